This design comes from an exercise in tuning for small area and a short achievable clock period on the open sky130 flow, not from production work.
RTL that was checked went through simulation tests only; none was proved equivalent to the original.
Order is by start time. A run may have started before the one above it ended, and the first run may already hold edits.
Not every run is shown, and edits may drop behaviour that the tests do not exercise.
The RTL of runs 5 and 6 was laid out without a check of its function.
Power figures rest on the tool's default switching activity, not on a simulated workload.

==> design/flow/run.sh <==
#!/bin/bash
# synth_recipe.tcl (not shown) runs the flow's synth.tcl, then flattens the netlist and writes it again
# the make line also repeats each setting of config.mk as NAME=value (left out here)
make -C /OpenROAD-flow-scripts/flow DESIGN_CONFIG=/design/flow/config.mk WORK_HOME=/design/flow/orfs CLKGATE_MAP_FILE= SYNTH_SCRIPT=/design/flow/synth_recipe.tcl finish
==> design/flow/config.mk <==
export PLATFORM = sky130hd
export DESIGN_NAME = xillybus_apfifo_bridge
export DESIGN_NICKNAME = xillybus_apfifo_bridge
export VERILOG_FILES = /design/flow/design.v
export SDC_FILE = /design/flow/constraint.sdc
export NUM_CORES = 4
export LEC_CHECK = 0
export CAP_MARGIN = 20
export CORE_MARGIN = 2
export CORE_UTILIZATION = 40
export SLEW_MARGIN = 20
==> design/flow/constraint.sdc <==
create_clock -name core_clock -period 5.0 [get_ports {bus_clk}]
set_input_delay 1.0000 -clock core_clock [delete_from_list [all_inputs] [get_ports {bus_clk}]]
set_output_delay 1.0000 -clock core_clock [all_outputs]
set_load 0.01 [all_outputs]
==> design/flow/design.v <==
module xillybus_apfifo_bridge #(
   parameter int DATA_W = 128,
   parameter int ADDR_W = 4
) (
   input  logic              bus_clk,
   input  logic              reset,
   input  logic              user_w_write_128_wren,
   input  logic [DATA_W-1:0] user_w_write_128_data,
   output logic              user_w_write_128_full,
   input  logic              user_w_write_128_open,
   input  logic              user_r_read_128_rden,
   output logic [DATA_W-1:0] user_r_read_128_data,
   output logic              user_r_read_128_empty,
   output logic              user_r_read_128_eof,
   input  logic              user_r_read_128_open,
   output logic [DATA_W-1:0] in_dout,
   output logic              in_empty_n,
   input  logic              in_read,
   output logic              in_closed,
   input  logic [DATA_W-1:0] out_din,
   output logic              out_full_n,
   input  logic              out_write,
   input  logic              out_last,
   output logic              overflow
);
   localparam int                DEPTH    = 1 << ADDR_W;
   localparam logic [ADDR_W:0]   FULL_CNT = (ADDR_W + 1)'(DEPTH);
   localparam logic [ADDR_W:0]   CNT_ONE  = (ADDR_W + 1)'(1);
   localparam logic [ADDR_W-1:0] PTR_ONE  = ADDR_W'(1);
   typedef enum logic [1:0] {
      RD_CLOSED = 2'd0,
      RD_STREAM = 2'd1,
      RD_DRAIN  = 2'd2,
      RD_EOF    = 2'd3
   } rd_state_t;
   logic [DATA_W-1:0] mem_a [DEPTH];
   logic [ADDR_W-1:0] wptr_a, rptr_a;
   logic [ADDR_W:0]   cnt_a;
   logic              full_a, empty_a, push_a, pop_a, drop_a;
   assign full_a  = (cnt_a == FULL_CNT);
   assign empty_a = (cnt_a == '0);
   assign pop_a   = in_read && !empty_a;
   assign push_a  = user_w_write_128_wren && (!full_a || pop_a);
   assign drop_a  = user_w_write_128_wren && !push_a;
   always_ff @(posedge bus_clk) begin
      if (push_a) mem_a[wptr_a] <= user_w_write_128_data;
   end
   always_ff @(posedge bus_clk) begin
      if (reset) begin
         wptr_a <= '0;
         rptr_a <= '0;
         cnt_a  <= '0;
      end else begin
         if (push_a) wptr_a <= wptr_a + PTR_ONE;
         if (pop_a)  rptr_a <= rptr_a + PTR_ONE;
         case ({push_a, pop_a})
            2'b10:   cnt_a <= cnt_a + CNT_ONE;
            2'b01:   cnt_a <= cnt_a - CNT_ONE;
            default: cnt_a <= cnt_a;
         endcase
      end
   end
   assign user_w_write_128_full = full_a;
   assign in_dout               = mem_a[rptr_a];
   assign in_empty_n            = !empty_a;
   assign in_closed             = !user_w_write_128_open && empty_a;
   logic [DATA_W-1:0] mem_b [DEPTH];
   logic [ADDR_W-1:0] wptr_b, rptr_b;
   logic [ADDR_W:0]   cnt_b;
   logic              full_b, empty_b;
   logic              push_b, pop_b, drop_b, flush_b;
   logic [DATA_W-1:0] rd_data_q;
   logic              eof_q;
   rd_state_t         state, state_nxt;
   assign full_b  = (cnt_b == FULL_CNT);
   assign empty_b = (cnt_b == '0);
   always_comb begin
      state_nxt  = state;
      out_full_n = 1'b0;
      push_b     = 1'b0;
      pop_b      = 1'b0;
      drop_b     = 1'b0;
      flush_b    = 1'b0;
      case (state)
         RD_CLOSED: begin
            out_full_n = 1'b1;
            if (user_r_read_128_open) state_nxt = RD_STREAM;
         end
         RD_STREAM: begin
            out_full_n = !full_b;
            push_b     = out_write && !full_b;
            drop_b     = out_write && full_b;
            pop_b      = user_r_read_128_rden && !empty_b;
            if (push_b && out_last) state_nxt = RD_DRAIN;
         end
         RD_DRAIN: begin
            pop_b = user_r_read_128_rden && !empty_b;
            if (empty_b) state_nxt = RD_EOF;
         end
         RD_EOF: begin
            state_nxt = RD_EOF;
         end
         default: begin
            state_nxt = RD_CLOSED;
         end
      endcase
      if (!user_r_read_128_open) begin
         state_nxt = RD_CLOSED;
         flush_b   = 1'b1;
         push_b    = 1'b0;
         pop_b     = 1'b0;
         drop_b    = 1'b0;
      end
   end
   always_ff @(posedge bus_clk) begin
      if (push_b) mem_b[wptr_b] <= out_din;
   end
   always_ff @(posedge bus_clk) begin
      if (reset) begin
         state     <= RD_CLOSED;
         wptr_b    <= '0;
         rptr_b    <= '0;
         cnt_b     <= '0;
         rd_data_q <= '0;
         eof_q     <= 1'b0;
      end else begin
         state <= state_nxt;
         eof_q <= (state_nxt == RD_EOF);
         if (flush_b) begin
            wptr_b <= '0;
            rptr_b <= '0;
            cnt_b  <= '0;
         end else begin
            if (push_b) wptr_b <= wptr_b + PTR_ONE;
            if (pop_b) begin
               rptr_b    <= rptr_b + PTR_ONE;
               rd_data_q <= mem_b[rptr_b];
            end
            case ({push_b, pop_b})
               2'b10:   cnt_b <= cnt_b + CNT_ONE;
               2'b01:   cnt_b <= cnt_b - CNT_ONE;
               default: cnt_b <= cnt_b;
            endcase
         end
      end
   end
   assign user_r_read_128_data  = rd_data_q;
   assign user_r_read_128_empty = empty_b;
   assign user_r_read_128_eof   = eof_q;
   always_ff @(posedge bus_clk) begin
      if (reset)                 overflow <= 1'b0;
      else if (drop_a || drop_b) overflow <= 1'b1;
   end
endmodule
==> results.py, run 1 <==
metrics = {
    "timing": {
        "drv_slew": 0,
        "setup_viol": 0,
        "max_slew_margin": 0.208,
        "finalClockSkew_ns": 0.0740,
        "setup_tns_ns": 0,
        "period_minus_slack_ns": 4.83,
        "max_freq_mhz": 207,
        "tightest_slew_ns": 1.19,
        "rsz0062_at_grt": "no",
        "hold_viol": 0,
        "fin_crit_sh": 0.966,
    },
    "clocking": {
        "cts_root_buf": "clkbuf_16",
        "path_clk_slew_ns": 0.06,
        "numCtsBuffers": 426,
        "clk_path_buf_depth": 4,
        "cts_tree": "done",
        "clk_latency_ns": 0.97,
        "cts_hold_buf": 0,
        "htree_levels": 5,
        "clock-sinks": 4258,
    },
    "pwr": {
        "p_leak_nw": 56.6,
        "power_density_mw_per_mm2": 429,
        "vdd_drop_max_uv": 336,
    },
    "global_route": {
        "grt_usage": 0.186,
        "grt-ovfl-total": 0,
        "grt_pass1_wl_um": 553000,
        "antenna_found_initial": 78,
        "first_global_vias": 76700,
        "grt_max_degree": 85,
    },
    "logic_synthesis": {
        "async_flop_share": 0,
        "synthesis.area_mm2": 0.160,
        "synth.distinct_cells": 39,
        "syn_avg_cell_area_um2": 23.9,
        "ys.warnings.count": 1,
        "synthCells": 6676,
        "synth_flop_cell": "edfxtp_1",
        "ys_ff_latch": 4258,
        "syn_nets": 6966,
        "seq_area_frac_synth": 0.791,
        "synth_edf_count": 4096,
    },
    "hold_path": {
        "min_path_cells": 1,
        "min_path_type": "flop to flop",
        "hold_end": "rd_data_q[14]",
        "min_from": "rd_data_q[14]",
    },
    "setup_path": {
        "path_max_fanout": 23,
        "crit_arrival_ns": 3.83,
        "end_kind": "output port",
        "required_ns": 4.00,
        "r2r-end": "rd_data_q[46]",
        "regToRegStartpoint": "cnt_b[0]",
        "r2r_slack_ns": 1.72,
        "worstSetupPathType": "flop to output port",
        "reg2reg_depth": 6,
        "startpoint_type": "flop",
    },
    "finish": {
        "area_growth_pct": 18.1,
        "fillerInstances": 32000,
        "fin_util": 0.474,
        "drive_above_1_share": 0.262,
        "multi_input_comb_area_mm2": 0.0321,
        "nets": 7854,
        "seqCellArea_mm2": 0.126,
    },
    "drt": {
        "drcViolationCount": 0,
        "vias_per_cell": 5.53,
        "drtPass1Iterations": 5,
        "drtIter0Drc": 6631,
        "wl_um": 382000,
        "routedWlPerCell_um": 28.9,
        "vias": 73200,
        "ant_nets": 0,
    },
    "floorplan": {
        "ios": 528,
        "core_mm2": 0.398,
        "die_x_um": 636,
        "dieArea_mm2": 0.404,
        "rows": 232,
        "die_h_um": 636,
        "start_util": 0.401,
    },
    "run": {
        "maxCapViolations": 0,
    },
    "place": {
        "dp_hpwl_um": 215000,
        "place.gp.congestion": 0.756,
        "io_buffers": 527,
    },
    "status": {
        "status": "finished clean",
    },
}
==> synthesized netlist by cell type (all sizes together) (2+ instances only) <==
library cell  number  share of area
a211oi            64         0.0030
a21o               9        0.00042
a21oi             77         0.0025
a31oi              2       0.000078
and2               2       0.000078
buf              192         0.0062
clkbuf           164         0.0039
dfxtp            162          0.020
edfxtp          4096           0.77
fa                 2        0.00025
ha                23         0.0018
inv               20        0.00047
mux2i            322          0.020
mux4            1091           0.15
nand2            140         0.0033
nand2b             8        0.00031
nand3              6        0.00019
nand4              4        0.00016
nor2              58         0.0014
nor2b             66         0.0026
nor3               9        0.00028
nor4               2        0.00027
o21ai              3       0.000094
o221ai           123         0.0067
o22ai              5        0.00020
or3                2       0.000078
xnor2              7        0.00038
xor2              10        0.00055
==> logic make-up after synthesis <==
kind of cell	count (synthesis)	synth area share
flip-flops	4258	0.791
multiplexers	1413	0.174
buffers and inverters	376	0.0105
AND/OR/NAND/NOR	299	0.00870
AO/OA/AOI/OAI	288	0.0133
adder cells (fa/ha/maj)	25	0.00205
XOR/XNOR	17	0.000932
==> worst max-delay path by stage <==
stage | end | slack [ns] | depth (start not counted)
2_1_floorplan | mem_a[10][0] | -0.35 | 4
3_3_place_gp | cnt_b[4] | 0.72 | 11
3_5_place_dp | mem_b[13][68] | 0.86 | 6
4_1_cts | in_dout[64] | 0.03 | 6
5_1_grt | in_dout[43] | 0.01 | 7
6_report | in_dout[122] | 0.17 | 6
==> timing repair <==
item                                    in CTS  in global routing
gates resized for setup                      0                  1
setup buffers                                1                  0
endpoints found under the setup margin       2                  1
pin swaps                                    0                  0
==> critical path: stages, from the launching register on <==
cell	delay (ns)
dfxtp_4	0.53
buf_4	0.47
mux4_2	0.31
nor2b_1	0.13
a211oi_1	0.06
a21oi_1	0.64
clkdlybuf4s50_1	0.69
==> metal layers <==
layer  global-route usage  wire, um
met1                0.252    158000
met2                0.314    191000
met3               0.0320     22500
met4               0.0475      9720
met5                    0       377
==> metrics by stage <==
stage | area [um2] | setup slack, ns | std cells | power [mW] | hold slack (ns)
floorplan | 160000 | -0.355 | 6676 | 46.0 | 0.485
global placement | 174000 | 0.718 | 12400 | 49.5 | 0.445
detailed placement | 174000 | 0.858 | 12400 | 49.6 | 0.447
CTS | 189000 | 0.0273 | 13200 | 81.9 | 0.461
global route | 189000 | 0.0141 | 13200 | 83.6 | 0.474
finish | 189000 | 0.169 | 13200 | 81.0 | 0.458
==> sequential cells by signal, summed over array words and instances, names as in the netlist, named ones only <==
register   count
overflow       1
state          2
mem_a       2048
rptr_b         4
wptr_b         4
mem_b       2048
cnt_a          5
rd_data_q    128
rptr_a         4
wptr_a         4
cnt_b          5
eof_q          1
==> report_power, final <==
part / switching (mW) / internal, mW
logic: 4.37 / 4.71
registers: 0.161 / 39.5
clock network: 13.5 / 18.8
==> layout by cell type (no fill, tap or decap), types with 8 or more instances in the layout <==
| cell | netlist | layout |
|---|---|---|
| clkbuf_8 | 0 | 24 |
| xor2_1 | 10 | 10 |
| a21o_1 | 9 | 9 |
| nand2_1 | 140 | 138 |
| clkbuf_1 | 164 | 84 |
| edfxtp_1 | 4096 | 4096 |
| a211oi_1 | 64 | 64 |
| dfxtp_1 | 162 | 155 |
| diode_2 | 0 | 29 |
| inv_1 | 20 | 20 |
| nor2_1 | 58 | 33 |
| ha_1 | 23 | 23 |
| nor2b_1 | 66 | 66 |
| clkinv_1 | 0 | 66 |
| clkinv_2 | 0 | 93 |
| clkinv_4 | 0 | 10 |
| buf_12 | 0 | 142 |
| mux2i_1 | 322 | 322 |
| nand2b_1 | 8 | 8 |
| clkinvlp_4 | 0 | 17 |
| bufinv_16 | 0 | 51 |
| o221ai_1 | 123 | 123 |
| a21oi_1 | 75 | 74 |
| mux4_2 | 1091 | 1091 |
| inv_6 | 0 | 11 |
| clkdlybuf4s50_1 | 0 | 527 |
| nor3_4 | 0 | 8 |
| buf_4 | 15 | 144 |
| clkbuf_16 | 0 | 427 |
| nor2_4 | 0 | 25 |
==> cell type report <==
class	count	share of cell area
sequential	4258	0.669
clock inverter	264	0.0155
tap	5265	0.0349
multi-input combinational	2042	0.170
antenna	29	0.000385
timing repair buffer	816	0.0492
clock buffer	535	0.0601
inverter	20	0.000398
==> run 2, diff against run 1 <==
==> design/flow/design.v (replaced) <==
module xillybus_apfifo_bridge #(
   parameter int DATA_W = 128,
   parameter int ADDR_W = 4
) (
   input  logic              bus_clk,
   input  logic              reset,
   input  logic              user_w_write_128_wren,
   input  logic [DATA_W-1:0] user_w_write_128_data,
   output logic              user_w_write_128_full,
   input  logic              user_w_write_128_open,
   input  logic              user_r_read_128_rden,
   output logic [DATA_W-1:0] user_r_read_128_data,
   output logic              user_r_read_128_empty,
   output logic              user_r_read_128_eof,
   input  logic              user_r_read_128_open,
   output logic [DATA_W-1:0] in_dout,
   output logic              in_empty_n,
   input  logic              in_read,
   output logic              in_closed,
   input  logic [DATA_W-1:0] out_din,
   output logic              out_full_n,
   input  logic              out_write,
   input  logic              out_last,
   output logic              overflow
);
   localparam int DEPTH = 1 << ADDR_W;
   localparam int RA    = DEPTH - 1;           
   logic [RA-1:0][DATA_W-1:0] mem_a;
   logic [DATA_W-1:0]         head_a;
   logic [RA-1:0]             wsel_a, rsel_a;   
   logic [ADDR_W:0]           cnt_a;
   logic                      empty_a, one_a, full_a;   
   logic pop_a, push_a, drop_a, ramw_a, ramr_a, head_en_a;
   logic [ADDR_W:0] cnt_a_nxt;
   logic [DATA_W-1:0] ram_q_a;
   assign pop_a     = in_read && !empty_a;
   assign push_a    = user_w_write_128_wren && (!full_a || in_read);
   assign drop_a    = user_w_write_128_wren && full_a && !in_read;
   assign ramw_a    = push_a && !empty_a && !(one_a && in_read);
   assign ramr_a    = in_read && !empty_a && !one_a;
   assign head_en_a = pop_a || (user_w_write_128_wren && empty_a);
   always_comb begin
      ram_q_a = '0;
      for (int i = 0; i < RA; i++)
         ram_q_a = ram_q_a | ({DATA_W{rsel_a[i]}} & mem_a[i]);
   end
   always_comb begin
      cnt_a_nxt = cnt_a;
      case ({push_a, pop_a})
         2'b10:   cnt_a_nxt = cnt_a + 1'b1;
         2'b01:   cnt_a_nxt = cnt_a - 1'b1;
         default: cnt_a_nxt = cnt_a;
      endcase
   end
   always_ff @(posedge bus_clk) begin
      for (int i = 0; i < RA; i++)
         if (ramw_a && wsel_a[i]) mem_a[i] <= user_w_write_128_data;
      if (head_en_a) head_a <= ramr_a ? ram_q_a : user_w_write_128_data;
   end
   always_ff @(posedge bus_clk) begin
      if (reset) begin
         wsel_a  <= RA'(1);
         rsel_a  <= RA'(1);
         cnt_a   <= '0;
         empty_a <= 1'b1;
         one_a   <= 1'b0;
         full_a  <= 1'b0;
      end else begin
         if (ramw_a) wsel_a <= {wsel_a[RA-2:0], wsel_a[RA-1]};
         if (ramr_a) rsel_a <= {rsel_a[RA-2:0], rsel_a[RA-1]};
         cnt_a   <= cnt_a_nxt;
         empty_a <= (cnt_a_nxt == '0);
         one_a   <= (cnt_a_nxt == 1);
         full_a  <= (cnt_a_nxt == DEPTH);
      end
   end
   assign user_w_write_128_full = full_a;
   assign in_dout               = head_a;
   assign in_empty_n            = !empty_a;
   assign in_closed             = !user_w_write_128_open && empty_a;
   typedef enum logic [1:0] {
      RD_CLOSED = 2'd0,
      RD_STREAM = 2'd1,
      RD_DRAIN  = 2'd2,
      RD_EOF    = 2'd3
   } rd_state_t;
   logic [DEPTH-1:0][DATA_W-1:0] mem_b;
   logic [DEPTH-1:0]             wsel_b, rsel_b;
   logic [ADDR_W:0]              cnt_b;
   logic                         empty_b, full_b;
   logic [DATA_W-1:0]            rd_data_q, ram_q_b;
   logic                         eof_q, full_n_q;
   rd_state_t                    state, state_nxt;
   logic open_b, push_b, pop_b, drop_b, rd_en;
   logic [ADDR_W:0] cnt_b_nxt;
   assign open_b = user_r_read_128_open;
   assign pop_b  = open_b && user_r_read_128_rden && !empty_b;
   assign push_b = open_b && (state == RD_STREAM) && out_write && !full_b;
   assign drop_b = open_b && (state == RD_STREAM) && out_write && full_b;
   always_comb begin
      state_nxt = state;
      case (state)
         RD_CLOSED: state_nxt = RD_STREAM;
         RD_STREAM: if (push_b && out_last) state_nxt = RD_DRAIN;
         RD_DRAIN:  if (empty_b) state_nxt = RD_EOF;
         default:   state_nxt = RD_EOF;
      endcase
      if (!open_b) state_nxt = RD_CLOSED;
   end
   always_comb begin
      cnt_b_nxt = cnt_b;
      case ({push_b, pop_b})
         2'b10:   cnt_b_nxt = cnt_b + 1'b1;
         2'b01:   cnt_b_nxt = cnt_b - 1'b1;
         default: cnt_b_nxt = cnt_b;
      endcase
      if (!open_b) cnt_b_nxt = '0;
   end
   always_comb begin
      ram_q_b = '0;
      for (int i = 0; i < DEPTH; i++)
         ram_q_b = ram_q_b | ({DATA_W{rsel_b[i] && !reset}} & mem_b[i]);
   end
   assign rd_en = pop_b || reset;
   always_ff @(posedge bus_clk) begin
      for (int i = 0; i < DEPTH; i++)
         if (push_b && wsel_b[i]) mem_b[i] <= out_din;
      if (rd_en) rd_data_q <= ram_q_b;
   end
   always_ff @(posedge bus_clk) begin
      if (reset || !open_b) begin
         wsel_b <= DEPTH'(1);
         rsel_b <= DEPTH'(1);
      end else begin
         if (push_b) wsel_b <= {wsel_b[DEPTH-2:0], wsel_b[DEPTH-1]};
         if (pop_b)  rsel_b <= {rsel_b[DEPTH-2:0], rsel_b[DEPTH-1]};
      end
   end
   always_ff @(posedge bus_clk) begin
      if (reset) begin
         state    <= RD_CLOSED;
         cnt_b    <= '0;
         empty_b  <= 1'b1;
         full_b   <= 1'b0;
         eof_q    <= 1'b0;
         full_n_q <= 1'b1;
      end else begin
         state    <= state_nxt;
         cnt_b    <= cnt_b_nxt;
         empty_b  <= (cnt_b_nxt == '0);
         full_b   <= (cnt_b_nxt == DEPTH);
         eof_q    <= (state_nxt == RD_EOF);
         full_n_q <= (state_nxt == RD_CLOSED) ||
                     ((state_nxt == RD_STREAM) && (cnt_b_nxt != DEPTH));
      end
   end
   assign user_r_read_128_data  = rd_data_q;
   assign user_r_read_128_empty = empty_b;
   assign user_r_read_128_eof   = eof_q;
   assign out_full_n            = full_n_q;
   always_ff @(posedge bus_clk) begin
      if (reset)                 overflow <= 1'b0;
      else if (drop_a || drop_b) overflow <= 1'b1;
   end
endmodule
==> results.py, run 2 <==
metrics = {
    "global_route": {
        "grt_usage": 0.231,
        "first_global_vias": 85300,
        "grt-ovfl-total": 0,
        "grt_max_degree": 110,
        "antenna_found_initial": 71,
        "grt_pass1_wl_um": 645000,
    },
    "clocking": {
        "clock-sinks": 4306,
        "ctsResizeCount": 0,
        "cts_root_buf": "clkbuf_16",
        "numCtsBuffers": 420,
        "path_clk_slew_ns": 0.06,
        "htree_levels": 5,
        "post-cts-setup-buffer-count": 0,
        "clk_latency_ns": 0.99,
        "clk_path_buf_depth": 4,
        "cts_tree": "done",
        "cts_hold_buf": 0,
    },
    "drt": {
        "ant_nets": 0,
        "routedWlPerCell_um": 32.7,
        "wl_um": 461000,
        "drtPass1Iterations": 9,
        "vias": 85800,
        "drtIter0Drc": 11700,
        "drcViolationCount": 0,
        "vias_per_cell": 6.10,
    },
    "finish": {
        "reg_top3": "mem_b x2048, mem_a x1920",
        "drive_above_1_share": 0.102,
        "layout_common_cells": "edfxtp_1 (4224), a22oi_1 (1536), clkdlybuf4s50_1 (526)",
        "area_growth_pct": 17.4,
        "regMostFlops": "mem_b",
        "fillerInstances": 31100,
        "finalNonFillerCells": 14100,
        "mostFrequentLayoutCell": "edfxtp_1",
        "final_area_mm2": 0.179,
        "nets": 8946,
        "seqCellArea_mm2": 0.129,
        "fin_util": 0.472,
        "multi_input_comb_area_mm2": 0.0220,
        "largest_reg_flops": 2048,
    },
    "floorplan": {
        "ios": 528,
        "rows": 226,
        "dieArea_mm2": 0.386,
        "die_h_um": 621,
        "core_mm2": 0.379,
        "die_x_um": 621,
        "start_util": 0.402,
    },
    "logic_synthesis": {
        "synthCells": 7977,
        "yosysMostFrequentCell": "edfxtp_1",
        "synthAdderAreaFrac": 0.000706,
        "synth_compound_area_frac": 0.115,
        "synth.largest_area_cell": "edfxtp_1",
        "synthesis.area_mm2": 0.152,
        "ys_top_cells_by_count": "edfxtp_1 (4224), a22oi_1 (1536), clkbuf_1 (444)",
        "synth_area_leaders": "edfxtp_1 (83%), a22oi_1 (7.6%), clkbuf_1 (1.1%)",
        "synth_comb_area_leader": "compound AO/OA/AOI/OAI gates",
        "synth_xor_area_frac": 0.000608,
        "ys.warnings.count": 1,
        "yosys.area_share.simple": 0.0267,
        "muxShareOfSynthArea": 0.000205,
        "async_flop_share": 0,
        "seq_area_frac_synth": 0.843,
        "ys_ff_latch": 4306,
        "synth.distinct_cells": 56,
        "synth_flop_cell": "edfxtp_1",
        "syn_nets": 8250,
        "synth_top_area_share": 0.832,
        "syn_avg_cell_area_um2": 19.1,
        "synth_edf_count": 4224,
    },
    "timing": {
        "fin_crit_sh": 0.658,
        "max_slew_margin": 0.190,
        "setup_tns_ns": 0,
        "tightest_slew_ns": 1.21,
        "finalClockSkew_ns": 0.0658,
        "period_minus_slack_ns": 3.29,
        "hold_viol": 0,
        "setup_viol": 0,
        "timing.hold.ws_ns": 0.460,
        "drv_slew": 0,
        "max_freq_mhz": 304,
        "rsz0062_at_grt": "no",
        "setup_slack_ns": 1.71,
    },
    "setup_path": {
        "end_kind": "flop",
        "timing.critical_path.buf_inv": 1,
        "required_ns": 5.61,
        "startpoint_type": "flop",
        "path_max_fanout": 57,
        "crit_path_cell_trace": "buf_4 -> a22oi_1 -> nand4_1 -> nor2_1 -> o21ai_0",
        "crit_arrival_ns": 3.90,
        "critPathMaxStageDelay_ns": 1.12,
        "cpMaxStageDelayCell": "dfxtp_4",
        "worstSetupPathType": "flop to flop",
        "cp_top_family": "flip-flops",
    },
    "pwr": {
        "vdd_drop_max_uv": 376,
        "power_mw": 74.8,
        "p_leak_nw": 54.7,
        "power_density_mw_per_mm2": 418,
    },
    "place": {
        "place.gp.congestion": 0.796,
        "postPlaceCellArea_mm2": 0.166,
        "dp.cells": 13300,
        "io_buffers": 527,
        "dp_hpwl_um": 247000,
        "pre_cts_slack_ns": 0.810,
    },
    "status": {
        "status": "finished clean",
    },
    "hold_path": {
        "min_path_type": "flop to flop",
    },
    "run": {
        "maxCapViolations": 0,
    },
}
run 2: cell families after synthesis:
family	after synthesis
flip-flops	4306
AO/OA/AOI/OAI	2269
AND/OR/NAND/NOR	835
buffers and inverters	547
XOR/XNOR	9
adder cells (fa/ha/maj)	8
multiplexers	3
run 2: final timing paths:
path / startpoint / cells past startpoint / to / slack, ns
hold reg to reg: wsel_a[14] / 2 / wsel_a[14] / 0.46
setup / recovery: rsel_a[12] / 5 / head_a[127] / 1.71
hold / removal: wsel_a[14] / 2 / wsel_a[14] / 0.46
setup reg to reg: rsel_a[12] / 5 / head_a[127] / 1.71
run 2: final cells by class:
cell class	instances	area share
repair buffers	781	0.0472
inverters	40	0.00159
clock buffers	525	0.0612
clock inverters	250	0.0130
flip-flops and latches	4306	0.719
diodes	23	0.000322
multi-input cells	3124	0.123
well taps	5016	0.0351
run 2: routing by layer:
| layer | global-route usage | routed length (um) |
|---|---|---|
| met1 | 0.302 | 175000 |
| met5 | 0 | 274 |
| met2 | 0.398 | 231000 |
| met4 | 0.0691 | 13100 |
| met3 | 0.0364 | 41200 |
run 2: worst reg2reg max path: stages (launching register included):
cell,delay [ns]
dfxtp_4,1.12
buf_4,0.75
a22oi_1,0.24
nand4_1,0.15
nor2_1,0.05
o21ai_0,0.67
run 2: power by group:
part | leakage, nW | internal (mW) | switching, mW | total [mW]
combinational | 9.29 | 1.24 | 2.20 | 3.44
clock | 6.46 | 17.2 | 13.5 | 30.7
sequential | 38.9 | 40.3 | 0.373 | 40.7
==> run 3, diff against run 2 <==
--- a/design/flow/config.mk
+++ b/design/flow/config.mk
@@ -9,3 +9,4 @@
 export CORE_MARGIN = 2
 export CORE_UTILIZATION = 40
+export SETUP_SLACK_MARGIN = 2.4
 export SLEW_MARGIN = 20
==> results.py, run 3 <==
metrics = {
    "status": {
        "status": "finished clean",
    },
    "global_route": {
        "grt-ovfl-total": 0,
        "grt_usage": 0.229,
        "grt_pass1_wl_um": 641000,
        "first_global_vias": 85100,
        "grt_max_degree": 136,
        "antenna_found_initial": 72,
    },
    "floorplan": {
        "ios": 528,
        "start_util": 0.402,
        "die_h_um": 621,
        "die_x_um": 621,
        "dieArea_mm2": 0.386,
        "rows": 226,
        "core_mm2": 0.379,
    },
    "setup_path": {
        "cp_top_family": "flip-flops",
        "regToRegStartpoint": "state[1]",
        "path_max_fanout": 1,
        "end_kind": "output port",
        "cpMaxStageDelayCell": "edfxtp_1",
        "critPathMaxStageDelay_ns": 0.63,
        "crit_path_cell_trace": "buf_2",
        "r2r-end": "full_b",
        "timing.critical_path.buf_inv": 1,
        "r2r_slack_ns": 2.37,
        "required_ns": 4.00,
        "reg2reg_depth": 11,
        "crit_arrival_ns": 1.78,
        "startpoint_type": "flop",
        "worstSetupPathType": "flop to output port",
    },
    "finish": {
        "final_area_mm2": 0.179,
        "mostFrequentLayoutCell": "edfxtp_1",
        "fillerInstances": 31200,
        "layout_common_cells": "edfxtp_1 (4224), a22oi_1 (1536), clkbuf_16 (428)",
        "reg_top3": "mem_b x2048, mem_a x1920",
        "drive_above_1_share": 0.139,
        "area_growth_pct": 17.5,
        "largest_reg_flops": 2048,
        "nets": 8994,
        "regMostFlops": "mem_b",
    },
    "logic_synthesis": {
        "synth_area_leaders": "edfxtp_1 (83%), a22oi_1 (7.6%), clkbuf_1 (1.1%)",
        "synth.largest_area_cell": "edfxtp_1",
        "yosysMostFrequentCell": "edfxtp_1",
        "ys.warnings.count": 1,
        "syn_nets": 8250,
        "seq_area_frac_synth": 0.843,
        "synthesis.area_mm2": 0.152,
        "synth_edf_count": 4224,
        "ys_ff_latch": 4306,
        "synth.distinct_cells": 56,
        "async_flop_share": 0,
        "ys_top_cells_by_count": "edfxtp_1 (4224), a22oi_1 (1536), clkbuf_1 (444)",
        "synth_flop_cell": "edfxtp_1",
        "syn_avg_cell_area_um2": 19.1,
        "synthCells": 7977,
        "synth_top_area_share": 0.832,
    },
    "hold_path": {
        "min_path_cells": 2,
        "hold_end": "wsel_a[10]",
        "min_path_type": "flop to flop",
        "min_from": "wsel_a[10]",
    },
    "place": {
        "dp_hpwl_um": 236000,
        "place.gp.congestion": 0.800,
        "io_buffers": 527,
        "postPlaceCellArea_mm2": 0.166,
    },
    "timing": {
        "rsz0062_at_grt": "yes",
        "fin_crit_sh": 0.556,
        "max_slew_margin": 0.178,
        "hold_viol": 0,
        "max_freq_mhz": 360,
        "tightest_slew_ns": 1.23,
        "setup_viol": 0,
        "period_minus_slack_ns": 2.78,
        "finalClockSkew_ns": 0.0813,
        "drv_slew": 0,
        "setup_tns_ns": 0,
    },
    "pwr": {
        "p_leak_nw": 55.2,
        "vdd_drop_max_uv": 339,
        "power_density_mw_per_mm2": 418,
    },
    "clocking": {
        "clk_path_buf_depth": 4,
        "cts_root_buf": "clkbuf_16",
        "cts_tree": "done",
        "path_clk_slew_ns": 0.06,
        "numCtsBuffers": 420,
        "clk_latency_ns": 0.97,
        "htree_levels": 5,
        "clock-sinks": 4306,
    },
    "drt": {
        "wl_met3_um": 42600,
        "routedWlPerCell_um": 32.6,
        "drtIter0Drc": 11500,
        "vias": 86100,
        "vias_per_cell": 6.10,
        "top_layer": "met5",
        "drcViolationCount": 0,
        "drt-met1-wl_um": 174000,
        "ant_nets": 0,
        "drtPass1Iterations": 7,
        "met2_wirelength_um": 229000,
        "wl_um": 459000,
    },
    "run": {
        "maxCapViolations": 0,
    },
}
==> run 3: cell count changes in the layout (fill, tap and decap cells not counted), sizes merged, moves of 2 or more <==
cell,delta
buf,+259
clkbuf,-12
clkdlybuf4s15,+41
clkdlybuf4s50,-268
clkinv,+2
clkinvlp,+27
dlygate4sd2,+4
inv,-21
nor2b,+3
==> run 3: what timing repair did <==
item	4_1_cts	5_1_grt
hold buffers	0	0
endpoints found under the hold margin	0	0
cloned	9	2
setup buffers	48	14
pin swaps	12	13
endpoints found under the setup margin	3071	273
resized for setup	1033	45
==> run 3: how the worst max path moves through the flow <==
stage,cells after the start,from,end
after floorplan,6,in_read,mem_a[0]
after global placement,8,in_read,mem_a[245]
after detailed placement,8,in_read,mem_a[250]
after CTS,1,rd_data_q[21],user_r_read_128_data[21]
after global routing,1,head_a[101],in_dout[101]
final,1,rd_data_q[25],user_r_read_128_data[25]
==> run 3: logic make-up after synthesis <==
group | count (synthesis) | synth area share
xor+xnor | 9 | 0.000608
simple gates | 835 | 0.0267
fa+ha+maj | 8 | 0.000706
flops | 4306 | 0.843
mux | 3 | 0.000205
compound gates | 2269 | 0.115
buf+inv | 547 | 0.0137
==> run 3: area by class of cell <==
class                      instances  area (um2)  share of cell area
antenna                           22        55.1            0.000307
clock buffer                     511       11000              0.0614
clock inverter                   255        2350              0.0131
inverter                          40         264             0.00147
multi-input combinational       3129       22300               0.125
sequential                      4306      129000               0.718
tap                             5016        6280              0.0350
timing repair buffer             820        8200              0.0458
timing repair inverter             4        20.0            0.000112
==> run 3: layer usage <==
layer | track usage | up-vias
met3 | 0.0380 | 798
met1 | 0.298 | 45200
li1 | - | 35300
met2 | 0.393 | 4802
met5 | 0 | -
met4 | 0.0684 | 52
==> run 3: worst reg2reg max path, stage by stage, from the launching register on <==
cell and delay, ns:
dfxtp_2 0.31, nand4b_1 0.20, nor2_2 0.17, clkinv_2 0.10
buf_12 0.14, ha_4 0.17, buf_4 0.14, a211oi_2 0.29
o311ai_1 0.23, o2bb2ai_2 0.19, or3_4 0.42, a211oi_2 0.19
==> run 3: per-stage QoR <==
stage	std cells	power (mW)	setup WS, ns	hold slack, ns	utilization
after floorplan	7977	42.6	1.15	0.432	-
after global placement	13200	44.8	0.622	0.442	0.436
after detailed placement	13200	44.9	0.583	0.451	0.436
after CTS	14100	75.1	2.14	0.399	0.471
after global routing	14100	76.7	2.21	0.449	0.472
final	14100	74.8	2.22	0.466	0.472
==> run 3: report_power, final <==
group / internal [mW] / total [mW] / switching [mW]
sequential: 40.3 / 40.6 / 0.305
combinational: 1.05 / 3.36 / 2.31
clock: 17.3 / 30.8 / 13.5
==> run 4, diff against run 3 <==
--- a/design/flow/config.mk
+++ b/design/flow/config.mk
@@ -9,4 +9,4 @@
 export CORE_MARGIN = 2
 export CORE_UTILIZATION = 40
-export SETUP_SLACK_MARGIN = 2.4
+export SETUP_SLACK_MARGIN = 2.8
 export SLEW_MARGIN = 20
==> results.py, run 4 <==
metrics = {
    "status": {
        "status": "finished clean",
    },
    "clocking": {
        "path_clk_slew_ns": 0.06,
        "htree_levels": 5,
        "cts_tree": "done",
        "clock-sinks": 4306,
        "clk_path_buf_depth": 4,
        "clk_latency_ns": 1.00,
        "numCtsBuffers": 420,
        "cts_root_buf": "clkbuf_16",
    },
    "finish": {
        "fillerInstances": 30100,
        "final_area_mm2": 0.188,
        "layout_common_cells": "edfxtp_1 (4224), a22oi_1 (1536), clkbuf_16 (511)",
        "largest_reg_flops": 2048,
        "nets": 9405,
        "regMostFlops": "mem_b",
        "drive_above_1_share": 0.183,
        "area_growth_pct": 23.4,
        "mostFrequentLayoutCell": "edfxtp_1",
        "reg_top3": "mem_b x2048, mem_a x1920",
    },
    "run": {
        "maxCapViolations": 0,
    },
    "setup_path": {
        "cpMaxStageDelayCell": "edfxtp_1",
        "startpoint_type": "flop",
        "worstSetupPathType": "flop to output port",
        "critPathMaxStageDelay_ns": 0.64,
        "end_kind": "output port",
        "required_ns": 4.00,
        "crit_arrival_ns": 1.79,
        "crit_path_cell_trace": "buf_2",
        "cp_top_family": "flip-flops",
        "path_max_fanout": 1,
        "timing.critical_path.buf_inv": 1,
    },
    "pwr": {
        "p_leak_nw": 59.1,
        "p_sw_frac": 0.219,
        "vdd_drop_max_uv": 335,
        "switchingPower_mw": 16.6,
        "power_mw": 75.6,
        "p_seq_frac": 0.536,
        "p_comb_frac": 0.054,
        "p_int_mw": 59.1,
        "p_clk_frac": 0.410,
        "power_density_mw_per_mm2": 402,
    },
    "logic_synthesis": {
        "ys_ff_latch": 4306,
        "syn_avg_cell_area_um2": 19.1,
        "synth_area_leaders": "edfxtp_1 (83%), a22oi_1 (7.6%), clkbuf_1 (1.1%)",
        "synth_top_area_share": 0.832,
        "seq_area_frac_synth": 0.843,
        "async_flop_share": 0,
        "synth.distinct_cells": 56,
        "ys_top_cells_by_count": "edfxtp_1 (4224), a22oi_1 (1536), clkbuf_1 (444)",
        "synthesis.area_mm2": 0.152,
        "yosysMostFrequentCell": "edfxtp_1",
        "syn_nets": 8250,
        "synth_edf_count": 4224,
        "ys.warnings.count": 1,
        "synthCells": 7977,
        "synth_flop_cell": "edfxtp_1",
        "synth.largest_area_cell": "edfxtp_1",
    },
    "global_route": {
        "grt-ovfl-total": 0,
        "grt-busiest-layer": "met2",
        "met1_usage": 0.319,
        "grt_usage": 0.248,
        "grt_pass1_wl_um": 683000,
        "grt_max_degree": 136,
        "first_global_vias": 86800,
        "antenna_found_initial": 71,
        "grt_util_met2": 0.421,
        "gr-usage-met3": 0.0437,
    },
    "floorplan": {
        "dieArea_mm2": 0.386,
        "rows": 226,
        "core_mm2": 0.379,
        "die_x_um": 621,
        "ios": 528,
        "die_h_um": 621,
        "start_util": 0.402,
    },
    "timing": {
        "setup_tns_ns": 0,
        "max_freq_mhz": 358,
        "rsz0062_at_grt": "yes",
        "fin_crit_sh": 0.558,
        "drv_slew": 0,
        "hold_viol": 0,
        "tightest_slew_ns": 1.08,
        "setup_viol": 0,
        "finalClockSkew_ns": 0.0962,
        "period_minus_slack_ns": 2.79,
        "timing.hold.ws_ns": 0.453,
        "max_slew_margin": 0.281,
    },
    "drt": {
        "drcViolationCount": 0,
        "wl_um": 513000,
        "vias": 90700,
        "vias_per_cell": 6.24,
        "routedWlPerCell_um": 35.3,
        "drtPass1Iterations": 8,
        "drtIter0Drc": 13500,
        "ant_nets": 0,
    },
    "place": {
        "io_buffers": 527,
        "dp_hpwl_um": 236000,
        "postPlaceCellArea_mm2": 0.166,
        "place.gp.congestion": 0.800,
    },
    "hold_path": {
        "min_path_type": "primary input to flop",
    },
}
-- run 4: what timing repair did --
item	CTS	global route
hold buffers	0	0
pin swaps	30	21
endpoints found under the setup margin	4586	2242
setup buffers	206	73
resized for setup	1455	169
cloned	105	100
-- run 4: cells by family after synthesis --
family / count (synthesis) / share of synthesized area
fa+ha+maj: 8 / 0.000706
flops: 4306 / 0.843
mux: 3 / 0.000205
buf+inv: 547 / 0.0137
compound gates: 2269 / 0.115
simple gates: 835 / 0.0267
xor+xnor: 9 / 0.000608
-- run 4: worst paths after layout --
kind,startpoint,to,slack (ns),cells after the start
max,rd_data_q[25],user_r_read_128_data[25],2.21,1
min,user_r_read_128_open,full_b,0.45,2
min reg2reg,wsel_b[4],wsel_b[4],0.47,2
max reg2reg,state[1],full_b,2.25,14
-- run 4: cell type report --
type / count / area [um2] / share of cell area
flip-flops and latches: 4306 / 129000 / 0.684
multi-input cells: 3131 / 22600 / 0.120
repair buffers: 1229 / 16900 / 0.0899
clock buffers: 511 / 11000 / 0.0585
well taps: 5016 / 6280 / 0.0334
clock inverters: 255 / 2350 / 0.0125
inverters: 40 / 273 / 0.00145
diodes: 36 / 90.1 / 0.000479
repair inverters: 4 / 27.5 / 0.000146
-- run 4: per-stage QoR --
step	setup WS [ns]	cells	util
floorplan	1.15	7977	-
global placement	0.622	13200	0.436
detailed placement	0.583	13200	0.436
CTS	2.14	14300	0.486
global route	2.16	14500	0.496
finish	2.21	14500	0.496
-- run 4: power by group through the flow --
| stage | clock, mW | combinational, mW | sequential [mW] |
|---|---|---|---|
| 6_report | 31.0 | 4.05 | 40.6 |
| 5_1_grt | 32.6 | 4.26 | 40.6 |
| 4_1_cts | 31.2 | 3.82 | 40.6 |
| 3_5_place_dp | 0 | 3.49 | 41.4 |
| 3_3_place_gp | 0 | 3.44 | 41.4 |
| 2_1_floorplan | 0 | 1.19 | 41.4 |
-- run 4: routing by layer --
metal  share of wire  vias up
li1                -    36200
met1            0.36    47200
met2            0.49     6218
met3            0.11     1033
met4           0.043       48
met5         0.00061        -
==> run 5, diff against run 4 <==
==> design/flow/design.v (replaced) <==
module xillybus_apfifo_bridge #(
   parameter int DATA_W = 128,
   parameter int ADDR_W = 4
) (
   input  logic              bus_clk,
   input  logic              reset,
   input  logic              user_w_write_128_wren,
   input  logic [DATA_W-1:0] user_w_write_128_data,
   output logic              user_w_write_128_full,
   input  logic              user_w_write_128_open,
   input  logic              user_r_read_128_rden,
   output logic [DATA_W-1:0] user_r_read_128_data,
   output logic              user_r_read_128_empty,
   output logic              user_r_read_128_eof,
   input  logic              user_r_read_128_open,
   output logic [DATA_W-1:0] in_dout,
   output logic              in_empty_n,
   input  logic              in_read,
   output logic              in_closed,
   input  logic [DATA_W-1:0] out_din,
   output logic              out_full_n,
   input  logic              out_write,
   input  logic              out_last,
   output logic              overflow
);
   localparam int DEPTH = 1 << ADDR_W;
   localparam int RA    = DEPTH - 1;           
   logic [RA-1:0][DATA_W-1:0] mem_a;
   logic [DATA_W-1:0]         head_a;
   logic [RA-1:0]             wsel_a, rsel_a;   
   logic [DEPTH-1:0]          therm_a;          
   logic wren, rd_a, empty_a, one_a, full_a, ge2_a;
   logic pop_a, push_a, drop_a, ramw_a;
   logic head_in_a, head_hold_a;
   logic [RA-1:0]     head_ram_a;
   logic [DEPTH-1:0]  therm_a_nxt;
   logic [DATA_W-1:0] head_a_nxt;
   assign wren    = user_w_write_128_wren;
   assign rd_a    = in_read;
   assign empty_a = !therm_a[0];
   assign one_a   = therm_a[0] && !therm_a[1];
   assign ge2_a   = therm_a[1];
   assign full_a  = therm_a[DEPTH-1];
   assign pop_a  = rd_a && !empty_a;
   assign push_a = wren && (!full_a || rd_a);
   assign drop_a = wren && full_a && !rd_a;
   assign ramw_a = push_a && !empty_a && !(one_a && rd_a);
   assign head_ram_a  = rsel_a & {RA{rd_a && ge2_a}};
   assign head_in_a   = (rd_a && one_a) || (wren && empty_a);
   assign head_hold_a = !(rd_a && !empty_a) && !(wren && empty_a);
   always_comb begin
      head_a_nxt = ({DATA_W{head_in_a}} & user_w_write_128_data) | ({DATA_W{head_hold_a}} & head_a);
      for (int i = 0; i < RA; i++)
         head_a_nxt = head_a_nxt | ({DATA_W{head_ram_a[i]}} & mem_a[i]);
   end
   always_comb begin
      case ({push_a, pop_a})
         2'b10:   therm_a_nxt = {therm_a[DEPTH-2:0], 1'b1};
         2'b01:   therm_a_nxt = {1'b0, therm_a[DEPTH-1:1]};
         default: therm_a_nxt = therm_a;
      endcase
   end
   always_ff @(posedge bus_clk) begin
      for (int i = 0; i < RA; i++)
         if (ramw_a && wsel_a[i]) mem_a[i] <= user_w_write_128_data;
      head_a <= head_a_nxt;
   end
   always_ff @(posedge bus_clk) begin
      if (reset) begin
         wsel_a  <= RA'(1);
         rsel_a  <= RA'(1);
         therm_a <= '0;
      end else begin
         if (ramw_a)           wsel_a <= {wsel_a[RA-2:0], wsel_a[RA-1]};
         if (rd_a && ge2_a)    rsel_a <= {rsel_a[RA-2:0], rsel_a[RA-1]};
         therm_a <= therm_a_nxt;
      end
   end
   assign user_w_write_128_full = therm_a[DEPTH-1];
   assign in_dout               = head_a;
   assign in_empty_n            = therm_a[0];
   assign in_closed             = !user_w_write_128_open && !therm_a[0];
   typedef enum logic [1:0] {
      RD_CLOSED = 2'd0,
      RD_STREAM = 2'd1,
      RD_DRAIN  = 2'd2,
      RD_EOF    = 2'd3
   } rd_state_t;
   logic [DEPTH-1:0][DATA_W-1:0] mem_b;
   logic [DEPTH-1:0]             wsel_b, rsel_b;
   logic [DEPTH-1:0]             therm_b;     
   logic [DATA_W-1:0]            rd_data_q, rd_data_nxt;
   logic                         empty_q, eof_q, full_n_q;
   rd_state_t                    state, state_nxt;
   logic open_b, empty_b, full_b, push_b, pop_b, drop_b, rd_hold;
   logic [DEPTH-1:0] rd_sel;
   logic [DEPTH-1:0] therm_b_nxt;
   assign open_b  = user_r_read_128_open;
   assign empty_b = !therm_b[0];
   assign full_b  = therm_b[DEPTH-1];
   assign pop_b  = open_b && user_r_read_128_rden && !empty_b;
   assign push_b = open_b && (state == RD_STREAM) && out_write && !full_b;
   assign drop_b = open_b && (state == RD_STREAM) && out_write && full_b;
   always_comb begin
      state_nxt = state;
      case (state)
         RD_CLOSED: state_nxt = RD_STREAM;
         RD_STREAM: if (push_b && out_last) state_nxt = RD_DRAIN;
         RD_DRAIN:  if (empty_b) state_nxt = RD_EOF;
         default:   state_nxt = RD_EOF;
      endcase
      if (!open_b) state_nxt = RD_CLOSED;
   end
   always_comb begin
      case ({push_b, pop_b})
         2'b10:   therm_b_nxt = {therm_b[DEPTH-2:0], 1'b1};
         2'b01:   therm_b_nxt = {1'b0, therm_b[DEPTH-1:1]};
         default: therm_b_nxt = therm_b;
      endcase
      if (!open_b) therm_b_nxt = '0;
   end
   assign rd_sel  = rsel_b & {DEPTH{pop_b && !reset}};
   assign rd_hold = !pop_b && !reset;
   always_comb begin
      rd_data_nxt = {DATA_W{rd_hold}} & rd_data_q;
      for (int i = 0; i < DEPTH; i++)
         rd_data_nxt = rd_data_nxt | ({DATA_W{rd_sel[i]}} & mem_b[i]);
   end
   always_ff @(posedge bus_clk) begin
      for (int i = 0; i < DEPTH; i++)
         if (push_b && wsel_b[i]) mem_b[i] <= out_din;
      rd_data_q <= rd_data_nxt;
   end
   always_ff @(posedge bus_clk) begin
      if (reset || !open_b) begin
         wsel_b <= DEPTH'(1);
         rsel_b <= DEPTH'(1);
      end else begin
         if (push_b) wsel_b <= {wsel_b[DEPTH-2:0], wsel_b[DEPTH-1]};
         if (pop_b)  rsel_b <= {rsel_b[DEPTH-2:0], rsel_b[DEPTH-1]};
      end
   end
   always_ff @(posedge bus_clk) begin
      if (reset) begin
         state    <= RD_CLOSED;
         therm_b  <= '0;
         empty_q  <= 1'b1;
         eof_q    <= 1'b0;
         full_n_q <= 1'b1;
      end else begin
         state    <= state_nxt;
         therm_b  <= therm_b_nxt;
         empty_q  <= !therm_b_nxt[0];
         eof_q    <= (state_nxt == RD_EOF);
         full_n_q <= (state_nxt == RD_CLOSED) ||
                     ((state_nxt == RD_STREAM) && !therm_b_nxt[DEPTH-1]);
      end
   end
   assign user_r_read_128_data  = rd_data_q;
   assign user_r_read_128_empty = empty_q;
   assign user_r_read_128_eof   = eof_q;
   assign out_full_n            = full_n_q;
   always_ff @(posedge bus_clk) begin
      if (reset)                 overflow <= 1'b0;
      else if (drop_a || drop_b) overflow <= 1'b1;
   end
endmodule
--- a/design/flow/config.mk
+++ b/design/flow/config.mk
@@ -8,5 +8,7 @@
 export CAP_MARGIN = 20
 export CORE_MARGIN = 2
-export CORE_UTILIZATION = 40
-export SETUP_SLACK_MARGIN = 2.8
+export CORE_UTILIZATION = 55
+export CTS_CLUSTER_DIAMETER = 80
+export CTS_CLUSTER_SIZE = 30
+export SETUP_SLACK_MARGIN = 2.5
 export SLEW_MARGIN = 20
==> results.py, run 5 <==
metrics = {
    "setup_path": {
        "critPathMaxStageDelay_ns": 0.40,
        "crit_start": "therm_a[0]",
        "startpoint_type": "flop",
        "cpMaxStageDelayCell": "dfxtp_4",
        "end_kind": "output port",
        "crit_path_cell_trace": "nor2_1 -> buf_2",
        "path_max_fanout": 3,
        "regToRegStartpoint": "rsel_b[15]",
        "crit_arrival_ns": 1.53,
        "required_ns": 4.00,
        "worstSetupPathType": "flop to output port",
    },
    "clocking": {
        "path_clk_slew_ns": 0.10,
        "htree_levels": 4,
        "clk_path_buf_depth": 4,
        "cts_root_buf": "clkbuf_16",
        "clock-sinks": 4324,
        "cts_tree": "done",
        "clk_latency_ns": 0.92,
        "numCtsBuffers": 179,
    },
    "logic_synthesis": {
        "synth_comb_area_leader": "compound AO/OA/AOI/OAI gates",
        "syn_nets": 8454,
        "yosysMostFrequentCell": "edfxtp_1",
        "ys_top_cells_by_count": "edfxtp_1 (3968), a22oi_1 (724), a22o_1 (571)",
        "synth_area_leaders": "edfxtp_1 (78%), dfxtp_1 (4.7%), a22oi_1 (3.6%)",
        "synth_flop_cell": "edfxtp_1",
        "seq_area_frac_synth": 0.827,
        "synthAdderAreaFrac": 0.000246,
        "ys_ff_latch": 4324,
        "syn_avg_cell_area_um2": 18.7,
        "ys.warnings.count": 1,
        "synthCells": 8186,
        "async_flop_share": 0,
        "muxShareOfSynthArea": 0.000918,
        "synth_top_area_share": 0.780,
        "yosys.area_share.simple": 0.0277,
        "synth_xor_area_frac": 0,
        "synth_compound_area_frac": 0.127,
        "synth.distinct_cells": 40,
        "synth_edf_count": 3968,
        "synthesis.area_mm2": 0.153,
        "synth.largest_area_cell": "edfxtp_1",
    },
    "floorplan": {
        "dieArea_mm2": 0.282,
        "die_h_um": 531,
        "rows": 193,
        "die_x_um": 531,
        "core_mm2": 0.276,
        "ios": 528,
        "start_util": 0.553,
    },
    "status": {
        "status": "finished clean",
    },
    "drt": {
        "vias": 86200,
        "routedWlPerCell_um": 35.8,
        "ant_nets": 0,
        "vias_per_cell": 6.87,
        "drtIter0Drc": 12600,
        "wl_um": 449000,
        "drtPass1Iterations": 9,
        "drcViolationCount": 0,
    },
    "global_route": {
        "met1_usage": 0.439,
        "grt_usage": 0.312,
        "antenna_found_initial": 53,
        "first_global_vias": 83300,
        "gr-usage-met3": 0.0417,
        "grt-busiest-layer": "met2",
        "grt_pass1_wl_um": 627000,
        "grt-ovfl-total": 0,
        "grt_util_met2": 0.515,
        "grt_max_degree": 150,
    },
    "pwr": {
        "vdd_drop_max_uv": 278,
        "power_density_mw_per_mm2": 356,
        "p_leak_nw": 52.8,
    },
    "hold_path": {
        "min_from": "head_a[85]",
        "min_path_type": "flop to flop",
    },
    "timing": {
        "finalClockSkew_ns": 0.0455,
        "hold_viol": 0,
        "setup_slack_ns": 2.47,
        "period_minus_slack_ns": 2.53,
        "drv_slew": 0,
        "rsz0062_at_grt": "yes",
        "fin_crit_sh": 0.506,
        "tightest_slew_ns": 1.18,
        "max_slew_margin": 0.214,
        "setup_tns_ns": 0,
        "setup_viol": 0,
        "max_freq_mhz": 396,
    },
    "place": {
        "io_buffers": 527,
        "pre_cts_slack_ns": 0.479,
        "dp_hpwl_um": 228000,
        "dp.cells": 12100,
        "place.gp.congestion": 0.813,
    },
    "finish": {
        "layout_common_cells": "edfxtp_1 (3968), a22oi_1 (724), a22o_1 (571)",
        "regMostFlops": "mem_b",
        "area_growth_pct": 11.6,
        "finalNonFillerCells": 12600,
        "multi_input_comb_area_mm2": 0.0241,
        "largest_reg_flops": 2048,
        "mostFrequentLayoutCell": "edfxtp_1",
        "reg_top3": "mem_b x2048, mem_a x1920",
        "seqCellArea_mm2": 0.127,
        "fillerInstances": 19700,
        "nets": 8943,
        "drive_above_1_share": 0.137,
    },
    "run": {
        "maxCapViolations": 0,
    },
}
==> run 5: changes by cell type in the layout (fill, tap and decap cells not counted), moves of 67 or more <==
| cell | before | now |
|---|---|---|
| and4_1 | 0 | 119 |
| a41o_1 | 128 | 0 |
| a211oi_1 | 0 | 120 |
| a221oi_1 | 127 | 544 |
| edfxtp_1 | 4224 | 3968 |
| buf_16 | 151 | 17 |
| clkbuf_16 | 511 | 189 |
| clkinv_1 | 99 | 2 |
| a22o_1 | 128 | 571 |
| nand4_1 | 256 | 46 |
| dfxtp_2 | 9 | 183 |
| clkinv_2 | 81 | 14 |
| a22oi_1 | 1536 | 724 |
==> run 5: cell families after synthesis <==
logic type,after synthesis
simple gates,843
fa+ha+maj,3
buf+inv,595
mux,14
compound gates,2407
flops,4324
==> run 5: worst paths after layout <==
check             endpoint  slack, ns  depth (start not counted)
min reg2reg     head_a[85]       0.46                          2
max              in_closed       2.47                          2
max reg2reg  rd_data_q[50]       2.53                          5
min             head_a[85]       0.46                          2
==> run 5: cell type report <==
class,instances,area share
clock buffers,264,0.0296
well taps,3705,0.0272
flip-flops and latches,4324,0.744
repair buffers,863,0.0525
multi-input cells,3269,0.141
clock inverters,64,0.00357
repair inverters,1,0.0000440
inverters,37,0.00150
diodes,23,0.000338
==> run 5: worst max-delay path, delay by kind of cell, from the launching register on <==
family / cells / cell delay (ns)
flops: 1 / 0.40
simple gates: 1 / 0.09
buf+inv: 1 / 0.13
==> run 5: routing by layer <==
metal	wire [um]	share of wire	up-vias
li1	-	-	35400
met1	176000	0.39	45500
met2	219000	0.49	4649
met3	40900	0.091	580
met4	12800	0.029	34
met5	221	0.00049	-
==> run 5: what timing repair did <==
action / CTS / global route
endpoints found under the setup margin: 4331 / 178
hold buffers: 0 / 0
resized for setup: 1455 / 7
gates cloned: 11 / 0
pin swaps: 6 / 1
setup buffers: 96 / 11
==> run 5: through the flow <==
stage / hold slack [ns] / util / power, mW / cell area (um2)
2_1_floorplan: 0.432 / - / 41.4 / 153000
3_3_place_gp: 0.445 / 0.592 / 42.9 / 164000
3_5_place_dp: 0.449 / 0.593 / 43.0 / 164000
4_1_cts: 0.462 / 0.616 / 60.8 / 170000
5_1_grt: 0.482 / 0.617 / 62.2 / 170000
6_report: 0.463 / 0.617 / 60.6 / 170000
==> run 5: power breakdown <==
part / leakage [nW] / internal [mW] / switching, mW
Sequential: 38.7 / 39.8 / 0.306
Combinational: 11.3 / 0.757 / 1.32
Clock: 2.74 / 7.47 / 11.0
Total: 52.8 / 48.0 / 12.6
==> run 6, diff against run 5 <==
--- a/design/flow/design.v
+++ b/design/flow/design.v
@@ -54,4 +54,12 @@
          head_a_nxt = head_a_nxt | ({DATA_W{head_ram_a[i]}} & mem_a[i]);
    end
+   logic [ADDR_W-1:0] wptr_a;
+   logic [RA-1:0]     we_a, hold_a;
+   always_comb begin
+      for (int i = 0; i < RA; i++) begin
+         we_a[i]   = ramw_a && wsel_a[i];
+         hold_a[i] = !(ramw_a && (wptr_a == ADDR_W'(i)));
+      end
+   end
    always_comb begin
       case ({push_a, pop_a})
@@ -63,5 +71,5 @@
    always_ff @(posedge bus_clk) begin
       for (int i = 0; i < RA; i++)
-         if (ramw_a && wsel_a[i]) mem_a[i] <= user_w_write_128_data;
+         mem_a[i] <= ({DATA_W{we_a[i]}} & user_w_write_128_data) | ({DATA_W{hold_a[i]}} & mem_a[i]);
       head_a <= head_a_nxt;
    end
@@ -69,8 +77,10 @@
       if (reset) begin
          wsel_a  <= RA'(1);
+         wptr_a  <= '0;
          rsel_a  <= RA'(1);
          therm_a <= '0;
       end else begin
          if (ramw_a)           wsel_a <= {wsel_a[RA-2:0], wsel_a[RA-1]};
+         if (ramw_a)           wptr_a <= (wptr_a == ADDR_W'(RA - 1)) ? '0 : wptr_a + 1'b1;
          if (rd_a && ge2_a)    rsel_a <= {rsel_a[RA-2:0], rsel_a[RA-1]};
          therm_a <= therm_a_nxt;
@@ -112,4 +122,12 @@
       if (!open_b) state_nxt = RD_CLOSED;
    end
+   logic [ADDR_W-1:0] wptr_b;
+   logic [DEPTH-1:0]  we_b, hold_b;
+   always_comb begin
+      for (int i = 0; i < DEPTH; i++) begin
+         we_b[i]   = push_b && wsel_b[i];
+         hold_b[i] = !(push_b && (wptr_b == ADDR_W'(i)));
+      end
+   end
    always_comb begin
       case ({push_b, pop_b})
@@ -129,5 +147,5 @@
    always_ff @(posedge bus_clk) begin
       for (int i = 0; i < DEPTH; i++)
-         if (push_b && wsel_b[i]) mem_b[i] <= out_din;
+         mem_b[i] <= ({DATA_W{we_b[i]}} & out_din) | ({DATA_W{hold_b[i]}} & mem_b[i]);
       rd_data_q <= rd_data_nxt;
    end
@@ -135,7 +153,9 @@
       if (reset || !open_b) begin
          wsel_b <= DEPTH'(1);
+         wptr_b <= '0;
          rsel_b <= DEPTH'(1);
       end else begin
          if (push_b) wsel_b <= {wsel_b[DEPTH-2:0], wsel_b[DEPTH-1]};
+         if (push_b) wptr_b <= wptr_b + 1'b1;
          if (pop_b)  rsel_b <= {rsel_b[DEPTH-2:0], rsel_b[DEPTH-1]};
       end
==> results.py, run 6 <==
metrics = {
    "status": {
        "status": "finished clean",
    },
    "floorplan": {
        "dieArea_mm2": 0.284,
        "die_h_um": 533,
        "ios": 528,
        "rows": 194,
        "start_util": 0.552,
        "die_x_um": 533,
        "core_mm2": 0.279,
    },
    "place": {
        "io_buffers": 527,
        "pre_cts_slack_ns": 0.774,
        "place.gp.congestion": 0.827,
        "dp_hpwl_um": 304000,
    },
    "drt": {
        "vias_per_cell": 7.82,
        "routedWlPerCell_um": 39.7,
        "vias": 130000,
        "wl_um": 658000,
        "drtIter0Drc": 18900,
        "drtPass1Iterations": 9,
        "ant_nets": 0,
        "drcViolationCount": 0,
    },
    "clocking": {
        "clock-sinks": 4332,
        "clk_path_buf_depth": 4,
        "htree_levels": 4,
        "cts_tree": "done",
        "numCtsBuffers": 181,
        "clk_latency_ns": 0.95,
        "path_clk_slew_ns": 0.12,
        "cts_root_buf": "clkbuf_16",
        "cts_hold_buf": 0,
    },
    "logic_synthesis": {
        "syn_avg_cell_area_um2": 11.4,
        "synth_area_leaders": "dfxtp_1 (56%), a22o_1 (27%), a221oi_1 (3.4%)",
        "ys_ff_latch": 4332,
        "synth_edf_count": 0,
        "async_flop_share": 0,
        "synth.largest_area_cell": "dfxtp_1",
        "synthCells": 13400,
        "yosysMostFrequentCell": "a22o_1",
        "syn_nets": 13700,
        "synth_flop_cell": "dfxtp_1",
        "ys.warnings.count": 1,
        "seq_area_frac_synth": 0.564,
        "synth_top_area_share": 0.564,
        "ys_top_cells_by_count": "a22o_1 (4695), dfxtp_1 (4332), clkbuf_1 (943)",
        "synth.distinct_cells": 43,
        "synthesis.area_mm2": 0.154,
    },
    "finish": {
        "regMostFlops": "mem_b",
        "reg_top3": "mem_b x2048, mem_a x1920",
        "multi_input_comb_area_mm2": 0.0595,
        "layout_common_cells": "a22o_1 (4694), dfxtp_1 (4046), a22oi_1 (601)",
        "mostFrequentLayoutCell": "a22o_1",
        "area_growth_pct": 9.87,
        "nets": 13000,
        "seqCellArea_mm2": 0.0874,
        "largest_reg_flops": 2048,
        "fillerInstances": 22400,
        "drive_above_1_share": 0.112,
    },
    "global_route": {
        "grt_pass1_wl_um": 923000,
        "grt_max_degree": 130,
        "grt_usage": 0.437,
        "first_global_vias": 124000,
        "antenna_found_initial": 94,
        "grt-ovfl-total": 0,
    },
    "timing": {
        "max_slew_margin": 0.129,
        "tightest_slew_ns": 1.31,
        "finalClockSkew_ns": 0.0400,
        "rsz0062_at_grt": "yes",
        "setup_slack_ns": 2.37,
        "fin_crit_sh": 0.526,
        "hold_viol": 0,
        "setup_tns_ns": 0,
        "max_freq_mhz": 380,
        "drv_slew": 0,
        "period_minus_slack_ns": 2.63,
        "setup_viol": 0,
    },
    "setup_path": {
        "startpoint_type": "flop",
        "worstSetupPathType": "flop to flop",
        "r2r_slack_ns": 2.37,
        "regToRegStartpoint": "rsel_a[4]",
        "end_kind": "flop",
        "crit_arrival_ns": 3.53,
        "path_max_fanout": 44,
        "required_ns": 5.90,
        "r2r-end": "head_a[16]",
        "reg2reg_depth": 5,
    },
    "pwr": {
        "power_mw": 59.9,
        "p_leak_nw": 64.0,
        "power_density_mw_per_mm2": 354,
        "vdd_drop_max_uv": 260,
    },
    "hold_path": {
        "hold_end": "wsel_b[0]",
        "min_path_type": "flop to flop",
        "min_from": "wsel_b[0]",
        "min_path_cells": 1,
    },
    "run": {
        "maxCapViolations": 0,
    },
}
run 6: cell count changes in the layout (fill, tap and decap cells not counted), sizes merged, moves of 108 or more:
cell,before,now
a22o,571,4696
a22oi,724,611
and4,120,10
buf,590,698
dfxtp,356,4332
edfxtp,3968,0
run 6: critical path, cell delays in order, from the launching register on:
cell and delay, ns:
dfxtp_4 1.07, buf_4 0.60, a222oi_1 0.13, and3_1 0.22, a31oi_1 0.35, a221o_1 0.16
run 6: metal layers:
metal | vias up | share of wire | global-route usage | wire length [um]
li1 | 51600 | - | - | -
met1 | 65600 | 0.37 | 0.555 | 242000
met2 | 10000 | 0.44 | 0.678 | 288000
met3 | 2386 | 0.12 | 0.104 | 81100
met4 | 80 | 0.071 | 0.256 | 46600
met5 | - | 0.00080 | 0 | 525
run 6: worst max-delay path by stage:
stage                     slack [ns]               endpoint        start
after floorplan                 2.48            mem_a[1387]      in_read
after global placement          0.78            mem_a[1007]      in_read
after detailed placement        0.77             mem_a[898]      in_read
after CTS                       2.28  user_w_write_128_full  therm_a[15]
after global routing            2.39             in_empty_n   therm_a[0]
final                           2.37             head_a[16]    rsel_a[4]
run 6: through the flow:
step           hold WS, ns  cells  cell area, um2   util
2_1_floorplan        0.427  13400          154000      -
3_3_place_gp         0.435  16100          160000  0.575
3_5_place_dp         0.445  16100          160000  0.575
4_1_cts              0.460  16500          169000  0.605
5_1_grt              0.488  16600          169000  0.606
6_report             0.472  16600          169000  0.606
run 6: area by class of cell:
cell class,instances,area share
Antenna cell,59,0.000874
Clock buffer,221,0.0298
Clock inverter,67,0.00512
Inverter,24,0.000607
Multi-Input combinational cell,7165,0.352
Sequential cell,4332,0.517
Tap cell,3724,0.0276
Timing Repair Buffer,985,0.0669
run 6: logic make-up after synthesis:
kind of cell | share of synthesized area
compound gates | 0.356
flops | 0.564
fa+ha+maj | 0.000569
buf+inv | 0.0553
xor+xnor | 0.000171
simple gates | 0.0237
mux | 0.000846
run 6: timing repair:
action / 4_1_cts / 5_1_grt
endpoints found under the setup margin: 3439 / 1078
pin swaps: 22 / 11
setup buffers: 108 / 6
gates cloned: 37 / 6
resized for setup: 1575 / 28
run 6: where the power goes:
group | switching (mW) | internal, mW | leakage (nW)
Sequential | 0.781 | 35.6 | 35.2
Clock | 11.6 | 8.01 | 2.87
Combinational | 2.13 | 1.79 | 26.0
Total | 14.5 | 45.4 | 64.0
==> run 7, diff against run 6 <==
--- a/design/flow/design.v
+++ b/design/flow/design.v
@@ -30,4 +30,5 @@
    logic [RA-1:0]             wsel_a, rsel_a;   
    logic [DEPTH-1:0]          therm_a;          
+   logic                      empty_a_q;        
    logic wren, rd_a, empty_a, one_a, full_a, ge2_a;
    logic pop_a, push_a, drop_a, ramw_a;
@@ -54,12 +55,4 @@
          head_a_nxt = head_a_nxt | ({DATA_W{head_ram_a[i]}} & mem_a[i]);
    end
-   logic [ADDR_W-1:0] wptr_a;
-   logic [RA-1:0]     we_a, hold_a;
-   always_comb begin
-      for (int i = 0; i < RA; i++) begin
-         we_a[i]   = ramw_a && wsel_a[i];
-         hold_a[i] = !(ramw_a && (wptr_a == ADDR_W'(i)));
-      end
-   end
    always_comb begin
       case ({push_a, pop_a})
@@ -71,18 +64,18 @@
    always_ff @(posedge bus_clk) begin
       for (int i = 0; i < RA; i++)
-         mem_a[i] <= ({DATA_W{we_a[i]}} & user_w_write_128_data) | ({DATA_W{hold_a[i]}} & mem_a[i]);
+         if (ramw_a && wsel_a[i]) mem_a[i] <= user_w_write_128_data;
       head_a <= head_a_nxt;
    end
    always_ff @(posedge bus_clk) begin
       if (reset) begin
-         wsel_a  <= RA'(1);
-         wptr_a  <= '0;
-         rsel_a  <= RA'(1);
-         therm_a <= '0;
+         wsel_a    <= RA'(1);
+         rsel_a    <= RA'(1);
+         therm_a   <= '0;
+         empty_a_q <= 1'b1;
       end else begin
          if (ramw_a)           wsel_a <= {wsel_a[RA-2:0], wsel_a[RA-1]};
-         if (ramw_a)           wptr_a <= (wptr_a == ADDR_W'(RA - 1)) ? '0 : wptr_a + 1'b1;
          if (rd_a && ge2_a)    rsel_a <= {rsel_a[RA-2:0], rsel_a[RA-1]};
-         therm_a <= therm_a_nxt;
+         therm_a   <= therm_a_nxt;
+         empty_a_q <= !therm_a_nxt[0];
       end
    end
@@ -90,5 +83,5 @@
    assign in_dout               = head_a;
    assign in_empty_n            = therm_a[0];
-   assign in_closed             = !user_w_write_128_open && !therm_a[0];
+   assign in_closed             = !user_w_write_128_open && empty_a_q;
    typedef enum logic [1:0] {
       RD_CLOSED = 2'd0,
@@ -122,12 +115,4 @@
       if (!open_b) state_nxt = RD_CLOSED;
    end
-   logic [ADDR_W-1:0] wptr_b;
-   logic [DEPTH-1:0]  we_b, hold_b;
-   always_comb begin
-      for (int i = 0; i < DEPTH; i++) begin
-         we_b[i]   = push_b && wsel_b[i];
-         hold_b[i] = !(push_b && (wptr_b == ADDR_W'(i)));
-      end
-   end
    always_comb begin
       case ({push_b, pop_b})
@@ -147,5 +132,5 @@
    always_ff @(posedge bus_clk) begin
       for (int i = 0; i < DEPTH; i++)
-         mem_b[i] <= ({DATA_W{we_b[i]}} & out_din) | ({DATA_W{hold_b[i]}} & mem_b[i]);
+         if (push_b && wsel_b[i]) mem_b[i] <= out_din;
       rd_data_q <= rd_data_nxt;
    end
@@ -153,9 +138,7 @@
       if (reset || !open_b) begin
          wsel_b <= DEPTH'(1);
-         wptr_b <= '0;
          rsel_b <= DEPTH'(1);
       end else begin
          if (push_b) wsel_b <= {wsel_b[DEPTH-2:0], wsel_b[DEPTH-1]};
-         if (push_b) wptr_b <= wptr_b + 1'b1;
          if (pop_b)  rsel_b <= {rsel_b[DEPTH-2:0], rsel_b[DEPTH-1]};
       end
==> results.py, run 7 <==
metrics = {
    "status": {
        "status": "finished clean",
    },
    "clocking": {
        "clk_path_buf_depth": 4,
        "path_clk_slew_ns": 0.10,
        "cts_tree": "done",
        "cts_hold_buf": 0,
        "cts_root_buf": "clkbuf_16",
        "numCtsBuffers": 180,
        "clock-sinks": 4325,
        "htree_levels": 4,
        "clk_latency_ns": 0.94,
    },
    "timing": {
        "hold_viol": 0,
        "fin_crit_sh": 0.516,
        "finalClockSkew_ns": 0.0374,
        "period_minus_slack_ns": 2.58,
        "setup_slack_ns": 2.42,
        "tightest_slew_ns": 1.11,
        "setup_tns_ns": 0,
        "setup_viol": 0,
        "drv_slew": 0,
        "max_freq_mhz": 387,
        "max_slew_margin": 0.260,
        "rsz0062_at_grt": "yes",
    },
    "global_route": {
        "grt_usage": 0.311,
        "grt-ovfl-total": 0,
        "met1_usage": 0.435,
        "grt-busiest-layer": "met2",
        "first_global_vias": 83100,
        "gr-usage-met3": 0.0538,
        "antenna_found_initial": 42,
        "grt_util_met2": 0.513,
        "grt_pass1_wl_um": 622000,
        "grt_max_degree": 105,
    },
    "logic_synthesis": {
        "seq_area_frac_synth": 0.831,
        "syn_nets": 8373,
        "ys_top_cells_by_count": "edfxtp_1 (3968), a22oi_1 (977), a221oi_1 (380)",
        "synth.distinct_cells": 48,
        "async_flop_share": 0,
        "synthesis.area_mm2": 0.152,
        "synthCells": 8104,
        "synth_area_leaders": "edfxtp_1 (78%), a22oi_1 (4.8%), dfxtp_1 (4.7%)",
        "synth_top_area_share": 0.784,
        "synth_edf_count": 3968,
        "yosysMostFrequentCell": "edfxtp_1",
        "synth_flop_cell": "edfxtp_1",
        "ys_ff_latch": 4325,
        "synth.largest_area_cell": "edfxtp_1",
        "syn_avg_cell_area_um2": 18.8,
        "ys.warnings.count": 1,
    },
    "setup_path": {
        "startpoint_type": "flop",
        "r2r_slack_ns": 2.52,
        "crit_start": "empty_a_q",
        "worstSetupPathType": "flop to output port",
        "required_ns": 4.00,
        "regToRegStartpoint": "rsel_a[11]",
        "crit_path_cell_trace": "nor2b_1 -> buf_2",
        "crit_arrival_ns": 1.58,
        "reg2reg_depth": 4,
        "timing.critical_path.buf_inv": 1,
        "cp_top_family": "flip-flops",
        "path_max_fanout": 1,
        "critPathMaxStageDelay_ns": 0.41,
        "cpMaxStageDelayCell": "dfxtp_4",
        "cp.depth": 2,
        "end_kind": "output port",
    },
    "pwr": {
        "vdd_drop_max_uv": 275,
        "power_mw": 60.7,
        "power_density_mw_per_mm2": 357,
        "p_leak_nw": 52.0,
    },
    "place": {
        "dp_hpwl_um": 221000,
        "place.gp.congestion": 0.788,
        "io_buffers": 527,
        "postPlaceCellArea_mm2": 0.163,
        "pre_cts_slack_ns": 0.793,
    },
    "drt": {
        "vias": 85600,
        "wl_um": 446000,
        "ant_nets": 0,
        "drtPass1Iterations": 8,
        "vias_per_cell": 6.90,
        "drcViolationCount": 0,
        "drtIter0Drc": 12300,
        "routedWlPerCell_um": 36.0,
    },
    "finish": {
        "layout_common_cells": "edfxtp_1 (3968), a22oi_1 (977), a221oi_1 (380)",
        "area_growth_pct": 12.0,
        "final_area_mm2": 0.170,
        "regMostFlops": "mem_b",
        "reg_top3": "mem_b x2048, mem_a x1920",
        "nets": 8827,
        "drive_above_1_share": 0.149,
        "largest_reg_flops": 2048,
        "mostFrequentLayoutCell": "edfxtp_1",
    },
    "floorplan": {
        "ios": 528,
        "die_x_um": 530,
        "die_h_um": 530,
        "start_util": 0.554,
        "rows": 192,
        "dieArea_mm2": 0.281,
        "core_mm2": 0.274,
    },
    "hold_path": {
        "min_from": "wsel_a[12]",
        "min_path_cells": 2,
        "min_path_type": "flop to flop",
    },
    "run": {
        "maxCapViolations": 0,
    },
}
[run 7: power by group]
part / internal [mW] / switching, mW
Combinational: 0.656 / 1.15
Sequential: 39.7 / 0.248
Clock: 7.89 / 11.1
Total: 48.2 / 12.5
[run 7: worst paths after layout]
check                to
min          wsel_a[12]
min reg2reg  wsel_a[12]
max reg2reg  head_a[27]
max           in_closed
[run 7: what timing repair did]
action | CTS | global route
endpoints found under the setup margin | 4361 | 641
pin swaps | 2 | 1
resized for setup | 1548 | 16
cloned | 20 | 1
setup buffers | 80 | 6
endpoints found under the hold margin | 0 | 0
[run 7: kinds of logic (layout without fill, tap and decap cells)]
family / Yosys count / count (layout) / share of synthesized area
buffers and inverters: 597 / 1197 / 0.0162
AOI/OAI and AO/OA: 2522 / 2522 / 0.131
and+or+nand+nor: 656 / 658 / 0.0214
other: 0 / 15 / 0
adders and majority gates: 4 / 4 / 0.000329
DFF: 4325 / 4325 / 0.831
[run 7: tightest hold or removal path, delay by kind of cell, from the launching register on]
| family | cells | cell delay, ns |
|---|---|---|
| AO/OA/AOI/OAI | 1 | 0.06 |
| AND/OR/NAND/NOR | 1 | 0.05 |
| flip-flops | 1 | 0.32 |
[run 7: per-stage QoR]
stage	std cells	util	hold WS, ns
floorplan	8104	-	0.432
detailed placement	12000	0.593	0.450
global placement	12000	0.593	0.445
finish	12400	0.620	0.472
global route	12400	0.620	0.491
CTS	12400	0.620	0.467
[run 7: final cells by class]
class / instances / area (um2)
Sequential cell: 4325 / 127000
Multi-Input combinational cell: 3184 / 23400
Tap cell: 3686 / 4610
Timing Repair Buffer: 827 / 9020
Clock inverter: 73 / 915
Clock buffer: 257 / 4990
Fill cell: 19400 / 104000
Timing Repair inverter: 1 / 5.00
Antenna cell: 15 / 37.5
Inverter: 39 / 256
[run 7: routing by layer]
metal	up-vias	wire length, um
met2	4578	217000
met1	45200	173000
li1	35200	-
met3	542	43300
met4	48	11800
met5	-	324
==> run 8, diff against run 7 <==
==> design/flow/flow/run.sh (new file) <==
#!/bin/bash
# Standard layout, except that the port buffers that global placement inserts on every
# input and output are buf_2 cells instead of the tool's default choice.
set -euo pipefail
export BUFFER_PORTS_ARGS="-buffer_cell sky130_fd_sc_hd__buf_2"
bash standard.sh > make_finish.log 2>&1
==> design/flow/standard.sh (new file) <==
#!/bin/bash
# synth_recipe.tcl (not shown) runs the flow's synth.tcl, then flattens the netlist and writes it again
# the make line also repeats each setting of config.mk as NAME=value (left out here)
make -C /OpenROAD-flow-scripts/flow DESIGN_CONFIG=/design/flow/config.mk WORK_HOME=/design/flow/orfs CLKGATE_MAP_FILE= SYNTH_SCRIPT=/design/flow/synth_recipe.tcl "${@:-finish}"
removed: design/flow/run.sh
==> results.py, run 8 <==
metrics = {
    "clocking": {
        "cts_hold_buf": 0,
        "cts_root_buf": "clkbuf_16",
        "path_clk_slew_ns": 0.11,
        "numCtsBuffers": 181,
        "htree_levels": 4,
        "cts_tree": "done",
        "clk_path_buf_depth": 4,
        "clk_latency_ns": 0.94,
        "clock-sinks": 4325,
    },
    "logic_synthesis": {
        "synth_top_area_share": 0.784,
        "yosys.area_share.simple": 0.0214,
        "ys.warnings.count": 1,
        "synth.distinct_cells": 48,
        "synth_edf_count": 3968,
        "synthAdderAreaFrac": 0.000329,
        "synth_comb_area_leader": "compound AO/OA/AOI/OAI gates",
        "muxShareOfSynthArea": 0,
        "synth_compound_area_frac": 0.131,
        "synthesis.area_mm2": 0.152,
        "yosysMostFrequentCell": "edfxtp_1",
        "syn_nets": 8373,
        "seq_area_frac_synth": 0.831,
        "synthCells": 8104,
        "synth_flop_cell": "edfxtp_1",
        "async_flop_share": 0,
        "synth_area_leaders": "edfxtp_1 (78%), a22oi_1 (4.8%), dfxtp_1 (4.7%)",
        "ys_ff_latch": 4325,
        "syn_avg_cell_area_um2": 18.8,
        "synth_xor_area_frac": 0,
        "synth.largest_area_cell": "edfxtp_1",
        "ys_top_cells_by_count": "edfxtp_1 (3968), a22oi_1 (977), a221oi_1 (380)",
    },
    "pwr": {
        "p_seq_frac": 0.659,
        "p_clk_frac": 0.314,
        "switchingPower_mw": 12.4,
        "power_density_mw_per_mm2": 361,
        "p_leak_nw": 51.6,
        "p_int_mw": 48.0,
        "p_comb_frac": 0.027,
        "p_sw_frac": 0.206,
        "vdd_drop_max_uv": 323,
    },
    "drt": {
        "drtIter0Drc": 13000,
        "ant_nets": 0,
        "met2_wirelength_um": 216000,
        "routedWlPerCell_um": 35.8,
        "wl_met3_um": 42600,
        "wl_um": 443000,
        "top_layer": "met5",
        "drcViolationCount": 0,
        "vias": 85500,
        "drtPass1Iterations": 9,
        "vias_per_cell": 6.90,
        "drt-met1-wl_um": 171000,
    },
    "floorplan": {
        "dieArea_mm2": 0.281,
        "start_util": 0.554,
        "core_mm2": 0.274,
        "die_h_um": 530,
        "rows": 192,
        "die_x_um": 530,
        "ios": 528,
    },
    "hold_path": {
        "min_path_cells": 3,
        "min_path_type": "primary input to flop",
    },
    "setup_path": {
        "reg2reg_depth": 7,
        "endpoint": "in_closed",
        "path_max_fanout": 1,
        "crit_arrival_ns": 1.59,
        "startpoint_type": "flop",
        "end_kind": "output port",
        "regToRegStartpoint": "state[1]",
        "r2r_slack_ns": 2.44,
        "crit_start": "empty_a_q",
        "r2r-end": "mem_b[1784]",
        "worstSetupPathType": "flop to output port",
        "required_ns": 4.00,
    },
    "finish": {
        "mostFrequentLayoutCell": "edfxtp_1",
        "fin_util": 0.611,
        "final_area_mm2": 0.168,
        "nets": 8799,
        "layout_common_cells": "edfxtp_1 (3968), a22oi_1 (977), buf_2 (452)",
        "drive_above_1_share": 0.163,
        "area_growth_pct": 10.3,
        "fillerInstances": 19700,
        "reg_top3": "mem_b x2048, mem_a x1920",
        "largest_reg_flops": 2048,
        "multi_input_comb_area_mm2": 0.0234,
        "regMostFlops": "mem_b",
        "seqCellArea_mm2": 0.127,
    },
    "timing": {
        "setup_viol": 0,
        "finalClockSkew_ns": 0.0511,
        "hold_viol": 0,
        "tightest_slew_ns": 1.17,
        "max_freq_mhz": 386,
        "period_minus_slack_ns": 2.59,
        "max_slew_margin": 0.220,
        "rsz0062_at_grt": "yes",
        "setup_tns_ns": 0,
        "drv_slew": 0,
        "fin_crit_sh": 0.518,
    },
    "place": {
        "dp_hpwl_um": 222000,
        "place.gp.congestion": 0.787,
        "io_buffers": 527,
        "postPlaceCellArea_mm2": 0.160,
    },
    "global_route": {
        "first_global_vias": 82900,
        "grt-ovfl-total": 0,
        "grt_pass1_wl_um": 617000,
        "grt_usage": 0.308,
        "grt_max_degree": 110,
        "antenna_found_initial": 55,
    },
    "status": {
        "status": "finished clean",
    },
    "run": {
        "maxCapViolations": 0,
    },
}
run 8: cell counts after synthesis:
Identical to the previous run, type by type.
run 8: per-stage QoR:
step	total power [mW]	instances	setup slack [ns]	hold WS, ns
after global placement	42.2	12000	0.890	0.441
after CTS	60.6	12300	2.34	0.315
after detailed placement	42.2	12000	0.917	0.447
after floorplan	41.2	8104	1.02	0.432
final	60.4	12400	2.41	0.365
after global routing	62.0	12400	2.38	0.382
run 8: worst min path at each step:
stage / from / end / slack (ns)
floorplan: wsel_b[15] / wsel_b[15] / 0.43
global placement: mem_b[354] / rd_data_q[98] / 0.44
detailed placement: wsel_a[13] / wsel_a[13] / 0.45
CTS: user_r_read_128_rden / rsel_b[0] / 0.31
global route: user_r_read_128_rden / rsel_b[0] / 0.38
finish: user_r_read_128_rden / rsel_b[0] / 0.37
run 8: area by class of cell:
class	instances	share of cell area
flip-flops and latches	4325	0.756
multi-input cells	3185	0.140
repair buffers	789	0.0393
clock buffers	259	0.0299
well taps	3686	0.0275
clock inverters	71	0.00531
inverters	39	0.00154
repair inverters	9	0.000388
diodes	21	0.000313
run 8: per-layer routing:
| metal | track usage | up-vias |
|---|---|---|
| li1 | - | 35100 |
| met5 | 0 | - |
| met3 | 0.0505 | 604 |
| met1 | 0.427 | 45200 |
| met4 | 0.0868 | 60 |
| met2 | 0.508 | 4463 |
run 8: cell families (layout without fill, tap and decap cells):
logic type,count (synthesis),count (layout)
AO/OA/AOI/OAI,2522,2522
adder cells (fa/ha/maj),4,4
buffers and inverters,597,1167
flip-flops,4325,4325
other,0,21
AND/OR/NAND/NOR,656,659
run 8: critical path, cell delays in order, from the launching register on:
cell and delay, ns:
dfxtp_4 0.41, nor2b_1 0.13, buf_2 0.13
run 8: repair_timing:
action / CTS / global route
gates cloned: 14 / 6
hold endpoints to repair: 0 / 0
gates resized for setup: 361 / 31
endpoints found under the setup margin: 3560 / 1123
setup buffers: 46 / 13
pin swaps: 1 / 4
run 8: power groups by stage:
stage          clock [mW]  sequential [mW]  combinational (mW)
2_1_floorplan           0             40.7               0.480
3_3_place_gp            0             40.6                1.52
3_5_place_dp            0             40.7                1.57
4_1_cts              19.2             39.8                1.63
5_1_grt              20.3             39.9                1.76
6_report             19.0             39.8                1.63
==> run 9, diff against run 8 <==
--- a/design/flow/config.mk
+++ b/design/flow/config.mk
@@ -8,7 +8,8 @@
 export CAP_MARGIN = 20
 export CORE_MARGIN = 2
-export CORE_UTILIZATION = 55
+export CORE_UTILIZATION = 65
 export CTS_CLUSTER_DIAMETER = 80
 export CTS_CLUSTER_SIZE = 30
+export PLACE_DENSITY = 0.7
 export SETUP_SLACK_MARGIN = 2.5
 export SLEW_MARGIN = 20
==> results.py, run 9 <==
metrics = {
    "status": {
        "status": "finished clean",
    },
    "clocking": {
        "cts_tree": "done",
        "numCtsBuffers": 168,
        "clock-sinks": 4325,
        "htree_levels": 4,
        "path_clk_slew_ns": 0.11,
        "clk_path_buf_depth": 3,
        "clk_latency_ns": 0.88,
        "cts_root_buf": "clkbuf_16",
    },
    "setup_path": {
        "end_kind": "output port",
        "worstSetupPathType": "flop to output port",
        "cp_top_family": "flip-flops",
        "r2r-end": "head_a[84]",
        "cp.depth": 2,
        "endpoint": "in_closed",
        "crit_path_cell_trace": "nor2b_1 -> buf_2",
        "timing.critical_path.buf_inv": 1,
        "crit_start": "empty_a_q",
        "path_max_fanout": 1,
        "reg2reg_depth": 5,
        "startpoint_type": "flop",
        "required_ns": 4.00,
        "critPathMaxStageDelay_ns": 0.42,
        "r2r_slack_ns": 2.49,
        "cpMaxStageDelayCell": "dfxtp_4",
        "regToRegStartpoint": "rsel_a[11]",
        "crit_arrival_ns": 1.53,
    },
    "floorplan": {
        "dieArea_mm2": 0.238,
        "rows": 177,
        "start_util": 0.653,
        "core_mm2": 0.233,
        "die_h_um": 488,
        "die_x_um": 488,
        "ios": 528,
    },
    "finish": {
        "layout_common_cells": "edfxtp_1 (3968), a22oi_1 (977), buf_2 (519)",
        "nets": 8780,
        "mostFrequentLayoutCell": "edfxtp_1",
        "reg_top3": "mem_b x2048, mem_a x1920",
        "area_growth_pct": 8.81,
        "regMostFlops": "mem_b",
        "drive_above_1_share": 0.150,
        "largest_reg_flops": 2048,
    },
    "drt": {
        "drt-met1-wl_um": 149000,
        "wl_um": 420000,
        "routedWlPerCell_um": 35.9,
        "wl_met3_um": 51300,
        "drtIter0Drc": 12900,
        "vias": 86200,
        "met2_wirelength_um": 203000,
        "ant_nets": 0,
        "drcViolationCount": 0,
        "drtPass1Iterations": 9,
        "top_layer": "met5",
        "vias_per_cell": 7.36,
    },
    "logic_synthesis": {
        "synthCells": 8104,
        "synth_edf_count": 3968,
        "async_flop_share": 0,
        "synth_top_area_share": 0.784,
        "ys_top_cells_by_count": "edfxtp_1 (3968), a22oi_1 (977), a221oi_1 (380)",
        "syn_avg_cell_area_um2": 18.8,
        "synth.distinct_cells": 48,
        "synth.largest_area_cell": "edfxtp_1",
        "ys_ff_latch": 4325,
        "synthesis.area_mm2": 0.152,
        "yosysMostFrequentCell": "edfxtp_1",
        "synth_area_leaders": "edfxtp_1 (78%), a22oi_1 (4.8%), dfxtp_1 (4.7%)",
        "syn_nets": 8373,
        "ys.warnings.count": 1,
        "synth_flop_cell": "edfxtp_1",
        "seq_area_frac_synth": 0.831,
    },
    "timing": {
        "hold_viol": 0,
        "finalClockSkew_ns": 0.0419,
        "drv_slew": 0,
        "setup_viol": 0,
        "period_minus_slack_ns": 2.53,
        "max_freq_mhz": 395,
        "rsz0062_at_grt": "yes",
        "tightest_slew_ns": 1.22,
        "fin_crit_sh": 0.507,
        "max_slew_margin": 0.186,
        "setup_tns_ns": 0,
    },
    "pwr": {
        "switchingPower_mw": 11.7,
        "power_density_mw_per_mm2": 354,
        "power_mw": 58.6,
        "vdd_drop_max_uv": 454,
        "p_int_mw": 46.9,
        "p_comb_frac": 0.027,
        "p_seq_frac": 0.680,
        "p_sw_frac": 0.200,
        "p_clk_frac": 0.293,
        "p_leak_nw": 51.0,
    },
    "hold_path": {
        "min_path_type": "primary input to flop",
    },
    "global_route": {
        "grt-ovfl-total": 0,
        "antenna_found_initial": 58,
        "first_global_vias": 83200,
        "grt_pass1_wl_um": 592000,
        "grt_usage": 0.348,
        "grt_max_degree": 150,
    },
    "place": {
        "dp_hpwl_um": 210000,
        "place.gp.congestion": 0.819,
        "io_buffers": 527,
    },
    "run": {
        "maxCapViolations": 0,
    },
}
[run 9: how the worst min path moves through the flow]
| stage | from | end | slack [ns] | depth (start not counted) |
|---|---|---|---|---|
| after floorplan | wsel_b[15] | wsel_b[15] | 0.43 | 2 |
| after global placement | wsel_a[14] | wsel_a[14] | 0.44 | 2 |
| after detailed placement | mem_b[290] | rd_data_q[34] | 0.45 | 2 |
| after CTS | out_last | eof_q | 0.32 | 2 |
| after global routing | out_last | eof_q | 0.34 | 2 |
| final | out_last | eof_q | 0.37 | 2 |
[run 9: cell type report]
| cell class | instances | area, um2 |
|---|---|---|
| clock buffers | 271 | 4720 |
| inverters | 39 | 265 |
| repair inverters | 12 | 77.6 |
| multi-input cells | 3186 | 23400 |
| fillers | 14300 | 67200 |
| well taps | 3043 | 3810 |
| flip-flops and latches | 4325 | 127000 |
| clock inverters | 35 | 324 |
| repair buffers | 779 | 6090 |
| diodes | 29 | 72.6 |
[run 9: stage by stage]
stage | instance area [um2] | cells | setup WS, ns | hold WS [ns] | utilization
finish | 165000 | 11700 | 2.47 | 0.371 | 0.711
global route | 165000 | 11700 | 2.42 | 0.345 | 0.711
CTS | 165000 | 11700 | 2.17 | 0.316 | 0.709
detailed placement | 159000 | 11300 | 1.12 | 0.449 | 0.682
global placement | 159000 | 11300 | 0.984 | 0.444 | 0.682
floorplan | 152000 | 8104 | 1.02 | 0.432 | -
[run 9: kinds of logic after synthesis]
family	share of synthesized area
buffers and inverters	0.0162
DFF	0.831
and+or+nand+nor	0.0214
AOI/OAI and AO/OA	0.131
adders and majority gates	0.000329
[run 9: routing by layer]
metal | track usage | vias to the layer above
met4 | 0.130 | 48
met1 | 0.476 | 44100
met2 | 0.564 | 6176
li1 | - | 35100
met3 | 0.0683 | 788
met5 | 0 | -
[run 9: timing repair]
item                                    4_1_cts  5_1_grt
cloned                                       21        2
hold buffers                                  0        0
setup buffers                                56       10
pin swaps                                     3        0
endpoints found under the setup margin     3933     2144
resized for setup                           150       38
[run 9: power groups by stage]
| stage | sequential, mW | combinational [mW] | clock [mW] |
|---|---|---|---|
| finish | 39.8 | 1.58 | 17.2 |
| global placement | 40.6 | 1.49 | 0 |
| global route | 39.9 | 1.70 | 18.4 |
| CTS | 39.8 | 1.56 | 17.3 |
| detailed placement | 40.6 | 1.55 | 0 |
| floorplan | 40.7 | 0.480 | 0 |
==> run 10, diff against run 9 <==
--- a/design/flow/design.v
+++ b/design/flow/design.v
@@ -95,4 +95,5 @@
    logic [DATA_W-1:0]            rd_data_q, rd_data_nxt;
    logic                         empty_q, eof_q, full_n_q;
+   logic                         can_push_q, can_drop_q;   
    rd_state_t                    state, state_nxt;
    logic open_b, empty_b, full_b, push_b, pop_b, drop_b, rd_hold;
@@ -103,6 +104,6 @@
    assign full_b  = therm_b[DEPTH-1];
    assign pop_b  = open_b && user_r_read_128_rden && !empty_b;
-   assign push_b = open_b && (state == RD_STREAM) && out_write && !full_b;
-   assign drop_b = open_b && (state == RD_STREAM) && out_write && full_b;
+   assign push_b = open_b && out_write && can_push_q;
+   assign drop_b = open_b && out_write && can_drop_q;
    always_comb begin
       state_nxt = state;
@@ -151,4 +152,6 @@
          eof_q    <= 1'b0;
          full_n_q <= 1'b1;
+         can_push_q <= 1'b0;
+         can_drop_q <= 1'b0;
       end else begin
          state    <= state_nxt;
@@ -158,4 +161,6 @@
          full_n_q <= (state_nxt == RD_CLOSED) ||
                      ((state_nxt == RD_STREAM) && !therm_b_nxt[DEPTH-1]);
+         can_push_q <= (state_nxt == RD_STREAM) && !therm_b_nxt[DEPTH-1];
+         can_drop_q <= (state_nxt == RD_STREAM) && therm_b_nxt[DEPTH-1];
       end
    end
--- a/design/flow/config.mk
+++ b/design/flow/config.mk
@@ -8,8 +8,7 @@
 export CAP_MARGIN = 20
 export CORE_MARGIN = 2
-export CORE_UTILIZATION = 65
+export CORE_UTILIZATION = 55
 export CTS_CLUSTER_DIAMETER = 80
 export CTS_CLUSTER_SIZE = 30
-export PLACE_DENSITY = 0.7
 export SETUP_SLACK_MARGIN = 2.5
 export SLEW_MARGIN = 20
==> results.py, run 10 <==
metrics = {
    "global_route": {
        "grt-ovfl-total": 0,
        "grt_pass1_wl_um": 620000,
        "grt_usage": 0.309,
        "first_global_vias": 82300,
        "antenna_found_initial": 85,
        "grt_max_degree": 119,
    },
    "pwr": {
        "switchingPower_mw": 12.5,
        "p_clk_frac": 0.313,
        "p_leak_nw": 52.4,
        "vdd_drop_max_uv": 399,
        "power_mw": 60.4,
        "power_density_mw_per_mm2": 361,
        "p_comb_frac": 0.027,
        "p_sw_frac": 0.207,
        "p_int_mw": 47.9,
        "p_seq_frac": 0.660,
    },
    "clocking": {
        "cts_tree": "done",
        "htree_levels": 4,
        "clk_latency_ns": 0.91,
        "clock-sinks": 4327,
        "numCtsBuffers": 186,
        "clk_path_buf_depth": 4,
        "cts_root_buf": "clkbuf_16",
        "path_clk_slew_ns": 0.10,
    },
    "timing": {
        "setup_tns_ns": 0,
        "setup_viol": 0,
        "drv_slew": 0,
        "finalClockSkew_ns": 0.0435,
        "max_freq_mhz": 396,
        "rsz0062_at_grt": "yes",
        "hold_viol": 0,
        "max_slew_margin": 0.224,
        "period_minus_slack_ns": 2.52,
        "fin_crit_sh": 0.505,
        "tightest_slew_ns": 1.16,
    },
    "hold_path": {
        "min_path_cells": 3,
        "min_path_type": "primary input to flop",
    },
    "setup_path": {
        "startpoint_type": "flop",
        "crit_arrival_ns": 1.52,
        "path_max_fanout": 1,
        "crit_path_cell_trace": "nor2b_4 -> buf_6",
        "critPathMaxStageDelay_ns": 0.40,
        "worstSetupPathType": "flop to output port",
        "end_kind": "output port",
        "cpMaxStageDelayCell": "dfxtp_4",
        "required_ns": 4.00,
        "reg2reg_depth": 5,
    },
    "finish": {
        "layout_common_cells": "edfxtp_1 (3968), a22o_1 (736), a22oi_1 (646)",
        "area_growth_pct": 10.2,
        "nets": 8743,
        "drive_above_1_share": 0.149,
        "reg_top3": "mem_b x2048, mem_a x1920",
        "fillerInstances": 19600,
        "largest_reg_flops": 2048,
        "regMostFlops": "mem_b",
        "mostFrequentLayoutCell": "edfxtp_1",
    },
    "logic_synthesis": {
        "synth.largest_area_cell": "edfxtp_1",
        "synthCells": 8011,
        "yosysMostFrequentCell": "edfxtp_1",
        "synth_top_area_share": 0.784,
        "async_flop_share": 0,
        "syn_avg_cell_area_um2": 19.0,
        "ys_top_cells_by_count": "edfxtp_1 (3968), a22o_1 (736), a22oi_1 (646)",
        "synth_edf_count": 3968,
        "synthesis.area_mm2": 0.152,
        "ys.warnings.count": 1,
        "synth_flop_cell": "edfxtp_1",
        "synth.distinct_cells": 40,
        "synth_area_leaders": "edfxtp_1 (78%), dfxtp_1 (4.7%), a22o_1 (4.2%)",
        "ys_ff_latch": 4327,
        "syn_nets": 8280,
        "seq_area_frac_synth": 0.832,
    },
    "drt": {
        "wl_um": 442000,
        "drcViolationCount": 0,
        "vias_per_cell": 6.90,
        "ant_nets": 0,
        "vias": 85300,
        "drtPass1Iterations": 10,
        "drtIter0Drc": 12100,
        "routedWlPerCell_um": 35.8,
    },
    "floorplan": {
        "rows": 192,
        "die_h_um": 530,
        "core_mm2": 0.274,
        "ios": 528,
        "start_util": 0.554,
        "dieArea_mm2": 0.280,
        "die_x_um": 530,
    },
    "run": {
        "maxCapViolations": 0,
    },
    "place": {
        "place.gp.congestion": 0.799,
        "io_buffers": 527,
        "dp_hpwl_um": 226000,
    },
    "status": {
        "status": "finished clean",
    },
}
## run 10: changes by cell type in the layout (fill, tap and decap cells not counted), sizes merged, moves of 51 or more
| cell | before | now |
|---|---|---|
| nand4 | 47 | 159 |
| a22o | 346 | 736 |
| a221oi | 380 | 592 |
| o21ai | 142 | 91 |
| a222oi | 307 | 187 |
| a21oi | 182 | 90 |
| a22oi | 977 | 646 |
| a31o | 102 | 24 |
## run 10: cell type report
type	instances	area (um2)	area share
sequential	4327	127000	0.756
tap	3686	4610	0.0275
timing repair inverter	13	77.6	0.000463
inverter	37	253	0.00151
clock buffer	260	5080	0.0303
multi-input combinational	3107	23400	0.140
antenna	48	120	0.000717
timing repair buffer	802	6420	0.0383
clock inverter	74	806	0.00481
## run 10: critical path, delay by kind of cell, from the launching register on
| kind | cells | cell delay (ns) |
|---|---|---|
| buf+inv | 1 | 0.10 |
| flops | 1 | 0.40 |
| simple gates | 1 | 0.14 |
## run 10: routing by layer
metal	global-route usage	vias up	routed length [um]
li1	-	35000	-
met1	0.437	45200	173000
met2	0.504	4478	214000
met3	0.0472	579	41900
met4	0.0848	58	12400
met5	0	-	372
## run 10: worst paths after layout
check / from / end / slack, ns
setup / recovery: empty_a_q / in_closed / 2.48
setup reg to reg: rsel_b[7] / rd_data_q[63] / 2.49
hold / removal: user_r_read_128_rden / rsel_b[0] / 0.40
hold reg to reg: mem_a[476] / head_a[92] / 0.47
## run 10: power by group through the flow
stage	clock network [mW]	logic, mW	registers, mW
after floorplan	0	0.480	40.7
after global placement	0	1.52	40.7
after detailed placement	0	1.59	40.7
after CTS	19.1	1.62	39.9
after global routing	20.2	1.77	39.9
final	18.9	1.64	39.9
## run 10: logic make-up (layout without fill, tap and decap cells)
| logic type | Yosys count | count (layout) | synth area share |
|---|---|---|---|
| other | 0 | 48 | 0 |
| adders and majority gates | 4 | 4 | 0.000329 |
| AOI/OAI and AO/OA | 2413 | 2414 | 0.131 |
| buffers and inverters | 580 | 1186 | 0.0156 |
| DFF | 4327 | 4327 | 0.832 |
| and+or+nand+nor | 687 | 689 | 0.0217 |
## run 10: through the flow
stage | instances | cell area (um2) | setup slack, ns | util | hold WS [ns]
after floorplan | 8011 | 152000 | 0.997 | - | 0.421
after global placement | 11900 | 160000 | 1.10 | 0.583 | 0.427
after detailed placement | 11900 | 160000 | 1.14 | 0.583 | 0.432
after CTS | 12300 | 167000 | 2.34 | 0.610 | 0.341
after global routing | 12300 | 167000 | 2.44 | 0.611 | 0.389
final | 12400 | 167000 | 2.48 | 0.611 | 0.400
## run 10: repair_timing
item / 4_1_cts / 5_1_grt
hold buffers: 0 / 0
endpoints found under the setup margin: 2537 / 798
setup buffers: 58 / 14
pin swaps: 2 / 1
resized for setup: 191 / 12
gates cloned: 15 / 2
==> run 11, diff against run 10 <==
--- a/design/flow/design.v
+++ b/design/flow/design.v
@@ -31,4 +31,5 @@
    logic [DEPTH-1:0]          therm_a;          
    logic                      empty_a_q;        
+   logic                      one_a_q, mid_a_q;   
    logic wren, rd_a, empty_a, one_a, full_a, ge2_a;
    logic pop_a, push_a, drop_a, ramw_a;
@@ -46,5 +47,5 @@
    assign push_a = wren && (!full_a || rd_a);
    assign drop_a = wren && full_a && !rd_a;
-   assign ramw_a = push_a && !empty_a && !(one_a && rd_a);
+   assign ramw_a = wren && (mid_a_q || (one_a_q && !rd_a) || (full_a && rd_a));
    assign head_ram_a  = rsel_a & {RA{rd_a && ge2_a}};
    assign head_in_a   = (rd_a && one_a) || (wren && empty_a);
@@ -73,4 +74,6 @@
          therm_a   <= '0;
          empty_a_q <= 1'b1;
+         one_a_q   <= 1'b0;
+         mid_a_q   <= 1'b0;
       end else begin
          if (ramw_a)           wsel_a <= {wsel_a[RA-2:0], wsel_a[RA-1]};
@@ -78,4 +81,6 @@
          therm_a   <= therm_a_nxt;
          empty_a_q <= !therm_a_nxt[0];
+         one_a_q   <= therm_a_nxt[0] && !therm_a_nxt[1];
+         mid_a_q   <= therm_a_nxt[1] && !therm_a_nxt[DEPTH-1];
       end
    end
--- a/design/flow/config.mk
+++ b/design/flow/config.mk
@@ -8,7 +8,8 @@
 export CAP_MARGIN = 20
 export CORE_MARGIN = 2
-export CORE_UTILIZATION = 55
+export CORE_UTILIZATION = 65
 export CTS_CLUSTER_DIAMETER = 80
 export CTS_CLUSTER_SIZE = 30
-export SETUP_SLACK_MARGIN = 2.5
+export PLACE_DENSITY = 0.7
+export SETUP_SLACK_MARGIN = 2.7
 export SLEW_MARGIN = 20
==> results.py, run 11 <==
metrics = {
    "clocking": {
        "clk_latency_ns": 0.89,
        "path_clk_slew_ns": 0.11,
        "cts_root_buf": "clkbuf_16",
        "htree_levels": 4,
        "numCtsBuffers": 168,
        "cts_tree": "done",
        "clk_path_buf_depth": 3,
        "clock-sinks": 4329,
    },
    "finish": {
        "reg_top3": "mem_b x2048, mem_a x1920",
        "mostFrequentLayoutCell": "edfxtp_1",
        "regMostFlops": "mem_b",
        "drive_above_1_share": 0.166,
        "area_growth_pct": 11.2,
        "largest_reg_flops": 2048,
        "layout_common_cells": "edfxtp_1 (3968), a22oi_1 (1536), nand2_1 (545)",
        "fin_util": 0.728,
        "nets": 9278,
    },
    "logic_synthesis": {
        "syn_nets": 8766,
        "synth.largest_area_cell": "edfxtp_1",
        "synth_flop_cell": "edfxtp_1",
        "synth_area_leaders": "edfxtp_1 (78%), a22oi_1 (7.6%), dfxtp_1 (4.7%)",
        "ys_top_cells_by_count": "edfxtp_1 (3968), a22oi_1 (1550), nand2_1 (575)",
        "yosysMostFrequentCell": "edfxtp_1",
        "seq_area_frac_synth": 0.829,
        "synth_top_area_share": 0.781,
        "synth.distinct_cells": 42,
        "syn_avg_cell_area_um2": 17.9,
        "synthCells": 8497,
        "ys_ff_latch": 4329,
        "async_flop_share": 0,
        "synthesis.area_mm2": 0.152,
        "synth_edf_count": 3968,
        "ys.warnings.count": 1,
    },
    "pwr": {
        "p_leak_nw": 53.9,
        "p_int_mw": 47.4,
        "switchingPower_mw": 12.1,
        "p_clk_frac": 0.295,
        "p_comb_frac": 0.033,
        "p_seq_frac": 0.672,
        "power_density_mw_per_mm2": 351,
        "p_sw_frac": 0.203,
        "vdd_drop_max_uv": 384,
    },
    "global_route": {
        "grt-busiest-layer": "met2",
        "antenna_found_initial": 61,
        "met1_usage": 0.495,
        "first_global_vias": 85500,
        "grt_pass1_wl_um": 611000,
        "grt-ovfl-total": 0,
        "grt_max_degree": 129,
        "grt_util_met2": 0.582,
        "gr-usage-met3": 0.0688,
        "grt_usage": 0.360,
    },
    "setup_path": {
        "path_max_fanout": 1,
        "required_ns": 4.00,
        "regToRegStartpoint": "can_push_q",
        "crit_path_cell_trace": "nor2b_1 -> buf_2",
        "crit_arrival_ns": 1.51,
        "crit_start": "empty_a_q",
        "end_kind": "output port",
        "critPathMaxStageDelay_ns": 0.36,
        "endpoint": "in_closed",
        "r2r-end": "mem_b[298]",
        "reg2reg_depth": 6,
        "worstSetupPathType": "flop to output port",
        "startpoint_type": "flop",
        "cpMaxStageDelayCell": "dfxtp_2",
        "r2r_slack_ns": 2.62,
    },
    "run": {
        "maxCapViolations": 0,
    },
    "timing": {
        "rsz0062_at_grt": "yes",
        "setup_tns_ns": 0,
        "setup_viol": 0,
        "period_minus_slack_ns": 2.51,
        "hold_viol": 0,
        "tightest_slew_ns": 1.22,
        "max_slew_margin": 0.185,
        "drv_slew": 0,
        "max_freq_mhz": 399,
        "finalClockSkew_ns": 0.0317,
        "fin_crit_sh": 0.502,
    },
    "drt": {
        "drcViolationCount": 0,
        "routedWlPerCell_um": 35.6,
        "vias": 88700,
        "drtPass1Iterations": 12,
        "vias_per_cell": 7.19,
        "drtIter0Drc": 15100,
        "wl_um": 438000,
        "ant_nets": 0,
    },
    "floorplan": {
        "core_mm2": 0.233,
        "dieArea_mm2": 0.238,
        "die_x_um": 488,
        "start_util": 0.654,
        "rows": 177,
        "die_h_um": 488,
        "ios": 528,
    },
    "hold_path": {
        "min_path_type": "flop to flop",
    },
    "place": {
        "dp_hpwl_um": 219000,
        "io_buffers": 527,
        "place.gp.congestion": 0.840,
    },
    "status": {
        "status": "finished clean",
    },
}
run 11: layout make-up:
cell class              count  area [um2]
diodes                     44         110
clock buffers             280        4890
clock inverters            36         345
fillers                 14000       63400
inverters                  37         260
multi-input cells        3590       24300
flip-flops and latches   4329      127000
well taps                3132        3920
repair buffers            867        8600
repair inverters           16         115
run 11: critical path: cells and delay by family, from the launching register on:
family	cells	cell delay, ns
buffers and inverters	1	0.13
DFF	1	0.36
and+or+nand+nor	1	0.12
run 11: worst min-delay path by stage:
stage | endpoint | slack [ns] | start | cells after the start
6_report | rd_data_q[29] | 0.45 | mem_b[797] | 2
5_1_grt | mem_b[1466] | 0.44 | out_din[58] | 1
4_1_cts | rsel_b[0] | 0.41 | reset | 3
3_5_place_dp | rd_data_q[10] | 0.44 | mem_b[1930] | 2
3_3_place_gp | rd_data_q[76] | 0.43 | mem_b[1996] | 2
2_1_floorplan | rd_data_q[106] | 0.43 | mem_b[2026] | 2
run 11: stage by stage:
| stage | hold slack [ns] | power, mW | setup slack [ns] | area, um2 | cells |
|---|---|---|---|---|---|
| final | 0.450 | 59.5 | 2.49 | 170000 | 12300 |
| after global routing | 0.444 | 60.8 | 2.45 | 169000 | 12300 |
| after CTS | 0.408 | 59.4 | 2.44 | 169000 | 12300 |
| after detailed placement | 0.440 | 42.3 | 1.01 | 160000 | 11800 |
| after global placement | 0.429 | 42.3 | 1.10 | 160000 | 11800 |
| after floorplan | 0.427 | 41.2 | 0.974 | 153000 | 8497 |
run 11: timing repair:
item                       4_1_cts  5_1_grt
hold buffers                     0        0
cloned                          22        8
resized for setup              701       36
setup buffers                  115       23
setup endpoints to repair     3297     1144
pin swaps                        8        6
run 11: cell families after synthesis:
family | after synthesis | share of synthesized area
multiplexers | 1 | 0.0000738
flip-flops | 4329 | 0.829
AO/OA/AOI/OAI | 2438 | 0.122
AND/OR/NAND/NOR | 1142 | 0.0329
adder cells (fa/ha/maj) | 4 | 0.000328
buffers and inverters | 583 | 0.0155
run 11: per-layer routing:
layer	wire length, um	part of all wire
met1	154000	0.35
met2	212000	0.48
met3	54600	0.12
met4	18000	0.041
met5	168	0.00038
run 11: power by group through the flow:
stage          sequential [mW]  clock [mW]  combinational (mW)
6_report                  40.0        17.5                1.94
5_1_grt                   40.0        18.7                2.07
3_5_place_dp              40.7           0                1.61
2_1_floorplan             40.7           0               0.503
4_1_cts                   40.0        17.5                1.89
3_3_place_gp              40.7           0                1.55
==> run 12, diff against run 11 <==
==> design/flow/flow/run.sh (replaced) <==
#!/bin/bash
# Standard layout, except that the port buffers that global placement inserts on every
# input and output are buf_2 cells instead of the tool's default choice, and clock tree
# synthesis places its buffers at most 200 um apart.
set -euo pipefail
export BUFFER_PORTS_ARGS="-buffer_cell sky130_fd_sc_hd__buf_2"
export CTS_BUF_DISTANCE=200
bash standard.sh > make_finish.log 2>&1
--- a/design/flow/config.mk
+++ b/design/flow/config.mk
@@ -8,8 +8,8 @@
 export CAP_MARGIN = 20
 export CORE_MARGIN = 2
-export CORE_UTILIZATION = 65
+export CORE_UTILIZATION = 60
 export CTS_CLUSTER_DIAMETER = 80
 export CTS_CLUSTER_SIZE = 30
-export PLACE_DENSITY = 0.7
-export SETUP_SLACK_MARGIN = 2.7
+export PLACE_DENSITY = 0.65
+export SETUP_SLACK_MARGIN = 2.6
 export SLEW_MARGIN = 20
==> results.py, run 12 <==
metrics = {
    "global_route": {
        "antenna_found_initial": 70,
        "grt-ovfl-total": 0,
        "grt_pass1_wl_um": 609000,
        "met1_usage": 0.451,
        "grt_max_degree": 129,
        "grt_usage": 0.329,
        "gr-usage-met3": 0.0514,
        "grt-busiest-layer": "met2",
        "grt_util_met2": 0.554,
        "first_global_vias": 83400,
    },
    "pwr": {
        "p_leak_nw": 53.2,
        "vdd_drop_max_uv": 372,
        "power_density_mw_per_mm2": 357,
        "power_mw": 60.0,
    },
    "finish": {
        "reg_top3": "mem_b x2048, mem_a x1920",
        "finalNonFillerCells": 12400,
        "nets": 9172,
        "area_growth_pct": 10.1,
        "drive_above_1_share": 0.145,
        "seqCellArea_mm2": 0.127,
        "final_area_mm2": 0.168,
        "fin_util": 0.663,
        "mostFrequentLayoutCell": "edfxtp_1",
        "layout_common_cells": "edfxtp_1 (3968), a22oi_1 (1541), nand2_1 (549)",
        "largest_reg_flops": 2048,
        "fillerInstances": 17000,
        "regMostFlops": "mem_b",
        "multi_input_comb_area_mm2": 0.0242,
    },
    "drt": {
        "vias_per_cell": 6.98,
        "vias": 86800,
        "drcViolationCount": 0,
        "ant_nets": 0,
        "routedWlPerCell_um": 34.9,
        "drtPass1Iterations": 10,
        "wl_um": 434000,
        "drtIter0Drc": 12100,
    },
    "clocking": {
        "path_clk_slew_ns": 0.11,
        "numCtsBuffers": 177,
        "clk_latency_ns": 0.88,
        "cts_hold_buf": 0,
        "htree_levels": 4,
        "cts_root_buf": "clkbuf_16",
        "cts_tree": "done",
        "clock-sinks": 4329,
        "clk_path_buf_depth": 4,
    },
    "logic_synthesis": {
        "synth_xor_area_frac": 0,
        "ys_top_cells_by_count": "edfxtp_1 (3968), a22oi_1 (1550), nand2_1 (575)",
        "ys_ff_latch": 4329,
        "ys.warnings.count": 1,
        "synthCells": 8497,
        "yosysMostFrequentCell": "edfxtp_1",
        "synth_compound_area_frac": 0.122,
        "seq_area_frac_synth": 0.829,
        "syn_avg_cell_area_um2": 17.9,
        "synthAdderAreaFrac": 0.000328,
        "muxShareOfSynthArea": 0.0000739,
        "syn_nets": 8766,
        "synth_flop_cell": "edfxtp_1",
        "synth_edf_count": 3968,
        "synth_top_area_share": 0.781,
        "synth.distinct_cells": 42,
        "yosys.area_share.simple": 0.0329,
        "synth_area_leaders": "edfxtp_1 (78%), a22oi_1 (7.6%), dfxtp_1 (4.7%)",
        "synthesis.area_mm2": 0.152,
        "synth.largest_area_cell": "edfxtp_1",
        "async_flop_share": 0,
        "synth_comb_area_leader": "compound AO/OA/AOI/OAI gates",
    },
    "floorplan": {
        "die_x_um": 508,
        "core_mm2": 0.253,
        "ios": 528,
        "dieArea_mm2": 0.258,
        "die_h_um": 508,
        "rows": 185,
        "start_util": 0.602,
    },
    "setup_path": {
        "r2r_slack_ns": 2.60,
        "end_kind": "output port",
        "reg2reg_depth": 5,
        "crit_arrival_ns": 1.49,
        "worstSetupPathType": "flop to output port",
        "startpoint_type": "flop",
        "r2r-end": "rd_data_q[72]",
        "path_max_fanout": 1,
        "regToRegStartpoint": "therm_b[0]",
        "required_ns": 4.00,
    },
    "timing": {
        "fin_crit_sh": 0.499,
        "max_freq_mhz": 401,
        "setup_slack_ns": 2.51,
        "tightest_slew_ns": 1.06,
        "setup_viol": 0,
        "max_slew_margin": 0.290,
        "hold_viol": 0,
        "finalClockSkew_ns": 0.0341,
        "rsz0062_at_grt": "yes",
        "setup_tns_ns": 0,
        "drv_slew": 0,
        "timing.hold.ws_ns": 0.470,
        "period_minus_slack_ns": 2.49,
    },
    "hold_path": {
        "min_from": "wsel_a[10]",
        "hold_end": "wsel_a[10]",
        "min_path_type": "flop to flop",
        "min_path_cells": 2,
    },
    "place": {
        "pre_cts_slack_ns": 1.09,
        "dp.cells": 12000,
        "io_buffers": 527,
        "postPlaceCellArea_mm2": 0.160,
        "place.gp.congestion": 0.792,
        "dp_hpwl_um": 215000,
    },
    "status": {
        "status": "finished clean",
    },
    "run": {
        "maxCapViolations": 0,
    },
}
[run 12: changes by cell type in the layout (fill, tap and decap cells not counted), sizes merged]
cell and change:
clkinv +2, bufinv +7, clkinvlp -5, inv +9
diode -13, and2 -1, bufbuf -1, buf -108
clkbuf -13, nand3 +1
[run 12: timing repair]
item | 4_1_cts | 5_1_grt
hold endpoints to repair | 0 | 0
cloned | 19 | 7
pin swaps | 4 | 6
endpoints found under the setup margin | 2614 | 1187
resized for setup | 368 | 51
setup buffers | 35 | 14
[run 12: cell families (layout without fill, tap and decap cells)]
group / Yosys count / count (layout)
AOI/OAI and AO/OA: 2438 / 2438
DFF: 4329 / 4329
buffers and inverters: 583 / 1127
muxes: 1 / 1
other: 0 / 31
adders and majority gates: 4 / 4
and+or+nand+nor: 1142 / 1147
[run 12: report_power, final]
part	internal [mW]	total (mW)	switching, mW	leakage, nW
combinational	0.560	1.71	1.15	11.8
sequential	39.7	39.9	0.251	38.7
clock	7.57	18.4	10.8	2.72
[run 12: cell type report]
| type | instances | area share |
|---|---|---|
| Clock inverter | 56 | 0.00399 |
| Timing Repair Buffer | 759 | 0.0394 |
| Timing Repair inverter | 9 | 0.000373 |
| Sequential cell | 4329 | 0.756 |
| Inverter | 37 | 0.00155 |
| Antenna cell | 31 | 0.000462 |
| Multi-Input combinational cell | 3590 | 0.144 |
| Clock buffer | 266 | 0.0296 |
| Tap cell | 3366 | 0.0251 |
[run 12: critical path: stages (launching register included)]
cell	delay (ns)
dfxtp_4	0.38
nor2b_1	0.11
buf_2	0.13
[run 12: worst max-delay path by stage]
stage	startpoint	endpoint	slack, ns
2_1_floorplan	in_read	mem_a[0]	0.97
3_3_place_gp	in_read	mem_a[1201]	1.12
3_5_place_dp	in_read	mem_a[847]	1.09
4_1_cts	can_push_q	mem_b[1617]	2.37
5_1_grt	empty_a_q	in_closed	2.47
6_report	empty_a_q	in_closed	2.51
[run 12: per-layer routing]
layer	share of wire	up-vias	wire, um
met5	0.00089	-	385
met4	0.032	62	13900
met3	0.11	708	45700
met2	0.49	5041	215000
met1	0.37	45200	159000
li1	-	35800	-
==> run 13, diff against run 12 <==
--- a/design/flow/config.mk
+++ b/design/flow/config.mk
@@ -8,8 +8,8 @@
 export CAP_MARGIN = 20
 export CORE_MARGIN = 2
-export CORE_UTILIZATION = 60
+export CORE_UTILIZATION = 65
 export CTS_CLUSTER_DIAMETER = 80
 export CTS_CLUSTER_SIZE = 30
-export PLACE_DENSITY = 0.65
-export SETUP_SLACK_MARGIN = 2.6
+export PLACE_DENSITY = 0.7
+export SETUP_SLACK_MARGIN = 2.7
 export SLEW_MARGIN = 20
==> results.py, run 13 <==
metrics = {
    "place": {
        "dp.cells": 11800,
        "place.gp.congestion": 0.840,
        "dp_hpwl_um": 219000,
        "io_buffers": 527,
    },
    "timing": {
        "hold_viol": 0,
        "drv_slew": 0,
        "tightest_slew_ns": 1.28,
        "setup_viol": 0,
        "finalClockSkew_ns": 0.0448,
        "max_freq_mhz": 403,
        "rsz0062_at_grt": "yes",
        "setup_tns_ns": 0,
        "max_slew_margin": 0.143,
        "fin_crit_sh": 0.496,
        "period_minus_slack_ns": 2.48,
    },
    "pwr": {
        "p_sw_frac": 0.202,
        "power_mw": 59.6,
        "switchingPower_mw": 12.1,
        "p_int_mw": 47.6,
        "vdd_drop_max_uv": 382,
        "p_clk_frac": 0.297,
        "power_density_mw_per_mm2": 352,
        "p_seq_frac": 0.671,
        "p_leak_nw": 53.8,
        "p_comb_frac": 0.033,
    },
    "global_route": {
        "antenna_found_initial": 68,
        "grt_pass1_wl_um": 610000,
        "grt_max_degree": 129,
        "grt_usage": 0.358,
        "first_global_vias": 85300,
        "grt-ovfl-total": 0,
    },
    "finish": {
        "finalNonFillerCells": 12300,
        "mostFrequentLayoutCell": "edfxtp_1",
        "drive_above_1_share": 0.165,
        "regMostFlops": "mem_b",
        "area_growth_pct": 11.1,
        "reg_top3": "mem_b x2048, mem_a x1920",
        "layout_common_cells": "edfxtp_1 (3968), a22oi_1 (1536), nand2_1 (545)",
        "largest_reg_flops": 2048,
        "fin_util": 0.727,
        "nets": 9270,
    },
    "setup_path": {
        "cp_top_family": "flip-flops",
        "endpoint": "in_closed",
        "timing.critical_path.buf_inv": 1,
        "regToRegStartpoint": "therm_a[15]",
        "crit_start": "empty_a_q",
        "required_ns": 4.00,
        "path_max_fanout": 1,
        "critPathMaxStageDelay_ns": 0.36,
        "startpoint_type": "flop",
        "cpMaxStageDelayCell": "dfxtp_2",
        "worstSetupPathType": "flop to output port",
        "crit_arrival_ns": 1.48,
        "end_kind": "output port",
        "reg2reg_depth": 8,
        "r2r-end": "mem_a[1718]",
        "r2r_slack_ns": 2.64,
        "cp.depth": 2,
        "crit_path_cell_trace": "nor2b_1 -> buf_2",
    },
    "floorplan": {
        "rows": 177,
        "dieArea_mm2": 0.238,
        "core_mm2": 0.233,
        "die_x_um": 488,
        "start_util": 0.654,
        "ios": 528,
        "die_h_um": 488,
    },
    "logic_synthesis": {
        "synth_top_area_share": 0.781,
        "async_flop_share": 0,
        "synthAdderAreaFrac": 0.000328,
        "synthesis.area_mm2": 0.152,
        "synth_compound_area_frac": 0.122,
        "synth_edf_count": 3968,
        "syn_avg_cell_area_um2": 17.9,
        "yosysMostFrequentCell": "edfxtp_1",
        "seq_area_frac_synth": 0.829,
        "muxShareOfSynthArea": 0.0000739,
        "synth.largest_area_cell": "edfxtp_1",
        "ys_top_cells_by_count": "edfxtp_1 (3968), a22oi_1 (1550), nand2_1 (575)",
        "synth.distinct_cells": 42,
        "syn_nets": 8766,
        "synth_flop_cell": "edfxtp_1",
        "synthCells": 8497,
        "synth_xor_area_frac": 0,
        "ys.warnings.count": 1,
        "yosys.area_share.simple": 0.0329,
        "ys_ff_latch": 4329,
        "synth_area_leaders": "edfxtp_1 (78%), a22oi_1 (7.6%), dfxtp_1 (4.7%)",
        "synth_comb_area_leader": "compound AO/OA/AOI/OAI gates",
    },
    "drt": {
        "top_layer": "met5",
        "routedWlPerCell_um": 35.4,
        "drtPass1Iterations": 10,
        "met2_wirelength_um": 210000,
        "drt-met1-wl_um": 155000,
        "drtIter0Drc": 14400,
        "vias_per_cell": 7.17,
        "wl_met3_um": 53100,
        "vias": 88300,
        "ant_nets": 0,
        "drcViolationCount": 0,
        "wl_um": 436000,
    },
    "hold_path": {
        "min_path_type": "flop to flop",
    },
    "clocking": {
        "path_clk_slew_ns": 0.11,
        "htree_levels": 4,
        "clk_latency_ns": 0.88,
        "clock-sinks": 4329,
        "cts_tree": "done",
        "cts_hold_buf": 0,
        "cts_root_buf": "clkbuf_16",
        "clk_path_buf_depth": 4,
        "numCtsBuffers": 172,
    },
    "run": {
        "maxCapViolations": 0,
    },
    "status": {
        "status": "finished clean",
    },
}
run 13: cell counts after synthesis:
No cell type changed its count.
run 13: power by group through the flow:
stage,Clock [mW],Combinational [mW],Sequential (mW)
finish,17.7,1.94,40.0
global route,18.8,2.07,40.0
CTS,17.7,1.90,40.0
detailed placement,0,1.61,40.7
global placement,0,1.55,40.7
floorplan,0,0.503,40.7
run 13: cell type report:
type                    count  area [um2]
diodes                     43         108
clock buffers             284        4990
inverters                  37         260
flip-flops and latches   4329      127000
clock inverters            31         287
well taps                3132        3920
fillers                 14000       63600
repair buffers            855        8360
repair inverters           16         113
multi-input cells        3590       24300
run 13: cells by family (layout without fill, tap and decap cells):
logic type / after synthesis / in the layout
DFF: 4329 / 4329
other: 0 / 43
AOI/OAI and AO/OA: 2438 / 2438
and+or+nand+nor: 1142 / 1147
buffers and inverters: 583 / 1223
muxes: 1 / 1
adders and majority gates: 4 / 4
run 13: through the flow:
stage / setup slack, ns / instance area (um2) / hold slack, ns
3_3_place_gp: 1.10 / 160000 / 0.429
6_report: 2.52 / 169000 / 0.453
4_1_cts: 2.43 / 169000 / 0.444
5_1_grt: 2.48 / 169000 / 0.468
3_5_place_dp: 1.01 / 160000 / 0.440
2_1_floorplan: 0.974 / 153000 / 0.427
run 13: how the worst min path moves through the flow:
stage / start / end / slack (ns) / cells past startpoint
2_1_floorplan: mem_b[2026] / rd_data_q[106] / 0.43 / 2
3_3_place_gp: mem_b[1996] / rd_data_q[76] / 0.43 / 2
3_5_place_dp: mem_b[1930] / rd_data_q[10] / 0.44 / 2
4_1_cts: out_din[58] / mem_b[1850] / 0.44 / 1
5_1_grt: out_din[58] / mem_b[1082] / 0.47 / 1
6_report: mem_b[797] / rd_data_q[29] / 0.45 / 2
run 13: layer usage:
| layer | vias to the layer above | track usage |
|---|---|---|
| li1 | 36000 | - |
| met3 | 790 | 0.0661 |
| met2 | 6272 | 0.583 |
| met5 | - | 0 |
| met1 | 45200 | 0.492 |
| met4 | 40 | 0.129 |
run 13: tightest hold or removal path, stage by stage (launching register included):
cell and delay, ns:
edfxtp_1 0.33, a22oi_1 0.06, nand2_1 0.05
run 13: what timing repair did:
| item | 4_1_cts | 5_1_grt |
|---|---|---|
| gates resized for setup | 697 | 40 |
| setup buffers | 107 | 23 |
| cloned | 20 | 6 |
| setup endpoints to repair | 3235 | 1384 |
| pin swaps | 10 | 7 |
==> run 14, diff against run 13 <==
--- a/design/flow/config.mk
+++ b/design/flow/config.mk
@@ -8,8 +8,8 @@
 export CAP_MARGIN = 20
 export CORE_MARGIN = 2
-export CORE_UTILIZATION = 65
+export CORE_UTILIZATION = 60
 export CTS_CLUSTER_DIAMETER = 80
 export CTS_CLUSTER_SIZE = 30
-export PLACE_DENSITY = 0.7
+export PLACE_DENSITY = 0.65
 export SETUP_SLACK_MARGIN = 2.7
 export SLEW_MARGIN = 20
==> results.py, run 14 <==
metrics = {
    "finish": {
        "largest_reg_flops": 2048,
        "mostFrequentLayoutCell": "edfxtp_1",
        "finalNonFillerCells": 12600,
        "final_area_mm2": 0.170,
        "fin_util": 0.670,
        "reg_top3": "mem_b x2048, mem_a x1920",
        "nets": 9269,
        "regMostFlops": "mem_b",
        "drive_above_1_share": 0.166,
        "area_growth_pct": 11.4,
        "layout_common_cells": "edfxtp_1 (3968), a22oi_1 (1536), nand2_1 (548)",
    },
    "floorplan": {
        "core_mm2": 0.253,
        "rows": 185,
        "die_h_um": 508,
        "die_x_um": 508,
        "dieArea_mm2": 0.258,
        "start_util": 0.602,
        "ios": 528,
    },
    "timing": {
        "max_freq_mhz": 403,
        "setup_tns_ns": 0,
        "setup_slack_ns": 2.52,
        "timing.hold.ws_ns": 0.469,
        "hold_viol": 0,
        "drv_slew": 0,
        "tightest_slew_ns": 1.06,
        "rsz0062_at_grt": "yes",
        "setup_viol": 0,
        "fin_crit_sh": 0.496,
        "max_slew_margin": 0.293,
        "finalClockSkew_ns": 0.0592,
        "period_minus_slack_ns": 2.48,
    },
    "setup_path": {
        "worstSetupPathType": "flop to output port",
        "crit_path_cell_trace": "nor2b_2 -> buf_2",
        "required_ns": 4.00,
        "end_kind": "output port",
        "crit_arrival_ns": 1.48,
        "cpMaxStageDelayCell": "dfxtp_2",
        "startpoint_type": "flop",
        "critPathMaxStageDelay_ns": 0.35,
        "path_max_fanout": 1,
    },
    "logic_synthesis": {
        "synth_edf_count": 3968,
        "syn_avg_cell_area_um2": 17.9,
        "ys_ff_latch": 4329,
        "yosysMostFrequentCell": "edfxtp_1",
        "ys.warnings.count": 1,
        "seq_area_frac_synth": 0.829,
        "async_flop_share": 0,
        "ys_top_cells_by_count": "edfxtp_1 (3968), a22oi_1 (1550), nand2_1 (575)",
        "synth_top_area_share": 0.781,
        "synthCells": 8497,
        "synth.distinct_cells": 42,
        "syn_nets": 8766,
        "synth.largest_area_cell": "edfxtp_1",
        "synth_flop_cell": "edfxtp_1",
        "synthesis.area_mm2": 0.152,
        "synth_area_leaders": "edfxtp_1 (78%), a22oi_1 (7.6%), dfxtp_1 (4.7%)",
    },
    "place": {
        "place.gp.congestion": 0.797,
        "pre_cts_slack_ns": 1.08,
        "dp.cells": 12000,
        "io_buffers": 527,
        "dp_hpwl_um": 218000,
        "postPlaceCellArea_mm2": 0.160,
    },
    "drt": {
        "routedWlPerCell_um": 35.3,
        "drcViolationCount": 0,
        "vias": 87500,
        "wl_um": 443000,
        "ant_nets": 0,
        "drtIter0Drc": 13800,
        "vias_per_cell": 6.97,
        "drtPass1Iterations": 10,
    },
    "clocking": {
        "path_clk_slew_ns": 0.11,
        "cts_tree": "done",
        "clk_latency_ns": 0.87,
        "htree_levels": 4,
        "numCtsBuffers": 174,
        "clock-sinks": 4329,
        "cts_root_buf": "clkbuf_16",
        "clk_path_buf_depth": 4,
    },
    "run": {
        "maxCapViolations": 0,
    },
    "pwr": {
        "power_density_mw_per_mm2": 352,
        "vdd_drop_max_uv": 406,
        "power_mw": 59.9,
        "p_leak_nw": 53.9,
    },
    "status": {
        "status": "finished clean",
    },
    "global_route": {
        "grt-ovfl-total": 0,
        "first_global_vias": 84900,
        "grt_max_degree": 129,
        "antenna_found_initial": 78,
        "grt_pass1_wl_um": 620000,
        "grt_usage": 0.335,
    },
    "hold_path": {
        "min_path_type": "flop to flop",
    },
}
[run 14: report_power, final]
part           internal (mW)  total (mW)  switching (mW)
clock                   7.27        18.0            10.7
sequential              39.7        39.9           0.252
combinational          0.748        1.93            1.19
total                   47.7        59.9            12.2
[run 14: path summary, 6_finish.rpt]
path                     from       endpoint  slack [ns]  cells after the start
setup / recovery    empty_a_q      in_closed        2.52                      2
hold / removal    mem_b[1948]  rd_data_q[28]        0.47                      2
setup reg to reg    rsel_a[5]    head_a[111]        2.65                      5
hold reg to reg   mem_b[1948]  rd_data_q[28]        0.47                      2
[run 14: cells by family after synthesis]
| kind of cell | share of synthesized area |
|---|---|
| muxes | 0.0000738 |
| AOI/OAI and AO/OA | 0.122 |
| DFF | 0.829 |
| buffers and inverters | 0.0155 |
| adders and majority gates | 0.000328 |
| and+or+nand+nor | 0.0329 |
[run 14: layout make-up]
type	count	area, um2
fill	16900	83600
antenna	46	115
clock inverter	43	469
timing repair inverter	7	47.5
tap	3366	4210
timing repair buffer	858	8450
inverter	37	260
clock buffer	275	4940
sequential	4329	127000
multi-input combinational	3593	24300
[run 14: timing repair]
action | in CTS | in global routing
resized for setup | 715 | 41
setup buffers | 112 | 28
pin swaps | 5 | 1
cloned | 22 | 3
hold buffers | 0 | 0
endpoints found under the setup margin | 2894 | 1023
hold endpoints to repair | 0 | 0
[run 14: critical path, delay by kind of cell (launching register included)]
family / cells / cell delay, ns
buffers and inverters: 1 / 0.13
AND/OR/NAND/NOR: 1 / 0.14
flip-flops: 1 / 0.35
[run 14: layer usage]
layer	global-route usage	vias to the layer above	wire length, um
met5	0	-	355
met3	0.0651	772	50200
met1	0.459	45200	162000
met2	0.546	5496	214000
li1	-	36000	-
met4	0.115	60	16600
==> run 15, diff against run 14 <==
--- a/design/flow/config.mk
+++ b/design/flow/config.mk
@@ -12,4 +12,4 @@
 export CTS_CLUSTER_SIZE = 30
 export PLACE_DENSITY = 0.65
-export SETUP_SLACK_MARGIN = 2.7
+export SETUP_SLACK_MARGIN = 2.55
 export SLEW_MARGIN = 20
==> results.py, run 15 <==
metrics = {
    "status": {
        "status": "finished clean",
    },
    "setup_path": {
        "critPathMaxStageDelay_ns": 0.81,
        "end_kind": "flop",
        "crit_arrival_ns": 3.24,
        "worstSetupPathType": "flop to flop",
        "path_max_fanout": 83,
        "reg2reg_depth": 5,
        "cp.depth": 5,
        "cpMaxStageDelayCell": "nor3_1",
        "timing.critical_path.buf_inv": 1,
        "crit_path_cell_trace": "buf_12 -> a22oi_1 -> nand3_1 -> nor3_1 -> o211ai_1",
        "required_ns": 5.71,
        "startpoint_type": "flop",
        "cp_top_family": "simple AND/OR/NAND/NOR gates",
    },
    "clocking": {
        "htree_levels": 4,
        "clk_latency_ns": 0.88,
        "cts_tree": "done",
        "numCtsBuffers": 176,
        "cts_hold_buf": 0,
        "cts_root_buf": "clkbuf_16",
        "path_clk_slew_ns": 0.11,
        "clock-sinks": 4329,
        "clk_path_buf_depth": 4,
    },
    "timing": {
        "timing.hold.ws_ns": 0.459,
        "hold_viol": 0,
        "rsz0062_at_grt": "yes",
        "period_minus_slack_ns": 2.52,
        "max_slew_margin": 0.215,
        "drv_slew": 0,
        "setup_tns_ns": 0,
        "max_freq_mhz": 396,
        "setup_viol": 0,
        "fin_crit_sh": 0.505,
        "finalClockSkew_ns": 0.0373,
        "tightest_slew_ns": 1.18,
        "setup_slack_ns": 2.48,
    },
    "finish": {
        "drive_above_1_share": 0.136,
        "layout_common_cells": "edfxtp_1 (3968), a22oi_1 (1541), nand2_1 (549)",
        "largest_reg_flops": 2048,
        "regMostFlops": "mem_b",
        "reg_top3": "mem_b x2048, mem_a x1920",
        "area_growth_pct": 9.43,
        "nets": 9176,
        "fillerInstances": 17100,
        "mostFrequentLayoutCell": "edfxtp_1",
        "finalNonFillerCells": 12400,
    },
    "floorplan": {
        "ios": 528,
        "core_mm2": 0.253,
        "die_h_um": 508,
        "rows": 185,
        "die_x_um": 508,
        "dieArea_mm2": 0.258,
        "start_util": 0.602,
    },
    "hold_path": {
        "min_path_type": "flop to flop",
        "min_path_cells": 2,
    },
    "global_route": {
        "grt_usage": 0.328,
        "antenna_found_initial": 61,
        "first_global_vias": 84300,
        "grt-ovfl-total": 0,
        "grt_pass1_wl_um": 608000,
        "grt_max_degree": 129,
    },
    "place": {
        "dp.cells": 12000,
        "place.gp.congestion": 0.812,
        "pre_cts_slack_ns": 0.783,
        "io_buffers": 527,
        "dp_hpwl_um": 218000,
    },
    "logic_synthesis": {
        "synth_area_leaders": "edfxtp_1 (78%), a22oi_1 (7.6%), dfxtp_1 (4.7%)",
        "synth.distinct_cells": 42,
        "synth_top_area_share": 0.781,
        "synthesis.area_mm2": 0.152,
        "synthCells": 8497,
        "syn_nets": 8766,
        "ys_ff_latch": 4329,
        "ys.warnings.count": 1,
        "ys_top_cells_by_count": "edfxtp_1 (3968), a22oi_1 (1550), nand2_1 (575)",
        "seq_area_frac_synth": 0.829,
        "syn_avg_cell_area_um2": 17.9,
        "synth.largest_area_cell": "edfxtp_1",
        "yosysMostFrequentCell": "edfxtp_1",
        "synth_edf_count": 3968,
        "async_flop_share": 0,
        "synth_flop_cell": "edfxtp_1",
    },
    "drt": {
        "drtPass1Iterations": 10,
        "vias": 86700,
        "ant_nets": 0,
        "routedWlPerCell_um": 34.6,
        "vias_per_cell": 6.97,
        "wl_um": 431000,
        "drcViolationCount": 0,
        "drtIter0Drc": 13400,
    },
    "pwr": {
        "power_mw": 59.7,
        "p_leak_nw": 52.9,
        "vdd_drop_max_uv": 349,
        "power_density_mw_per_mm2": 358,
    },
    "run": {
        "maxCapViolations": 0,
    },
}
-- run 15: worst reg2reg max path: stages, from the launching register on --
cell and delay, ns:
dfxtp_4 0.63, buf_12 0.43, a22oi_1 0.25, nand3_1 0.10
nor3_1 0.81, o211ai_1 0.16
-- run 15: timing repair --
item                                    4_1_cts  5_1_grt
resized for setup                           203       38
setup buffers                                36        8
endpoints found under the setup margin     2092     1370
gates cloned                                 14        3
pin swaps                                     4        4
-- run 15: through the flow --
step	area [um2]	utilization
finish	167000	0.658
detailed placement	160000	0.631
CTS	166000	0.657
global placement	160000	0.630
global route	167000	0.658
floorplan	153000	-
-- run 15: cells by family after synthesis --
| kind of cell | after synthesis | share of synthesized area |
|---|---|---|
| adders and majority gates | 4 | 0.000328 |
| AOI/OAI and AO/OA | 2438 | 0.122 |
| muxes | 1 | 0.0000738 |
| buffers and inverters | 583 | 0.0155 |
| DFF | 4329 | 0.829 |
| and+or+nand+nor | 1142 | 0.0329 |
-- run 15: layout make-up --
| cell class | instances | area, um2 | share of cell area |
|---|---|---|---|
| flip-flops and latches | 4329 | 127000 | 0.759 |
| multi-input cells | 3592 | 24200 | 0.145 |
| clock buffers | 267 | 4950 | 0.0296 |
| well taps | 3366 | 4210 | 0.0252 |
| clock inverters | 48 | 548 | 0.00328 |
| diodes | 32 | 80.1 | 0.000480 |
| repair buffers | 765 | 5850 | 0.0351 |
| repair inverters | 6 | 37.5 | 0.000225 |
| inverters | 37 | 260 | 0.00156 |
-- run 15: layer usage --
layer	up-vias	GRT usage	wire, um
met4	54	0.118	16900
met3	737	0.0563	44600
li1	35800	-	-
met1	45000	0.447	159000
met2	5169	0.538	210000
met5	-	0	354
-- run 15: path summary, 6_finish.rpt --
kind,from,to,slack (ns)
worst max-delay path,rsel_b[2],rd_data_q[45],2.48
worst max register to register,rsel_b[2],rd_data_q[45],2.48
worst min-delay path,mem_b[2026],rd_data_q[106],0.46
worst min register to register,mem_b[2026],rd_data_q[106],0.46
-- run 15: power breakdown --
part           internal, mW  total, mW  switching [mW]  leakage [nW]
Clock                  7.36       18.1            10.8          2.64
Sequential             39.7       39.9           0.237          38.7
Combinational         0.513       1.69            1.18          11.6
Total                  47.6       59.7            12.2          52.9
==> run 16, diff against run 15 <==
--- a/design/flow/config.mk
+++ b/design/flow/config.mk
@@ -8,8 +8,7 @@
 export CAP_MARGIN = 20
 export CORE_MARGIN = 2
-export CORE_UTILIZATION = 60
+export CORE_UTILIZATION = 55
 export CTS_CLUSTER_DIAMETER = 80
 export CTS_CLUSTER_SIZE = 30
-export PLACE_DENSITY = 0.65
-export SETUP_SLACK_MARGIN = 2.55
+export SETUP_SLACK_MARGIN = 2.6
 export SLEW_MARGIN = 20
==> results.py, run 16 <==
metrics = {
    "logic_synthesis": {
        "synth.distinct_cells": 42,
        "seq_area_frac_synth": 0.829,
        "syn_avg_cell_area_um2": 17.9,
        "synth.largest_area_cell": "edfxtp_1",
        "async_flop_share": 0,
        "synthesis.area_mm2": 0.152,
        "synth_flop_cell": "edfxtp_1",
        "syn_nets": 8766,
        "yosysMostFrequentCell": "edfxtp_1",
        "ys.warnings.count": 1,
        "synth_edf_count": 3968,
        "ys_top_cells_by_count": "edfxtp_1 (3968), a22oi_1 (1550), nand2_1 (575)",
        "synthCells": 8497,
        "synth_area_leaders": "edfxtp_1 (78%), a22oi_1 (7.6%), dfxtp_1 (4.7%)",
        "ys_ff_latch": 4329,
        "synth_top_area_share": 0.781,
    },
    "global_route": {
        "grt-ovfl-total": 0,
        "antenna_found_initial": 65,
        "grt_usage": 0.310,
        "grt_max_degree": 129,
        "grt_pass1_wl_um": 622000,
        "first_global_vias": 83500,
    },
    "setup_path": {
        "critPathMaxStageDelay_ns": 0.97,
        "worstSetupPathType": "flop to flop",
        "crit_path_cell_trace": "buf_4 -> a22oi_1 -> nand2_1 -> nor3_1 -> o211ai_1",
        "path_max_fanout": 34,
        "cpMaxStageDelayCell": "nor3_1",
        "crit_arrival_ns": 3.24,
        "startpoint_type": "flop",
        "r2r_slack_ns": 2.47,
        "reg2reg_depth": 5,
        "required_ns": 5.71,
        "regToRegStartpoint": "rsel_b[14]",
        "end_kind": "flop",
        "r2r-end": "rd_data_q[35]",
    },
    "timing": {
        "hold_viol": 0,
        "max_slew_margin": 0.169,
        "period_minus_slack_ns": 2.53,
        "finalClockSkew_ns": 0.0398,
        "max_freq_mhz": 395,
        "timing.hold.ws_ns": 0.455,
        "fin_crit_sh": 0.506,
        "drv_slew": 0,
        "setup_viol": 0,
        "rsz0062_at_grt": "yes",
        "setup_tns_ns": 0,
        "tightest_slew_ns": 1.24,
    },
    "place": {
        "place.gp.congestion": 0.802,
        "dp_hpwl_um": 224000,
        "io_buffers": 527,
    },
    "floorplan": {
        "ios": 528,
        "rows": 193,
        "dieArea_mm2": 0.281,
        "start_util": 0.552,
        "die_x_um": 531,
        "die_h_um": 531,
        "core_mm2": 0.276,
    },
    "hold_path": {
        "min_path_cells": 2,
        "hold_end": "rd_data_q[4]",
        "min_from": "mem_b[772]",
        "min_path_type": "flop to flop",
    },
    "finish": {
        "drive_above_1_share": 0.154,
        "fillerInstances": 19900,
        "nets": 9214,
        "layout_common_cells": "edfxtp_1 (3968), a22oi_1 (1541), nand2_1 (548)",
        "regMostFlops": "mem_b",
        "reg_top3": "mem_b x2048, mem_a x1920",
        "mostFrequentLayoutCell": "edfxtp_1",
        "area_growth_pct": 10.8,
        "largest_reg_flops": 2048,
    },
    "run": {
        "maxCapViolations": 0,
    },
    "clocking": {
        "path_clk_slew_ns": 0.11,
        "clock-sinks": 4329,
        "numCtsBuffers": 181,
        "cts_root_buf": "clkbuf_16",
        "clk_path_buf_depth": 4,
        "clk_latency_ns": 0.88,
        "cts_tree": "done",
        "htree_levels": 4,
    },
    "drt": {
        "vias_per_cell": 6.77,
        "vias": 86800,
        "drtIter0Drc": 12600,
        "ant_nets": 0,
        "wl_um": 449000,
        "drcViolationCount": 0,
        "routedWlPerCell_um": 35.0,
        "drtPass1Iterations": 10,
    },
    "pwr": {
        "vdd_drop_max_uv": 400,
        "p_leak_nw": 53.5,
        "power_density_mw_per_mm2": 359,
    },
    "status": {
        "status": "finished clean",
    },
}
## run 16: through the flow
step	power [mW]	setup slack [ns]	utilization	instances	cell area, um2
after floorplan	41.2	0.974	-	8497	153000
after global placement	42.3	1.15	0.582	12400	161000
after global routing	62.0	2.49	0.612	12800	169000
final	60.6	2.47	0.612	12800	169000
after CTS	60.7	2.39	0.610	12800	168000
after detailed placement	42.4	1.14	0.582	12400	161000
## run 16: kinds of logic after synthesis
group                    after synthesis  share of synthesized area
flip-flops                          4329                      0.829
AO/OA/AOI/OAI                       2438                      0.122
AND/OR/NAND/NOR                     1142                     0.0329
buffers and inverters                583                     0.0155
adder cells (fa/ha/maj)                4                   0.000328
multiplexers                           1                  0.0000738
## run 16: critical path: cells and delay by family, from the launching register on
kind            cells  cell delay [ns]
buf+inv             1             0.36
simple gates        2             1.04
flops               1             0.55
compound gates      2             0.36
## run 16: worst max path at each step
stage / cells after the start / from / endpoint
after floorplan: 5 / in_read / mem_a[0]
after global placement: 6 / in_read / mem_a[246]
after detailed placement: 7 / user_r_read_128_open / mem_b[1494]
after CTS: 4 / can_push_q / mem_b[404]
after global routing: 2 / empty_a_q / in_closed
final: 5 / rsel_b[14] / rd_data_q[35]
## run 16: timing repair
item | 4_1_cts | 5_1_grt
hold endpoints to repair | 0 | 0
resized for setup | 397 | 53
endpoints found under the setup margin | 2717 | 607
hold buffers | 0 | 0
pin swaps | 4 | 3
gates cloned | 22 | 6
setup buffers | 52 | 12
## run 16: routing by layer
metal / track usage / part of all wire / wire length, um / vias to the layer above
li1: - / - / - / 35900
met1: 0.426 / 0.38 / 172000 / 45800
met2: 0.526 / 0.50 / 224000 / 4498
met3: 0.0473 / 0.095 / 42500 / 553
met4: 0.0700 / 0.024 / 10600 / 50
met5: 0 / 0.00065 / 292 / -
## run 16: cell type report
type | instances | area, um2 | area share
Sequential cell | 4329 | 127000 | 0.751
Multi-Input combinational cell | 3594 | 24200 | 0.143
Timing Repair Buffer | 791 | 6900 | 0.0409
Clock buffer | 260 | 5120 | 0.0303
Tap cell | 3705 | 4640 | 0.0274
Clock inverter | 65 | 753 | 0.00446
Inverter | 37 | 260 | 0.00154
Antenna cell | 31 | 77.6 | 0.000459
Timing Repair inverter | 11 | 72.6 | 0.000430
## run 16: power by group
part | switching, mW | internal (mW) | leakage, nW | total (mW)
clock | 11.1 | 7.80 | 2.84 | 18.9
sequential | 0.266 | 39.7 | 38.7 | 40.0
combinational | 1.18 | 0.582 | 11.9 | 1.76
==> run 17, diff against run 16 <==
--- a/design/flow/config.mk
+++ b/design/flow/config.mk
@@ -8,7 +8,9 @@
 export CAP_MARGIN = 20
 export CORE_MARGIN = 2
-export CORE_UTILIZATION = 55
+export CORE_UTILIZATION = 60
 export CTS_CLUSTER_DIAMETER = 80
 export CTS_CLUSTER_SIZE = 30
+export PLACE_DENSITY = 0.65
 export SETUP_SLACK_MARGIN = 2.6
 export SLEW_MARGIN = 20
+export TNS_END_PERCENT = 10
==> results.py, run 17 <==
metrics = {
    "status": {
        "status": "finished clean",
    },
    "logic_synthesis": {
        "yosysMostFrequentCell": "edfxtp_1",
        "synth_top_area_share": 0.781,
        "synthesis.area_mm2": 0.152,
        "syn_nets": 8766,
        "synth_area_leaders": "edfxtp_1 (78%), a22oi_1 (7.6%), dfxtp_1 (4.7%)",
        "synth_edf_count": 3968,
        "syn_avg_cell_area_um2": 17.9,
        "synth.largest_area_cell": "edfxtp_1",
        "synth.distinct_cells": 42,
        "ys.warnings.count": 1,
        "synth_flop_cell": "edfxtp_1",
        "synthCells": 8497,
        "ys_top_cells_by_count": "edfxtp_1 (3968), a22oi_1 (1550), nand2_1 (575)",
        "async_flop_share": 0,
        "seq_area_frac_synth": 0.829,
        "ys_ff_latch": 4329,
    },
    "pwr": {
        "p_seq_frac": 0.665,
        "power_density_mw_per_mm2": 361,
        "p_comb_frac": 0.027,
        "switchingPower_mw": 12.2,
        "p_leak_nw": 52.7,
        "p_clk_frac": 0.308,
        "p_sw_frac": 0.203,
        "vdd_drop_max_uv": 310,
        "p_int_mw": 47.8,
    },
    "timing": {
        "tightest_slew_ns": 1.18,
        "finalClockSkew_ns": 0.0450,
        "max_slew_margin": 0.212,
        "drv_slew": 0,
        "setup_tns_ns": 0,
        "rsz0062_at_grt": "yes",
        "fin_crit_sh": 0.559,
        "setup_viol": 0,
        "max_freq_mhz": 358,
        "period_minus_slack_ns": 2.80,
        "hold_viol": 0,
    },
    "drt": {
        "vias": 87000,
        "drtPass1Iterations": 7,
        "wl_um": 427000,
        "vias_per_cell": 6.99,
        "ant_nets": 0,
        "drtIter0Drc": 13000,
        "routedWlPerCell_um": 34.3,
        "drcViolationCount": 0,
    },
    "finish": {
        "final_area_mm2": 0.166,
        "mostFrequentLayoutCell": "edfxtp_1",
        "fillerInstances": 17200,
        "fin_util": 0.656,
        "drive_above_1_share": 0.124,
        "seqCellArea_mm2": 0.126,
        "area_growth_pct": 9.01,
        "layout_common_cells": "edfxtp_1 (3968), a22oi_1 (1550), nand2_1 (561)",
        "nets": 9171,
        "reg_top3": "mem_b x2048, mem_a x1920",
        "multi_input_comb_area_mm2": 0.0239,
        "regMostFlops": "mem_b",
        "largest_reg_flops": 2048,
    },
    "floorplan": {
        "die_h_um": 508,
        "rows": 185,
        "core_mm2": 0.253,
        "dieArea_mm2": 0.258,
        "die_x_um": 508,
        "start_util": 0.602,
        "ios": 528,
    },
    "clocking": {
        "clk_latency_ns": 0.88,
        "numCtsBuffers": 177,
        "cts_tree": "done",
        "clock-sinks": 4329,
        "clk_path_buf_depth": 4,
        "cts_hold_buf": 0,
        "htree_levels": 4,
        "path_clk_slew_ns": 0.11,
        "cts_root_buf": "clkbuf_16",
    },
    "setup_path": {
        "startpoint_type": "primary input",
        "r2r-end": "mem_b[1442]",
        "regToRegStartpoint": "can_push_q",
        "r2r_slack_ns": 2.30,
        "reg2reg_depth": 5,
        "end_kind": "flop",
        "path_max_fanout": 118,
        "crit_arrival_ns": 3.27,
        "required_ns": 5.48,
        "worstSetupPathType": "primary input to flop",
    },
    "global_route": {
        "grt-ovfl-total": 0,
        "grt_max_degree": 119,
        "antenna_found_initial": 72,
        "grt_usage": 0.324,
        "first_global_vias": 83800,
        "grt_pass1_wl_um": 603000,
    },
    "place": {
        "place.gp.congestion": 0.818,
        "dp_hpwl_um": 221000,
        "postPlaceCellArea_mm2": 0.160,
        "io_buffers": 527,
    },
    "run": {
        "maxCapViolations": 0,
    },
    "hold_path": {
        "hold_end": "wsel_a[14]",
        "min_path_type": "flop to flop",
        "min_path_cells": 2,
        "min_from": "wsel_a[14]",
    },
}
run 17: cell counts after synthesis:
No cell type changed its count.
run 17: routing by layer:
metal	GRT usage	up-vias	wire, um
met5	0	-	241
li1	-	35800	-
met3	0.0488	670	45600
met2	0.531	5340	207000
met4	0.0911	38	13200
met1	0.459	45200	160000
run 17: how the worst max path moves through the flow:
stage	from	endpoint	slack, ns	cells past startpoint
finish	in_read	mem_a[185]	2.20	6
global route	can_push_q	mem_b[1508]	2.22	5
CTS	can_push_q	mem_b[375]	2.26	5
detailed placement	in_read	mem_a[582]	1.21	6
global placement	user_r_read_128_open	mem_b[715]	1.15	6
floorplan	in_read	mem_a[0]	0.97	5
run 17: final cells by class:
cell class | count | share of cell area
Tap cell | 3366 | 0.0253
Timing Repair Buffer | 766 | 0.0331
Clock buffer | 275 | 0.0307
Multi-Input combinational cell | 3586 | 0.144
Inverter | 37 | 0.00154
Clock inverter | 46 | 0.00349
Sequential cell | 4329 | 0.761
Antenna cell | 42 | 0.000632
Timing Repair inverter | 5 | 0.000166
run 17: what timing repair did:
item	CTS	global route
pin swaps	2	0
cloned	5	3
hold endpoints to repair	0	0
endpoints found under the setup margin	2155	2518
gates resized for setup	20	9
setup buffers	17	12
run 17: logic make-up after synthesis:
family	after synthesis	share of synthesized area
AO/OA/AOI/OAI	2438	0.122
buffers and inverters	583	0.0155
flip-flops	4329	0.829
multiplexers	1	0.0000738
AND/OR/NAND/NOR	1142	0.0329
adder cells (fa/ha/maj)	4	0.000328
run 17: power by group through the flow:
stage                     Clock [mW]  Combinational (mW)  Sequential (mW)
after floorplan                    0               0.492             40.7
after global placement             0                1.55             40.7
after detailed placement           0                1.62             40.7
after CTS                       18.6                1.62             39.9
after global routing            19.8                1.76             39.9
final                           18.5                1.63             39.9
run 17: worst max-delay path, cell delays in order:
cell and delay [ns]:
buf_2 0.34, mux2_4 0.25, o21a_4 0.37, nand2_4 0.09, clkinvlp_4 0.27, buf_12 0.73
run 17: metrics by stage:
step,total power [mW],hold WS [ns],instances,worst slack [ns]
after global routing,61.4,0.465,12400,2.22
after floorplan,41.2,0.427,8497,0.974
after CTS,60.1,0.445,12400,2.26
final,60.0,0.463,12500,2.20
after detailed placement,42.3,0.445,12100,1.21
after global placement,42.2,0.433,12000,1.15

## what the ideal ports hide
No port has a modelled driver above. Below, the same layouts with a new extraction and two added sets of constraints. Step 1: set_driving_cell puts a clkbuf_16 on bus_clk and a buf_2 on each other input, an assumption about the parent block. Step 2 also shifts input and output timing later by t, the mid clock arrival at the registers, as if the neighbouring blocks saw the same clock. Slacks: ideal ports / drivers / drivers and shift; pairs: ideal ports / drivers.
run	t, ns	setup slack, ns	latest minus earliest clock arrival (ns)	slew at the worst register clock pin (ns)	worst slew at a driven data input, ns
run 1	1.038	0.169 / 0.066 / 0.869	0.081 / 0.081	0.07 / 0.07	0.22
run 2	1.052	1.709 / 1.675 / 0.733	0.079 / 0.079	0.07 / 0.07	0.24
run 3	1.036	2.218 / 2.116 / 1.355	0.082 / 0.082	0.07 / 0.07	0.23
run 4	1.059	2.210 / 2.106 / 1.300	0.099 / 0.099	0.07 / 0.07	0.38
run 5	1.010	2.472 / 2.365 / 1.469	0.060 / 0.060	0.12 / 0.12	0.23
run 6	1.058	2.371 / 2.288 / 1.492	0.049 / 0.050	0.12 / 0.12	0.27
run 7	1.022	2.419 / 2.312 / 1.459	0.055 / 0.055	0.12 / 0.12	0.20
run 8	1.016	2.412 / 2.309 / 1.569	0.051 / 0.051	0.12 / 0.12	0.20
run 9	0.960	2.466 / 2.362 / 1.490	0.046 / 0.047	0.12 / 0.12	0.22
run 10	1.000	2.476 / 2.364 / 1.440	0.053 / 0.053	0.12 / 0.12	0.23
run 11	0.982	2.491 / 2.392 / 1.655	0.046 / 0.045	0.12 / 0.12	0.21
run 12	0.972	2.507 / 2.399 / 1.728	0.037 / 0.037	0.12 / 0.12	0.21
run 13	0.960	2.518 / 2.412 / 1.659	0.045 / 0.045	0.12 / 0.12	0.22
run 14	0.957	2.519 / 2.414 / 1.737	0.073 / 0.073	0.12 / 0.12	0.21
run 15	0.968	2.475 / 2.433 / 1.590	0.044 / 0.045	0.12 / 0.12	0.20
run 16	0.964	2.472 / 2.426 / 1.639	0.050 / 0.050	0.12 / 0.12	0.20
run 17	0.972	2.205 / 2.177 / 1.265	0.047 / 0.047	0.12 / 0.12	0.20
After both steps setup and hold are still met in every run listed. For run 10, which loses most, drivers alone change the setup slack by -0.112 ns; drivers and shift together by -1.036 ns.
